Context: an optimization exercise on an open-source flow, tuned for small area. The choices shown serve that exercise and are no tape-out recipe. RTL that was checked went through simulation tests only; none was proved equivalent to the original. Runs are listed by start time; runs that overlapped did not see each other's results, and the first one shown may already differ from the original design. Not every run is shown, and edits may drop behaviour that the tests do not exercise. No functional check of the RTL was part of run 1. Power is estimated from default activity; no workload was simulated.

### flow/run.sh
#!/bin/bash
# synth_recipe.tcl (not shown) runs the flow's synth.tcl, then flattens the netlist and writes it again
# the make line also repeats each setting of config.mk as NAME=value (left out here)
make -C /OpenROAD-flow-scripts/flow DESIGN_CONFIG=/design/flow/config.mk WORK_HOME=/design/flow/orfs CLKGATE_MAP_FILE= SYNTH_SCRIPT=/design/flow/synth_recipe.tcl finish
### flow/constraint.sdc
create_clock -name core_clock -period 10.0 [get_ports {clk}]
set_input_delay 2.0000 -clock core_clock [delete_from_list [all_inputs] [get_ports {clk}]]
set_output_delay 2.0000 -clock core_clock [all_outputs]
set_load 0.01 [all_outputs]
### flow/design.v
package isa_pkg;
  localparam int INSTR_W = 32;
  localparam int OP_W   = 4;
  localparam int OP_LSB = 26;
  localparam int RD_LSB = 21;
  localparam int RA_LSB = 16;
  localparam int RB_LSB = 11;
  localparam int IMM_W = 11;
  typedef enum logic [OP_W-1:0] {
    NOP  = 4'd0,
    ADD  = 4'd1,
    SUB  = 4'd2,
    MUL  = 4'd3,
    ADDI = 4'd4,
    LD   = 4'd5,
    ST   = 4'd6,
    LINK = 4'd7
  } op_t;
endpackage
package pipe_pkg;
  localparam int XLEN = 32;
  localparam int REG_NUM    = 32;
  localparam int REG_ADDR_W = 5;
  localparam int DMEM_DEPTH  = 64;
  localparam int DMEM_ADDR_W = 6;
endpackage
`timescale 1ns/1ns
import pipe_pkg::*;
module regfile (
  input  logic                            clk,
  input  logic                            rst_n,
  input  logic [pipe_pkg::REG_ADDR_W-1:0] ra,
  input  logic [pipe_pkg::REG_ADDR_W-1:0] rb,
  input  logic                            we,
  input  logic [pipe_pkg::REG_ADDR_W-1:0] wr,
  input  logic [pipe_pkg::XLEN-1:0]       wdata,
  output logic [pipe_pkg::XLEN-1:0]       rdata_a,
  output logic [pipe_pkg::XLEN-1:0]       rdata_b
);
  logic [XLEN-1:0]    regs [1:REG_NUM-1];
  logic [REG_NUM-1:1] sel_a;
  logic [REG_NUM-1:1] sel_b;
  logic [REG_NUM-1:1] load;
  logic [REG_NUM-1:1] hold;
  logic [XLEN-1:0]    d;
  assign d = wdata;
  always_comb begin
    for (int i = 1; i < REG_NUM; i++) begin
      sel_a[i] = (ra == i[REG_ADDR_W-1:0]);
      sel_b[i] = (rb == i[REG_ADDR_W-1:0]);
      load[i]  = rst_n && we && (wr == i[REG_ADDR_W-1:0]);
      hold[i]  = rst_n && !(we && (wr == i[REG_ADDR_W-1:0]));
    end
  end
  always_ff @(posedge clk) begin
    for (int i = 1; i < REG_NUM; i++) begin
      regs[i] <= (d & {XLEN{load[i]}}) | (regs[i] & {XLEN{hold[i]}});
    end
  end
  always_comb begin
    rdata_a = '0;
    rdata_b = '0;
    for (int i = 1; i < REG_NUM; i++) begin
      rdata_a = rdata_a | (regs[i] & {XLEN{sel_a[i]}});
      rdata_b = rdata_b | (regs[i] & {XLEN{sel_b[i]}});
    end
  end
endmodule
`timescale 1ns/1ns
import isa_pkg::*;
import pipe_pkg::*;
module decode_stage (
  input  logic                            clk,
  input  logic                            rst_n,
  input  logic                            instr_valid,
  input  logic [isa_pkg::INSTR_W-1:0]     instr,
  output logic                            x_valid,
  output logic [isa_pkg::OP_W-1:0]        x_op,
  output logic [pipe_pkg::REG_ADDR_W-1:0] x_rd,
  output logic [pipe_pkg::REG_ADDR_W-1:0] x_ra,
  output logic [pipe_pkg::REG_ADDR_W-1:0] x_rb,
  output logic [isa_pkg::IMM_W-1:0]       x_imm,
  output logic [pipe_pkg::XLEN-1:0]       x_link,
  output logic                            x_we,
  output logic                            x_st
);
  logic [XLEN-1:0] pc;
  logic            writes_rd;
  always_ff @(posedge clk) begin
    if (!rst_n) begin
      x_valid <= 1'b0;
      pc      <= '0;
    end else begin
      x_valid <= instr_valid;
      if (instr_valid) begin
        pc <= pc + 1'b1;
      end
    end
  end
  always_ff @(posedge clk) begin
    x_op  <= instr[OP_LSB +: OP_W];
    x_rd  <= instr[RD_LSB +: REG_ADDR_W];
    x_ra  <= instr[RA_LSB +: REG_ADDR_W];
    x_rb  <= instr[RB_LSB +: REG_ADDR_W];
    x_imm <= instr[IMM_W-1:0];
  end
  assign writes_rd = (x_op == ADD) || (x_op == SUB) || (x_op == MUL) || (x_op == ADDI) ||
                     (x_op == LD) || (x_op == LINK);
  assign x_we   = x_valid && writes_rd && (x_rd != '0);
  assign x_st   = x_valid && (x_op == ST);
  assign x_link = pc;
endmodule
`timescale 1ns/1ns
import isa_pkg::*;
import pipe_pkg::*;
module execute_stage (
  input  logic [isa_pkg::OP_W-1:0]         op,
  input  logic [pipe_pkg::XLEN-1:0]        a,
  input  logic [pipe_pkg::XLEN-1:0]        b,
  input  logic [isa_pkg::IMM_W-1:0]        imm,
  input  logic [pipe_pkg::XLEN-1:0]        link,
  input  logic [pipe_pkg::XLEN-1:0]        ld_data,
  output logic [pipe_pkg::DMEM_ADDR_W-1:0] addr,
  output logic [pipe_pkg::XLEN-1:0]        result
);
  logic            is_sub;
  logic            is_mul;
  logic            use_imm;
  logic            sel_arith;
  logic            sel_ld;
  logic            sel_link;
  logic [XLEN-1:0] bx;
  logic [XLEN-1:0] arith;
  assign is_sub    = (op == SUB);
  assign is_mul    = (op == MUL);
  assign use_imm   = (op == ADDI);
  assign sel_arith = (op == ADD) || (op == SUB) || (op == ADDI) || (op == MUL);
  assign sel_ld    = (op == LD);
  assign sel_link  = (op == LINK);
  assign bx = use_imm ? {{(XLEN-IMM_W){imm[IMM_W-1]}}, imm} : (b ^ {XLEN{is_sub}});
  muladd i_muladd (
    .mul (is_mul),
    .a   (a),
    .b   (b),
    .x   (a),
    .y   (bx),
    .cin (is_sub),
    .s   (arith)
  );
  assign addr = a[DMEM_ADDR_W-1:0] + imm[DMEM_ADDR_W-1:0];
  assign result = (arith   & {XLEN{sel_arith}})
                | (ld_data & {XLEN{sel_ld}})
                | (link    & {XLEN{sel_link}});
endmodule
`timescale 1ns/1ns
module muladd (
  input  logic        mul,
  input  logic [31:0] a,
  input  logic [31:0] b,
  input  logic [31:0] x,
  input  logic [31:0] y,
  input  logic        cin,
  output logic [31:0] s
);
  logic bo0;
  assign bo0 = (b[0] ^ 1'b0);
  logic bt0;
  assign bt0 = ((b[1] & ~b[0] & ~1'b0) | (~b[1] & b[0] & 1'b0));
  logic bn0;
  assign bn0 = b[1] & ~(b[0] & 1'b0);
  logic pp0_0;
  assign pp0_0 = (bo0 & a[0]) ^ bn0;
  logic pp0_1;
  assign pp0_1 = ((bo0 & a[1]) | (bt0 & a[0])) ^ bn0;
  logic pp0_2;
  assign pp0_2 = ((bo0 & a[2]) | (bt0 & a[1])) ^ bn0;
  logic pp0_3;
  assign pp0_3 = ((bo0 & a[3]) | (bt0 & a[2])) ^ bn0;
  logic pp0_4;
  assign pp0_4 = ((bo0 & a[4]) | (bt0 & a[3])) ^ bn0;
  logic pp0_5;
  assign pp0_5 = ((bo0 & a[5]) | (bt0 & a[4])) ^ bn0;
  logic pp0_6;
  assign pp0_6 = ((bo0 & a[6]) | (bt0 & a[5])) ^ bn0;
  logic pp0_7;
  assign pp0_7 = ((bo0 & a[7]) | (bt0 & a[6])) ^ bn0;
  logic pp0_8;
  assign pp0_8 = ((bo0 & a[8]) | (bt0 & a[7])) ^ bn0;
  logic pp0_9;
  assign pp0_9 = ((bo0 & a[9]) | (bt0 & a[8])) ^ bn0;
  logic pp0_10;
  assign pp0_10 = ((bo0 & a[10]) | (bt0 & a[9])) ^ bn0;
  logic pp0_11;
  assign pp0_11 = ((bo0 & a[11]) | (bt0 & a[10])) ^ bn0;
  logic pp0_12;
  assign pp0_12 = ((bo0 & a[12]) | (bt0 & a[11])) ^ bn0;
  logic pp0_13;
  assign pp0_13 = ((bo0 & a[13]) | (bt0 & a[12])) ^ bn0;
  logic pp0_14;
  assign pp0_14 = ((bo0 & a[14]) | (bt0 & a[13])) ^ bn0;
  logic pp0_15;
  assign pp0_15 = ((bo0 & a[15]) | (bt0 & a[14])) ^ bn0;
  logic pp0_16;
  assign pp0_16 = ((bo0 & a[16]) | (bt0 & a[15])) ^ bn0;
  logic pp0_17;
  assign pp0_17 = ((bo0 & a[17]) | (bt0 & a[16])) ^ bn0;
  logic pp0_18;
  assign pp0_18 = ((bo0 & a[18]) | (bt0 & a[17])) ^ bn0;
  logic pp0_19;
  assign pp0_19 = ((bo0 & a[19]) | (bt0 & a[18])) ^ bn0;
  logic pp0_20;
  assign pp0_20 = ((bo0 & a[20]) | (bt0 & a[19])) ^ bn0;
  logic pp0_21;
  assign pp0_21 = ((bo0 & a[21]) | (bt0 & a[20])) ^ bn0;
  logic pp0_22;
  assign pp0_22 = ((bo0 & a[22]) | (bt0 & a[21])) ^ bn0;
  logic pp0_23;
  assign pp0_23 = ((bo0 & a[23]) | (bt0 & a[22])) ^ bn0;
  logic pp0_24;
  assign pp0_24 = ((bo0 & a[24]) | (bt0 & a[23])) ^ bn0;
  logic pp0_25;
  assign pp0_25 = ((bo0 & a[25]) | (bt0 & a[24])) ^ bn0;
  logic pp0_26;
  assign pp0_26 = ((bo0 & a[26]) | (bt0 & a[25])) ^ bn0;
  logic pp0_27;
  assign pp0_27 = ((bo0 & a[27]) | (bt0 & a[26])) ^ bn0;
  logic pp0_28;
  assign pp0_28 = ((bo0 & a[28]) | (bt0 & a[27])) ^ bn0;
  logic pp0_29;
  assign pp0_29 = ((bo0 & a[29]) | (bt0 & a[28])) ^ bn0;
  logic pp0_30;
  assign pp0_30 = ((bo0 & a[30]) | (bt0 & a[29])) ^ bn0;
  logic pp0_31;
  assign pp0_31 = ((bo0 & a[31]) | (bt0 & a[30])) ^ bn0;
  logic bo1;
  assign bo1 = (b[2] ^ b[1]);
  logic bt1;
  assign bt1 = ((b[3] & ~b[2] & ~b[1]) | (~b[3] & b[2] & b[1]));
  logic bn1;
  assign bn1 = b[3] & ~(b[2] & b[1]);
  logic pp1_0;
  assign pp1_0 = (bo1 & a[0]) ^ bn1;
  logic pp1_1;
  assign pp1_1 = ((bo1 & a[1]) | (bt1 & a[0])) ^ bn1;
  logic pp1_2;
  assign pp1_2 = ((bo1 & a[2]) | (bt1 & a[1])) ^ bn1;
  logic pp1_3;
  assign pp1_3 = ((bo1 & a[3]) | (bt1 & a[2])) ^ bn1;
  logic pp1_4;
  assign pp1_4 = ((bo1 & a[4]) | (bt1 & a[3])) ^ bn1;
  logic pp1_5;
  assign pp1_5 = ((bo1 & a[5]) | (bt1 & a[4])) ^ bn1;
  logic pp1_6;
  assign pp1_6 = ((bo1 & a[6]) | (bt1 & a[5])) ^ bn1;
  logic pp1_7;
  assign pp1_7 = ((bo1 & a[7]) | (bt1 & a[6])) ^ bn1;
  logic pp1_8;
  assign pp1_8 = ((bo1 & a[8]) | (bt1 & a[7])) ^ bn1;
  logic pp1_9;
  assign pp1_9 = ((bo1 & a[9]) | (bt1 & a[8])) ^ bn1;
  logic pp1_10;
  assign pp1_10 = ((bo1 & a[10]) | (bt1 & a[9])) ^ bn1;
  logic pp1_11;
  assign pp1_11 = ((bo1 & a[11]) | (bt1 & a[10])) ^ bn1;
  logic pp1_12;
  assign pp1_12 = ((bo1 & a[12]) | (bt1 & a[11])) ^ bn1;
  logic pp1_13;
  assign pp1_13 = ((bo1 & a[13]) | (bt1 & a[12])) ^ bn1;
  logic pp1_14;
  assign pp1_14 = ((bo1 & a[14]) | (bt1 & a[13])) ^ bn1;
  logic pp1_15;
  assign pp1_15 = ((bo1 & a[15]) | (bt1 & a[14])) ^ bn1;
  logic pp1_16;
  assign pp1_16 = ((bo1 & a[16]) | (bt1 & a[15])) ^ bn1;
  logic pp1_17;
  assign pp1_17 = ((bo1 & a[17]) | (bt1 & a[16])) ^ bn1;
  logic pp1_18;
  assign pp1_18 = ((bo1 & a[18]) | (bt1 & a[17])) ^ bn1;
  logic pp1_19;
  assign pp1_19 = ((bo1 & a[19]) | (bt1 & a[18])) ^ bn1;
  logic pp1_20;
  assign pp1_20 = ((bo1 & a[20]) | (bt1 & a[19])) ^ bn1;
  logic pp1_21;
  assign pp1_21 = ((bo1 & a[21]) | (bt1 & a[20])) ^ bn1;
  logic pp1_22;
  assign pp1_22 = ((bo1 & a[22]) | (bt1 & a[21])) ^ bn1;
  logic pp1_23;
  assign pp1_23 = ((bo1 & a[23]) | (bt1 & a[22])) ^ bn1;
  logic pp1_24;
  assign pp1_24 = ((bo1 & a[24]) | (bt1 & a[23])) ^ bn1;
  logic pp1_25;
  assign pp1_25 = ((bo1 & a[25]) | (bt1 & a[24])) ^ bn1;
  logic pp1_26;
  assign pp1_26 = ((bo1 & a[26]) | (bt1 & a[25])) ^ bn1;
  logic pp1_27;
  assign pp1_27 = ((bo1 & a[27]) | (bt1 & a[26])) ^ bn1;
  logic pp1_28;
  assign pp1_28 = ((bo1 & a[28]) | (bt1 & a[27])) ^ bn1;
  logic pp1_29;
  assign pp1_29 = ((bo1 & a[29]) | (bt1 & a[28])) ^ bn1;
  logic bo2;
  assign bo2 = (b[4] ^ b[3]);
  logic bt2;
  assign bt2 = ((b[5] & ~b[4] & ~b[3]) | (~b[5] & b[4] & b[3]));
  logic bn2;
  assign bn2 = b[5] & ~(b[4] & b[3]);
  logic pp2_0;
  assign pp2_0 = (bo2 & a[0]) ^ bn2;
  logic pp2_1;
  assign pp2_1 = ((bo2 & a[1]) | (bt2 & a[0])) ^ bn2;
  logic pp2_2;
  assign pp2_2 = ((bo2 & a[2]) | (bt2 & a[1])) ^ bn2;
  logic pp2_3;
  assign pp2_3 = ((bo2 & a[3]) | (bt2 & a[2])) ^ bn2;
  logic pp2_4;
  assign pp2_4 = ((bo2 & a[4]) | (bt2 & a[3])) ^ bn2;
  logic pp2_5;
  assign pp2_5 = ((bo2 & a[5]) | (bt2 & a[4])) ^ bn2;
  logic pp2_6;
  assign pp2_6 = ((bo2 & a[6]) | (bt2 & a[5])) ^ bn2;
  logic pp2_7;
  assign pp2_7 = ((bo2 & a[7]) | (bt2 & a[6])) ^ bn2;
  logic pp2_8;
  assign pp2_8 = ((bo2 & a[8]) | (bt2 & a[7])) ^ bn2;
  logic pp2_9;
  assign pp2_9 = ((bo2 & a[9]) | (bt2 & a[8])) ^ bn2;
  logic pp2_10;
  assign pp2_10 = ((bo2 & a[10]) | (bt2 & a[9])) ^ bn2;
  logic pp2_11;
  assign pp2_11 = ((bo2 & a[11]) | (bt2 & a[10])) ^ bn2;
  logic pp2_12;
  assign pp2_12 = ((bo2 & a[12]) | (bt2 & a[11])) ^ bn2;
  logic pp2_13;
  assign pp2_13 = ((bo2 & a[13]) | (bt2 & a[12])) ^ bn2;
  logic pp2_14;
  assign pp2_14 = ((bo2 & a[14]) | (bt2 & a[13])) ^ bn2;
  logic pp2_15;
  assign pp2_15 = ((bo2 & a[15]) | (bt2 & a[14])) ^ bn2;
  logic pp2_16;
  assign pp2_16 = ((bo2 & a[16]) | (bt2 & a[15])) ^ bn2;
  logic pp2_17;
  assign pp2_17 = ((bo2 & a[17]) | (bt2 & a[16])) ^ bn2;
  logic pp2_18;
  assign pp2_18 = ((bo2 & a[18]) | (bt2 & a[17])) ^ bn2;
  logic pp2_19;
  assign pp2_19 = ((bo2 & a[19]) | (bt2 & a[18])) ^ bn2;
  logic pp2_20;
  assign pp2_20 = ((bo2 & a[20]) | (bt2 & a[19])) ^ bn2;
  logic pp2_21;
  assign pp2_21 = ((bo2 & a[21]) | (bt2 & a[20])) ^ bn2;
  logic pp2_22;
  assign pp2_22 = ((bo2 & a[22]) | (bt2 & a[21])) ^ bn2;
  logic pp2_23;
  assign pp2_23 = ((bo2 & a[23]) | (bt2 & a[22])) ^ bn2;
  logic pp2_24;
  assign pp2_24 = ((bo2 & a[24]) | (bt2 & a[23])) ^ bn2;
  logic pp2_25;
  assign pp2_25 = ((bo2 & a[25]) | (bt2 & a[24])) ^ bn2;
  logic pp2_26;
  assign pp2_26 = ((bo2 & a[26]) | (bt2 & a[25])) ^ bn2;
  logic pp2_27;
  assign pp2_27 = ((bo2 & a[27]) | (bt2 & a[26])) ^ bn2;
  logic bo3;
  assign bo3 = (b[6] ^ b[5]);
  logic bt3;
  assign bt3 = ((b[7] & ~b[6] & ~b[5]) | (~b[7] & b[6] & b[5]));
  logic bn3;
  assign bn3 = b[7] & ~(b[6] & b[5]);
  logic pp3_0;
  assign pp3_0 = (bo3 & a[0]) ^ bn3;
  logic pp3_1;
  assign pp3_1 = ((bo3 & a[1]) | (bt3 & a[0])) ^ bn3;
  logic pp3_2;
  assign pp3_2 = ((bo3 & a[2]) | (bt3 & a[1])) ^ bn3;
  logic pp3_3;
  assign pp3_3 = ((bo3 & a[3]) | (bt3 & a[2])) ^ bn3;
  logic pp3_4;
  assign pp3_4 = ((bo3 & a[4]) | (bt3 & a[3])) ^ bn3;
  logic pp3_5;
  assign pp3_5 = ((bo3 & a[5]) | (bt3 & a[4])) ^ bn3;
  logic pp3_6;
  assign pp3_6 = ((bo3 & a[6]) | (bt3 & a[5])) ^ bn3;
  logic pp3_7;
  assign pp3_7 = ((bo3 & a[7]) | (bt3 & a[6])) ^ bn3;
  logic pp3_8;
  assign pp3_8 = ((bo3 & a[8]) | (bt3 & a[7])) ^ bn3;
  logic pp3_9;
  assign pp3_9 = ((bo3 & a[9]) | (bt3 & a[8])) ^ bn3;
  logic pp3_10;
  assign pp3_10 = ((bo3 & a[10]) | (bt3 & a[9])) ^ bn3;
  logic pp3_11;
  assign pp3_11 = ((bo3 & a[11]) | (bt3 & a[10])) ^ bn3;
  logic pp3_12;
  assign pp3_12 = ((bo3 & a[12]) | (bt3 & a[11])) ^ bn3;
  logic pp3_13;
  assign pp3_13 = ((bo3 & a[13]) | (bt3 & a[12])) ^ bn3;
  logic pp3_14;
  assign pp3_14 = ((bo3 & a[14]) | (bt3 & a[13])) ^ bn3;
  logic pp3_15;
  assign pp3_15 = ((bo3 & a[15]) | (bt3 & a[14])) ^ bn3;
  logic pp3_16;
  assign pp3_16 = ((bo3 & a[16]) | (bt3 & a[15])) ^ bn3;
  logic pp3_17;
  assign pp3_17 = ((bo3 & a[17]) | (bt3 & a[16])) ^ bn3;
  logic pp3_18;
  assign pp3_18 = ((bo3 & a[18]) | (bt3 & a[17])) ^ bn3;
  logic pp3_19;
  assign pp3_19 = ((bo3 & a[19]) | (bt3 & a[18])) ^ bn3;
  logic pp3_20;
  assign pp3_20 = ((bo3 & a[20]) | (bt3 & a[19])) ^ bn3;
  logic pp3_21;
  assign pp3_21 = ((bo3 & a[21]) | (bt3 & a[20])) ^ bn3;
  logic pp3_22;
  assign pp3_22 = ((bo3 & a[22]) | (bt3 & a[21])) ^ bn3;
  logic pp3_23;
  assign pp3_23 = ((bo3 & a[23]) | (bt3 & a[22])) ^ bn3;
  logic pp3_24;
  assign pp3_24 = ((bo3 & a[24]) | (bt3 & a[23])) ^ bn3;
  logic pp3_25;
  assign pp3_25 = ((bo3 & a[25]) | (bt3 & a[24])) ^ bn3;
  logic bo4;
  assign bo4 = (b[8] ^ b[7]);
  logic bt4;
  assign bt4 = ((b[9] & ~b[8] & ~b[7]) | (~b[9] & b[8] & b[7]));
  logic bn4;
  assign bn4 = b[9] & ~(b[8] & b[7]);
  logic pp4_0;
  assign pp4_0 = (bo4 & a[0]) ^ bn4;
  logic pp4_1;
  assign pp4_1 = ((bo4 & a[1]) | (bt4 & a[0])) ^ bn4;
  logic pp4_2;
  assign pp4_2 = ((bo4 & a[2]) | (bt4 & a[1])) ^ bn4;
  logic pp4_3;
  assign pp4_3 = ((bo4 & a[3]) | (bt4 & a[2])) ^ bn4;
  logic pp4_4;
  assign pp4_4 = ((bo4 & a[4]) | (bt4 & a[3])) ^ bn4;
  logic pp4_5;
  assign pp4_5 = ((bo4 & a[5]) | (bt4 & a[4])) ^ bn4;
  logic pp4_6;
  assign pp4_6 = ((bo4 & a[6]) | (bt4 & a[5])) ^ bn4;
  logic pp4_7;
  assign pp4_7 = ((bo4 & a[7]) | (bt4 & a[6])) ^ bn4;
  logic pp4_8;
  assign pp4_8 = ((bo4 & a[8]) | (bt4 & a[7])) ^ bn4;
  logic pp4_9;
  assign pp4_9 = ((bo4 & a[9]) | (bt4 & a[8])) ^ bn4;
  logic pp4_10;
  assign pp4_10 = ((bo4 & a[10]) | (bt4 & a[9])) ^ bn4;
  logic pp4_11;
  assign pp4_11 = ((bo4 & a[11]) | (bt4 & a[10])) ^ bn4;
  logic pp4_12;
  assign pp4_12 = ((bo4 & a[12]) | (bt4 & a[11])) ^ bn4;
  logic pp4_13;
  assign pp4_13 = ((bo4 & a[13]) | (bt4 & a[12])) ^ bn4;
  logic pp4_14;
  assign pp4_14 = ((bo4 & a[14]) | (bt4 & a[13])) ^ bn4;
  logic pp4_15;
  assign pp4_15 = ((bo4 & a[15]) | (bt4 & a[14])) ^ bn4;
  logic pp4_16;
  assign pp4_16 = ((bo4 & a[16]) | (bt4 & a[15])) ^ bn4;
  logic pp4_17;
  assign pp4_17 = ((bo4 & a[17]) | (bt4 & a[16])) ^ bn4;
  logic pp4_18;
  assign pp4_18 = ((bo4 & a[18]) | (bt4 & a[17])) ^ bn4;
  logic pp4_19;
  assign pp4_19 = ((bo4 & a[19]) | (bt4 & a[18])) ^ bn4;
  logic pp4_20;
  assign pp4_20 = ((bo4 & a[20]) | (bt4 & a[19])) ^ bn4;
  logic pp4_21;
  assign pp4_21 = ((bo4 & a[21]) | (bt4 & a[20])) ^ bn4;
  logic pp4_22;
  assign pp4_22 = ((bo4 & a[22]) | (bt4 & a[21])) ^ bn4;
  logic pp4_23;
  assign pp4_23 = ((bo4 & a[23]) | (bt4 & a[22])) ^ bn4;
  logic bo5;
  assign bo5 = (b[10] ^ b[9]);
  logic bt5;
  assign bt5 = ((b[11] & ~b[10] & ~b[9]) | (~b[11] & b[10] & b[9]));
  logic bn5;
  assign bn5 = b[11] & ~(b[10] & b[9]);
  logic pp5_0;
  assign pp5_0 = (bo5 & a[0]) ^ bn5;
  logic pp5_1;
  assign pp5_1 = ((bo5 & a[1]) | (bt5 & a[0])) ^ bn5;
  logic pp5_2;
  assign pp5_2 = ((bo5 & a[2]) | (bt5 & a[1])) ^ bn5;
  logic pp5_3;
  assign pp5_3 = ((bo5 & a[3]) | (bt5 & a[2])) ^ bn5;
  logic pp5_4;
  assign pp5_4 = ((bo5 & a[4]) | (bt5 & a[3])) ^ bn5;
  logic pp5_5;
  assign pp5_5 = ((bo5 & a[5]) | (bt5 & a[4])) ^ bn5;
  logic pp5_6;
  assign pp5_6 = ((bo5 & a[6]) | (bt5 & a[5])) ^ bn5;
  logic pp5_7;
  assign pp5_7 = ((bo5 & a[7]) | (bt5 & a[6])) ^ bn5;
  logic pp5_8;
  assign pp5_8 = ((bo5 & a[8]) | (bt5 & a[7])) ^ bn5;
  logic pp5_9;
  assign pp5_9 = ((bo5 & a[9]) | (bt5 & a[8])) ^ bn5;
  logic pp5_10;
  assign pp5_10 = ((bo5 & a[10]) | (bt5 & a[9])) ^ bn5;
  logic pp5_11;
  assign pp5_11 = ((bo5 & a[11]) | (bt5 & a[10])) ^ bn5;
  logic pp5_12;
  assign pp5_12 = ((bo5 & a[12]) | (bt5 & a[11])) ^ bn5;
  logic pp5_13;
  assign pp5_13 = ((bo5 & a[13]) | (bt5 & a[12])) ^ bn5;
  logic pp5_14;
  assign pp5_14 = ((bo5 & a[14]) | (bt5 & a[13])) ^ bn5;
  logic pp5_15;
  assign pp5_15 = ((bo5 & a[15]) | (bt5 & a[14])) ^ bn5;
  logic pp5_16;
  assign pp5_16 = ((bo5 & a[16]) | (bt5 & a[15])) ^ bn5;
  logic pp5_17;
  assign pp5_17 = ((bo5 & a[17]) | (bt5 & a[16])) ^ bn5;
  logic pp5_18;
  assign pp5_18 = ((bo5 & a[18]) | (bt5 & a[17])) ^ bn5;
  logic pp5_19;
  assign pp5_19 = ((bo5 & a[19]) | (bt5 & a[18])) ^ bn5;
  logic pp5_20;
  assign pp5_20 = ((bo5 & a[20]) | (bt5 & a[19])) ^ bn5;
  logic pp5_21;
  assign pp5_21 = ((bo5 & a[21]) | (bt5 & a[20])) ^ bn5;
  logic bo6;
  assign bo6 = (b[12] ^ b[11]);
  logic bt6;
  assign bt6 = ((b[13] & ~b[12] & ~b[11]) | (~b[13] & b[12] & b[11]));
  logic bn6;
  assign bn6 = b[13] & ~(b[12] & b[11]);
  logic pp6_0;
  assign pp6_0 = (bo6 & a[0]) ^ bn6;
  logic pp6_1;
  assign pp6_1 = ((bo6 & a[1]) | (bt6 & a[0])) ^ bn6;
  logic pp6_2;
  assign pp6_2 = ((bo6 & a[2]) | (bt6 & a[1])) ^ bn6;
  logic pp6_3;
  assign pp6_3 = ((bo6 & a[3]) | (bt6 & a[2])) ^ bn6;
  logic pp6_4;
  assign pp6_4 = ((bo6 & a[4]) | (bt6 & a[3])) ^ bn6;
  logic pp6_5;
  assign pp6_5 = ((bo6 & a[5]) | (bt6 & a[4])) ^ bn6;
  logic pp6_6;
  assign pp6_6 = ((bo6 & a[6]) | (bt6 & a[5])) ^ bn6;
  logic pp6_7;
  assign pp6_7 = ((bo6 & a[7]) | (bt6 & a[6])) ^ bn6;
  logic pp6_8;
  assign pp6_8 = ((bo6 & a[8]) | (bt6 & a[7])) ^ bn6;
  logic pp6_9;
  assign pp6_9 = ((bo6 & a[9]) | (bt6 & a[8])) ^ bn6;
  logic pp6_10;
  assign pp6_10 = ((bo6 & a[10]) | (bt6 & a[9])) ^ bn6;
  logic pp6_11;
  assign pp6_11 = ((bo6 & a[11]) | (bt6 & a[10])) ^ bn6;
  logic pp6_12;
  assign pp6_12 = ((bo6 & a[12]) | (bt6 & a[11])) ^ bn6;
  logic pp6_13;
  assign pp6_13 = ((bo6 & a[13]) | (bt6 & a[12])) ^ bn6;
  logic pp6_14;
  assign pp6_14 = ((bo6 & a[14]) | (bt6 & a[13])) ^ bn6;
  logic pp6_15;
  assign pp6_15 = ((bo6 & a[15]) | (bt6 & a[14])) ^ bn6;
  logic pp6_16;
  assign pp6_16 = ((bo6 & a[16]) | (bt6 & a[15])) ^ bn6;
  logic pp6_17;
  assign pp6_17 = ((bo6 & a[17]) | (bt6 & a[16])) ^ bn6;
  logic pp6_18;
  assign pp6_18 = ((bo6 & a[18]) | (bt6 & a[17])) ^ bn6;
  logic pp6_19;
  assign pp6_19 = ((bo6 & a[19]) | (bt6 & a[18])) ^ bn6;
  logic bo7;
  assign bo7 = (b[14] ^ b[13]);
  logic bt7;
  assign bt7 = ((b[15] & ~b[14] & ~b[13]) | (~b[15] & b[14] & b[13]));
  logic bn7;
  assign bn7 = b[15] & ~(b[14] & b[13]);
  logic pp7_0;
  assign pp7_0 = (bo7 & a[0]) ^ bn7;
  logic pp7_1;
  assign pp7_1 = ((bo7 & a[1]) | (bt7 & a[0])) ^ bn7;
  logic pp7_2;
  assign pp7_2 = ((bo7 & a[2]) | (bt7 & a[1])) ^ bn7;
  logic pp7_3;
  assign pp7_3 = ((bo7 & a[3]) | (bt7 & a[2])) ^ bn7;
  logic pp7_4;
  assign pp7_4 = ((bo7 & a[4]) | (bt7 & a[3])) ^ bn7;
  logic pp7_5;
  assign pp7_5 = ((bo7 & a[5]) | (bt7 & a[4])) ^ bn7;
  logic pp7_6;
  assign pp7_6 = ((bo7 & a[6]) | (bt7 & a[5])) ^ bn7;
  logic pp7_7;
  assign pp7_7 = ((bo7 & a[7]) | (bt7 & a[6])) ^ bn7;
  logic pp7_8;
  assign pp7_8 = ((bo7 & a[8]) | (bt7 & a[7])) ^ bn7;
  logic pp7_9;
  assign pp7_9 = ((bo7 & a[9]) | (bt7 & a[8])) ^ bn7;
  logic pp7_10;
  assign pp7_10 = ((bo7 & a[10]) | (bt7 & a[9])) ^ bn7;
  logic pp7_11;
  assign pp7_11 = ((bo7 & a[11]) | (bt7 & a[10])) ^ bn7;
  logic pp7_12;
  assign pp7_12 = ((bo7 & a[12]) | (bt7 & a[11])) ^ bn7;
  logic pp7_13;
  assign pp7_13 = ((bo7 & a[13]) | (bt7 & a[12])) ^ bn7;
  logic pp7_14;
  assign pp7_14 = ((bo7 & a[14]) | (bt7 & a[13])) ^ bn7;
  logic pp7_15;
  assign pp7_15 = ((bo7 & a[15]) | (bt7 & a[14])) ^ bn7;
  logic pp7_16;
  assign pp7_16 = ((bo7 & a[16]) | (bt7 & a[15])) ^ bn7;
  logic pp7_17;
  assign pp7_17 = ((bo7 & a[17]) | (bt7 & a[16])) ^ bn7;
  logic bo8;
  assign bo8 = (b[16] ^ b[15]);
  logic bt8;
  assign bt8 = ((b[17] & ~b[16] & ~b[15]) | (~b[17] & b[16] & b[15]));
  logic bn8;
  assign bn8 = b[17] & ~(b[16] & b[15]);
  logic pp8_0;
  assign pp8_0 = (bo8 & a[0]) ^ bn8;
  logic pp8_1;
  assign pp8_1 = ((bo8 & a[1]) | (bt8 & a[0])) ^ bn8;
  logic pp8_2;
  assign pp8_2 = ((bo8 & a[2]) | (bt8 & a[1])) ^ bn8;
  logic pp8_3;
  assign pp8_3 = ((bo8 & a[3]) | (bt8 & a[2])) ^ bn8;
  logic pp8_4;
  assign pp8_4 = ((bo8 & a[4]) | (bt8 & a[3])) ^ bn8;
  logic pp8_5;
  assign pp8_5 = ((bo8 & a[5]) | (bt8 & a[4])) ^ bn8;
  logic pp8_6;
  assign pp8_6 = ((bo8 & a[6]) | (bt8 & a[5])) ^ bn8;
  logic pp8_7;
  assign pp8_7 = ((bo8 & a[7]) | (bt8 & a[6])) ^ bn8;
  logic pp8_8;
  assign pp8_8 = ((bo8 & a[8]) | (bt8 & a[7])) ^ bn8;
  logic pp8_9;
  assign pp8_9 = ((bo8 & a[9]) | (bt8 & a[8])) ^ bn8;
  logic pp8_10;
  assign pp8_10 = ((bo8 & a[10]) | (bt8 & a[9])) ^ bn8;
  logic pp8_11;
  assign pp8_11 = ((bo8 & a[11]) | (bt8 & a[10])) ^ bn8;
  logic pp8_12;
  assign pp8_12 = ((bo8 & a[12]) | (bt8 & a[11])) ^ bn8;
  logic pp8_13;
  assign pp8_13 = ((bo8 & a[13]) | (bt8 & a[12])) ^ bn8;
  logic pp8_14;
  assign pp8_14 = ((bo8 & a[14]) | (bt8 & a[13])) ^ bn8;
  logic pp8_15;
  assign pp8_15 = ((bo8 & a[15]) | (bt8 & a[14])) ^ bn8;
  logic bo9;
  assign bo9 = (b[18] ^ b[17]);
  logic bt9;
  assign bt9 = ((b[19] & ~b[18] & ~b[17]) | (~b[19] & b[18] & b[17]));
  logic bn9;
  assign bn9 = b[19] & ~(b[18] & b[17]);
  logic pp9_0;
  assign pp9_0 = (bo9 & a[0]) ^ bn9;
  logic pp9_1;
  assign pp9_1 = ((bo9 & a[1]) | (bt9 & a[0])) ^ bn9;
  logic pp9_2;
  assign pp9_2 = ((bo9 & a[2]) | (bt9 & a[1])) ^ bn9;
  logic pp9_3;
  assign pp9_3 = ((bo9 & a[3]) | (bt9 & a[2])) ^ bn9;
  logic pp9_4;
  assign pp9_4 = ((bo9 & a[4]) | (bt9 & a[3])) ^ bn9;
  logic pp9_5;
  assign pp9_5 = ((bo9 & a[5]) | (bt9 & a[4])) ^ bn9;
  logic pp9_6;
  assign pp9_6 = ((bo9 & a[6]) | (bt9 & a[5])) ^ bn9;
  logic pp9_7;
  assign pp9_7 = ((bo9 & a[7]) | (bt9 & a[6])) ^ bn9;
  logic pp9_8;
  assign pp9_8 = ((bo9 & a[8]) | (bt9 & a[7])) ^ bn9;
  logic pp9_9;
  assign pp9_9 = ((bo9 & a[9]) | (bt9 & a[8])) ^ bn9;
  logic pp9_10;
  assign pp9_10 = ((bo9 & a[10]) | (bt9 & a[9])) ^ bn9;
  logic pp9_11;
  assign pp9_11 = ((bo9 & a[11]) | (bt9 & a[10])) ^ bn9;
  logic pp9_12;
  assign pp9_12 = ((bo9 & a[12]) | (bt9 & a[11])) ^ bn9;
  logic pp9_13;
  assign pp9_13 = ((bo9 & a[13]) | (bt9 & a[12])) ^ bn9;
  logic bo10;
  assign bo10 = (b[20] ^ b[19]);
  logic bt10;
  assign bt10 = ((b[21] & ~b[20] & ~b[19]) | (~b[21] & b[20] & b[19]));
  logic bn10;
  assign bn10 = b[21] & ~(b[20] & b[19]);
  logic pp10_0;
  assign pp10_0 = (bo10 & a[0]) ^ bn10;
  logic pp10_1;
  assign pp10_1 = ((bo10 & a[1]) | (bt10 & a[0])) ^ bn10;
  logic pp10_2;
  assign pp10_2 = ((bo10 & a[2]) | (bt10 & a[1])) ^ bn10;
  logic pp10_3;
  assign pp10_3 = ((bo10 & a[3]) | (bt10 & a[2])) ^ bn10;
  logic pp10_4;
  assign pp10_4 = ((bo10 & a[4]) | (bt10 & a[3])) ^ bn10;
  logic pp10_5;
  assign pp10_5 = ((bo10 & a[5]) | (bt10 & a[4])) ^ bn10;
  logic pp10_6;
  assign pp10_6 = ((bo10 & a[6]) | (bt10 & a[5])) ^ bn10;
  logic pp10_7;
  assign pp10_7 = ((bo10 & a[7]) | (bt10 & a[6])) ^ bn10;
  logic pp10_8;
  assign pp10_8 = ((bo10 & a[8]) | (bt10 & a[7])) ^ bn10;
  logic pp10_9;
  assign pp10_9 = ((bo10 & a[9]) | (bt10 & a[8])) ^ bn10;
  logic pp10_10;
  assign pp10_10 = ((bo10 & a[10]) | (bt10 & a[9])) ^ bn10;
  logic pp10_11;
  assign pp10_11 = ((bo10 & a[11]) | (bt10 & a[10])) ^ bn10;
  logic bo11;
  assign bo11 = (b[22] ^ b[21]);
  logic bt11;
  assign bt11 = ((b[23] & ~b[22] & ~b[21]) | (~b[23] & b[22] & b[21]));
  logic bn11;
  assign bn11 = b[23] & ~(b[22] & b[21]);
  logic pp11_0;
  assign pp11_0 = (bo11 & a[0]) ^ bn11;
  logic pp11_1;
  assign pp11_1 = ((bo11 & a[1]) | (bt11 & a[0])) ^ bn11;
  logic pp11_2;
  assign pp11_2 = ((bo11 & a[2]) | (bt11 & a[1])) ^ bn11;
  logic pp11_3;
  assign pp11_3 = ((bo11 & a[3]) | (bt11 & a[2])) ^ bn11;
  logic pp11_4;
  assign pp11_4 = ((bo11 & a[4]) | (bt11 & a[3])) ^ bn11;
  logic pp11_5;
  assign pp11_5 = ((bo11 & a[5]) | (bt11 & a[4])) ^ bn11;
  logic pp11_6;
  assign pp11_6 = ((bo11 & a[6]) | (bt11 & a[5])) ^ bn11;
  logic pp11_7;
  assign pp11_7 = ((bo11 & a[7]) | (bt11 & a[6])) ^ bn11;
  logic pp11_8;
  assign pp11_8 = ((bo11 & a[8]) | (bt11 & a[7])) ^ bn11;
  logic pp11_9;
  assign pp11_9 = ((bo11 & a[9]) | (bt11 & a[8])) ^ bn11;
  logic bo12;
  assign bo12 = (b[24] ^ b[23]);
  logic bt12;
  assign bt12 = ((b[25] & ~b[24] & ~b[23]) | (~b[25] & b[24] & b[23]));
  logic bn12;
  assign bn12 = b[25] & ~(b[24] & b[23]);
  logic pp12_0;
  assign pp12_0 = (bo12 & a[0]) ^ bn12;
  logic pp12_1;
  assign pp12_1 = ((bo12 & a[1]) | (bt12 & a[0])) ^ bn12;
  logic pp12_2;
  assign pp12_2 = ((bo12 & a[2]) | (bt12 & a[1])) ^ bn12;
  logic pp12_3;
  assign pp12_3 = ((bo12 & a[3]) | (bt12 & a[2])) ^ bn12;
  logic pp12_4;
  assign pp12_4 = ((bo12 & a[4]) | (bt12 & a[3])) ^ bn12;
  logic pp12_5;
  assign pp12_5 = ((bo12 & a[5]) | (bt12 & a[4])) ^ bn12;
  logic pp12_6;
  assign pp12_6 = ((bo12 & a[6]) | (bt12 & a[5])) ^ bn12;
  logic pp12_7;
  assign pp12_7 = ((bo12 & a[7]) | (bt12 & a[6])) ^ bn12;
  logic bo13;
  assign bo13 = (b[26] ^ b[25]);
  logic bt13;
  assign bt13 = ((b[27] & ~b[26] & ~b[25]) | (~b[27] & b[26] & b[25]));
  logic bn13;
  assign bn13 = b[27] & ~(b[26] & b[25]);
  logic pp13_0;
  assign pp13_0 = (bo13 & a[0]) ^ bn13;
  logic pp13_1;
  assign pp13_1 = ((bo13 & a[1]) | (bt13 & a[0])) ^ bn13;
  logic pp13_2;
  assign pp13_2 = ((bo13 & a[2]) | (bt13 & a[1])) ^ bn13;
  logic pp13_3;
  assign pp13_3 = ((bo13 & a[3]) | (bt13 & a[2])) ^ bn13;
  logic pp13_4;
  assign pp13_4 = ((bo13 & a[4]) | (bt13 & a[3])) ^ bn13;
  logic pp13_5;
  assign pp13_5 = ((bo13 & a[5]) | (bt13 & a[4])) ^ bn13;
  logic bo14;
  assign bo14 = (b[28] ^ b[27]);
  logic bt14;
  assign bt14 = ((b[29] & ~b[28] & ~b[27]) | (~b[29] & b[28] & b[27]));
  logic bn14;
  assign bn14 = b[29] & ~(b[28] & b[27]);
  logic pp14_0;
  assign pp14_0 = (bo14 & a[0]) ^ bn14;
  logic pp14_1;
  assign pp14_1 = ((bo14 & a[1]) | (bt14 & a[0])) ^ bn14;
  logic pp14_2;
  assign pp14_2 = ((bo14 & a[2]) | (bt14 & a[1])) ^ bn14;
  logic pp14_3;
  assign pp14_3 = ((bo14 & a[3]) | (bt14 & a[2])) ^ bn14;
  logic bo15;
  assign bo15 = (b[30] ^ b[29]);
  logic bt15;
  assign bt15 = ((b[31] & ~b[30] & ~b[29]) | (~b[31] & b[30] & b[29]));
  logic bn15;
  assign bn15 = b[31] & ~(b[30] & b[29]);
  logic pp15_0;
  assign pp15_0 = (bo15 & a[0]) ^ bn15;
  logic pp15_1;
  assign pp15_1 = ((bo15 & a[1]) | (bt15 & a[0])) ^ bn15;
  logic fs1;
  assign fs1 = bn1 ^ pp0_2 ^ pp1_0;
  logic fc2;
  assign fc2 = (bn1 & pp0_2) | (bn1 & pp1_0) | (pp0_2 & pp1_0);
  logic fs3;
  assign fs3 = pp0_3 ^ pp1_1 ^ fc2;
  logic fc4;
  assign fc4 = (pp0_3 & pp1_1) | (pp0_3 & fc2) | (pp1_1 & fc2);
  logic fs5;
  assign fs5 = bn2 ^ pp0_4 ^ pp1_2;
  logic fc6;
  assign fc6 = (bn2 & pp0_4) | (bn2 & pp1_2) | (pp0_4 & pp1_2);
  logic fs7;
  assign fs7 = pp2_0 ^ fs5 ^ fc4;
  logic fc8;
  assign fc8 = (pp2_0 & fs5) | (pp2_0 & fc4) | (fs5 & fc4);
  logic fs9;
  assign fs9 = pp0_5 ^ pp1_3 ^ pp2_1;
  logic fc10;
  assign fc10 = (pp0_5 & pp1_3) | (pp0_5 & pp2_1) | (pp1_3 & pp2_1);
  logic fs11;
  assign fs11 = fc6 ^ fs9 ^ fc8;
  logic fc12;
  assign fc12 = (fc6 & fs9) | (fc6 & fc8) | (fs9 & fc8);
  logic fs13;
  assign fs13 = bn3 ^ pp0_6 ^ pp1_4;
  logic fc14;
  assign fc14 = (bn3 & pp0_6) | (bn3 & pp1_4) | (pp0_6 & pp1_4);
  logic fs15;
  assign fs15 = pp2_2 ^ pp3_0 ^ fc10;
  logic fc16;
  assign fc16 = (pp2_2 & pp3_0) | (pp2_2 & fc10) | (pp3_0 & fc10);
  logic fs17;
  assign fs17 = fs13 ^ fs15 ^ fc12;
  logic fc18;
  assign fc18 = (fs13 & fs15) | (fs13 & fc12) | (fs15 & fc12);
  logic fs19;
  assign fs19 = pp0_7 ^ pp1_5 ^ pp2_3;
  logic fc20;
  assign fc20 = (pp0_7 & pp1_5) | (pp0_7 & pp2_3) | (pp1_5 & pp2_3);
  logic fs21;
  assign fs21 = pp3_1 ^ fc14 ^ fs19;
  logic fc22;
  assign fc22 = (pp3_1 & fc14) | (pp3_1 & fs19) | (fc14 & fs19);
  logic fs23;
  assign fs23 = fc16 ^ fs21 ^ fc18;
  logic fc24;
  assign fc24 = (fc16 & fs21) | (fc16 & fc18) | (fs21 & fc18);
  logic fs25;
  assign fs25 = bn4 ^ pp0_8 ^ pp1_6;
  logic fc26;
  assign fc26 = (bn4 & pp0_8) | (bn4 & pp1_6) | (pp0_8 & pp1_6);
  logic fs27;
  assign fs27 = pp2_4 ^ pp3_2 ^ pp4_0;
  logic fc28;
  assign fc28 = (pp2_4 & pp3_2) | (pp2_4 & pp4_0) | (pp3_2 & pp4_0);
  logic fs29;
  assign fs29 = fc20 ^ fs25 ^ fs27;
  logic fc30;
  assign fc30 = (fc20 & fs25) | (fc20 & fs27) | (fs25 & fs27);
  logic fs31;
  assign fs31 = fc22 ^ fs29 ^ fc24;
  logic fc32;
  assign fc32 = (fc22 & fs29) | (fc22 & fc24) | (fs29 & fc24);
  logic fs33;
  assign fs33 = pp0_9 ^ pp1_7 ^ pp2_5;
  logic fc34;
  assign fc34 = (pp0_9 & pp1_7) | (pp0_9 & pp2_5) | (pp1_7 & pp2_5);
  logic fs35;
  assign fs35 = pp3_3 ^ pp4_1 ^ fc26;
  logic fc36;
  assign fc36 = (pp3_3 & pp4_1) | (pp3_3 & fc26) | (pp4_1 & fc26);
  logic fs37;
  assign fs37 = fc28 ^ fs33 ^ fc30;
  logic fc38;
  assign fc38 = (fc28 & fs33) | (fc28 & fc30) | (fs33 & fc30);
  logic fs39;
  assign fs39 = fs35 ^ fs37 ^ fc32;
  logic fc40;
  assign fc40 = (fs35 & fs37) | (fs35 & fc32) | (fs37 & fc32);
  logic fs41;
  assign fs41 = bn5 ^ pp0_10 ^ pp1_8;
  logic fc42;
  assign fc42 = (bn5 & pp0_10) | (bn5 & pp1_8) | (pp0_10 & pp1_8);
  logic fs43;
  assign fs43 = pp2_6 ^ pp3_4 ^ pp4_2;
  logic fc44;
  assign fc44 = (pp2_6 & pp3_4) | (pp2_6 & pp4_2) | (pp3_4 & pp4_2);
  logic fs45;
  assign fs45 = pp5_0 ^ fc34 ^ fs41;
  logic fc46;
  assign fc46 = (pp5_0 & fc34) | (pp5_0 & fs41) | (fc34 & fs41);
  logic fs47;
  assign fs47 = fs43 ^ fc36 ^ fs45;
  logic fc48;
  assign fc48 = (fs43 & fc36) | (fs43 & fs45) | (fc36 & fs45);
  logic fs49;
  assign fs49 = fc38 ^ fs47 ^ fc40;
  logic fc50;
  assign fc50 = (fc38 & fs47) | (fc38 & fc40) | (fs47 & fc40);
  logic fs51;
  assign fs51 = pp0_11 ^ pp1_9 ^ pp2_7;
  logic fc52;
  assign fc52 = (pp0_11 & pp1_9) | (pp0_11 & pp2_7) | (pp1_9 & pp2_7);
  logic fs53;
  assign fs53 = pp3_5 ^ pp4_3 ^ pp5_1;
  logic fc54;
  assign fc54 = (pp3_5 & pp4_3) | (pp3_5 & pp5_1) | (pp4_3 & pp5_1);
  logic fs55;
  assign fs55 = fc42 ^ fc44 ^ fs51;
  logic fc56;
  assign fc56 = (fc42 & fc44) | (fc42 & fs51) | (fc44 & fs51);
  logic fs57;
  assign fs57 = fs53 ^ fc46 ^ fs55;
  logic fc58;
  assign fc58 = (fs53 & fc46) | (fs53 & fs55) | (fc46 & fs55);
  logic fs59;
  assign fs59 = fc48 ^ fs57 ^ fc50;
  logic fc60;
  assign fc60 = (fc48 & fs57) | (fc48 & fc50) | (fs57 & fc50);
  logic fs61;
  assign fs61 = bn6 ^ pp0_12 ^ pp1_10;
  logic fc62;
  assign fc62 = (bn6 & pp0_12) | (bn6 & pp1_10) | (pp0_12 & pp1_10);
  logic fs63;
  assign fs63 = pp2_8 ^ pp3_6 ^ pp4_4;
  logic fc64;
  assign fc64 = (pp2_8 & pp3_6) | (pp2_8 & pp4_4) | (pp3_6 & pp4_4);
  logic fs65;
  assign fs65 = pp5_2 ^ pp6_0 ^ fc52;
  logic fc66;
  assign fc66 = (pp5_2 & pp6_0) | (pp5_2 & fc52) | (pp6_0 & fc52);
  logic fs67;
  assign fs67 = fc54 ^ fs61 ^ fs63;
  logic fc68;
  assign fc68 = (fc54 & fs61) | (fc54 & fs63) | (fs61 & fs63);
  logic fs69;
  assign fs69 = fc56 ^ fs65 ^ fs67;
  logic fc70;
  assign fc70 = (fc56 & fs65) | (fc56 & fs67) | (fs65 & fs67);
  logic fs71;
  assign fs71 = fc58 ^ fs69 ^ fc60;
  logic fc72;
  assign fc72 = (fc58 & fs69) | (fc58 & fc60) | (fs69 & fc60);
  logic fs73;
  assign fs73 = pp0_13 ^ pp1_11 ^ pp2_9;
  logic fc74;
  assign fc74 = (pp0_13 & pp1_11) | (pp0_13 & pp2_9) | (pp1_11 & pp2_9);
  logic fs75;
  assign fs75 = pp3_7 ^ pp4_5 ^ pp5_3;
  logic fc76;
  assign fc76 = (pp3_7 & pp4_5) | (pp3_7 & pp5_3) | (pp4_5 & pp5_3);
  logic fs77;
  assign fs77 = pp6_1 ^ fc62 ^ fc64;
  logic fc78;
  assign fc78 = (pp6_1 & fc62) | (pp6_1 & fc64) | (fc62 & fc64);
  logic fs79;
  assign fs79 = fs73 ^ fs75 ^ fc66;
  logic fc80;
  assign fc80 = (fs73 & fs75) | (fs73 & fc66) | (fs75 & fc66);
  logic fs81;
  assign fs81 = fc68 ^ fs77 ^ fs79;
  logic fc82;
  assign fc82 = (fc68 & fs77) | (fc68 & fs79) | (fs77 & fs79);
  logic fs83;
  assign fs83 = fc70 ^ fs81 ^ fc72;
  logic fc84;
  assign fc84 = (fc70 & fs81) | (fc70 & fc72) | (fs81 & fc72);
  logic fs85;
  assign fs85 = bn7 ^ pp0_14 ^ pp1_12;
  logic fc86;
  assign fc86 = (bn7 & pp0_14) | (bn7 & pp1_12) | (pp0_14 & pp1_12);
  logic fs87;
  assign fs87 = pp2_10 ^ pp3_8 ^ pp4_6;
  logic fc88;
  assign fc88 = (pp2_10 & pp3_8) | (pp2_10 & pp4_6) | (pp3_8 & pp4_6);
  logic fs89;
  assign fs89 = pp5_4 ^ pp6_2 ^ pp7_0;
  logic fc90;
  assign fc90 = (pp5_4 & pp6_2) | (pp5_4 & pp7_0) | (pp6_2 & pp7_0);
  logic fs91;
  assign fs91 = fc74 ^ fc76 ^ fs85;
  logic fc92;
  assign fc92 = (fc74 & fc76) | (fc74 & fs85) | (fc76 & fs85);
  logic fs93;
  assign fs93 = fs87 ^ fs89 ^ fc78;
  logic fc94;
  assign fc94 = (fs87 & fs89) | (fs87 & fc78) | (fs89 & fc78);
  logic fs95;
  assign fs95 = fs91 ^ fc80 ^ fs93;
  logic fc96;
  assign fc96 = (fs91 & fc80) | (fs91 & fs93) | (fc80 & fs93);
  logic fs97;
  assign fs97 = fc82 ^ fs95 ^ fc84;
  logic fc98;
  assign fc98 = (fc82 & fs95) | (fc82 & fc84) | (fs95 & fc84);
  logic fs99;
  assign fs99 = pp0_15 ^ pp1_13 ^ pp2_11;
  logic fc100;
  assign fc100 = (pp0_15 & pp1_13) | (pp0_15 & pp2_11) | (pp1_13 & pp2_11);
  logic fs101;
  assign fs101 = pp3_9 ^ pp4_7 ^ pp5_5;
  logic fc102;
  assign fc102 = (pp3_9 & pp4_7) | (pp3_9 & pp5_5) | (pp4_7 & pp5_5);
  logic fs103;
  assign fs103 = pp6_3 ^ pp7_1 ^ fc86;
  logic fc104;
  assign fc104 = (pp6_3 & pp7_1) | (pp6_3 & fc86) | (pp7_1 & fc86);
  logic fs105;
  assign fs105 = fc88 ^ fc90 ^ fs101;
  logic fc106;
  assign fc106 = (fc88 & fc90) | (fc88 & fs101) | (fc90 & fs101);
  logic fs107;
  assign fs107 = fs99 ^ fc92 ^ fs103;
  logic fc108;
  assign fc108 = (fs99 & fc92) | (fs99 & fs103) | (fc92 & fs103);
  logic fs109;
  assign fs109 = fs105 ^ fc94 ^ fs107;
  logic fc110;
  assign fc110 = (fs105 & fc94) | (fs105 & fs107) | (fc94 & fs107);
  logic fs111;
  assign fs111 = fc96 ^ fs109 ^ fc98;
  logic fc112;
  assign fc112 = (fc96 & fs109) | (fc96 & fc98) | (fs109 & fc98);
  logic fs113;
  assign fs113 = bn8 ^ pp0_16 ^ pp1_14;
  logic fc114;
  assign fc114 = (bn8 & pp0_16) | (bn8 & pp1_14) | (pp0_16 & pp1_14);
  logic fs115;
  assign fs115 = pp2_12 ^ pp3_10 ^ pp4_8;
  logic fc116;
  assign fc116 = (pp2_12 & pp3_10) | (pp2_12 & pp4_8) | (pp3_10 & pp4_8);
  logic fs117;
  assign fs117 = pp5_6 ^ pp6_4 ^ pp7_2;
  logic fc118;
  assign fc118 = (pp5_6 & pp6_4) | (pp5_6 & pp7_2) | (pp6_4 & pp7_2);
  logic fs119;
  assign fs119 = pp8_0 ^ fc100 ^ fc102;
  logic fc120;
  assign fc120 = (pp8_0 & fc100) | (pp8_0 & fc102) | (fc100 & fc102);
  logic fs121;
  assign fs121 = fs113 ^ fs115 ^ fs117;
  logic fc122;
  assign fc122 = (fs113 & fs115) | (fs113 & fs117) | (fs115 & fs117);
  logic fs123;
  assign fs123 = fc104 ^ fc106 ^ fs119;
  logic fc124;
  assign fc124 = (fc104 & fc106) | (fc104 & fs119) | (fc106 & fs119);
  logic fs125;
  assign fs125 = fs121 ^ fc108 ^ fs123;
  logic fc126;
  assign fc126 = (fs121 & fc108) | (fs121 & fs123) | (fc108 & fs123);
  logic fs127;
  assign fs127 = fc110 ^ fs125 ^ fc112;
  logic fc128;
  assign fc128 = (fc110 & fs125) | (fc110 & fc112) | (fs125 & fc112);
  logic fs129;
  assign fs129 = pp0_17 ^ pp1_15 ^ pp2_13;
  logic fc130;
  assign fc130 = (pp0_17 & pp1_15) | (pp0_17 & pp2_13) | (pp1_15 & pp2_13);
  logic fs131;
  assign fs131 = pp3_11 ^ pp4_9 ^ pp5_7;
  logic fc132;
  assign fc132 = (pp3_11 & pp4_9) | (pp3_11 & pp5_7) | (pp4_9 & pp5_7);
  logic fs133;
  assign fs133 = pp6_5 ^ pp7_3 ^ pp8_1;
  logic fc134;
  assign fc134 = (pp6_5 & pp7_3) | (pp6_5 & pp8_1) | (pp7_3 & pp8_1);
  logic fs135;
  assign fs135 = fc114 ^ fc116 ^ fc118;
  logic fc136;
  assign fc136 = (fc114 & fc116) | (fc114 & fc118) | (fc116 & fc118);
  logic fs137;
  assign fs137 = fs129 ^ fs131 ^ fs133;
  logic fc138;
  assign fc138 = (fs129 & fs131) | (fs129 & fs133) | (fs131 & fs133);
  logic fs139;
  assign fs139 = fc120 ^ fc122 ^ fs135;
  logic fc140;
  assign fc140 = (fc120 & fc122) | (fc120 & fs135) | (fc122 & fs135);
  logic fs141;
  assign fs141 = fs137 ^ fc124 ^ fs139;
  logic fc142;
  assign fc142 = (fs137 & fc124) | (fs137 & fs139) | (fc124 & fs139);
  logic fs143;
  assign fs143 = fc126 ^ fs141 ^ fc128;
  logic fc144;
  assign fc144 = (fc126 & fs141) | (fc126 & fc128) | (fs141 & fc128);
  logic fs145;
  assign fs145 = bn9 ^ pp0_18 ^ pp1_16;
  logic fc146;
  assign fc146 = (bn9 & pp0_18) | (bn9 & pp1_16) | (pp0_18 & pp1_16);
  logic fs147;
  assign fs147 = pp2_14 ^ pp3_12 ^ pp4_10;
  logic fc148;
  assign fc148 = (pp2_14 & pp3_12) | (pp2_14 & pp4_10) | (pp3_12 & pp4_10);
  logic fs149;
  assign fs149 = pp5_8 ^ pp6_6 ^ pp7_4;
  logic fc150;
  assign fc150 = (pp5_8 & pp6_6) | (pp5_8 & pp7_4) | (pp6_6 & pp7_4);
  logic fs151;
  assign fs151 = pp8_2 ^ pp9_0 ^ fc130;
  logic fc152;
  assign fc152 = (pp8_2 & pp9_0) | (pp8_2 & fc130) | (pp9_0 & fc130);
  logic fs153;
  assign fs153 = fc132 ^ fc134 ^ fs145;
  logic fc154;
  assign fc154 = (fc132 & fc134) | (fc132 & fs145) | (fc134 & fs145);
  logic fs155;
  assign fs155 = fs147 ^ fs149 ^ fc136;
  logic fc156;
  assign fc156 = (fs147 & fs149) | (fs147 & fc136) | (fs149 & fc136);
  logic fs157;
  assign fs157 = fc138 ^ fs151 ^ fs153;
  logic fc158;
  assign fc158 = (fc138 & fs151) | (fc138 & fs153) | (fs151 & fs153);
  logic fs159;
  assign fs159 = fc140 ^ fs155 ^ fs157;
  logic fc160;
  assign fc160 = (fc140 & fs155) | (fc140 & fs157) | (fs155 & fs157);
  logic fs161;
  assign fs161 = fc142 ^ fs159 ^ fc144;
  logic fc162;
  assign fc162 = (fc142 & fs159) | (fc142 & fc144) | (fs159 & fc144);
  logic fs163;
  assign fs163 = pp0_19 ^ pp1_17 ^ pp2_15;
  logic fc164;
  assign fc164 = (pp0_19 & pp1_17) | (pp0_19 & pp2_15) | (pp1_17 & pp2_15);
  logic fs165;
  assign fs165 = pp3_13 ^ pp4_11 ^ pp5_9;
  logic fc166;
  assign fc166 = (pp3_13 & pp4_11) | (pp3_13 & pp5_9) | (pp4_11 & pp5_9);
  logic fs167;
  assign fs167 = pp6_7 ^ pp7_5 ^ pp8_3;
  logic fc168;
  assign fc168 = (pp6_7 & pp7_5) | (pp6_7 & pp8_3) | (pp7_5 & pp8_3);
  logic fs169;
  assign fs169 = pp9_1 ^ fc146 ^ fc148;
  logic fc170;
  assign fc170 = (pp9_1 & fc146) | (pp9_1 & fc148) | (fc146 & fc148);
  logic fs171;
  assign fs171 = fc150 ^ fs163 ^ fs165;
  logic fc172;
  assign fc172 = (fc150 & fs163) | (fc150 & fs165) | (fs163 & fs165);
  logic fs173;
  assign fs173 = fs167 ^ fc152 ^ fc154;
  logic fc174;
  assign fc174 = (fs167 & fc152) | (fs167 & fc154) | (fc152 & fc154);
  logic fs175;
  assign fs175 = fs169 ^ fs171 ^ fc156;
  logic fc176;
  assign fc176 = (fs169 & fs171) | (fs169 & fc156) | (fs171 & fc156);
  logic fs177;
  assign fs177 = fc158 ^ fs173 ^ fs175;
  logic fc178;
  assign fc178 = (fc158 & fs173) | (fc158 & fs175) | (fs173 & fs175);
  logic fs179;
  assign fs179 = fc160 ^ fs177 ^ fc162;
  logic fc180;
  assign fc180 = (fc160 & fs177) | (fc160 & fc162) | (fs177 & fc162);
  logic fs181;
  assign fs181 = bn10 ^ pp0_20 ^ pp10_0;
  logic fc182;
  assign fc182 = (bn10 & pp0_20) | (bn10 & pp10_0) | (pp0_20 & pp10_0);
  logic fs183;
  assign fs183 = pp1_18 ^ pp2_16 ^ pp3_14;
  logic fc184;
  assign fc184 = (pp1_18 & pp2_16) | (pp1_18 & pp3_14) | (pp2_16 & pp3_14);
  logic fs185;
  assign fs185 = pp4_12 ^ pp5_10 ^ pp6_8;
  logic fc186;
  assign fc186 = (pp4_12 & pp5_10) | (pp4_12 & pp6_8) | (pp5_10 & pp6_8);
  logic fs187;
  assign fs187 = pp7_6 ^ pp8_4 ^ pp9_2;
  logic fc188;
  assign fc188 = (pp7_6 & pp8_4) | (pp7_6 & pp9_2) | (pp8_4 & pp9_2);
  logic fs189;
  assign fs189 = fc164 ^ fc166 ^ fc168;
  logic fc190;
  assign fc190 = (fc164 & fc166) | (fc164 & fc168) | (fc166 & fc168);
  logic fs191;
  assign fs191 = fs181 ^ fs183 ^ fs185;
  logic fc192;
  assign fc192 = (fs181 & fs183) | (fs181 & fs185) | (fs183 & fs185);
  logic fs193;
  assign fs193 = fs187 ^ fc170 ^ fc172;
  logic fc194;
  assign fc194 = (fs187 & fc170) | (fs187 & fc172) | (fc170 & fc172);
  logic fs195;
  assign fs195 = fs189 ^ fs191 ^ fc174;
  logic fc196;
  assign fc196 = (fs189 & fs191) | (fs189 & fc174) | (fs191 & fc174);
  logic fs197;
  assign fs197 = fs193 ^ fc176 ^ fs195;
  logic fc198;
  assign fc198 = (fs193 & fc176) | (fs193 & fs195) | (fc176 & fs195);
  logic fs199;
  assign fs199 = fc178 ^ fs197 ^ fc180;
  logic fc200;
  assign fc200 = (fc178 & fs197) | (fc178 & fc180) | (fs197 & fc180);
  logic fs201;
  assign fs201 = pp0_21 ^ pp10_1 ^ pp1_19;
  logic fc202;
  assign fc202 = (pp0_21 & pp10_1) | (pp0_21 & pp1_19) | (pp10_1 & pp1_19);
  logic fs203;
  assign fs203 = pp2_17 ^ pp3_15 ^ pp4_13;
  logic fc204;
  assign fc204 = (pp2_17 & pp3_15) | (pp2_17 & pp4_13) | (pp3_15 & pp4_13);
  logic fs205;
  assign fs205 = pp5_11 ^ pp6_9 ^ pp7_7;
  logic fc206;
  assign fc206 = (pp5_11 & pp6_9) | (pp5_11 & pp7_7) | (pp6_9 & pp7_7);
  logic fs207;
  assign fs207 = pp8_5 ^ pp9_3 ^ fc182;
  logic fc208;
  assign fc208 = (pp8_5 & pp9_3) | (pp8_5 & fc182) | (pp9_3 & fc182);
  logic fs209;
  assign fs209 = fc184 ^ fc186 ^ fc188;
  logic fc210;
  assign fc210 = (fc184 & fc186) | (fc184 & fc188) | (fc186 & fc188);
  logic fs211;
  assign fs211 = fs201 ^ fs203 ^ fs205;
  logic fc212;
  assign fc212 = (fs201 & fs203) | (fs201 & fs205) | (fs203 & fs205);
  logic fs213;
  assign fs213 = fc190 ^ fc192 ^ fs207;
  logic fc214;
  assign fc214 = (fc190 & fc192) | (fc190 & fs207) | (fc192 & fs207);
  logic fs215;
  assign fs215 = fs209 ^ fs211 ^ fc194;
  logic fc216;
  assign fc216 = (fs209 & fs211) | (fs209 & fc194) | (fs211 & fc194);
  logic fs217;
  assign fs217 = fs213 ^ fc196 ^ fs215;
  logic fc218;
  assign fc218 = (fs213 & fc196) | (fs213 & fs215) | (fc196 & fs215);
  logic fs219;
  assign fs219 = fc198 ^ fs217 ^ fc200;
  logic fc220;
  assign fc220 = (fc198 & fs217) | (fc198 & fc200) | (fs217 & fc200);
  logic fs221;
  assign fs221 = bn11 ^ pp0_22 ^ pp10_2;
  logic fc222;
  assign fc222 = (bn11 & pp0_22) | (bn11 & pp10_2) | (pp0_22 & pp10_2);
  logic fs223;
  assign fs223 = pp11_0 ^ pp1_20 ^ pp2_18;
  logic fc224;
  assign fc224 = (pp11_0 & pp1_20) | (pp11_0 & pp2_18) | (pp1_20 & pp2_18);
  logic fs225;
  assign fs225 = pp3_16 ^ pp4_14 ^ pp5_12;
  logic fc226;
  assign fc226 = (pp3_16 & pp4_14) | (pp3_16 & pp5_12) | (pp4_14 & pp5_12);
  logic fs227;
  assign fs227 = pp6_10 ^ pp7_8 ^ pp8_6;
  logic fc228;
  assign fc228 = (pp6_10 & pp7_8) | (pp6_10 & pp8_6) | (pp7_8 & pp8_6);
  logic fs229;
  assign fs229 = pp9_4 ^ fc202 ^ fc204;
  logic fc230;
  assign fc230 = (pp9_4 & fc202) | (pp9_4 & fc204) | (fc202 & fc204);
  logic fs231;
  assign fs231 = fc206 ^ fs221 ^ fs223;
  logic fc232;
  assign fc232 = (fc206 & fs221) | (fc206 & fs223) | (fs221 & fs223);
  logic fs233;
  assign fs233 = fs225 ^ fs227 ^ fc208;
  logic fc234;
  assign fc234 = (fs225 & fs227) | (fs225 & fc208) | (fs227 & fc208);
  logic fs235;
  assign fs235 = fc210 ^ fc212 ^ fs229;
  logic fc236;
  assign fc236 = (fc210 & fc212) | (fc210 & fs229) | (fc212 & fs229);
  logic fs237;
  assign fs237 = fs231 ^ fc214 ^ fs233;
  logic fc238;
  assign fc238 = (fs231 & fc214) | (fs231 & fs233) | (fc214 & fs233);
  logic fs239;
  assign fs239 = fs235 ^ fc216 ^ fs237;
  logic fc240;
  assign fc240 = (fs235 & fc216) | (fs235 & fs237) | (fc216 & fs237);
  logic fs241;
  assign fs241 = fc218 ^ fs239 ^ fc220;
  logic fc242;
  assign fc242 = (fc218 & fs239) | (fc218 & fc220) | (fs239 & fc220);
  logic fs243;
  assign fs243 = pp0_23 ^ pp10_3 ^ pp11_1;
  logic fc244;
  assign fc244 = (pp0_23 & pp10_3) | (pp0_23 & pp11_1) | (pp10_3 & pp11_1);
  logic fs245;
  assign fs245 = pp1_21 ^ pp2_19 ^ pp3_17;
  logic fc246;
  assign fc246 = (pp1_21 & pp2_19) | (pp1_21 & pp3_17) | (pp2_19 & pp3_17);
  logic fs247;
  assign fs247 = pp4_15 ^ pp5_13 ^ pp6_11;
  logic fc248;
  assign fc248 = (pp4_15 & pp5_13) | (pp4_15 & pp6_11) | (pp5_13 & pp6_11);
  logic fs249;
  assign fs249 = pp7_9 ^ pp8_7 ^ pp9_5;
  logic fc250;
  assign fc250 = (pp7_9 & pp8_7) | (pp7_9 & pp9_5) | (pp8_7 & pp9_5);
  logic fs251;
  assign fs251 = fc222 ^ fc224 ^ fc226;
  logic fc252;
  assign fc252 = (fc222 & fc224) | (fc222 & fc226) | (fc224 & fc226);
  logic fs253;
  assign fs253 = fc228 ^ fs243 ^ fs245;
  logic fc254;
  assign fc254 = (fc228 & fs243) | (fc228 & fs245) | (fs243 & fs245);
  logic fs255;
  assign fs255 = fs247 ^ fs249 ^ fc230;
  logic fc256;
  assign fc256 = (fs247 & fs249) | (fs247 & fc230) | (fs249 & fc230);
  logic fs257;
  assign fs257 = fc232 ^ fs251 ^ fs253;
  logic fc258;
  assign fc258 = (fc232 & fs251) | (fc232 & fs253) | (fs251 & fs253);
  logic fs259;
  assign fs259 = fc234 ^ fc236 ^ fs255;
  logic fc260;
  assign fc260 = (fc234 & fc236) | (fc234 & fs255) | (fc236 & fs255);
  logic fs261;
  assign fs261 = fs257 ^ fc238 ^ fs259;
  logic fc262;
  assign fc262 = (fs257 & fc238) | (fs257 & fs259) | (fc238 & fs259);
  logic fs263;
  assign fs263 = fc240 ^ fs261 ^ fc242;
  logic fc264;
  assign fc264 = (fc240 & fs261) | (fc240 & fc242) | (fs261 & fc242);
  logic fs265;
  assign fs265 = bn12 ^ pp0_24 ^ pp10_4;
  logic fc266;
  assign fc266 = (bn12 & pp0_24) | (bn12 & pp10_4) | (pp0_24 & pp10_4);
  logic fs267;
  assign fs267 = pp11_2 ^ pp12_0 ^ pp1_22;
  logic fc268;
  assign fc268 = (pp11_2 & pp12_0) | (pp11_2 & pp1_22) | (pp12_0 & pp1_22);
  logic fs269;
  assign fs269 = pp2_20 ^ pp3_18 ^ pp4_16;
  logic fc270;
  assign fc270 = (pp2_20 & pp3_18) | (pp2_20 & pp4_16) | (pp3_18 & pp4_16);
  logic fs271;
  assign fs271 = pp5_14 ^ pp6_12 ^ pp7_10;
  logic fc272;
  assign fc272 = (pp5_14 & pp6_12) | (pp5_14 & pp7_10) | (pp6_12 & pp7_10);
  logic fs273;
  assign fs273 = pp8_8 ^ pp9_6 ^ fc244;
  logic fc274;
  assign fc274 = (pp8_8 & pp9_6) | (pp8_8 & fc244) | (pp9_6 & fc244);
  logic fs275;
  assign fs275 = fc246 ^ fc248 ^ fc250;
  logic fc276;
  assign fc276 = (fc246 & fc248) | (fc246 & fc250) | (fc248 & fc250);
  logic fs277;
  assign fs277 = fs265 ^ fs267 ^ fs269;
  logic fc278;
  assign fc278 = (fs265 & fs267) | (fs265 & fs269) | (fs267 & fs269);
  logic fs279;
  assign fs279 = fs271 ^ fc252 ^ fc254;
  logic fc280;
  assign fc280 = (fs271 & fc252) | (fs271 & fc254) | (fc252 & fc254);
  logic fs281;
  assign fs281 = fs273 ^ fs275 ^ fs277;
  logic fc282;
  assign fc282 = (fs273 & fs275) | (fs273 & fs277) | (fs275 & fs277);
  logic fs283;
  assign fs283 = fc256 ^ fc258 ^ fs279;
  logic fc284;
  assign fc284 = (fc256 & fc258) | (fc256 & fs279) | (fc258 & fs279);
  logic fs285;
  assign fs285 = fs281 ^ fc260 ^ fs283;
  logic fc286;
  assign fc286 = (fs281 & fc260) | (fs281 & fs283) | (fc260 & fs283);
  logic fs287;
  assign fs287 = fc262 ^ fs285 ^ fc264;
  logic fc288;
  assign fc288 = (fc262 & fs285) | (fc262 & fc264) | (fs285 & fc264);
  logic fs289;
  assign fs289 = pp0_25 ^ pp10_5 ^ pp11_3;
  logic fc290;
  assign fc290 = (pp0_25 & pp10_5) | (pp0_25 & pp11_3) | (pp10_5 & pp11_3);
  logic fs291;
  assign fs291 = pp12_1 ^ pp1_23 ^ pp2_21;
  logic fc292;
  assign fc292 = (pp12_1 & pp1_23) | (pp12_1 & pp2_21) | (pp1_23 & pp2_21);
  logic fs293;
  assign fs293 = pp3_19 ^ pp4_17 ^ pp5_15;
  logic fc294;
  assign fc294 = (pp3_19 & pp4_17) | (pp3_19 & pp5_15) | (pp4_17 & pp5_15);
  logic fs295;
  assign fs295 = pp6_13 ^ pp7_11 ^ pp8_9;
  logic fc296;
  assign fc296 = (pp6_13 & pp7_11) | (pp6_13 & pp8_9) | (pp7_11 & pp8_9);
  logic fs297;
  assign fs297 = pp9_7 ^ fc266 ^ fc268;
  logic fc298;
  assign fc298 = (pp9_7 & fc266) | (pp9_7 & fc268) | (fc266 & fc268);
  logic fs299;
  assign fs299 = fc270 ^ fc272 ^ fs289;
  logic fc300;
  assign fc300 = (fc270 & fc272) | (fc270 & fs289) | (fc272 & fs289);
  logic fs301;
  assign fs301 = fs291 ^ fs293 ^ fs295;
  logic fc302;
  assign fc302 = (fs291 & fs293) | (fs291 & fs295) | (fs293 & fs295);
  logic fs303;
  assign fs303 = fc274 ^ fc276 ^ fc278;
  logic fc304;
  assign fc304 = (fc274 & fc276) | (fc274 & fc278) | (fc276 & fc278);
  logic fs305;
  assign fs305 = fs297 ^ fs299 ^ fs301;
  logic fc306;
  assign fc306 = (fs297 & fs299) | (fs297 & fs301) | (fs299 & fs301);
  logic fs307;
  assign fs307 = fc280 ^ fc282 ^ fs303;
  logic fc308;
  assign fc308 = (fc280 & fc282) | (fc280 & fs303) | (fc282 & fs303);
  logic fs309;
  assign fs309 = fs305 ^ fc284 ^ fs307;
  logic fc310;
  assign fc310 = (fs305 & fc284) | (fs305 & fs307) | (fc284 & fs307);
  logic fs311;
  assign fs311 = fc286 ^ fs309 ^ fc288;
  logic fc312;
  assign fc312 = (fc286 & fs309) | (fc286 & fc288) | (fs309 & fc288);
  logic fs313;
  assign fs313 = bn13 ^ pp0_26 ^ pp10_6;
  logic fc314;
  assign fc314 = (bn13 & pp0_26) | (bn13 & pp10_6) | (pp0_26 & pp10_6);
  logic fs315;
  assign fs315 = pp11_4 ^ pp12_2 ^ pp13_0;
  logic fc316;
  assign fc316 = (pp11_4 & pp12_2) | (pp11_4 & pp13_0) | (pp12_2 & pp13_0);
  logic fs317;
  assign fs317 = pp1_24 ^ pp2_22 ^ pp3_20;
  logic fc318;
  assign fc318 = (pp1_24 & pp2_22) | (pp1_24 & pp3_20) | (pp2_22 & pp3_20);
  logic fs319;
  assign fs319 = pp4_18 ^ pp5_16 ^ pp6_14;
  logic fc320;
  assign fc320 = (pp4_18 & pp5_16) | (pp4_18 & pp6_14) | (pp5_16 & pp6_14);
  logic fs321;
  assign fs321 = pp7_12 ^ pp8_10 ^ pp9_8;
  logic fc322;
  assign fc322 = (pp7_12 & pp8_10) | (pp7_12 & pp9_8) | (pp8_10 & pp9_8);
  logic fs323;
  assign fs323 = fc290 ^ fc292 ^ fc294;
  logic fc324;
  assign fc324 = (fc290 & fc292) | (fc290 & fc294) | (fc292 & fc294);
  logic fs325;
  assign fs325 = fc296 ^ fs313 ^ fs315;
  logic fc326;
  assign fc326 = (fc296 & fs313) | (fc296 & fs315) | (fs313 & fs315);
  logic fs327;
  assign fs327 = fs317 ^ fs319 ^ fs321;
  logic fc328;
  assign fc328 = (fs317 & fs319) | (fs317 & fs321) | (fs319 & fs321);
  logic fs329;
  assign fs329 = fc298 ^ fc300 ^ fc302;
  logic fc330;
  assign fc330 = (fc298 & fc300) | (fc298 & fc302) | (fc300 & fc302);
  logic fs331;
  assign fs331 = fs323 ^ fs325 ^ fs327;
  logic fc332;
  assign fc332 = (fs323 & fs325) | (fs323 & fs327) | (fs325 & fs327);
  logic fs333;
  assign fs333 = fc304 ^ fc306 ^ fs329;
  logic fc334;
  assign fc334 = (fc304 & fc306) | (fc304 & fs329) | (fc306 & fs329);
  logic fs335;
  assign fs335 = fs331 ^ fc308 ^ fs333;
  logic fc336;
  assign fc336 = (fs331 & fc308) | (fs331 & fs333) | (fc308 & fs333);
  logic fs337;
  assign fs337 = fc310 ^ fs335 ^ fc312;
  logic fc338;
  assign fc338 = (fc310 & fs335) | (fc310 & fc312) | (fs335 & fc312);
  logic fs339;
  assign fs339 = pp0_27 ^ pp10_7 ^ pp11_5;
  logic fc340;
  assign fc340 = (pp0_27 & pp10_7) | (pp0_27 & pp11_5) | (pp10_7 & pp11_5);
  logic fs341;
  assign fs341 = pp12_3 ^ pp13_1 ^ pp1_25;
  logic fc342;
  assign fc342 = (pp12_3 & pp13_1) | (pp12_3 & pp1_25) | (pp13_1 & pp1_25);
  logic fs343;
  assign fs343 = pp2_23 ^ pp3_21 ^ pp4_19;
  logic fc344;
  assign fc344 = (pp2_23 & pp3_21) | (pp2_23 & pp4_19) | (pp3_21 & pp4_19);
  logic fs345;
  assign fs345 = pp5_17 ^ pp6_15 ^ pp7_13;
  logic fc346;
  assign fc346 = (pp5_17 & pp6_15) | (pp5_17 & pp7_13) | (pp6_15 & pp7_13);
  logic fs347;
  assign fs347 = pp8_11 ^ pp9_9 ^ fc314;
  logic fc348;
  assign fc348 = (pp8_11 & pp9_9) | (pp8_11 & fc314) | (pp9_9 & fc314);
  logic fs349;
  assign fs349 = fc316 ^ fc318 ^ fc320;
  logic fc350;
  assign fc350 = (fc316 & fc318) | (fc316 & fc320) | (fc318 & fc320);
  logic fs351;
  assign fs351 = fc322 ^ fs339 ^ fs341;
  logic fc352;
  assign fc352 = (fc322 & fs339) | (fc322 & fs341) | (fs339 & fs341);
  logic fs353;
  assign fs353 = fs343 ^ fs345 ^ fc324;
  logic fc354;
  assign fc354 = (fs343 & fs345) | (fs343 & fc324) | (fs345 & fc324);
  logic fs355;
  assign fs355 = fc326 ^ fc328 ^ fs347;
  logic fc356;
  assign fc356 = (fc326 & fc328) | (fc326 & fs347) | (fc328 & fs347);
  logic fs357;
  assign fs357 = fs349 ^ fs351 ^ fc330;
  logic fc358;
  assign fc358 = (fs349 & fs351) | (fs349 & fc330) | (fs351 & fc330);
  logic fs359;
  assign fs359 = fs353 ^ fc332 ^ fs355;
  logic fc360;
  assign fc360 = (fs353 & fc332) | (fs353 & fs355) | (fc332 & fs355);
  logic fs361;
  assign fs361 = fc334 ^ fs357 ^ fs359;
  logic fc362;
  assign fc362 = (fc334 & fs357) | (fc334 & fs359) | (fs357 & fs359);
  logic fs363;
  assign fs363 = fc336 ^ fs361 ^ fc338;
  logic fc364;
  assign fc364 = (fc336 & fs361) | (fc336 & fc338) | (fs361 & fc338);
  logic fs365;
  assign fs365 = bn14 ^ pp0_28 ^ pp10_8;
  logic fc366;
  assign fc366 = (bn14 & pp0_28) | (bn14 & pp10_8) | (pp0_28 & pp10_8);
  logic fs367;
  assign fs367 = pp11_6 ^ pp12_4 ^ pp13_2;
  logic fc368;
  assign fc368 = (pp11_6 & pp12_4) | (pp11_6 & pp13_2) | (pp12_4 & pp13_2);
  logic fs369;
  assign fs369 = pp14_0 ^ pp1_26 ^ pp2_24;
  logic fc370;
  assign fc370 = (pp14_0 & pp1_26) | (pp14_0 & pp2_24) | (pp1_26 & pp2_24);
  logic fs371;
  assign fs371 = pp3_22 ^ pp4_20 ^ pp5_18;
  logic fc372;
  assign fc372 = (pp3_22 & pp4_20) | (pp3_22 & pp5_18) | (pp4_20 & pp5_18);
  logic fs373;
  assign fs373 = pp6_16 ^ pp7_14 ^ pp8_12;
  logic fc374;
  assign fc374 = (pp6_16 & pp7_14) | (pp6_16 & pp8_12) | (pp7_14 & pp8_12);
  logic fs375;
  assign fs375 = pp9_10 ^ fc340 ^ fc342;
  logic fc376;
  assign fc376 = (pp9_10 & fc340) | (pp9_10 & fc342) | (fc340 & fc342);
  logic fs377;
  assign fs377 = fc344 ^ fc346 ^ fs365;
  logic fc378;
  assign fc378 = (fc344 & fc346) | (fc344 & fs365) | (fc346 & fs365);
  logic fs379;
  assign fs379 = fs367 ^ fs369 ^ fs371;
  logic fc380;
  assign fc380 = (fs367 & fs369) | (fs367 & fs371) | (fs369 & fs371);
  logic fs381;
  assign fs381 = fs373 ^ fc348 ^ fc350;
  logic fc382;
  assign fc382 = (fs373 & fc348) | (fs373 & fc350) | (fc348 & fc350);
  logic fs383;
  assign fs383 = fc352 ^ fs375 ^ fs377;
  logic fc384;
  assign fc384 = (fc352 & fs375) | (fc352 & fs377) | (fs375 & fs377);
  logic fs385;
  assign fs385 = fs379 ^ fc354 ^ fc356;
  logic fc386;
  assign fc386 = (fs379 & fc354) | (fs379 & fc356) | (fc354 & fc356);
  logic fs387;
  assign fs387 = fs381 ^ fs383 ^ fc358;
  logic fc388;
  assign fc388 = (fs381 & fs383) | (fs381 & fc358) | (fs383 & fc358);
  logic fs389;
  assign fs389 = fc360 ^ fs385 ^ fs387;
  logic fc390;
  assign fc390 = (fc360 & fs385) | (fc360 & fs387) | (fs385 & fs387);
  logic fs391;
  assign fs391 = fc362 ^ fs389 ^ fc364;
  logic fc392;
  assign fc392 = (fc362 & fs389) | (fc362 & fc364) | (fs389 & fc364);
  logic fs393;
  assign fs393 = pp0_29 ^ pp10_9 ^ pp11_7;
  logic fc394;
  assign fc394 = (pp0_29 & pp10_9) | (pp0_29 & pp11_7) | (pp10_9 & pp11_7);
  logic fs395;
  assign fs395 = pp12_5 ^ pp13_3 ^ pp14_1;
  logic fc396;
  assign fc396 = (pp12_5 & pp13_3) | (pp12_5 & pp14_1) | (pp13_3 & pp14_1);
  logic fs397;
  assign fs397 = pp1_27 ^ pp2_25 ^ pp3_23;
  logic fc398;
  assign fc398 = (pp1_27 & pp2_25) | (pp1_27 & pp3_23) | (pp2_25 & pp3_23);
  logic fs399;
  assign fs399 = pp4_21 ^ pp5_19 ^ pp6_17;
  logic fc400;
  assign fc400 = (pp4_21 & pp5_19) | (pp4_21 & pp6_17) | (pp5_19 & pp6_17);
  logic fs401;
  assign fs401 = pp7_15 ^ pp8_13 ^ pp9_11;
  logic fc402;
  assign fc402 = (pp7_15 & pp8_13) | (pp7_15 & pp9_11) | (pp8_13 & pp9_11);
  logic fs403;
  assign fs403 = fc366 ^ fc368 ^ fc370;
  logic fc404;
  assign fc404 = (fc366 & fc368) | (fc366 & fc370) | (fc368 & fc370);
  logic fs405;
  assign fs405 = fc372 ^ fc374 ^ fs393;
  logic fc406;
  assign fc406 = (fc372 & fc374) | (fc372 & fs393) | (fc374 & fs393);
  logic fs407;
  assign fs407 = fs395 ^ fs397 ^ fs399;
  logic fc408;
  assign fc408 = (fs395 & fs397) | (fs395 & fs399) | (fs397 & fs399);
  logic fs409;
  assign fs409 = fs401 ^ fc376 ^ fc378;
  logic fc410;
  assign fc410 = (fs401 & fc376) | (fs401 & fc378) | (fc376 & fc378);
  logic fs411;
  assign fs411 = fc380 ^ fs403 ^ fs405;
  logic fc412;
  assign fc412 = (fc380 & fs403) | (fc380 & fs405) | (fs403 & fs405);
  logic fs413;
  assign fs413 = fs407 ^ fc382 ^ fc384;
  logic fc414;
  assign fc414 = (fs407 & fc382) | (fs407 & fc384) | (fc382 & fc384);
  logic fs415;
  assign fs415 = fs409 ^ fs411 ^ fc386;
  logic fc416;
  assign fc416 = (fs409 & fs411) | (fs409 & fc386) | (fs411 & fc386);
  logic fs417;
  assign fs417 = fs413 ^ fc388 ^ fs415;
  logic fc418;
  assign fc418 = (fs413 & fc388) | (fs413 & fs415) | (fc388 & fs415);
  logic fs419;
  assign fs419 = fc390 ^ fs417 ^ fc392;
  logic fc420;
  assign fc420 = (fc390 & fs417) | (fc390 & fc392) | (fs417 & fc392);
  logic fs421;
  assign fs421 = bn15 ^ pp0_30 ^ pp10_10;
  logic fc422;
  assign fc422 = (bn15 & pp0_30) | (bn15 & pp10_10) | (pp0_30 & pp10_10);
  logic fs423;
  assign fs423 = pp11_8 ^ pp12_6 ^ pp13_4;
  logic fc424;
  assign fc424 = (pp11_8 & pp12_6) | (pp11_8 & pp13_4) | (pp12_6 & pp13_4);
  logic fs425;
  assign fs425 = pp14_2 ^ pp15_0 ^ pp1_28;
  logic fc426;
  assign fc426 = (pp14_2 & pp15_0) | (pp14_2 & pp1_28) | (pp15_0 & pp1_28);
  logic fs427;
  assign fs427 = pp2_26 ^ pp3_24 ^ pp4_22;
  logic fc428;
  assign fc428 = (pp2_26 & pp3_24) | (pp2_26 & pp4_22) | (pp3_24 & pp4_22);
  logic fs429;
  assign fs429 = pp5_20 ^ pp6_18 ^ pp7_16;
  logic fc430;
  assign fc430 = (pp5_20 & pp6_18) | (pp5_20 & pp7_16) | (pp6_18 & pp7_16);
  logic fs431;
  assign fs431 = pp8_14 ^ pp9_12 ^ fc394;
  logic fc432;
  assign fc432 = (pp8_14 & pp9_12) | (pp8_14 & fc394) | (pp9_12 & fc394);
  logic fs433;
  assign fs433 = fc396 ^ fc398 ^ fc400;
  logic fc434;
  assign fc434 = (fc396 & fc398) | (fc396 & fc400) | (fc398 & fc400);
  logic fs435;
  assign fs435 = fc402 ^ fs421 ^ fs423;
  logic fc436;
  assign fc436 = (fc402 & fs421) | (fc402 & fs423) | (fs421 & fs423);
  logic fs437;
  assign fs437 = fs425 ^ fs427 ^ fs429;
  logic fc438;
  assign fc438 = (fs425 & fs427) | (fs425 & fs429) | (fs427 & fs429);
  logic fs439;
  assign fs439 = fc404 ^ fc406 ^ fc408;
  logic fc440;
  assign fc440 = (fc404 & fc406) | (fc404 & fc408) | (fc406 & fc408);
  logic fs441;
  assign fs441 = fs431 ^ fs433 ^ fs435;
  logic fc442;
  assign fc442 = (fs431 & fs433) | (fs431 & fs435) | (fs433 & fs435);
  logic fs443;
  assign fs443 = fs437 ^ fc410 ^ fc412;
  logic fc444;
  assign fc444 = (fs437 & fc410) | (fs437 & fc412) | (fc410 & fc412);
  logic fs445;
  assign fs445 = fs439 ^ fs441 ^ fc414;
  logic fc446;
  assign fc446 = (fs439 & fs441) | (fs439 & fc414) | (fs441 & fc414);
  logic fs447;
  assign fs447 = fs443 ^ fc416 ^ fs445;
  logic fc448;
  assign fc448 = (fs443 & fc416) | (fs443 & fs445) | (fc416 & fs445);
  logic fs449;
  assign fs449 = fc418 ^ fs447 ^ fc420;
  logic fc450;
  assign fc450 = (fc418 & fs447) | (fc418 & fc420) | (fs447 & fc420);
  logic fs451;
  assign fs451 = pp0_31 ^ pp10_11 ^ pp11_9;
  logic fs452;
  assign fs452 = pp12_7 ^ pp13_5 ^ pp14_3;
  logic fs453;
  assign fs453 = pp15_1 ^ pp1_29 ^ pp2_27;
  logic fs454;
  assign fs454 = pp3_25 ^ pp4_23 ^ pp5_21;
  logic fs455;
  assign fs455 = pp6_19 ^ pp7_17 ^ pp8_15;
  logic fs456;
  assign fs456 = pp9_13 ^ fc422 ^ fc424;
  logic fs457;
  assign fs457 = fc426 ^ fc428 ^ fc430;
  logic fs458;
  assign fs458 = fs451 ^ fs452 ^ fs453;
  logic fs459;
  assign fs459 = fs454 ^ fs455 ^ fc432;
  logic fs460;
  assign fs460 = fc434 ^ fc436 ^ fc438;
  logic fs461;
  assign fs461 = fs456 ^ fs457 ^ fs458;
  logic fs462;
  assign fs462 = fc440 ^ fs459 ^ fc442;
  logic fs463;
  assign fs463 = fs460 ^ fs461 ^ fc444;
  logic fs464;
  assign fs464 = fs462 ^ fc446 ^ fs463;
  logic fs465;
  assign fs465 = fc448 ^ fs464 ^ fc450;
  logic fx0;
  assign fx0 = mul ? bn0 : x[0];
  logic fy0;
  assign fy0 = mul ? pp0_0 : y[0];
  logic fx1;
  assign fx1 = mul ? pp0_1 : x[1];
  logic fy1;
  assign fy1 = mul ? 1'b0 : y[1];
  logic fx2;
  assign fx2 = mul ? fs1 : x[2];
  logic fy2;
  assign fy2 = mul ? 1'b0 : y[2];
  logic fx3;
  assign fx3 = mul ? fs3 : x[3];
  logic fy3;
  assign fy3 = mul ? 1'b0 : y[3];
  logic fx4;
  assign fx4 = mul ? fs7 : x[4];
  logic fy4;
  assign fy4 = mul ? 1'b0 : y[4];
  logic fx5;
  assign fx5 = mul ? fs11 : x[5];
  logic fy5;
  assign fy5 = mul ? 1'b0 : y[5];
  logic fx6;
  assign fx6 = mul ? fs17 : x[6];
  logic fy6;
  assign fy6 = mul ? 1'b0 : y[6];
  logic fx7;
  assign fx7 = mul ? fs23 : x[7];
  logic fy7;
  assign fy7 = mul ? 1'b0 : y[7];
  logic fx8;
  assign fx8 = mul ? fs31 : x[8];
  logic fy8;
  assign fy8 = mul ? 1'b0 : y[8];
  logic fx9;
  assign fx9 = mul ? fs39 : x[9];
  logic fy9;
  assign fy9 = mul ? 1'b0 : y[9];
  logic fx10;
  assign fx10 = mul ? fs49 : x[10];
  logic fy10;
  assign fy10 = mul ? 1'b0 : y[10];
  logic fx11;
  assign fx11 = mul ? fs59 : x[11];
  logic fy11;
  assign fy11 = mul ? 1'b0 : y[11];
  logic fx12;
  assign fx12 = mul ? fs71 : x[12];
  logic fy12;
  assign fy12 = mul ? 1'b0 : y[12];
  logic fx13;
  assign fx13 = mul ? fs83 : x[13];
  logic fy13;
  assign fy13 = mul ? 1'b0 : y[13];
  logic fx14;
  assign fx14 = mul ? fs97 : x[14];
  logic fy14;
  assign fy14 = mul ? 1'b0 : y[14];
  logic fx15;
  assign fx15 = mul ? fs111 : x[15];
  logic fy15;
  assign fy15 = mul ? 1'b0 : y[15];
  logic fx16;
  assign fx16 = mul ? fs127 : x[16];
  logic fy16;
  assign fy16 = mul ? 1'b0 : y[16];
  logic fx17;
  assign fx17 = mul ? fs143 : x[17];
  logic fy17;
  assign fy17 = mul ? 1'b0 : y[17];
  logic fx18;
  assign fx18 = mul ? fs161 : x[18];
  logic fy18;
  assign fy18 = mul ? 1'b0 : y[18];
  logic fx19;
  assign fx19 = mul ? fs179 : x[19];
  logic fy19;
  assign fy19 = mul ? 1'b0 : y[19];
  logic fx20;
  assign fx20 = mul ? fs199 : x[20];
  logic fy20;
  assign fy20 = mul ? 1'b0 : y[20];
  logic fx21;
  assign fx21 = mul ? fs219 : x[21];
  logic fy21;
  assign fy21 = mul ? 1'b0 : y[21];
  logic fx22;
  assign fx22 = mul ? fs241 : x[22];
  logic fy22;
  assign fy22 = mul ? 1'b0 : y[22];
  logic fx23;
  assign fx23 = mul ? fs263 : x[23];
  logic fy23;
  assign fy23 = mul ? 1'b0 : y[23];
  logic fx24;
  assign fx24 = mul ? fs287 : x[24];
  logic fy24;
  assign fy24 = mul ? 1'b0 : y[24];
  logic fx25;
  assign fx25 = mul ? fs311 : x[25];
  logic fy25;
  assign fy25 = mul ? 1'b0 : y[25];
  logic fx26;
  assign fx26 = mul ? fs337 : x[26];
  logic fy26;
  assign fy26 = mul ? 1'b0 : y[26];
  logic fx27;
  assign fx27 = mul ? fs363 : x[27];
  logic fy27;
  assign fy27 = mul ? 1'b0 : y[27];
  logic fx28;
  assign fx28 = mul ? fs391 : x[28];
  logic fy28;
  assign fy28 = mul ? 1'b0 : y[28];
  logic fx29;
  assign fx29 = mul ? fs419 : x[29];
  logic fy29;
  assign fy29 = mul ? 1'b0 : y[29];
  logic fx30;
  assign fx30 = mul ? fs449 : x[30];
  logic fy30;
  assign fy30 = mul ? 1'b0 : y[30];
  logic fx31;
  assign fx31 = mul ? fs465 : x[31];
  logic fy31;
  assign fy31 = mul ? 1'b0 : y[31];
  logic g0_0;
  assign g0_0 = fx0 & fy0;
  logic p0_0;
  assign p0_0 = fx0 ^ fy0;
  logic g0_1;
  assign g0_1 = fx1 & fy1;
  logic p0_1;
  assign p0_1 = fx1 ^ fy1;
  logic g0_2;
  assign g0_2 = fx2 & fy2;
  logic p0_2;
  assign p0_2 = fx2 ^ fy2;
  logic g0_3;
  assign g0_3 = fx3 & fy3;
  logic p0_3;
  assign p0_3 = fx3 ^ fy3;
  logic g0_4;
  assign g0_4 = fx4 & fy4;
  logic p0_4;
  assign p0_4 = fx4 ^ fy4;
  logic g0_5;
  assign g0_5 = fx5 & fy5;
  logic p0_5;
  assign p0_5 = fx5 ^ fy5;
  logic g0_6;
  assign g0_6 = fx6 & fy6;
  logic p0_6;
  assign p0_6 = fx6 ^ fy6;
  logic g0_7;
  assign g0_7 = fx7 & fy7;
  logic p0_7;
  assign p0_7 = fx7 ^ fy7;
  logic g0_8;
  assign g0_8 = fx8 & fy8;
  logic p0_8;
  assign p0_8 = fx8 ^ fy8;
  logic g0_9;
  assign g0_9 = fx9 & fy9;
  logic p0_9;
  assign p0_9 = fx9 ^ fy9;
  logic g0_10;
  assign g0_10 = fx10 & fy10;
  logic p0_10;
  assign p0_10 = fx10 ^ fy10;
  logic g0_11;
  assign g0_11 = fx11 & fy11;
  logic p0_11;
  assign p0_11 = fx11 ^ fy11;
  logic g0_12;
  assign g0_12 = fx12 & fy12;
  logic p0_12;
  assign p0_12 = fx12 ^ fy12;
  logic g0_13;
  assign g0_13 = fx13 & fy13;
  logic p0_13;
  assign p0_13 = fx13 ^ fy13;
  logic g0_14;
  assign g0_14 = fx14 & fy14;
  logic p0_14;
  assign p0_14 = fx14 ^ fy14;
  logic g0_15;
  assign g0_15 = fx15 & fy15;
  logic p0_15;
  assign p0_15 = fx15 ^ fy15;
  logic g0_16;
  assign g0_16 = fx16 & fy16;
  logic p0_16;
  assign p0_16 = fx16 ^ fy16;
  logic g0_17;
  assign g0_17 = fx17 & fy17;
  logic p0_17;
  assign p0_17 = fx17 ^ fy17;
  logic g0_18;
  assign g0_18 = fx18 & fy18;
  logic p0_18;
  assign p0_18 = fx18 ^ fy18;
  logic g0_19;
  assign g0_19 = fx19 & fy19;
  logic p0_19;
  assign p0_19 = fx19 ^ fy19;
  logic g0_20;
  assign g0_20 = fx20 & fy20;
  logic p0_20;
  assign p0_20 = fx20 ^ fy20;
  logic g0_21;
  assign g0_21 = fx21 & fy21;
  logic p0_21;
  assign p0_21 = fx21 ^ fy21;
  logic g0_22;
  assign g0_22 = fx22 & fy22;
  logic p0_22;
  assign p0_22 = fx22 ^ fy22;
  logic g0_23;
  assign g0_23 = fx23 & fy23;
  logic p0_23;
  assign p0_23 = fx23 ^ fy23;
  logic g0_24;
  assign g0_24 = fx24 & fy24;
  logic p0_24;
  assign p0_24 = fx24 ^ fy24;
  logic g0_25;
  assign g0_25 = fx25 & fy25;
  logic p0_25;
  assign p0_25 = fx25 ^ fy25;
  logic g0_26;
  assign g0_26 = fx26 & fy26;
  logic p0_26;
  assign p0_26 = fx26 ^ fy26;
  logic g0_27;
  assign g0_27 = fx27 & fy27;
  logic p0_27;
  assign p0_27 = fx27 ^ fy27;
  logic g0_28;
  assign g0_28 = fx28 & fy28;
  logic p0_28;
  assign p0_28 = fx28 ^ fy28;
  logic g0_29;
  assign g0_29 = fx29 & fy29;
  logic p0_29;
  assign p0_29 = fx29 ^ fy29;
  logic g0_30;
  assign g0_30 = fx30 & fy30;
  logic p0_30;
  assign p0_30 = fx30 ^ fy30;
  logic g0_31;
  assign g0_31 = fx31 & fy31;
  logic p0_31;
  assign p0_31 = fx31 ^ fy31;
  logic gc0;
  assign gc0 = g0_0 | (p0_0 & cin);
  logic pg466;
  assign pg466 = g0_1 | (p0_1 & gc0);
  logic pg467;
  assign pg467 = g0_3 | (p0_3 & g0_2);
  logic pp468;
  assign pp468 = p0_3 & p0_2;
  logic pg469;
  assign pg469 = g0_5 | (p0_5 & g0_4);
  logic pp470;
  assign pp470 = p0_5 & p0_4;
  logic pg471;
  assign pg471 = g0_7 | (p0_7 & g0_6);
  logic pp472;
  assign pp472 = p0_7 & p0_6;
  logic pg473;
  assign pg473 = g0_9 | (p0_9 & g0_8);
  logic pp474;
  assign pp474 = p0_9 & p0_8;
  logic pg475;
  assign pg475 = g0_11 | (p0_11 & g0_10);
  logic pp476;
  assign pp476 = p0_11 & p0_10;
  logic pg477;
  assign pg477 = g0_13 | (p0_13 & g0_12);
  logic pp478;
  assign pp478 = p0_13 & p0_12;
  logic pg479;
  assign pg479 = g0_15 | (p0_15 & g0_14);
  logic pp480;
  assign pp480 = p0_15 & p0_14;
  logic pg481;
  assign pg481 = g0_17 | (p0_17 & g0_16);
  logic pp482;
  assign pp482 = p0_17 & p0_16;
  logic pg483;
  assign pg483 = g0_19 | (p0_19 & g0_18);
  logic pp484;
  assign pp484 = p0_19 & p0_18;
  logic pg485;
  assign pg485 = g0_21 | (p0_21 & g0_20);
  logic pp486;
  assign pp486 = p0_21 & p0_20;
  logic pg487;
  assign pg487 = g0_23 | (p0_23 & g0_22);
  logic pp488;
  assign pp488 = p0_23 & p0_22;
  logic pg489;
  assign pg489 = g0_25 | (p0_25 & g0_24);
  logic pp490;
  assign pp490 = p0_25 & p0_24;
  logic pg491;
  assign pg491 = g0_27 | (p0_27 & g0_26);
  logic pp492;
  assign pp492 = p0_27 & p0_26;
  logic pg493;
  assign pg493 = g0_29 | (p0_29 & g0_28);
  logic pp494;
  assign pp494 = p0_29 & p0_28;
  logic pg495;
  assign pg495 = g0_31 | (p0_31 & g0_30);
  logic pp496;
  assign pp496 = p0_31 & p0_30;
  logic pg497;
  assign pg497 = pg467 | (pp468 & pg466);
  logic pg498;
  assign pg498 = pg471 | (pp472 & pg469);
  logic pp499;
  assign pp499 = pp472 & pp470;
  logic pg500;
  assign pg500 = pg475 | (pp476 & pg473);
  logic pp501;
  assign pp501 = pp476 & pp474;
  logic pg502;
  assign pg502 = pg479 | (pp480 & pg477);
  logic pp503;
  assign pp503 = pp480 & pp478;
  logic pg504;
  assign pg504 = pg483 | (pp484 & pg481);
  logic pp505;
  assign pp505 = pp484 & pp482;
  logic pg506;
  assign pg506 = pg487 | (pp488 & pg485);
  logic pp507;
  assign pp507 = pp488 & pp486;
  logic pg508;
  assign pg508 = pg491 | (pp492 & pg489);
  logic pp509;
  assign pp509 = pp492 & pp490;
  logic pg510;
  assign pg510 = pg495 | (pp496 & pg493);
  logic pp511;
  assign pp511 = pp496 & pp494;
  logic pg512;
  assign pg512 = pg498 | (pp499 & pg497);
  logic pg513;
  assign pg513 = pg502 | (pp503 & pg500);
  logic pp514;
  assign pp514 = pp503 & pp501;
  logic pg515;
  assign pg515 = pg506 | (pp507 & pg504);
  logic pp516;
  assign pp516 = pp507 & pp505;
  logic pg517;
  assign pg517 = pg510 | (pp511 & pg508);
  logic pp518;
  assign pp518 = pp511 & pp509;
  logic pg519;
  assign pg519 = pg513 | (pp514 & pg512);
  logic pg520;
  assign pg520 = pg517 | (pp518 & pg515);
  logic pp521;
  assign pp521 = pp518 & pp516;
  logic pg522;
  assign pg522 = pg520 | (pp521 & pg519);
  logic pg523;
  assign pg523 = pg515 | (pp516 & pg519);
  logic pg524;
  assign pg524 = pg500 | (pp501 & pg512);
  logic pg525;
  assign pg525 = pg504 | (pp505 & pg519);
  logic pg526;
  assign pg526 = pg508 | (pp509 & pg523);
  logic pg527;
  assign pg527 = pg469 | (pp470 & pg497);
  logic pg528;
  assign pg528 = pg473 | (pp474 & pg512);
  logic pg529;
  assign pg529 = pg477 | (pp478 & pg524);
  logic pg530;
  assign pg530 = pg481 | (pp482 & pg519);
  logic pg531;
  assign pg531 = pg485 | (pp486 & pg525);
  logic pg532;
  assign pg532 = pg489 | (pp490 & pg523);
  logic pg533;
  assign pg533 = pg493 | (pp494 & pg526);
  logic pg534;
  assign pg534 = g0_2 | (p0_2 & pg466);
  logic pg535;
  assign pg535 = g0_4 | (p0_4 & pg497);
  logic pg536;
  assign pg536 = g0_6 | (p0_6 & pg527);
  logic pg537;
  assign pg537 = g0_8 | (p0_8 & pg512);
  logic pg538;
  assign pg538 = g0_10 | (p0_10 & pg528);
  logic pg539;
  assign pg539 = g0_12 | (p0_12 & pg524);
  logic pg540;
  assign pg540 = g0_14 | (p0_14 & pg529);
  logic pg541;
  assign pg541 = g0_16 | (p0_16 & pg519);
  logic pg542;
  assign pg542 = g0_18 | (p0_18 & pg530);
  logic pg543;
  assign pg543 = g0_20 | (p0_20 & pg525);
  logic pg544;
  assign pg544 = g0_22 | (p0_22 & pg531);
  logic pg545;
  assign pg545 = g0_24 | (p0_24 & pg523);
  logic pg546;
  assign pg546 = g0_26 | (p0_26 & pg532);
  logic pg547;
  assign pg547 = g0_28 | (p0_28 & pg526);
  logic pg548;
  assign pg548 = g0_30 | (p0_30 & pg533);
  assign s[0] = p0_0 ^ cin;
  assign s[1] = p0_1 ^ gc0;
  assign s[2] = p0_2 ^ pg466;
  assign s[3] = p0_3 ^ pg534;
  assign s[4] = p0_4 ^ pg497;
  assign s[5] = p0_5 ^ pg535;
  assign s[6] = p0_6 ^ pg527;
  assign s[7] = p0_7 ^ pg536;
  assign s[8] = p0_8 ^ pg512;
  assign s[9] = p0_9 ^ pg537;
  assign s[10] = p0_10 ^ pg528;
  assign s[11] = p0_11 ^ pg538;
  assign s[12] = p0_12 ^ pg524;
  assign s[13] = p0_13 ^ pg539;
  assign s[14] = p0_14 ^ pg529;
  assign s[15] = p0_15 ^ pg540;
  assign s[16] = p0_16 ^ pg519;
  assign s[17] = p0_17 ^ pg541;
  assign s[18] = p0_18 ^ pg530;
  assign s[19] = p0_19 ^ pg542;
  assign s[20] = p0_20 ^ pg525;
  assign s[21] = p0_21 ^ pg543;
  assign s[22] = p0_22 ^ pg531;
  assign s[23] = p0_23 ^ pg544;
  assign s[24] = p0_24 ^ pg523;
  assign s[25] = p0_25 ^ pg545;
  assign s[26] = p0_26 ^ pg532;
  assign s[27] = p0_27 ^ pg546;
  assign s[28] = p0_28 ^ pg526;
  assign s[29] = p0_29 ^ pg547;
  assign s[30] = p0_30 ^ pg533;
  assign s[31] = p0_31 ^ pg548;
endmodule
`timescale 1ns/1ns
import isa_pkg::*;
import pipe_pkg::*;
module memory_stage (
  input  logic                            clk,
  input  logic                            rst_n,
  input  logic                            x_st,
  input  logic [pipe_pkg::DMEM_ADDR_W-1:0] addr,
  input  logic [pipe_pkg::XLEN-1:0]       st_data,
  output logic [pipe_pkg::XLEN-1:0]       ld_data,
  input  logic                            x_we,
  input  logic [pipe_pkg::REG_ADDR_W-1:0] x_rd,
  input  logic [pipe_pkg::XLEN-1:0]       x_result,
  output logic                            wb_valid,
  output logic [pipe_pkg::REG_ADDR_W-1:0] wb_rd,
  output logic [pipe_pkg::XLEN-1:0]       wb_data
);
  logic [XLEN-1:0]       dmem [DMEM_DEPTH];
  logic [DMEM_DEPTH-1:0] sel;
  logic [DMEM_DEPTH-1:0] load;
  logic [DMEM_DEPTH-1:0] hold;
  logic [XLEN-1:0]       d;
  logic                  v1, v2;
  logic [REG_ADDR_W-1:0] rd1, rd2;
  logic [XLEN-1:0]       res1, res2;
  always_comb begin
    for (int i = 0; i < DMEM_DEPTH; i++) begin
      sel[i]  = (addr == i[DMEM_ADDR_W-1:0]);
      load[i] = rst_n && x_st && sel[i];
      hold[i] = rst_n && !(x_st && sel[i]);
    end
  end
  assign d = st_data;
  always_ff @(posedge clk) begin
    for (int i = 0; i < DMEM_DEPTH; i++) begin
      dmem[i] <= (d & {XLEN{load[i]}}) | (dmem[i] & {XLEN{hold[i]}});
    end
  end
  always_comb begin
    ld_data = '0;
    for (int i = 0; i < DMEM_DEPTH; i++) begin
      ld_data = ld_data | (dmem[i] & {XLEN{sel[i]}});
    end
  end
  always_ff @(posedge clk) begin
    if (!rst_n) begin
      v1       <= 1'b0;
      v2       <= 1'b0;
      wb_valid <= 1'b0;
    end else begin
      v1       <= x_we;
      v2       <= v1;
      wb_valid <= v2;
    end
  end
  always_ff @(posedge clk) begin
    rd1     <= x_rd;
    res1    <= x_result;
    rd2     <= rd1;
    res2    <= res1;
    wb_rd   <= rd2;
    wb_data <= res2;
  end
endmodule
`timescale 1ns/1ns
import isa_pkg::*;
import pipe_pkg::*;
module pipe_top (
  input  logic                            clk,
  input  logic                            rst_n,
  input  logic                            instr_valid,
  input  logic [isa_pkg::INSTR_W-1:0]     instr,
  output logic                            wb_valid,
  output logic [pipe_pkg::REG_ADDR_W-1:0] wb_rd,
  output logic [pipe_pkg::XLEN-1:0]       wb_data
);
  logic                  x_valid;
  logic [OP_W-1:0]       x_op;
  logic [REG_ADDR_W-1:0] x_rd;
  logic [REG_ADDR_W-1:0] x_ra;
  logic [REG_ADDR_W-1:0] x_rb;
  logic [IMM_W-1:0]      x_imm;
  logic [XLEN-1:0]       x_link;
  logic                  x_we;
  logic                  x_st;
  logic [XLEN-1:0]       x_result;
  logic [XLEN-1:0]       rdata_a;
  logic [XLEN-1:0]       rdata_b;
  logic [XLEN-1:0]       ld_data;
  logic [DMEM_ADDR_W-1:0] addr;
  decode_stage i_decode (
    .clk         (clk),
    .rst_n       (rst_n),
    .instr_valid (instr_valid),
    .instr       (instr),
    .x_valid     (x_valid),
    .x_op        (x_op),
    .x_rd        (x_rd),
    .x_ra        (x_ra),
    .x_rb        (x_rb),
    .x_imm       (x_imm),
    .x_link      (x_link),
    .x_we        (x_we),
    .x_st        (x_st)
  );
  regfile i_regfile (
    .clk     (clk),
    .rst_n   (rst_n),
    .ra      (x_ra),
    .rb      (x_rb),
    .we      (x_we),
    .wr      (x_rd),
    .wdata   (x_result),
    .rdata_a (rdata_a),
    .rdata_b (rdata_b)
  );
  execute_stage i_execute (
    .op      (x_op),
    .a       (rdata_a),
    .b       (rdata_b),
    .imm     (x_imm),
    .link    (x_link),
    .ld_data (ld_data),
    .addr    (addr),
    .result  (x_result)
  );
  memory_stage i_memory (
    .clk      (clk),
    .rst_n    (rst_n),
    .x_st     (x_st),
    .addr     (addr),
    .st_data  (rdata_b),
    .ld_data  (ld_data),
    .x_we     (x_we),
    .x_rd     (x_rd),
    .x_result (x_result),
    .wb_valid (wb_valid),
    .wb_rd    (wb_rd),
    .wb_data  (wb_data)
  );
endmodule
### flow/config.mk
export PLATFORM = sky130hd
export DESIGN_NAME = pipe_top
export DESIGN_NICKNAME = pipe_top
export VERILOG_FILES = /design/flow/design.v
export SDC_FILE = /design/flow/constraint.sdc
export NUM_CORES = 4
export LEC_CHECK = 0
export CAP_MARGIN = 20
export CORE_MARGIN = 2
export CORE_UTILIZATION = 55
export PLACE_DENSITY = 0.65
export SLEW_MARGIN = 20
==> results of run 1 <==
## layer usage
| metal | overflow | global-route usage [%] |
|---|---|---|
| met1 | 0 | 73.36 |
| met2 | 1 | 85.04 |
| met3 | 0 | 49.14 |
| met4 | 0 | 65.76 |
| met5 | 0 | 21.40 |
## cells by family after synthesis
kind of cell               after synthesis  synth area share [%]
AOI/OAI and AO/OA                     5504                 31.09
DFF                                   3217                 47.48
and+or+nand+nor                       2704                 9.128
buffers and inverters                 1884                 5.483
xor gates and xnor gates               357                 2.352
adders and majority gates              290                 4.009
muxes                                   61                0.4557
## worst max-delay path by stage
stage,end,cells past startpoint
after floorplan,i_regfile.regs[10][31],64
after global placement,i_regfile.regs[16][31],56
after detailed placement,i_regfile.regs[16][31],55
after CTS,i_regfile.regs[16][31],57
## power groups by stage
stage	sequential, uW	clock (uW)	combinational, uW
floorplan	13100	0	492
global placement	13200	0	1470
detailed placement	13200	0	1480
CTS	12900	13000	1520
## through the flow
stage	instances	hold slack, ns	setup WS [ns]	area (sq um)
after CTS	18200	0.3227	-4.864	164900
after detailed placement	17590	0.3121	-5.469	152900
after global placement	17580	0.3095	-5.663	152700
after floorplan	14020	0.3096	-4.410	136100
## repair_timing
action | in CTS
gates cloned | 7
pin swaps | 31
setup buffers | 22
setup endpoints to repair | 576
resized for setup | 91
==> summary.md, run 1 <==
| Metric | Value |
|---|---|
| Post-detail-place hpwl | `545600 microns` |
| Die Y-Extent | `500.6 microns` |
| H-tree Lvls | `5` |
| Global Route Usage Sum | `68.95%` |
| Seq/Total Area, Yosys | `47.48%` |
| Most frequent cells after synthesis | `3217 x dfxtp_1, 2308 x a22o_1, 1347 x nand2_1, 1301 x clkbuf_1, 1285 x a22oi_1` |
| TritonCTS Sinks | `3217` |
| Main area contributors after synthesis | `dfxtp_1 47%, a22o_1 15%, a22oi_1 7.1%, nand2_1 3.7%, clkbuf_1 3.6%` |
| Synth Instances | `14020` |
| Die X-Extent | `500.6 microns` |
| Ys flop type | `dfxtp_1` |
| I/O Buffers | `70` |
| Status | `aborted with a tool error` |
| Global route overflow | `1` |
| EDFF count, synth | `0` |
| Root Buffer | `clkbuf_16` |
| Failed at | `global routing (5_1_grt)` |
| #FFs+latches synth | `3217` |
| I/O pin total | `73` |
| Leading area contributor after synthesis | `dfxtp_1` |
| Tool error | `[ERROR GRT-0232] Routing congestion too high. Check the congestion heatmap in the GUI.` |
| Yosys warning count | `5` |
| Largest net degree at the start of global routing | `66` |
| Cell with the most instances after synthesis | `dfxtp_1` |
| Syn_area_per_cell | `9.677 sq um` |
| Cts bufs inserted | `341` |
| Hold Buf Count CTS | `0` |
| Synth cell types | `90` |
| Initial Util | `55.26%` |
| Syn Std Cell Area | `135600 sq um` |
| Ys async rst share | `0%` |
| Post-synthesis net count | `14340` |
| Area share of the largest cell type after synthesis | `47.48%` |
| Row count | `182` |
| Placer congestion estimate | `1.150` |
| CTS max path bufs | `4` |
==> inputs of run 2 (changes only) <==
--- a/flow/design.v
+++ b/flow/design.v
@@ -70,74 +70,111 @@
 import isa_pkg::*;
 import pipe_pkg::*;
 module decode_stage (
-  input  logic                            clk,
-  input  logic                            rst_n,
-  input  logic                            instr_valid,
-  input  logic [isa_pkg::INSTR_W-1:0]     instr,
-  output logic                            x_valid,
-  output logic [isa_pkg::OP_W-1:0]        x_op,
-  output logic [pipe_pkg::REG_ADDR_W-1:0] x_rd,
-  output logic [pipe_pkg::REG_ADDR_W-1:0] x_ra,
-  output logic [pipe_pkg::REG_ADDR_W-1:0] x_rb,
-  output logic [isa_pkg::IMM_W-1:0]       x_imm,
-  output logic [pipe_pkg::XLEN-1:0]       x_link,
-  output logic                            x_we,
-  output logic                            x_st
+  input  logic                             clk,
+  input  logic                             rst_n,
+  input  logic                             instr_valid,
+  input  logic [isa_pkg::INSTR_W-1:0]      instr,
+  output logic [pipe_pkg::REG_ADDR_W-1:0]  ra,
+  output logic [pipe_pkg::REG_ADDR_W-1:0]  rb,
+  input  logic [pipe_pkg::XLEN-1:0]        rdata_a,
+  input  logic [pipe_pkg::XLEN-1:0]        rdata_b,
+  input  logic                             x_we,
+  input  logic [pipe_pkg::REG_ADDR_W-1:0]  x_rd,
+  input  logic [pipe_pkg::XLEN-1:0]        x_result,
+  output logic                             x_valid,
+  output logic [isa_pkg::OP_W-2:0]         x_op,
+  output logic [pipe_pkg::REG_ADDR_W-1:0]  x_rd_q,
+  output logic [pipe_pkg::XLEN-1:0]        x_a,
+  output logic [pipe_pkg::XLEN-1:0]        x_b,
+  output logic [pipe_pkg::DMEM_ADDR_W-1:0] x_addr,
+  output logic [pipe_pkg::XLEN-1:0]        x_link,
+  output logic                             x_we_q,
+  output logic                             x_st
 );
-  logic [XLEN-1:0] pc;
-  logic            writes_rd;
+  localparam int HI_W = IMM_W - DMEM_ADDR_W;
+  logic                   s1_valid, s2_valid;
+  logic [OP_W-2:0]        s1_op, s2_op;
+  logic [REG_ADDR_W-1:0]  s1_rd, s2_rd;
+  logic [REG_ADDR_W-1:0]  s1_ra, s2_ra;
+  logic [HI_W-1:0]        s1_x, s2_x;
+  logic [DMEM_ADDR_W-1:0] s1_lo, s2_lo;
+  logic [OP_W-1:0]   op_in;
+  logic [XLEN-1:0]   pc;
+  logic [XLEN-1:0]   imm;
+  logic              hit_a;
+  logic              hit_b;
+  logic              writes_rd;
+  logic [XLEN-1:0]   a_fwd;
+  assign op_in = instr[OP_LSB +: OP_W];
+  always_ff @(posedge clk) begin
+    s1_valid <= rst_n && instr_valid;
+    s2_valid <= rst_n && s1_valid;
+    s1_op    <= op_in[OP_W-1] ? '0 : op_in[OP_W-2:0];
+    s1_rd    <= instr[RD_LSB +: REG_ADDR_W];
+    s1_ra    <= instr[RA_LSB +: REG_ADDR_W];
+    s1_x     <= (op_in == ADDI) ? instr[IMM_W-1:DMEM_ADDR_W] : instr[RB_LSB +: REG_ADDR_W];
+    s1_lo    <= instr[DMEM_ADDR_W-1:0];
+    s2_op    <= s1_op;
+    s2_rd    <= s1_rd;
+    s2_ra    <= s1_ra;
+    s2_x     <= s1_x;
+    s2_lo    <= s1_lo;
+  end
+  assign ra  = s2_ra;
+  assign rb  = s2_x;
+  assign imm = {{(XLEN-IMM_W){s2_x[HI_W-1]}}, s2_x, s2_lo};
+  assign hit_a = x_we && (ra == x_rd);
+  assign hit_b = x_we && (rb == x_rd);
+  assign a_fwd = hit_a ? x_result : rdata_a;
   always_ff @(posedge clk) begin
     if (!rst_n) begin
       x_valid <= 1'b0;
       pc      <= '0;
     end else begin
-      x_valid <= instr_valid;
-      if (instr_valid) begin
+      x_valid <= s2_valid;
+      if (s2_valid) begin
         pc <= pc + 1'b1;
       end
     end
   end
   always_ff @(posedge clk) begin
-    x_op  <= instr[OP_LSB +: OP_W];
-    x_rd  <= instr[RD_LSB +: REG_ADDR_W];
-    x_ra  <= instr[RA_LSB +: REG_ADDR_W];
-    x_rb  <= instr[RB_LSB +: REG_ADDR_W];
-    x_imm <= instr[IMM_W-1:0];
+    x_op   <= s2_op;
+    x_rd_q <= s2_rd;
+    x_addr <= a_fwd[DMEM_ADDR_W-1:0] + s2_lo;
+    x_a    <= a_fwd;
+    x_b    <= (s2_op == ADDI[OP_W-2:0]) ? imm : (hit_b ? x_result : rdata_b);
   end
-  assign writes_rd = (x_op == ADD) || (x_op == SUB) || (x_op == MUL) || (x_op == ADDI) ||
-                     (x_op == LD) || (x_op == LINK);
-  assign x_we   = x_valid && writes_rd && (x_rd != '0);
-  assign x_st   = x_valid && (x_op == ST);
+  assign writes_rd = (x_op == ADD[OP_W-2:0]) || (x_op == SUB[OP_W-2:0]) ||
+                     (x_op == MUL[OP_W-2:0]) || (x_op == ADDI[OP_W-2:0]) ||
+                     (x_op == LD[OP_W-2:0]) || (x_op == LINK[OP_W-2:0]);
+  assign x_we_q = x_valid && writes_rd && (x_rd_q != '0);
+  assign x_st   = x_valid && (x_op == ST[OP_W-2:0]);
   assign x_link = pc;
 endmodule
 `timescale 1ns/1ns
 import isa_pkg::*;
 import pipe_pkg::*;
 module execute_stage (
-  input  logic [isa_pkg::OP_W-1:0]         op,
+  input  logic [isa_pkg::OP_W-2:0]         op,
   input  logic [pipe_pkg::XLEN-1:0]        a,
   input  logic [pipe_pkg::XLEN-1:0]        b,
-  input  logic [isa_pkg::IMM_W-1:0]        imm,
   input  logic [pipe_pkg::XLEN-1:0]        link,
   input  logic [pipe_pkg::XLEN-1:0]        ld_data,
-  output logic [pipe_pkg::DMEM_ADDR_W-1:0] addr,
   output logic [pipe_pkg::XLEN-1:0]        result
 );
   logic            is_sub;
   logic            is_mul;
-  logic            use_imm;
   logic            sel_arith;
   logic            sel_ld;
   logic            sel_link;
   logic [XLEN-1:0] bx;
   logic [XLEN-1:0] arith;
-  assign is_sub    = (op == SUB);
-  assign is_mul    = (op == MUL);
-  assign use_imm   = (op == ADDI);
-  assign sel_arith = (op == ADD) || (op == SUB) || (op == ADDI) || (op == MUL);
-  assign sel_ld    = (op == LD);
-  assign sel_link  = (op == LINK);
-  assign bx = use_imm ? {{(XLEN-IMM_W){imm[IMM_W-1]}}, imm} : (b ^ {XLEN{is_sub}});
+  assign is_sub    = (op == SUB[OP_W-2:0]);
+  assign is_mul    = (op == MUL[OP_W-2:0]);
+  assign sel_arith = (op == ADD[OP_W-2:0]) || (op == SUB[OP_W-2:0]) || (op == ADDI[OP_W-2:0]) || (op == MUL[OP_W-2:0]);
+  assign sel_ld    = (op == LD[OP_W-2:0]);
+  assign sel_link  = (op == LINK[OP_W-2:0]);
+  assign bx = b ^ {XLEN{is_sub}};
   muladd i_muladd (
     .mul (is_mul),
     .a   (a),
@@ -147,7 +184,6 @@
     .cin (is_sub),
     .s   (arith)
   );
-  assign addr = a[DMEM_ADDR_W-1:0] + imm[DMEM_ADDR_W-1:0];
   assign result = (arith   & {XLEN{sel_arith}})
                 | (ld_data & {XLEN{sel_ld}})
                 | (link    & {XLEN{sel_link}});
@@ -802,30 +838,30 @@
   assign pp15_0 = (bo15 & a[0]) ^ bn15;
   logic pp15_1;
   assign pp15_1 = ((bo15 & a[1]) | (bt15 & a[0])) ^ bn15;
-  logic fs1;
-  assign fs1 = bn1 ^ pp0_2 ^ pp1_0;
-  logic fc2;
-  assign fc2 = (bn1 & pp0_2) | (bn1 & pp1_0) | (pp0_2 & pp1_0);
-  logic fs3;
-  assign fs3 = pp0_3 ^ pp1_1 ^ fc2;
-  logic fc4;
-  assign fc4 = (pp0_3 & pp1_1) | (pp0_3 & fc2) | (pp1_1 & fc2);
+  logic hs1;
+  assign hs1 = bn1 ^ pp0_2;
+  logic hc2;
+  assign hc2 = bn1 & pp0_2;
+  logic hs3;
+  assign hs3 = pp0_3 ^ pp1_1;
+  logic hc4;
+  assign hc4 = pp0_3 & pp1_1;
   logic fs5;
   assign fs5 = bn2 ^ pp0_4 ^ pp1_2;
   logic fc6;
   assign fc6 = (bn2 & pp0_4) | (bn2 & pp1_2) | (pp0_4 & pp1_2);
-  logic fs7;
-  assign fs7 = pp2_0 ^ fs5 ^ fc4;
-  logic fc8;
-  assign fc8 = (pp2_0 & fs5) | (pp2_0 & fc4) | (fs5 & fc4);
+  logic hs7;
+  assign hs7 = pp2_0 ^ hc4;
+  logic hc8;
+  assign hc8 = pp2_0 & hc4;
   logic fs9;
   assign fs9 = pp0_5 ^ pp1_3 ^ pp2_1;
   logic fc10;
   assign fc10 = (pp0_5 & pp1_3) | (pp0_5 & pp2_1) | (pp1_3 & pp2_1);
-  logic fs11;
-  assign fs11 = fc6 ^ fs9 ^ fc8;
-  logic fc12;
-  assign fc12 = (fc6 & fs9) | (fc6 & fc8) | (fs9 & fc8);
+  logic hs11;
+  assign hs11 = fc6 ^ fs9;
+  logic hc12;
+  assign hc12 = fc6 & fs9;
   logic fs13;
   assign fs13 = bn3 ^ pp0_6 ^ pp1_4;
   logic fc14;
@@ -834,10 +870,10 @@
   assign fs15 = pp2_2 ^ pp3_0 ^ fc10;
   logic fc16;
   assign fc16 = (pp2_2 & pp3_0) | (pp2_2 & fc10) | (pp3_0 & fc10);
-  logic fs17;
-  assign fs17 = fs13 ^ fs15 ^ fc12;
-  logic fc18;
-  assign fc18 = (fs13 & fs15) | (fs13 & fc12) | (fs15 & fc12);
+  logic hs17;
+  assign hs17 = fs13 ^ hc12;
+  logic hc18;
+  assign hc18 = fs13 & hc12;
   logic fs19;
   assign fs19 = pp0_7 ^ pp1_5 ^ pp2_3;
   logic fc20;
@@ -846,10 +882,10 @@
   assign fs21 = pp3_1 ^ fc14 ^ fs19;
   logic fc22;
   assign fc22 = (pp3_1 & fc14) | (pp3_1 & fs19) | (fc14 & fs19);
-  logic fs23;
-  assign fs23 = fc16 ^ fs21 ^ fc18;
-  logic fc24;
-  assign fc24 = (fc16 & fs21) | (fc16 & fc18) | (fs21 & fc18);
+  logic hs23;
+  assign hs23 = fc16 ^ fs21;
+  logic hc24;
+  assign hc24 = fc16 & fs21;
   logic fs25;
   assign fs25 = bn4 ^ pp0_8 ^ pp1_6;
   logic fc26;
@@ -862,10 +898,10 @@
   assign fs29 = fc20 ^ fs25 ^ fs27;
   logic fc30;
   assign fc30 = (fc20 & fs25) | (fc20 & fs27) | (fs25 & fs27);
-  logic fs31;
-  assign fs31 = fc22 ^ fs29 ^ fc24;
-  logic fc32;
-  assign fc32 = (fc22 & fs29) | (fc22 & fc24) | (fs29 & fc24);
+  logic hs31;
+  assign hs31 = fc22 ^ fs29;
+  logic hc32;
+  assign hc32 = fc22 & fs29;
   logic fs33;
   assign fs33 = pp0_9 ^ pp1_7 ^ pp2_5;
   logic fc34;
@@ -878,10 +914,10 @@
   assign fs37 = fc28 ^ fs33 ^ fc30;
   logic fc38;
   assign fc38 = (fc28 & fs33) | (fc28 & fc30) | (fs33 & fc30);
-  logic fs39;
-  assign fs39 = fs35 ^ fs37 ^ fc32;
-  logic fc40;
-  assign fc40 = (fs35 & fs37) | (fs35 & fc32) | (fs37 & fc32);
+  logic hs39;
+  assign hs39 = fs35 ^ hc32;
+  logic hc40;
+  assign hc40 = fs35 & hc32;
   logic fs41;
   assign fs41 = bn5 ^ pp0_10 ^ pp1_8;
   logic fc42;
@@ -898,10 +934,10 @@
   assign fs47 = fs43 ^ fc36 ^ fs45;
   logic fc48;
   assign fc48 = (fs43 & fc36) | (fs43 & fs45) | (fc36 & fs45);
-  logic fs49;
-  assign fs49 = fc38 ^ fs47 ^ fc40;
-  logic fc50;
-  assign fc50 = (fc38 & fs47) | (fc38 & fc40) | (fs47 & fc40);
+  logic hs49;
+  assign hs49 = fc38 ^ fs47;
+  logic hc50;
+  assign hc50 = fc38 & fs47;
   logic fs51;
   assign fs51 = pp0_11 ^ pp1_9 ^ pp2_7;
   logic fc52;
@@ -918,10 +954,10 @@
   assign fs57 = fs53 ^ fc46 ^ fs55;
   logic fc58;
   assign fc58 = (fs53 & fc46) | (fs53 & fs55) | (fc46 & fs55);
-  logic fs59;
-  assign fs59 = fc48 ^ fs57 ^ fc50;
-  logic fc60;
-  assign fc60 = (fc48 & fs57) | (fc48 & fc50) | (fs57 & fc50);
+  logic hs59;
+  assign hs59 = fc48 ^ fs57;
+  logic hc60;
+  assign hc60 = fc48 & fs57;
   logic fs61;
   assign fs61 = bn6 ^ pp0_12 ^ pp1_10;
   logic fc62;
@@ -942,10 +978,10 @@
   assign fs69 = fc56 ^ fs65 ^ fs67;
   logic fc70;
   assign fc70 = (fc56 & fs65) | (fc56 & fs67) | (fs65 & fs67);
-  logic fs71;
-  assign fs71 = fc58 ^ fs69 ^ fc60;
-  logic fc72;
-  assign fc72 = (fc58 & fs69) | (fc58 & fc60) | (fs69 & fc60);
+  logic hs71;
+  assign hs71 = fc58 ^ fs69;
+  logic hc72;
+  assign hc72 = fc58 & fs69;
   logic fs73;
   assign fs73 = pp0_13 ^ pp1_11 ^ pp2_9;
   logic fc74;
@@ -966,10 +1002,10 @@
   assign fs81 = fc68 ^ fs77 ^ fs79;
   logic fc82;
   assign fc82 = (fc68 & fs77) | (fc68 & fs79) | (fs77 & fs79);
-  logic fs83;
-  assign fs83 = fc70 ^ fs81 ^ fc72;
-  logic fc84;
-  assign fc84 = (fc70 & fs81) | (fc70 & fc72) | (fs81 & fc72);
+  logic hs83;
+  assign hs83 = fc70 ^ hc72;
+  logic hc84;
+  assign hc84 = fc70 & hc72;
   logic fs85;
   assign fs85 = bn7 ^ pp0_14 ^ pp1_12;
   logic fc86;
@@ -994,10 +1030,10 @@
   assign fs95 = fs91 ^ fc80 ^ fs93;
   logic fc96;
   assign fc96 = (fs91 & fc80) | (fs91 & fs93) | (fc80 & fs93);
-  logic fs97;
-  assign fs97 = fc82 ^ fs95 ^ fc84;
-  logic fc98;
-  assign fc98 = (fc82 & fs95) | (fc82 & fc84) | (fs95 & fc84);
+  logic hs97;
+  assign hs97 = fc82 ^ fs95;
+  logic hc98;
+  assign hc98 = fc82 & fs95;
   logic fs99;
   assign fs99 = pp0_15 ^ pp1_13 ^ pp2_11;
   logic fc100;
@@ -1022,10 +1058,10 @@
   assign fs109 = fs105 ^ fc94 ^ fs107;
   logic fc110;
   assign fc110 = (fs105 & fc94) | (fs105 & fs107) | (fc94 & fs107);
-  logic fs111;
-  assign fs111 = fc96 ^ fs109 ^ fc98;
-  logic fc112;
-  assign fc112 = (fc96 & fs109) | (fc96 & fc98) | (fs109 & fc98);
+  logic hs111;
+  assign hs111 = fc96 ^ fs109;
+  logic hc112;
+  assign hc112 = fc96 & fs109;
   logic fs113;
   assign fs113 = bn8 ^ pp0_16 ^ pp1_14;
   logic fc114;
@@ -1054,10 +1090,10 @@
   assign fs125 = fs121 ^ fc108 ^ fs123;
   logic fc126;
   assign fc126 = (fs121 & fc108) | (fs121 & fs123) | (fc108 & fs123);
-  logic fs127;
-  assign fs127 = fc110 ^ fs125 ^ fc112;
-  logic fc128;
-  assign fc128 = (fc110 & fs125) | (fc110 & fc112) | (fs125 & fc112);
+  logic hs127;
+  assign hs127 = fc110 ^ fs125;
+  logic hc128;
+  assign hc128 = fc110 & fs125;
   logic fs129;
   assign fs129 = pp0_17 ^ pp1_15 ^ pp2_13;
   logic fc130;
@@ -1086,10 +1122,10 @@
   assign fs141 = fs137 ^ fc124 ^ fs139;
   logic fc142;
   assign fc142 = (fs137 & fc124) | (fs137 & fs139) | (fc124 & fs139);
-  logic fs143;
-  assign fs143 = fc126 ^ fs141 ^ fc128;
-  logic fc144;
-  assign fc144 = (fc126 & fs141) | (fc126 & fc128) | (fs141 & fc128);
+  logic hs143;
+  assign hs143 = fc126 ^ fs141;
+  logic hc144;
+  assign hc144 = fc126 & fs141;
   logic fs145;
   assign fs145 = bn9 ^ pp0_18 ^ pp1_16;
   logic fc146;
@@ -1122,10 +1158,10 @@
   assign fs159 = fc140 ^ fs155 ^ fs157;
   logic fc160;
   assign fc160 = (fc140 & fs155) | (fc140 & fs157) | (fs155 & fs157);
-  logic fs161;
-  assign fs161 = fc142 ^ fs159 ^ fc144;
-  logic fc162;
-  assign fc162 = (fc142 & fs159) | (fc142 & fc144) | (fs159 & fc144);
+  logic hs161;
+  assign hs161 = fc142 ^ fs159;
+  logic hc162;
+  assign hc162 = fc142 & fs159;
   logic fs163;
   assign fs163 = pp0_19 ^ pp1_17 ^ pp2_15;
   logic fc164;
@@ -1158,10 +1194,10 @@
   assign fs177 = fc158 ^ fs173 ^ fs175;
   logic fc178;
   assign fc178 = (fc158 & fs173) | (fc158 & fs175) | (fs173 & fs175);
-  logic fs179;
-  assign fs179 = fc160 ^ fs177 ^ fc162;
-  logic fc180;
-  assign fc180 = (fc160 & fs177) | (fc160 & fc162) | (fs177 & fc162);
+  logic hs179;
+  assign hs179 = fc160 ^ fs177;
+  logic hc180;
+  assign hc180 = fc160 & fs177;
   logic fs181;
   assign fs181 = bn10 ^ pp0_20 ^ pp10_0;
   logic fc182;
@@ -1198,10 +1234,10 @@
   assign fs197 = fs193 ^ fc176 ^ fs195;
   logic fc198;
   assign fc198 = (fs193 & fc176) | (fs193 & fs195) | (fc176 & fs195);
-  logic fs199;
-  assign fs199 = fc178 ^ fs197 ^ fc180;
-  logic fc200;
-  assign fc200 = (fc178 & fs197) | (fc178 & fc180) | (fs197 & fc180);
+  logic hs199;
+  assign hs199 = fc178 ^ fs197;
+  logic hc200;
+  assign hc200 = fc178 & fs197;
   logic fs201;
   assign fs201 = pp0_21 ^ pp10_1 ^ pp1_19;
   logic fc202;
@@ -1238,10 +1274,10 @@
   assign fs217 = fs213 ^ fc196 ^ fs215;
   logic fc218;
   assign fc218 = (fs213 & fc196) | (fs213 & fs215) | (fc196 & fs215);
-  logic fs219;
-  assign fs219 = fc198 ^ fs217 ^ fc200;
-  logic fc220;
-  assign fc220 = (fc198 & fs217) | (fc198 & fc200) | (fs217 & fc200);
+  logic hs219;
+  assign hs219 = fc198 ^ fs217;
+  logic hc220;
+  assign hc220 = fc198 & fs217;
   logic fs221;
   assign fs221 = bn11 ^ pp0_22 ^ pp10_2;
   logic fc222;
@@ -1282,10 +1318,10 @@
   assign fs239 = fs235 ^ fc216 ^ fs237;
   logic fc240;
   assign fc240 = (fs235 & fc216) | (fs235 & fs237) | (fc216 & fs237);
-  logic fs241;
-  assign fs241 = fc218 ^ fs239 ^ fc220;
-  logic fc242;
-  assign fc242 = (fc218 & fs239) | (fc218 & fc220) | (fs239 & fc220);
+  logic hs241;
+  assign hs241 = fc218 ^ fs239;
+  logic hc242;
+  assign hc242 = fc218 & fs239;
   logic fs243;
   assign fs243 = pp0_23 ^ pp10_3 ^ pp11_1;
   logic fc244;
@@ -1326,10 +1362,10 @@
   assign fs261 = fs257 ^ fc238 ^ fs259;
   logic fc262;
   assign fc262 = (fs257 & fc238) | (fs257 & fs259) | (fc238 & fs259);
-  logic fs263;
-  assign fs263 = fc240 ^ fs261 ^ fc242;
-  logic fc264;
-  assign fc264 = (fc240 & fs261) | (fc240 & fc242) | (fs261 & fc242);
+  logic hs263;
+  assign hs263 = fc240 ^ fs261;
+  logic hc264;
+  assign hc264 = fc240 & fs261;
   logic fs265;
   assign fs265 = bn12 ^ pp0_24 ^ pp10_4;
   logic fc266;
@@ -1374,10 +1410,10 @@
   assign fs285 = fs281 ^ fc260 ^ fs283;
   logic fc286;
   assign fc286 = (fs281 & fc260) | (fs281 & fs283) | (fc260 & fs283);
-  logic fs287;
-  assign fs287 = fc262 ^ fs285 ^ fc264;
-  logic fc288;
-  assign fc288 = (fc262 & fs285) | (fc262 & fc264) | (fs285 & fc264);
+  logic hs287;
+  assign hs287 = fc262 ^ fs285;
+  logic hc288;
+  assign hc288 = fc262 & fs285;
   logic fs289;
   assign fs289 = pp0_25 ^ pp10_5 ^ pp11_3;
   logic fc290;
@@ -1422,10 +1458,10 @@
   assign fs309 = fs305 ^ fc284 ^ fs307;
   logic fc310;
   assign fc310 = (fs305 & fc284) | (fs305 & fs307) | (fc284 & fs307);
-  logic fs311;
-  assign fs311 = fc286 ^ fs309 ^ fc288;
-  logic fc312;
-  assign fc312 = (fc286 & fs309) | (fc286 & fc288) | (fs309 & fc288);
+  logic hs311;
+  assign hs311 = fc286 ^ fs309;
+  logic hc312;
+  assign hc312 = fc286 & fs309;
   logic fs313;
   assign fs313 = bn13 ^ pp0_26 ^ pp10_6;
   logic fc314;
@@ -1474,10 +1510,10 @@
   assign fs335 = fs331 ^ fc308 ^ fs333;
   logic fc336;
   assign fc336 = (fs331 & fc308) | (fs331 & fs333) | (fc308 & fs333);
-  logic fs337;
-  assign fs337 = fc310 ^ fs335 ^ fc312;
-  logic fc338;
-  assign fc338 = (fc310 & fs335) | (fc310 & fc312) | (fs335 & fc312);
+  logic hs337;
+  assign hs337 = fc310 ^ fs335;
+  logic hc338;
+  assign hc338 = fc310 & fs335;
   logic fs339;
   assign fs339 = pp0_27 ^ pp10_7 ^ pp11_5;
   logic fc340;
@@ -1526,10 +1562,10 @@
   assign fs361 = fc334 ^ fs357 ^ fs359;
   logic fc362;
   assign fc362 = (fc334 & fs357) | (fc334 & fs359) | (fs357 & fs359);
-  logic fs363;
-  assign fs363 = fc336 ^ fs361 ^ fc338;
-  logic fc364;
-  assign fc364 = (fc336 & fs361) | (fc336 & fc338) | (fs361 & fc338);
+  logic hs363;
+  assign hs363 = fc336 ^ fs361;
+  logic hc364;
+  assign hc364 = fc336 & fs361;
   logic fs365;
   assign fs365 = bn14 ^ pp0_28 ^ pp10_8;
   logic fc366;
@@ -1582,10 +1618,10 @@
   assign fs389 = fc360 ^ fs385 ^ fs387;
   logic fc390;
   assign fc390 = (fc360 & fs385) | (fc360 & fs387) | (fs385 & fs387);
-  logic fs391;
-  assign fs391 = fc362 ^ fs389 ^ fc364;
-  logic fc392;
-  assign fc392 = (fc362 & fs389) | (fc362 & fc364) | (fs389 & fc364);
+  logic hs391;
+  assign hs391 = fc362 ^ hc364;
+  logic hc392;
+  assign hc392 = fc362 & hc364;
   logic fs393;
   assign fs393 = pp0_29 ^ pp10_9 ^ pp11_7;
   logic fc394;
@@ -1638,10 +1674,10 @@
   assign fs417 = fs413 ^ fc388 ^ fs415;
   logic fc418;
   assign fc418 = (fs413 & fc388) | (fs413 & fs415) | (fc388 & fs415);
-  logic fs419;
-  assign fs419 = fc390 ^ fs417 ^ fc392;
-  logic fc420;
-  assign fc420 = (fc390 & fs417) | (fc390 & fc392) | (fs417 & fc392);
+  logic hs419;
+  assign hs419 = fc390 ^ fs417;
+  logic hc420;
+  assign hc420 = fc390 & fs417;
   logic fs421;
   assign fs421 = bn15 ^ pp0_30 ^ pp10_10;
   logic fc422;
@@ -1698,10 +1734,10 @@
   assign fs447 = fs443 ^ fc416 ^ fs445;
   logic fc448;
   assign fc448 = (fs443 & fc416) | (fs443 & fs445) | (fc416 & fs445);
-  logic fs449;
-  assign fs449 = fc418 ^ fs447 ^ fc420;
-  logic fc450;
-  assign fc450 = (fc418 & fs447) | (fc418 & fc420) | (fs447 & fc420);
+  logic hs449;
+  assign hs449 = fc418 ^ fs447;
+  logic hc450;
+  assign hc450 = fc418 & fs447;
   logic fs451;
   assign fs451 = pp0_31 ^ pp10_11 ^ pp11_9;
   logic fs452;
@@ -1730,8 +1766,8 @@
   assign fs463 = fs460 ^ fs461 ^ fc444;
   logic fs464;
   assign fs464 = fs462 ^ fc446 ^ fs463;
-  logic fs465;
-  assign fs465 = fc448 ^ fs464 ^ fc450;
+  logic hs465;
+  assign hs465 = fc448 ^ fs464;
   logic fx0;
   assign fx0 = mul ? bn0 : x[0];
   logic fy0;
@@ -1741,125 +1777,125 @@
   logic fy1;
   assign fy1 = mul ? 1'b0 : y[1];
   logic fx2;
-  assign fx2 = mul ? fs1 : x[2];
+  assign fx2 = mul ? pp1_0 : x[2];
   logic fy2;
-  assign fy2 = mul ? 1'b0 : y[2];
+  assign fy2 = mul ? hs1 : y[2];
   logic fx3;
-  assign fx3 = mul ? fs3 : x[3];
+  assign fx3 = mul ? hc2 : x[3];
   logic fy3;
-  assign fy3 = mul ? 1'b0 : y[3];
+  assign fy3 = mul ? hs3 : y[3];
   logic fx4;
-  assign fx4 = mul ? fs7 : x[4];
+  assign fx4 = mul ? fs5 : x[4];
   logic fy4;
-  assign fy4 = mul ? 1'b0 : y[4];
+  assign fy4 = mul ? hs7 : y[4];
   logic fx5;
-  assign fx5 = mul ? fs11 : x[5];
+  assign fx5 = mul ? hc8 : x[5];
   logic fy5;
-  assign fy5 = mul ? 1'b0 : y[5];
+  assign fy5 = mul ? hs11 : y[5];
   logic fx6;
-  assign fx6 = mul ? fs17 : x[6];
+  assign fx6 = mul ? fs15 : x[6];
   logic fy6;
-  assign fy6 = mul ? 1'b0 : y[6];
+  assign fy6 = mul ? hs17 : y[6];
   logic fx7;
-  assign fx7 = mul ? fs23 : x[7];
+  assign fx7 = mul ? hc18 : x[7];
   logic fy7;
-  assign fy7 = mul ? 1'b0 : y[7];
+  assign fy7 = mul ? hs23 : y[7];
   logic fx8;
-  assign fx8 = mul ? fs31 : x[8];
+  assign fx8 = mul ? hc24 : x[8];
   logic fy8;
-  assign fy8 = mul ? 1'b0 : y[8];
+  assign fy8 = mul ? hs31 : y[8];
   logic fx9;
-  assign fx9 = mul ? fs39 : x[9];
+  assign fx9 = mul ? fs37 : x[9];
   logic fy9;
-  assign fy9 = mul ? 1'b0 : y[9];
+  assign fy9 = mul ? hs39 : y[9];
   logic fx10;
-  assign fx10 = mul ? fs49 : x[10];
+  assign fx10 = mul ? hc40 : x[10];
   logic fy10;
-  assign fy10 = mul ? 1'b0 : y[10];
+  assign fy10 = mul ? hs49 : y[10];
   logic fx11;
-  assign fx11 = mul ? fs59 : x[11];
+  assign fx11 = mul ? hc50 : x[11];
   logic fy11;
-  assign fy11 = mul ? 1'b0 : y[11];
+  assign fy11 = mul ? hs59 : y[11];
   logic fx12;
-  assign fx12 = mul ? fs71 : x[12];
+  assign fx12 = mul ? hc60 : x[12];
   logic fy12;
-  assign fy12 = mul ? 1'b0 : y[12];
+  assign fy12 = mul ? hs71 : y[12];
   logic fx13;
-  assign fx13 = mul ? fs83 : x[13];
+  assign fx13 = mul ? fs81 : x[13];
   logic fy13;
-  assign fy13 = mul ? 1'b0 : y[13];
+  assign fy13 = mul ? hs83 : y[13];
   logic fx14;
-  assign fx14 = mul ? fs97 : x[14];
+  assign fx14 = mul ? hc84 : x[14];
   logic fy14;
-  assign fy14 = mul ? 1'b0 : y[14];
+  assign fy14 = mul ? hs97 : y[14];
   logic fx15;
-  assign fx15 = mul ? fs111 : x[15];
+  assign fx15 = mul ? hc98 : x[15];
   logic fy15;
-  assign fy15 = mul ? 1'b0 : y[15];
+  assign fy15 = mul ? hs111 : y[15];
   logic fx16;
-  assign fx16 = mul ? fs127 : x[16];
+  assign fx16 = mul ? hc112 : x[16];
   logic fy16;
-  assign fy16 = mul ? 1'b0 : y[16];
+  assign fy16 = mul ? hs127 : y[16];
   logic fx17;
-  assign fx17 = mul ? fs143 : x[17];
+  assign fx17 = mul ? hc128 : x[17];
   logic fy17;
-  assign fy17 = mul ? 1'b0 : y[17];
+  assign fy17 = mul ? hs143 : y[17];
   logic fx18;
-  assign fx18 = mul ? fs161 : x[18];
+  assign fx18 = mul ? hc144 : x[18];
   logic fy18;
-  assign fy18 = mul ? 1'b0 : y[18];
+  assign fy18 = mul ? hs161 : y[18];
   logic fx19;
-  assign fx19 = mul ? fs179 : x[19];
+  assign fx19 = mul ? hc162 : x[19];
   logic fy19;
-  assign fy19 = mul ? 1'b0 : y[19];
+  assign fy19 = mul ? hs179 : y[19];
   logic fx20;
-  assign fx20 = mul ? fs199 : x[20];
+  assign fx20 = mul ? hc180 : x[20];
   logic fy20;
-  assign fy20 = mul ? 1'b0 : y[20];
+  assign fy20 = mul ? hs199 : y[20];
   logic fx21;
-  assign fx21 = mul ? fs219 : x[21];
+  assign fx21 = mul ? hc200 : x[21];
   logic fy21;
-  assign fy21 = mul ? 1'b0 : y[21];
+  assign fy21 = mul ? hs219 : y[21];
   logic fx22;
-  assign fx22 = mul ? fs241 : x[22];
+  assign fx22 = mul ? hc220 : x[22];
   logic fy22;
-  assign fy22 = mul ? 1'b0 : y[22];
+  assign fy22 = mul ? hs241 : y[22];
   logic fx23;
-  assign fx23 = mul ? fs263 : x[23];
+  assign fx23 = mul ? hc242 : x[23];
   logic fy23;
-  assign fy23 = mul ? 1'b0 : y[23];
+  assign fy23 = mul ? hs263 : y[23];
   logic fx24;
-  assign fx24 = mul ? fs287 : x[24];
+  assign fx24 = mul ? hc264 : x[24];
   logic fy24;
-  assign fy24 = mul ? 1'b0 : y[24];
+  assign fy24 = mul ? hs287 : y[24];
   logic fx25;
-  assign fx25 = mul ? fs311 : x[25];
+  assign fx25 = mul ? hc288 : x[25];
   logic fy25;
-  assign fy25 = mul ? 1'b0 : y[25];
+  assign fy25 = mul ? hs311 : y[25];
   logic fx26;
-  assign fx26 = mul ? fs337 : x[26];
+  assign fx26 = mul ? hc312 : x[26];
   logic fy26;
-  assign fy26 = mul ? 1'b0 : y[26];
+  assign fy26 = mul ? hs337 : y[26];
   logic fx27;
-  assign fx27 = mul ? fs363 : x[27];
+  assign fx27 = mul ? hc338 : x[27];
   logic fy27;
-  assign fy27 = mul ? 1'b0 : y[27];
+  assign fy27 = mul ? hs363 : y[27];
   logic fx28;
-  assign fx28 = mul ? fs391 : x[28];
+  assign fx28 = mul ? fs389 : x[28];
   logic fy28;
-  assign fy28 = mul ? 1'b0 : y[28];
+  assign fy28 = mul ? hs391 : y[28];
   logic fx29;
-  assign fx29 = mul ? fs419 : x[29];
+  assign fx29 = mul ? hc392 : x[29];
   logic fy29;
-  assign fy29 = mul ? 1'b0 : y[29];
+  assign fy29 = mul ? hs419 : y[29];
   logic fx30;
-  assign fx30 = mul ? fs449 : x[30];
+  assign fx30 = mul ? hc420 : x[30];
   logic fy30;
-  assign fy30 = mul ? 1'b0 : y[30];
+  assign fy30 = mul ? hs449 : y[30];
   logic fx31;
-  assign fx31 = mul ? fs465 : x[31];
+  assign fx31 = mul ? hc450 : x[31];
   logic fy31;
-  assign fy31 = mul ? 1'b0 : y[31];
+  assign fy31 = mul ? hs465 : y[31];
   logic g0_0;
   assign g0_0 = fx0 & fy0;
   logic p0_0;
@@ -2211,9 +2247,6 @@
   logic [DMEM_DEPTH-1:0] load;
   logic [DMEM_DEPTH-1:0] hold;
   logic [XLEN-1:0]       d;
-  logic                  v1, v2;
-  logic [REG_ADDR_W-1:0] rd1, rd2;
-  logic [XLEN-1:0]       res1, res2;
   always_comb begin
     for (int i = 0; i < DMEM_DEPTH; i++) begin
       sel[i]  = (addr == i[DMEM_ADDR_W-1:0]);
@@ -2235,22 +2268,14 @@
   end
   always_ff @(posedge clk) begin
     if (!rst_n) begin
-      v1       <= 1'b0;
-      v2       <= 1'b0;
       wb_valid <= 1'b0;
     end else begin
-      v1       <= x_we;
-      v2       <= v1;
-      wb_valid <= v2;
+      wb_valid <= x_we;
     end
   end
   always_ff @(posedge clk) begin
-    rd1     <= x_rd;
-    res1    <= x_result;
-    rd2     <= rd1;
-    res2    <= res1;
-    wb_rd   <= rd2;
-    wb_data <= res2;
+    wb_rd   <= x_rd;
+    wb_data <= x_result;
   end
 endmodule
 `timescale 1ns/1ns
@@ -2265,40 +2290,48 @@
   output logic [pipe_pkg::REG_ADDR_W-1:0] wb_rd,
   output logic [pipe_pkg::XLEN-1:0]       wb_data
 );
-  logic                  x_valid;
-  logic [OP_W-1:0]       x_op;
-  logic [REG_ADDR_W-1:0] x_rd;
-  logic [REG_ADDR_W-1:0] x_ra;
-  logic [REG_ADDR_W-1:0] x_rb;
-  logic [IMM_W-1:0]      x_imm;
-  logic [XLEN-1:0]       x_link;
-  logic                  x_we;
-  logic                  x_st;
-  logic [XLEN-1:0]       x_result;
-  logic [XLEN-1:0]       rdata_a;
-  logic [XLEN-1:0]       rdata_b;
-  logic [XLEN-1:0]       ld_data;
+  logic                   x_valid;
+  logic [OP_W-2:0]        x_op;
+  logic [REG_ADDR_W-1:0]  x_rd;
+  logic [XLEN-1:0]        x_a;
+  logic [XLEN-1:0]        x_b;
+  logic [XLEN-1:0]        x_link;
+  logic                   x_we;
+  logic                   x_st;
+  logic [XLEN-1:0]        x_result;
+  logic [REG_ADDR_W-1:0]  ra;
+  logic [REG_ADDR_W-1:0]  rb;
+  logic [XLEN-1:0]        rdata_a;
+  logic [XLEN-1:0]        rdata_b;
+  logic [XLEN-1:0]        ld_data;
   logic [DMEM_ADDR_W-1:0] addr;
   decode_stage i_decode (
     .clk         (clk),
     .rst_n       (rst_n),
     .instr_valid (instr_valid),
     .instr       (instr),
+    .ra          (ra),
+    .rb          (rb),
+    .rdata_a     (rdata_a),
+    .rdata_b     (rdata_b),
+    .x_we        (x_we),
+    .x_rd        (x_rd),
+    .x_result    (x_result),
     .x_valid     (x_valid),
     .x_op        (x_op),
-    .x_rd        (x_rd),
-    .x_ra        (x_ra),
-    .x_rb        (x_rb),
-    .x_imm       (x_imm),
+    .x_rd_q      (x_rd),
+    .x_a         (x_a),
+    .x_b         (x_b),
+    .x_addr      (addr),
     .x_link      (x_link),
-    .x_we        (x_we),
+    .x_we_q      (x_we),
     .x_st        (x_st)
   );
   regfile i_regfile (
     .clk     (clk),
     .rst_n   (rst_n),
-    .ra      (x_ra),
-    .rb      (x_rb),
+    .ra      (ra),
+    .rb      (rb),
     .we      (x_we),
     .wr      (x_rd),
     .wdata   (x_result),
@@ -2307,12 +2340,10 @@
   );
   execute_stage i_execute (
     .op      (x_op),
-    .a       (rdata_a),
-    .b       (rdata_b),
-    .imm     (x_imm),
+    .a       (x_a),
+    .b       (x_b),
     .link    (x_link),
     .ld_data (ld_data),
-    .addr    (addr),
     .result  (x_result)
   );
   memory_stage i_memory (
@@ -2320,7 +2351,7 @@
     .rst_n    (rst_n),
     .x_st     (x_st),
     .addr     (addr),
-    .st_data  (rdata_b),
+    .st_data  (x_b),
     .ld_data  (ld_data),
     .x_we     (x_we),
     .x_rd     (x_rd),
==> flow/flow/run.sh (new file) <==
#!/bin/bash
# Own layout flow: the standard ORFS flow (standard.sh) with these changes
# that only affect how the layout is built:
#  - synthesis is the standard flow's own script (synth_recipe.tcl, sourced unchanged) but
#    Yosys's ABC technology mapping runs an area-oriented script (area.abc),
#    and Yosys's synth skips its quick internal ABC pass (SYNTH_ARGS=-noabc)
#    so the full adders it extracts keep their polarity; registers are mapped
#    before ABC runs, so they are the standard ones
#  - the clock tree uses larger sink clusters (25 flops, 90 um) of clkbuf_16
#    and no dummy loads
#  - power recovery (downsizing gates with positive slack) after global route
#  - port buffers are buf_2 cells (every port still gets its own buffer)
# Every tool's output goes to orfs_make.log here and to orfs/logs/.
set -euo pipefail
W=$PWD
export FLOW_SYNTH_TCL="$W/synth_recipe.tcl"
export AREA_ABC_SCRIPT="$W/flow/area.abc"
export CTS_ARGS="-sink_clustering_enable -repair_clock_nets -dont_use_dummy_load -sink_clustering_size 25 -sink_clustering_max_diameter 90 -buf_list sky130_fd_sc_hd__clkbuf_16"
export RECOVER_POWER=100
export SYNTH_ARGS="-noabc"
export BUFFER_PORTS_ARGS="-buffer_cell sky130_fd_sc_hd__buf_2"
sed "s#SYNTH_SCRIPT=$W/synth_recipe.tcl #SYNTH_SCRIPT=$W/flow/synth_area.tcl #" standard.sh > flow_standard.sh
grep -q "SYNTH_SCRIPT=$W/flow/synth_area.tcl " flow_standard.sh
bash flow_standard.sh > orfs_make.log 2>&1
==> flow/flow/area.abc (new file) <==
&get -n
&st
&syn2
&dch
&nf -R 1000
&put
==> flow/flow/synth_area.tcl (new file) <==
# The standard flow's synthesis script, unchanged, with ABC's mapping script replaced by
# the area-oriented one in AREA_ABC_SCRIPT
proc abc {args} {
  set i [lsearch -exact $args -script]
  if { $i >= 0 } {
    set args [lreplace $args $i [expr {$i + 1}] -script $::env(AREA_ABC_SCRIPT)]
  }
  yosys abc {*}$args
}
source $::env(FLOW_SYNTH_TCL)
==> flow/standard.sh (new file) <==
#!/bin/bash
# synth_recipe.tcl (not shown) runs the flow's synth.tcl, then flattens the netlist and writes it again
# the make line also repeats each setting of config.mk as NAME=value (left out here)
make -C /OpenROAD-flow-scripts/flow DESIGN_CONFIG=/design/flow/config.mk WORK_HOME=/design/flow/orfs CLKGATE_MAP_FILE= SYNTH_SCRIPT=/design/flow/synth_recipe.tcl "${@:-finish}"
==> flow/config.mk (replaced) <==
export PLATFORM = sky130hd
export DESIGN_NAME = pipe_top
export DESIGN_NICKNAME = pipe_top
export VERILOG_FILES = /design/flow/design.v
export SDC_FILE = /design/flow/constraint.sdc
export NUM_CORES = 4
export LEC_CHECK = 0
export CAP_MARGIN = 0
export CORE_MARGIN = 2
export CORE_UTILIZATION = 40
export SLEW_MARGIN = 0
removed: flow/run.sh
==> run 2 against run 1 <==
The layout now fails its checks (capacitance limit, slew limit, setup timing). Synthesized area is 7.5% lower. Synthesized cell count is 23% lower.
==> summary.md, run 2 <==
| Metric | Value |
|---|---|
| Status | `complete, but fails checks` |
| SO Faults | `capacitance limit, slew limit, setup timing` |
| Average wire per standard cell | `37.15 microns` |
| Reg2reg path depth | `17` |
| Max reg flops | `2048` |
| Pre-Repair DR Iteration Count | `13` |
| Simple-gate share of the synthesized area | `6.346%` |
| Synth cell types | `43` |
| Global Route Usage Sum | `34.94%` |
| Biggest regs | `i_memory.dmem (2048), i_regfile.regs (992)` |
| CTS max path bufs | `4` |
| #FFs+latches synth | `3239` |
| Fill cell count | `28820` |
| I/O Buffers | `70` |
| Final WS setup | `-0.4799 ns` |
| H-tree Lvls | `4` |
| Post-detail-place hpwl | `352200 microns` |
| Crit share post-route | `104.8%` |
| Final hold violations | `0` |
| Die X-Extent | `564.2 microns` |
| Initial antenna violation count | `54` |
| Class of the worst hold path | `reg2reg` |
| Synth Instances | `10750` |
| EDFF count, synth | `0` |
| Data arrival, critical path | `11.22 ns` |
| Cell with the most instances after synthesis | `dfxtp_1` |
| Global route overflow | `0` |
| Ys async rst share | `0%` |
| Reg2reg start | `i_decode.x_rd_q[0]` |
| Ys flop type | `dfxtp_1` |
| Maximum fanout along the worst path | `26` |
| Worst r2r dst | `i_decode.x_addr[5]` |
| Most frequent cells after synthesis | `3239 x dfxtp_1, 3192 x a22o_1, 758 x a22oi_1, 718 x a222oi_1, 536 x nand2_1` |
| RSZ-0062 raised after global routing | `false` |
| Main area contributors after synthesis | `dfxtp_1 52%, a22o_1 22%, a222oi_1 5.7%, a22oi_1 4.5%, fa_1 3.4%` |
| Largest net degree at the start of global routing | `75` |
| Max_cap viols | `105` |
| Initial Util | `40.21%` |
| Via count | `115400` |
| Routed Antenna Nets | `0` |
| PwrDens | `155.4 nW/um^2` |
| Syn Std Cell Area | `125500 sq um` |
| Remaining routing DRC violations | `0` |
| Placed Area | `136700 sq um` |
| Syn_area_per_cell | `11.67 sq um` |
| Worst-margin pin slew | `3.047 ns` |
| Mux cell area share after synthesis | `0.06081%` |
| Synthesized-area fraction occupied by adder cells | `4.201%` |
| Fraction of layout instances using a drive strength above 1 | `7.949%` |
| Final min period | `10.48 ns` |
| I/O pin total | `73` |
| Largest register by flop count | `i_memory.dmem` |
| Relative slew slack | `-103.1%` |
| Final setup violation count | `511` |
| Max Clk Rate | `95.42 MHz` |
| Most frequent cells in the layout | `3208 x dfxtp_1, 3192 x a22o_1, 758 x a22oi_1` |
| Area share of the largest cell type after synthesis | `51.66%` |
| Largest family of logic cells by synthesized area | `compound AO/OA/AOI/OAI gates` |
| Routed wire length | `581500 microns` |
| CP endpoint kind | `flop` |
| Vias in the first global route | `109600` |
| First-pass GRT wire length | `821100 microns` |
| 1st-iter DRT viols | `20760` |
| XOR/XNOR Fraction of Synth Area | `2.428%` |
| Final cell count without fillers | `15650` |
| Worst setup path start | `i_decode.x_rd_q[0]` |
| Vias per cell | `7.371` |
| Cts bufs inserted | `162` |
| CP Class | `reg2reg` |
| P&R area growth vs syn | `11.41%` |
| CTS tree | `built` |
| Die ar. | `318300 sq um` |
| Leak | `0.05080 uW` |
| Post-synthesis net count | `11080` |
| Hold Buf Count CTS | `0` |
| Die Y-Extent | `564.2 microns` |
| Core Box Area | `312200 sq um` |
| Worst Setup EP | `i_decode.x_addr[5]` |
| Worst path required time | `10.74 ns` |
| Post-synthesis compound-gate area fraction | `35.23%` |
| Total setup buffers inserted after CTS | `0` |
| Root Buffer | `clkbuf_16` |
| TritonCTS Sinks | `3239` |
| FF-to-FF setup slack | `-0.48 ns` |
| Yosys warning count | `5` |
| Fin area | `139800 sq um` |
| Leading area contributor after synthesis | `dfxtp_1` |
| DP Cell Count | `15460` |
| Placer congestion estimate | `0.9647` |
| Post-layout util | `44.80%` |
| Startpoint Class | `flop` |
| Worst IR Drop VDD | `0.0001366 V` |
| Worst Clk Skew | `0.1425 ns` |
| Row count | `205` |
| Clock latency (worst-skew pair) | `0.96 ns` |
| Final max-slew violation count | `2953` |
| Seq/Total Area, Yosys | `51.66%` |
| Post-CTS Resized | `0` |
| Commonest non-fill, non-tap cell in the layout | `dfxtp_1` |
| Clk slew on worst S/H paths | `0.11 ns` |
| Nets | `11820` |
## run 2: cell types whose count changed after synthesis, sizes merged, moves of 467 or more
cell / previous run / this run
clkbuf: 1302 / 0
nand2: 1347 / 536
a22oi: 1285 / 758
a222oi: 251 / 718
a22o: 2308 / 3192
o21ai: 970 / 117
## run 2: where the power goes
group | total, uW | internal [uW] | switching, uW
registers | 13000 | 12900 | 64.6
clock network | 7180 | 2910 | 4270
logic | 1570 | 313 | 1250
## run 2: final cells by class
type	instances	area (sq um)	area share [%]
antenna	25	62.56	0.04474
clock buffer	162	4054	2.899
inverter	24	91.34	0.06532
multi-input combinational	7488	61830	44.21
sequential	3239	64960	46.45
tap	4140	5180	3.704
timing repair buffer	573	3660	2.617
## run 2: cells by family (layout without fill, tap and decap cells)
family | after synthesis | count (layout)
adders and majority gates | 293 | 293
other | 0 | 25
muxes | 7 | 7
DFF | 3239 | 3239
AOI/OAI and AO/OA | 5182 | 5182
buffers and inverters | 24 | 759
and+or+nand+nor | 1658 | 1658
xor gates and xnor gates | 348 | 348
## run 2: per-stage QoR
| stage | power [uW] | hold WS, ns | setup TNS [ns] | setup slack (ns) |
|---|---|---|---|---|
| detailed placement | 14810 | 0.3121 | 0 | 0.6837 |
| global placement | 14800 | 0.3116 | 0 | 0.6818 |
| CTS | 21710 | 0.3349 | 0 | 0.6220 |
| finish | 21730 | 0.3335 | -46.70 | -0.4799 |
| floorplan | 13970 | 0.3096 | 0 | 0.04108 |
| global route | 22240 | 0.3414 | 0 | 0.05995 |
## run 2: worst min path at each step
| stage | startpoint | endpoint | slack (ns) | depth (start not counted) |
|---|---|---|---|---|
| after global placement | i_decode.s1_rd[0] | i_decode.s2_rd[0] | 0.31 | 0 |
| after global routing | i_decode.s1_ra[2] | i_decode.s2_ra[2] | 0.34 | 0 |
| final | i_decode.s1_x[4] | i_decode.s2_x[4] | 0.33 | 0 |
| after detailed placement | i_decode.s2_rd[3] | i_decode.x_rd_q[3] | 0.31 | 0 |
| after floorplan | i_decode.s1_lo[0] | i_decode.s2_lo[0] | 0.31 | 0 |
| after CTS | i_decode.s2_rd[3] | i_decode.x_rd_q[3] | 0.33 | 0 |
## run 2: metal layers
| metal | global-route usage [%] | vias to the layer above | part of all wire (%) |
|---|---|---|---|
| met3 | 11.41 | 1587 | 14 |
| met1 | 45.87 | 58390 | 38 |
| met4 | 21.74 | 48 | 7.2 |
| met5 | 0.08929 | - | 0.061 |
| met2 | 49.31 | 8455 | 40 |
| li1 | - | 46880 | - |
## run 2: worst max-delay path, stage by stage (launching register included)
cell and delay [ns]:
dfxtp_1 0.31, clkbuf_1 0.63, nor2_1 0.98, nand2_1 0.19, nand2_1 0.12, nand2_1 0.26
nand3_1 1.10, clkbuf_1 1.03, clkbuf_1 1.68, clkinv_1 1.18, a31oi_1 0.77, ha_1 0.33
a21o_1 0.18, a21oi_1 0.23, o21bai_1 0.14, a21oi_1 0.22, xor2_1 0.11, xnor2_1 0.80
==> inputs of run 3 (changes only) <==
--- a/flow/flow/run.sh
+++ b/flow/flow/run.sh
@@ -8,7 +8,6 @@
 #    before ABC runs, so they are the standard ones
 #  - the clock tree uses larger sink clusters (25 flops, 90 um) of clkbuf_16
 #    and no dummy loads
-#  - power recovery (downsizing gates with positive slack) after global route
 #  - port buffers are buf_2 cells (every port still gets its own buffer)
 # Every tool's output goes to orfs_make.log here and to orfs/logs/.
 set -euo pipefail
@@ -16,7 +15,6 @@
 export FLOW_SYNTH_TCL="$W/synth_recipe.tcl"
 export AREA_ABC_SCRIPT="$W/flow/area.abc"
 export CTS_ARGS="-sink_clustering_enable -repair_clock_nets -dont_use_dummy_load -sink_clustering_size 25 -sink_clustering_max_diameter 90 -buf_list sky130_fd_sc_hd__clkbuf_16"
-export RECOVER_POWER=100
 export SYNTH_ARGS="-noabc"
 export BUFFER_PORTS_ARGS="-buffer_cell sky130_fd_sc_hd__buf_2"
 sed "s#SYNTH_SCRIPT=$W/synth_recipe.tcl #SYNTH_SCRIPT=$W/flow/synth_area.tcl #" standard.sh > flow_standard.sh
--- a/flow/config.mk
+++ b/flow/config.mk
@@ -5,7 +5,7 @@
 export SDC_FILE = /design/flow/constraint.sdc
 export NUM_CORES = 4
 export LEC_CHECK = 0
-export CAP_MARGIN = 0
+export CAP_MARGIN = 20
 export CORE_MARGIN = 2
 export CORE_UTILIZATION = 40
-export SLEW_MARGIN = 0
+export SLEW_MARGIN = 20
==> run 3 against run 2 <==
Now clean on timing, DRC and antenna. Fmax grew 12%. Synthesized cell count is the same. Clock power grew 0.7%. Sequential share of layout area shrank 0.41 points. Critical path type unchanged. Critical endpoint is now i_regfile.regs[22][31]. Largest cell class unchanged.
==> summary.md, run 3 <==
| Metric | Value |
|---|---|
| Reg area | `64960 sq um` |
| Mux cell area share after synthesis | `0.06081%` |
| CP endpoint kind | `flop` |
| Die ar. | `318300 sq um` |
| Cell with the most instances after synthesis | `dfxtp_1` |
| Vias per cell | `7.356` |
| Nets | `11820` |
| Crit share post-route | `93.74%` |
| Commonest non-fill, non-tap cell in the layout | `dfxtp_1` |
| Biggest regs | `i_memory.dmem (2048), i_regfile.regs (992)` |
| Max Clk Rate | `106.7 MHz` |
| Final WS setup | `0.6257 ns` |
| Simple-gate share of the synthesized area | `6.346%` |
| Die X-Extent | `564.2 microns` |
| Routed Antenna Nets | `0` |
| Via count | `115200` |
| Area share of the largest cell type after synthesis | `51.66%` |
| TritonCTS Sinks | `3239` |
| Worst Clk Skew | `0.1386 ns` |
| Main area contributors after synthesis | `dfxtp_1 52%, a22o_1 22%, a222oi_1 5.7%, a22oi_1 4.5%, fa_1 3.4%` |
| Clk slew on worst S/H paths | `0.10 ns` |
| Final max-slew violation count | `0` |
| Synth cell types | `43` |
| Slowest CP cell | `o21ai_2` |
| I/O Buffers | `70` |
| Leading area contributor after synthesis | `dfxtp_1` |
| Crit-path max cell delay | `0.60 ns` |
| CTS max path bufs | `4` |
| Vias in the first global route | `109200` |
| Post-detail-place hpwl | `352500 microns` |
| EDFF count, synth | `0` |
| Row count | `205` |
| XOR/XNOR Fraction of Synth Area | `2.428%` |
| Die Y-Extent | `564.2 microns` |
| CP Class | `reg2reg` |
| Placer congestion estimate | `0.9647` |
| Largest register by flop count | `i_memory.dmem` |
| Routed wire length | `581800 microns` |
| Yosys warning count | `5` |
| Synth Instances | `10750` |
| Fraction of layout instances using a drive strength above 1 | `9.962%` |
| Seq/Total Area, Yosys | `51.66%` |
| Final hold violations | `0` |
| Fill cell count | `28630` |
| Post-synthesis compound-gate area fraction | `35.23%` |
| Worst path required time | `10.78 ns` |
| CTS tree | `built` |
| Clock latency (worst-skew pair) | `0.94 ns` |
| First-pass GRT wire length | `822300 microns` |
| Leak | `0.05147 uW` |
| Relative slew slack | `8.657%` |
| Ys async rst share | `0%` |
| Status | `finished clean` |
| Global Route Usage Sum | `35.03%` |
| Dpl ws | `0.7472 ns` |
| Final setup violation count | `0` |
| 1st-iter DRT viols | `20990` |
| Root Buffer | `clkbuf_16` |
| Worst IR Drop VDD | `0.0001589 V` |
| Post-synthesis net count | `11080` |
| Cts bufs inserted | `164` |
| Final min period | `9.374 ns` |
| Global route overflow | `0` |
| Most frequent cells in the layout | `3207 x dfxtp_1, 3192 x a22o_1, 758 x a22oi_1` |
| Initial Util | `40.21%` |
| Core Box Area | `312200 sq um` |
| PwrDens | `154.7 nW/um^2` |
| Pre-Repair DR Iteration Count | `13` |
| I/O pin total | `73` |
| Synthesized-area fraction occupied by adder cells | `4.201%` |
| Largest net degree at the start of global routing | `75` |
| Max reg flops | `2048` |
| Average wire per standard cell | `37.15 microns` |
| Startpoint Class | `flop` |
| Setup tns final | `0 ns` |
| Initial antenna violation count | `63` |
| H-tree Lvls | `4` |
| Post-CTS Resized | `0` |
| Remaining routing DRC violations | `0` |
| Area of the multi-input gates | `62430 sq um` |
| Class of the worst hold path | `reg2reg` |
| Maximum fanout along the worst path | `33` |
| RSZ-0062 raised after global routing | `false` |
| Data arrival, critical path | `10.15 ns` |
| Worst-margin pin slew | `1.370 ns` |
| Hold Buf Count CTS | `0` |
| Most frequent cells after synthesis | `3239 x dfxtp_1, 3192 x a22o_1, 758 x a22oi_1, 718 x a222oi_1, 536 x nand2_1` |
| Total setup buffers inserted after CTS | `0` |
| #FFs+latches synth | `3239` |
| P&R area growth vs syn | `12.41%` |
| Syn Std Cell Area | `125500 sq um` |
| Syn_area_per_cell | `11.67 sq um` |
| Largest family of logic cells by synthesized area | `compound AO/OA/AOI/OAI gates` |
| Ys flop type | `dfxtp_1` |
| Max_cap viols | `0` |
==> run 3: cell counts after synthesis <==
No cell type changed its count.
==> run 3: critical path: cells and delay by family (launching register included) <==
| family | cells | cell delay, ns |
|---|---|---|
| and+or+nand+nor | 6 | 0.63 |
| AOI/OAI and AO/OA | 12 | 2.57 |
| xor gates and xnor gates | 6 | 1.33 |
| DFF | 1 | 0.35 |
| adders and majority gates | 8 | 3.36 |
| buffers and inverters | 4 | 1.03 |
==> run 3: power by group <==
| group | internal [uW] | total, uW | leakage, uW | switching, uW |
|---|---|---|---|---|
| Sequential | 12900 | 13000 | 0.0261 | 64.1 |
| Combinational | 347 | 1610 | 0.0233 | 1270 |
| Clock | 2940 | 7230 | 0.00202 | 4290 |
==> run 3: metal layers <==
layer	vias up	GRT usage [%]	part of all wire [%]
met2	8538	49.29	41
met1	58090	45.65	38
met5	-	0.01488	0.055
li1	46900	-	-
met3	1622	12.58	14
met4	50	21.09	7.1
==> run 3: layout make-up <==
| class | count | share of cell area (%) |
|---|---|---|
| clock buffers | 164 | 2.909 |
| repair buffers | 579 | 3.012 |
| inverters | 24 | 0.06917 |
| well taps | 4140 | 3.671 |
| diodes | 27 | 0.04789 |
| multi-input cells | 7488 | 44.25 |
| flip-flops and latches | 3239 | 46.04 |
==> run 3: worst paths after layout <==
| check | start | end | slack (ns) | cells after the start |
|---|---|---|---|---|
| worst min register to register | i_decode.s1_lo[5] | i_decode.s2_lo[5] | 0.32 | 0 |
| worst max register to register | i_decode.x_b[2] | i_regfile.regs[22][31] | 0.63 | 36 |
| worst max-delay path | i_decode.x_b[2] | i_regfile.regs[22][31] | 0.63 | 36 |
| worst min-delay path | i_decode.s1_lo[5] | i_decode.s2_lo[5] | 0.32 | 0 |
==> run 3: per-stage QoR <==
step / cells / hold WS (ns) / util (%) / area, sq um / total power [uW]
3_5_place_dp: 15470 / 0.3121 / 43.81 / 136800 / 14820
4_1_cts: 15630 / 0.3339 / 45.13 / 140900 / 21770
6_report: 15660 / 0.3237 / 45.20 / 141100 / 21820
3_3_place_gp: 15460 / 0.3116 / 43.78 / 136700 / 14800
2_1_floorplan: 10750 / 0.3096 / - / 125500 / 13970
5_1_grt: 15640 / 0.3368 / 45.18 / 141000 / 22310
==> run 3: cells by family (layout without fill, tap and decap cells) <==
logic type / Yosys count / after routing
adder cells (fa/ha/maj): 293 / 293
flip-flops: 3239 / 3239
AND/OR/NAND/NOR: 1658 / 1658
buffers and inverters: 24 / 767
AO/OA/AOI/OAI: 5182 / 5182
other: 0 / 27
multiplexers: 7 / 7
XOR/XNOR: 348 / 348
==> inputs of run 4 (changes only) <==
--- a/flow/config.mk
+++ b/flow/config.mk
@@ -7,5 +7,5 @@
 export LEC_CHECK = 0
 export CAP_MARGIN = 20
 export CORE_MARGIN = 2
-export CORE_UTILIZATION = 40
+export CORE_UTILIZATION = 45
 export SLEW_MARGIN = 20
==> run 4 against run 3 <==
Still clean on timing, DRC and antenna. Flip-flop and latch count is the same. First-iteration DRC count grew 3.1%. Critical path depth grew 2. Fmax shrank 0.41%. Die area shrank 11%. Largest cell class unchanged.
==> summary.md, run 4 <==
| Metric | Value |
|---|---|
| Clock latency (worst-skew pair) | `0.92 ns` |
| Average wire per standard cell | `38.55 microns` |
| Most frequent cells after synthesis | `3239 x dfxtp_1, 3192 x a22o_1, 758 x a22oi_1, 718 x a222oi_1, 536 x nand2_1` |
| Vias in the first global route | `108400` |
| FF-to-FF setup slack | `0.59 ns` |
| Leak | `0.05153 uW` |
| Syn_area_per_cell | `11.67 sq um` |
| Worst r2r dst | `i_regfile.regs[22][31]` |
| Remaining routing DRC violations | `0` |
| Combinational power share | `7.4%` |
| Worst-margin pin slew | `1.343 ns` |
| Buffers & Inverters on Critical Path | `4` |
| Die Y-Extent | `532.1 microns` |
| Global route overflow | `0` |
| Largest net degree at the start of global routing | `72` |
| Hold Path End | `i_decode.s2_rd[0]` |
| Maximum fanout along the worst path | `42` |
| Reg2reg path depth | `38` |
| I/O pin total | `73` |
| Hold Buf Count CTS | `0` |
| #FFs+latches synth | `3239` |
| Most used cell, CP | `xnor2_1` |
| Initial antenna violation count | `72` |
| P&R area growth vs syn | `12.11%` |
| Max_cap viols | `0` |
| Ys flop type | `dfxtp_1` |
| TritonCTS Sinks | `3239` |
| Post-layout util | `50.80%` |
| Global Route Usage Sum | `39.36%` |
| PwrDens | `154.8 nW/um^2` |
| Cell with the most instances after synthesis | `dfxtp_1` |
| P_sw | `5590 uW` |
| Total setup buffers inserted after CTS | `0` |
| Worst path required time | `10.79 ns` |
| Root Buffer | `clkbuf_16` |
| Clock Power Share | `33.0%` |
| Status | `finished clean` |
| Pre-Repair DR Iteration Count | `14` |
| Biggest regs | `i_memory.dmem (2048), i_regfile.regs (992)` |
| Main area contributors after synthesis | `dfxtp_1 52%, a22o_1 22%, a222oi_1 5.7%, a22oi_1 4.5%, fa_1 3.4%` |
| Die X-Extent | `532.1 microns` |
| Max Clk Rate | `106.2 MHz` |
| Cts bufs inserted | `163` |
| Largest register by flop count | `i_memory.dmem` |
| CP endpoint kind | `flop` |
| Core Box Area | `277000 sq um` |
| Nets | `11840` |
| Post-detail-place hpwl | `358800 microns` |
| Seq/Total Area, Yosys | `51.66%` |
| Relative slew slack | `10.50%` |
| Max reg flops | `2048` |
| Vias per cell | `7.626` |
| Class of the worst hold path | `reg2reg` |
| Internal power | `16190 uW` |
| Hold Path Cell Cnt | `0` |
| I/O Buffers | `70` |
| Reg2reg start | `i_decode.x_b[5]` |
| Final max-slew violation count | `0` |
| Syn Std Cell Area | `125500 sq um` |
| Flop pwr share | `59.6%` |
| H-tree Lvls | `4` |
| Post-CTS Resized | `0` |
| Final hold violations | `0` |
| Yosys warning count | `5` |
| Setup tns final | `0 ns` |
| Final setup violation count | `0` |
| CTS tree | `built` |
| Placed Area | `136400 sq um` |
| Via count | `116200` |
| Clk slew on worst S/H paths | `0.10 ns` |
| Initial Util | `45.32%` |
| Startpoint Class | `flop` |
| Switching fraction of total power | `25.67%` |
| Synth Instances | `10750` |
| Worst Clk Skew | `0.1465 ns` |
| Post-synthesis net count | `11080` |
| Area share of the largest cell type after synthesis | `51.66%` |
| Hold Path Origin | `i_decode.s1_rd[0]` |
| Die ar. | `283200 sq um` |
| CP Class | `reg2reg` |
| RSZ-0062 raised after global routing | `false` |
| Most frequent cells in the layout | `3207 x dfxtp_1, 3192 x a22o_1, 758 x a22oi_1` |
| Worst IR Drop VDD | `0.0001495 V` |
| Leading area contributor after synthesis | `dfxtp_1` |
| First-pass GRT wire length | `824000 microns` |
| Top cell family by delay on the critical path | `compound AO/OA/AOI/OAI gates` |
| Fraction of layout instances using a drive strength above 1 | `10.06%` |
| Slowest CP cell | `buf_4` |
| Fill cell count | `24570` |
| CTS max path bufs | `4` |
| EDFF count, synth | `0` |
| 1st-iter DRT viols | `21640` |
| Commonest non-fill, non-tap cell in the layout | `dfxtp_1` |
| Synth cell types | `43` |
| Fin area | `140700 sq um` |
| Routed wire length | `587400 microns` |
| Crit share post-route | `94.13%` |
| Final min period | `9.413 ns` |
| Ys async rst share | `0%` |
| Crit-path max cell delay | `0.52 ns` |
| Row count | `193` |
| Routed Antenna Nets | `0` |
| Data arrival, critical path | `10.20 ns` |
| Placer congestion estimate | `0.9682` |
## run 4: cell counts after synthesis
Identical to the previous run, type by type.
## run 4: worst max path at each step
stage / start / endpoint / slack [ns] / cells after the start
floorplan: i_decode.x_b[12] / i_decode.x_b[31] / 0.04 / 34
global placement: i_decode.x_b[8] / i_decode.x_b[31] / 0.64 / 39
detailed placement: i_decode.x_b[1] / i_regfile.regs[22][31] / 0.62 / 36
CTS: i_decode.x_b[8] / i_regfile.regs[22][31] / 0.64 / 38
global route: i_decode.x_b[5] / i_regfile.regs[22][31] / 0.18 / 38
finish: i_decode.x_b[5] / i_regfile.regs[22][31] / 0.59 / 38
## run 4: worst register-to-register path, delay by kind of cell (launching register included)
| family | cells | cell delay, ns |
|---|---|---|
| AO/OA/AOI/OAI | 15 | 2.99 |
| flip-flops | 1 | 0.40 |
| buffers and inverters | 4 | 1.35 |
| AND/OR/NAND/NOR | 6 | 0.80 |
| adder cells (fa/ha/maj) | 7 | 2.67 |
| XOR/XNOR | 6 | 1.15 |
## run 4: logic make-up after synthesis
logic type / share of synthesized area, %
flip-flops: 51.66
AO/OA/AOI/OAI: 35.23
multiplexers: 0.06081
buffers and inverters: 0.07178
AND/OR/NAND/NOR: 6.346
adder cells (fa/ha/maj): 4.201
XOR/XNOR: 2.428
## run 4: through the flow
step,hold WS (ns),total power [uW],setup WS (ns),instances
2_1_floorplan,0.3096,13970,0.04108,10750
3_3_place_gp,0.3103,14800,0.6426,15040
3_5_place_dp,0.3121,14810,0.6230,15040
4_1_cts,0.3230,21710,0.6367,15210
5_1_grt,0.3421,22250,0.1841,15220
6_report,0.3090,21780,0.5873,15240
## run 4: layer usage
metal | vias to the layer above | track usage (%) | part of all wire, %
li1 | 46950 | - | -
met1 | 58430 | 52.11 | 38
met2 | 8927 | 54.25 | 40
met3 | 1831 | 15.75 | 15
met4 | 70 | 21.37 | 6.6
met5 | - | 0.06748 | 0.080
## run 4: power groups by stage
stage | Combinational, uW | Sequential (uW) | Clock [uW]
floorplan | 658 | 13300 | 0
global placement | 1520 | 13300 | 0
detailed placement | 1530 | 13300 | 0
finish | 1620 | 13000 | 7180
CTS | 1540 | 13000 | 7190
global route | 1640 | 13000 | 7620
## run 4: final cells by class
cell class	count	area [sq um]	area share (%)
sequential	3239	64960	46.17
multi-input combinational	7488	62480	44.41
tap	3705	4636	3.294
timing repair buffer	593	4392	3.121
clock buffer	163	4079	2.899
inverter	24	97.59	0.06936
antenna	25	62.56	0.04446

[static timing again, ports no longer ideal]
How much do the figures lean on ideal ports? The routed layouts below were timed once more, with nothing changed but the port constraints. Step 1 assumes that a clkbuf_16 drives the clock port and a buf_2 every other input. Step 2 also shifts input and output timing later by t, the mid clock arrival at the registers, as if the neighbouring blocks saw the same clock. a / b / c = ideal ports / drivers / drivers and shift; a / b = the first two.
| run | t, ns | setup WS [ns] | worst register clock-pin slew, ns | worst data-port slew with drivers (ns) |
|---|---|---|---|---|
| run 2 | 0.988 | -0.480 / -0.480 / -1.307 | 0.11 / 0.11 | 0.05 |
| run 3 | 0.991 | 0.626 / 0.626 / 0.626 | 0.11 / 0.11 | 0.06 |
| run 4 | 0.952 | 0.587 / 0.587 / 0.587 | 0.11 / 0.11 | 0.09 |
The setup slack of run 2, which loses most, moves by 0.000 ns with the drivers and by -0.827 ns with both steps.
